What follows belongs to an exercise in optimizing a design on an open flow for small area, a short achievable clock period and few clock cycles; a production flow would make more cautious choices.
RTL that was checked went through simulation tests only; none was proved equivalent to the original.
Order is by start time. A run may have started before the one above it ended, and the first run may already hold edits.
Not every run is shown, and edits may drop behaviour that the tests do not exercise.
Only the layout flow was run in runs 11 to 15; the RTL was not checked for function there.
The clock port is modelled as an ideal driver; clocking choices that lean on that would not hold on a real chip.
Power figures rest on the tool's default switching activity, not on a simulated workload.

===== design/flow/run.sh =====
#!/bin/bash
# synth_recipe.tcl (not shown) runs the flow's synth.tcl, then flattens the netlist and writes it again
# the make line also repeats each setting of config.mk as NAME=value (left out here)
make -C /OpenROAD-flow-scripts/flow DESIGN_CONFIG=/design/flow/config.mk WORK_HOME=/design/flow/orfs CLKGATE_MAP_FILE= SYNTH_SCRIPT=/design/flow/synth_recipe.tcl finish

===== design/flow/config.mk =====
export PLATFORM = sky130hd
export DESIGN_NAME = qc_fsm_complex
export DESIGN_NICKNAME = qc_fsm_complex
export VERILOG_FILES = /design/flow/design.v
export SDC_FILE = /design/flow/constraint.sdc
export NUM_CORES = 4
export LEC_CHECK = 0
export CAP_MARGIN = 20
export CORE_MARGIN = 2
export CORE_UTILIZATION = 40
export SLEW_MARGIN = 20

===== design/flow/constraint.sdc =====
create_clock -name core_clock -period 12.5 [get_ports {clk}]
set_input_delay 2.5000 -clock core_clock [delete_from_list [all_inputs] [get_ports {clk}]]
set_output_delay 2.5000 -clock core_clock [all_outputs]
set_load 0.01 [all_outputs]

===== design/flow/design.v =====
module qc_fsm_complex #(
  parameter int unsigned N    = 3,
  parameter int unsigned W    = 16,
  parameter int unsigned FRAC = W - 2
) (
  input  logic         clk,
  input  logic         reset,
  input  logic         load_ready,
  input  logic [W-1:0] load_data,
  input  logic         new_gate,
  output logic [W-1:0] send_data,
  output logic         busy,
  output logic         done,
  output logic         sat
);
  localparam int unsigned Max  = 1 << N;
  localparam int unsigned AccW = 2 * W + N;   
  localparam int unsigned ND   = W / 2;      
  localparam logic [AccW-1:0] KPos    = AccW'((((64'd1 << (2 * ND)) - 64'd1) / 64'd3) << W);
  localparam logic [AccW-1:0] AccInit = (AccW'(1) << (FRAC - 1)) - AccW'(2 * Max) * KPos;
  logic            wait_ack_q;    
  logic            cap;           
  logic            cap_q;         
  logic            ph1_q;         
  logic            ph_load_q, ph_gate_q, ph_drain_q, ph_send_q;
  logic [2*N:0]    cnt_q;         
  logic            ng_q;
  logic            lastw_q;       
  logic            done_q, sat_q;
  logic            part, row_last;
  assign part     = cnt_q[0];
  assign row_last = &cnt_q[2*N:N+1];
  assign cap = load_ready & ~wait_ack_q;
  logic wpart_q, wfirst_q, wlast_q, wrow7_q;
  logic a0_q, a1_q;
  logic r_q, r7_q;
  logic [W-1:0]       x_q;
  logic [ND-1:0]      one_q, two_q, neg_q;
  logic [2*W-1:0]     pcs_s_q, pcs_c_q;
  logic [AccW-1:0]    acc_re_q, acc_im_q;
  logic [W-1:0]       send_q;
  logic [2*W-1:0]     s_q [Max];      
  logic [2*W-1:0]     o_q [Max-1];
  logic [2*W-1:0] m_s, m_c;
  qc_mul_cs u_mul (.x(x_q), .one(one_q), .two(two_q), .neg(neg_q), .s(m_s), .c(m_c));
  logic          y_re, y_neg, y_ld;
  logic [W-1:0]  y;
  logic [ND-1:0] y_one, y_two, y_negd;
  assign y_ld  = cap_q | ph1_q;
  assign y_re  = ph_load_q | (cap_q ? part : wpart_q);
  assign y_neg = ~cap_q & ~wpart_q;
  assign y     = y_re ? s_q[0][W-1:0] : s_q[0][2*W-1:W];
  always_comb begin
    for (int i = 0; i < ND; i++) begin
      logic b2, b1, b0;
      b2 = y[2*i+1];
      b1 = y[2*i];
      b0 = (i == 0) ? 1'b0 : y[2*i-1];
      y_one[i]  = b1 ^ b0;
      y_two[i]  = (b2 & ~b1 & ~b0) | (~b2 & b1 & b0);
      y_negd[i] = b2 ^ y_neg;
    end
  end
  logic [AccW-1:0] acc_base, acc_sum;
  assign acc_base = wfirst_q ? AccInit : (a1_q ? acc_im_q : acc_re_q);
  assign acc_sum  = acc_base + AccW'(pcs_s_q) + AccW'(pcs_c_q);
  logic          ovf_re, ovf_im;
  logic [W-1:0]  res_re, res_im;
  assign ovf_re = ~(&acc_re_q[AccW-1:FRAC+W-1]) & (|acc_re_q[AccW-1:FRAC+W-1]);
  assign ovf_im = ~(&acc_im_q[AccW-1:FRAC+W-1]) & (|acc_im_q[AccW-1:FRAC+W-1]);
  assign res_re = ovf_re ? {acc_re_q[AccW-1], {(W-1){~acc_re_q[AccW-1]}}} : acc_re_q[FRAC+W-1:FRAC];
  assign res_im = ovf_im ? {acc_im_q[AccW-1], {(W-1){~acc_im_q[AccW-1]}}} : acc_im_q[FRAC+W-1:FRAC];
  logic rot, rot_cp, ld_im, push_o, push_s;
  assign rot    = cap_q & (ph_load_q ? ~part : part);
  assign rot_cp = ph_gate_q & row_last;
  assign ld_im  = cap_q & ph_load_q & part;
  assign push_s = r_q & r7_q;
  assign push_o = (r_q & ~r7_q) | (rot & rot_cp);
  always_ff @(posedge clk or posedge reset) begin
    if (reset) begin
      wait_ack_q <= 1'b0;
      cap_q      <= 1'b0;
      ph1_q      <= 1'b0;
      ph_load_q  <= 1'b1;
      ph_gate_q  <= 1'b0;
      ph_drain_q <= 1'b0;
      ph_send_q  <= 1'b0;
      cnt_q      <= '0;
      lastw_q    <= 1'b0;
      done_q     <= 1'b0;
      sat_q      <= 1'b0;
      a0_q       <= 1'b0;
      a1_q       <= 1'b0;
      r_q        <= 1'b0;
      send_q     <= '0;
    end else begin
      if (cap) wait_ack_q <= 1'b1;
      else if (!load_ready) wait_ack_q <= 1'b0;
      cap_q  <= cap;
      ph1_q  <= cap_q & ph_gate_q;
      a0_q   <= cap_q & ph_gate_q;
      a1_q   <= ph1_q;
      r_q    <= a1_q & wlast_q;
      done_q <= lastw_q & wait_ack_q & ~load_ready;
      if (cap) begin
        lastw_q <= ph_send_q & (cnt_q[N:0] == (N+1)'(2 * Max - 1));
        if (ph_send_q) send_q <= part ? s_q[0][2*W-1:W] : s_q[0][W-1:0];
      end
      if (cap_q) begin
        cnt_q <= cnt_q + 1'b1;
        if (ph_load_q) begin
          if (cnt_q[N:0] == (N+1)'(2 * Max - 1)) begin
            cnt_q     <= '0;
            ph_load_q <= 1'b0;
            ph_gate_q <= 1'b1;
          end
          if (cnt_q[N:0] == '0) sat_q <= 1'b0;
        end
        if (ph_gate_q && (&cnt_q) && !ng_q) begin
          ph_gate_q  <= 1'b0;
          ph_drain_q <= 1'b1;
        end
        if (ph_send_q && cnt_q[N:0] == (N+1)'(2 * Max - 1)) begin
          cnt_q     <= '0;
          ph_send_q <= 1'b0;
          ph_load_q <= 1'b1;
        end
      end
      if (ph_drain_q && a1_q) begin
        ph_drain_q <= 1'b0;
        ph_send_q  <= 1'b1;
      end
      if (r_q) sat_q <= sat_q | ovf_re | ovf_im;
    end
  end
  always_ff @(posedge clk) begin
    ng_q <= new_gate;
    if (!wait_ack_q) x_q <= load_data;
    if (cap_q) begin
      wpart_q  <= part;
      wfirst_q <= (cnt_q[N:0] == '0);
      wlast_q  <= (cnt_q[N:0] == (N+1)'(2 * Max - 1));
      wrow7_q  <= row_last;
    end
    r7_q <= wrow7_q;
    if (y_ld) begin
      one_q <= y_one;
      two_q <= y_two;
      neg_q <= y_negd;
    end
    pcs_s_q <= m_s;
    pcs_c_q <= m_c;
    if (a0_q) acc_re_q <= acc_sum;
    if (a1_q) acc_im_q <= acc_sum;
    if (rot) begin
      for (int i = 0; i < Max - 1; i++) s_q[i] <= s_q[i+1];
      if (ph_load_q)   s_q[Max-1] <= {x_q, x_q};
      else if (rot_cp) s_q[Max-1] <= o_q[0];
      else             s_q[Max-1] <= s_q[0];
    end else if (push_s) begin
      s_q[Max-1] <= {res_im, res_re};
    end else if (ld_im) begin
      s_q[Max-1][2*W-1:W] <= x_q;
    end
    if (push_o) begin
      for (int i = 0; i < Max - 2; i++) o_q[i] <= o_q[i+1];
      o_q[Max-2] <= {res_im, res_re};
    end
  end
  assign send_data = send_q;
  assign busy      = ph_drain_q;
  assign done      = done_q;
  assign sat       = sat_q;
endmodule
module qc_mul_cs (
  input  logic [15:0] x,
  input  logic [7:0]  one,
  input  logic [7:0]  two,
  input  logic [7:0]  neg,
  output logic [31:0] s,
  output logic [31:0] c
);
  wire pp1 = ((one[0] & x[0]) | (two[0] & 1'b0)) ^ neg[0];
  wire pp2 = ((one[0] & x[1]) | (two[0] & x[0])) ^ neg[0];
  wire pp3 = ((one[0] & x[2]) | (two[0] & x[1])) ^ neg[0];
  wire pp4 = ((one[0] & x[3]) | (two[0] & x[2])) ^ neg[0];
  wire pp5 = ((one[0] & x[4]) | (two[0] & x[3])) ^ neg[0];
  wire pp6 = ((one[0] & x[5]) | (two[0] & x[4])) ^ neg[0];
  wire pp7 = ((one[0] & x[6]) | (two[0] & x[5])) ^ neg[0];
  wire pp8 = ((one[0] & x[7]) | (two[0] & x[6])) ^ neg[0];
  wire pp9 = ((one[0] & x[8]) | (two[0] & x[7])) ^ neg[0];
  wire pp10 = ((one[0] & x[9]) | (two[0] & x[8])) ^ neg[0];
  wire pp11 = ((one[0] & x[10]) | (two[0] & x[9])) ^ neg[0];
  wire pp12 = ((one[0] & x[11]) | (two[0] & x[10])) ^ neg[0];
  wire pp13 = ((one[0] & x[12]) | (two[0] & x[11])) ^ neg[0];
  wire pp14 = ((one[0] & x[13]) | (two[0] & x[12])) ^ neg[0];
  wire pp15 = ((one[0] & x[14]) | (two[0] & x[13])) ^ neg[0];
  wire pp16 = ((one[0] & x[15]) | (two[0] & x[14])) ^ neg[0];
  wire pp17 = ~(((one[0] & x[15]) | (two[0] & x[15])) ^ neg[0]);
  wire pp18 = ((one[1] & x[0]) | (two[1] & 1'b0)) ^ neg[1];
  wire pp19 = ((one[1] & x[1]) | (two[1] & x[0])) ^ neg[1];
  wire pp20 = ((one[1] & x[2]) | (two[1] & x[1])) ^ neg[1];
  wire pp21 = ((one[1] & x[3]) | (two[1] & x[2])) ^ neg[1];
  wire pp22 = ((one[1] & x[4]) | (two[1] & x[3])) ^ neg[1];
  wire pp23 = ((one[1] & x[5]) | (two[1] & x[4])) ^ neg[1];
  wire pp24 = ((one[1] & x[6]) | (two[1] & x[5])) ^ neg[1];
  wire pp25 = ((one[1] & x[7]) | (two[1] & x[6])) ^ neg[1];
  wire pp26 = ((one[1] & x[8]) | (two[1] & x[7])) ^ neg[1];
  wire pp27 = ((one[1] & x[9]) | (two[1] & x[8])) ^ neg[1];
  wire pp28 = ((one[1] & x[10]) | (two[1] & x[9])) ^ neg[1];
  wire pp29 = ((one[1] & x[11]) | (two[1] & x[10])) ^ neg[1];
  wire pp30 = ((one[1] & x[12]) | (two[1] & x[11])) ^ neg[1];
  wire pp31 = ((one[1] & x[13]) | (two[1] & x[12])) ^ neg[1];
  wire pp32 = ((one[1] & x[14]) | (two[1] & x[13])) ^ neg[1];
  wire pp33 = ((one[1] & x[15]) | (two[1] & x[14])) ^ neg[1];
  wire pp34 = ~(((one[1] & x[15]) | (two[1] & x[15])) ^ neg[1]);
  wire pp35 = ((one[2] & x[0]) | (two[2] & 1'b0)) ^ neg[2];
  wire pp36 = ((one[2] & x[1]) | (two[2] & x[0])) ^ neg[2];
  wire pp37 = ((one[2] & x[2]) | (two[2] & x[1])) ^ neg[2];
  wire pp38 = ((one[2] & x[3]) | (two[2] & x[2])) ^ neg[2];
  wire pp39 = ((one[2] & x[4]) | (two[2] & x[3])) ^ neg[2];
  wire pp40 = ((one[2] & x[5]) | (two[2] & x[4])) ^ neg[2];
  wire pp41 = ((one[2] & x[6]) | (two[2] & x[5])) ^ neg[2];
  wire pp42 = ((one[2] & x[7]) | (two[2] & x[6])) ^ neg[2];
  wire pp43 = ((one[2] & x[8]) | (two[2] & x[7])) ^ neg[2];
  wire pp44 = ((one[2] & x[9]) | (two[2] & x[8])) ^ neg[2];
  wire pp45 = ((one[2] & x[10]) | (two[2] & x[9])) ^ neg[2];
  wire pp46 = ((one[2] & x[11]) | (two[2] & x[10])) ^ neg[2];
  wire pp47 = ((one[2] & x[12]) | (two[2] & x[11])) ^ neg[2];
  wire pp48 = ((one[2] & x[13]) | (two[2] & x[12])) ^ neg[2];
  wire pp49 = ((one[2] & x[14]) | (two[2] & x[13])) ^ neg[2];
  wire pp50 = ((one[2] & x[15]) | (two[2] & x[14])) ^ neg[2];
  wire pp51 = ~(((one[2] & x[15]) | (two[2] & x[15])) ^ neg[2]);
  wire pp52 = ((one[3] & x[0]) | (two[3] & 1'b0)) ^ neg[3];
  wire pp53 = ((one[3] & x[1]) | (two[3] & x[0])) ^ neg[3];
  wire pp54 = ((one[3] & x[2]) | (two[3] & x[1])) ^ neg[3];
  wire pp55 = ((one[3] & x[3]) | (two[3] & x[2])) ^ neg[3];
  wire pp56 = ((one[3] & x[4]) | (two[3] & x[3])) ^ neg[3];
  wire pp57 = ((one[3] & x[5]) | (two[3] & x[4])) ^ neg[3];
  wire pp58 = ((one[3] & x[6]) | (two[3] & x[5])) ^ neg[3];
  wire pp59 = ((one[3] & x[7]) | (two[3] & x[6])) ^ neg[3];
  wire pp60 = ((one[3] & x[8]) | (two[3] & x[7])) ^ neg[3];
  wire pp61 = ((one[3] & x[9]) | (two[3] & x[8])) ^ neg[3];
  wire pp62 = ((one[3] & x[10]) | (two[3] & x[9])) ^ neg[3];
  wire pp63 = ((one[3] & x[11]) | (two[3] & x[10])) ^ neg[3];
  wire pp64 = ((one[3] & x[12]) | (two[3] & x[11])) ^ neg[3];
  wire pp65 = ((one[3] & x[13]) | (two[3] & x[12])) ^ neg[3];
  wire pp66 = ((one[3] & x[14]) | (two[3] & x[13])) ^ neg[3];
  wire pp67 = ((one[3] & x[15]) | (two[3] & x[14])) ^ neg[3];
  wire pp68 = ~(((one[3] & x[15]) | (two[3] & x[15])) ^ neg[3]);
  wire pp69 = ((one[4] & x[0]) | (two[4] & 1'b0)) ^ neg[4];
  wire pp70 = ((one[4] & x[1]) | (two[4] & x[0])) ^ neg[4];
  wire pp71 = ((one[4] & x[2]) | (two[4] & x[1])) ^ neg[4];
  wire pp72 = ((one[4] & x[3]) | (two[4] & x[2])) ^ neg[4];
  wire pp73 = ((one[4] & x[4]) | (two[4] & x[3])) ^ neg[4];
  wire pp74 = ((one[4] & x[5]) | (two[4] & x[4])) ^ neg[4];
  wire pp75 = ((one[4] & x[6]) | (two[4] & x[5])) ^ neg[4];
  wire pp76 = ((one[4] & x[7]) | (two[4] & x[6])) ^ neg[4];
  wire pp77 = ((one[4] & x[8]) | (two[4] & x[7])) ^ neg[4];
  wire pp78 = ((one[4] & x[9]) | (two[4] & x[8])) ^ neg[4];
  wire pp79 = ((one[4] & x[10]) | (two[4] & x[9])) ^ neg[4];
  wire pp80 = ((one[4] & x[11]) | (two[4] & x[10])) ^ neg[4];
  wire pp81 = ((one[4] & x[12]) | (two[4] & x[11])) ^ neg[4];
  wire pp82 = ((one[4] & x[13]) | (two[4] & x[12])) ^ neg[4];
  wire pp83 = ((one[4] & x[14]) | (two[4] & x[13])) ^ neg[4];
  wire pp84 = ((one[4] & x[15]) | (two[4] & x[14])) ^ neg[4];
  wire pp85 = ~(((one[4] & x[15]) | (two[4] & x[15])) ^ neg[4]);
  wire pp86 = ((one[5] & x[0]) | (two[5] & 1'b0)) ^ neg[5];
  wire pp87 = ((one[5] & x[1]) | (two[5] & x[0])) ^ neg[5];
  wire pp88 = ((one[5] & x[2]) | (two[5] & x[1])) ^ neg[5];
  wire pp89 = ((one[5] & x[3]) | (two[5] & x[2])) ^ neg[5];
  wire pp90 = ((one[5] & x[4]) | (two[5] & x[3])) ^ neg[5];
  wire pp91 = ((one[5] & x[5]) | (two[5] & x[4])) ^ neg[5];
  wire pp92 = ((one[5] & x[6]) | (two[5] & x[5])) ^ neg[5];
  wire pp93 = ((one[5] & x[7]) | (two[5] & x[6])) ^ neg[5];
  wire pp94 = ((one[5] & x[8]) | (two[5] & x[7])) ^ neg[5];
  wire pp95 = ((one[5] & x[9]) | (two[5] & x[8])) ^ neg[5];
  wire pp96 = ((one[5] & x[10]) | (two[5] & x[9])) ^ neg[5];
  wire pp97 = ((one[5] & x[11]) | (two[5] & x[10])) ^ neg[5];
  wire pp98 = ((one[5] & x[12]) | (two[5] & x[11])) ^ neg[5];
  wire pp99 = ((one[5] & x[13]) | (two[5] & x[12])) ^ neg[5];
  wire pp100 = ((one[5] & x[14]) | (two[5] & x[13])) ^ neg[5];
  wire pp101 = ((one[5] & x[15]) | (two[5] & x[14])) ^ neg[5];
  wire pp102 = ~(((one[5] & x[15]) | (two[5] & x[15])) ^ neg[5]);
  wire pp103 = ((one[6] & x[0]) | (two[6] & 1'b0)) ^ neg[6];
  wire pp104 = ((one[6] & x[1]) | (two[6] & x[0])) ^ neg[6];
  wire pp105 = ((one[6] & x[2]) | (two[6] & x[1])) ^ neg[6];
  wire pp106 = ((one[6] & x[3]) | (two[6] & x[2])) ^ neg[6];
  wire pp107 = ((one[6] & x[4]) | (two[6] & x[3])) ^ neg[6];
  wire pp108 = ((one[6] & x[5]) | (two[6] & x[4])) ^ neg[6];
  wire pp109 = ((one[6] & x[6]) | (two[6] & x[5])) ^ neg[6];
  wire pp110 = ((one[6] & x[7]) | (two[6] & x[6])) ^ neg[6];
  wire pp111 = ((one[6] & x[8]) | (two[6] & x[7])) ^ neg[6];
  wire pp112 = ((one[6] & x[9]) | (two[6] & x[8])) ^ neg[6];
  wire pp113 = ((one[6] & x[10]) | (two[6] & x[9])) ^ neg[6];
  wire pp114 = ((one[6] & x[11]) | (two[6] & x[10])) ^ neg[6];
  wire pp115 = ((one[6] & x[12]) | (two[6] & x[11])) ^ neg[6];
  wire pp116 = ((one[6] & x[13]) | (two[6] & x[12])) ^ neg[6];
  wire pp117 = ((one[6] & x[14]) | (two[6] & x[13])) ^ neg[6];
  wire pp118 = ((one[6] & x[15]) | (two[6] & x[14])) ^ neg[6];
  wire pp119 = ~(((one[6] & x[15]) | (two[6] & x[15])) ^ neg[6]);
  wire pp120 = ((one[7] & x[0]) | (two[7] & 1'b0)) ^ neg[7];
  wire pp121 = ((one[7] & x[1]) | (two[7] & x[0])) ^ neg[7];
  wire pp122 = ((one[7] & x[2]) | (two[7] & x[1])) ^ neg[7];
  wire pp123 = ((one[7] & x[3]) | (two[7] & x[2])) ^ neg[7];
  wire pp124 = ((one[7] & x[4]) | (two[7] & x[3])) ^ neg[7];
  wire pp125 = ((one[7] & x[5]) | (two[7] & x[4])) ^ neg[7];
  wire pp126 = ((one[7] & x[6]) | (two[7] & x[5])) ^ neg[7];
  wire pp127 = ((one[7] & x[7]) | (two[7] & x[6])) ^ neg[7];
  wire pp128 = ((one[7] & x[8]) | (two[7] & x[7])) ^ neg[7];
  wire pp129 = ((one[7] & x[9]) | (two[7] & x[8])) ^ neg[7];
  wire pp130 = ((one[7] & x[10]) | (two[7] & x[9])) ^ neg[7];
  wire pp131 = ((one[7] & x[11]) | (two[7] & x[10])) ^ neg[7];
  wire pp132 = ((one[7] & x[12]) | (two[7] & x[11])) ^ neg[7];
  wire pp133 = ((one[7] & x[13]) | (two[7] & x[12])) ^ neg[7];
  wire pp134 = ((one[7] & x[14]) | (two[7] & x[13])) ^ neg[7];
  wire pp135 = ((one[7] & x[15]) | (two[7] & x[14])) ^ neg[7];
  wire pp136 = ~(((one[7] & x[15]) | (two[7] & x[15])) ^ neg[7]);
  wire hs137 = pp11 ^ pp26;
  wire hc138 = pp11 & pp26;
  wire hs139 = pp12 ^ pp27;
  wire hc140 = pp12 & pp27;
  wire fs141 = pp13 ^ pp28 ^ pp43;
  wire fc142 = (pp13 & pp28) | (pp43 & (pp13 ^ pp28));
  wire hs143 = pp58 ^ pp73;
  wire hc144 = pp58 & pp73;
  wire fs145 = pp14 ^ pp29 ^ pp44;
  wire fc146 = (pp14 & pp29) | (pp44 & (pp14 ^ pp29));
  wire hs147 = pp59 ^ pp74;
  wire hc148 = pp59 & pp74;
  wire fs149 = pp15 ^ pp30 ^ pp45;
  wire fc150 = (pp15 & pp30) | (pp45 & (pp15 ^ pp30));
  wire fs151 = pp60 ^ pp75 ^ pp90;
  wire fc152 = (pp60 & pp75) | (pp90 & (pp60 ^ pp75));
  wire hs153 = pp105 ^ pp120;
  wire hc154 = pp105 & pp120;
  wire fs155 = pp16 ^ pp31 ^ pp46;
  wire fc156 = (pp16 & pp31) | (pp46 & (pp16 ^ pp31));
  wire fs157 = pp61 ^ pp76 ^ pp91;
  wire fc158 = (pp61 & pp76) | (pp91 & (pp61 ^ pp76));
  wire hs159 = pp106 ^ pp121;
  wire hc160 = pp106 & pp121;
  wire fs161 = pp17 ^ pp32 ^ pp47;
  wire fc162 = (pp17 & pp32) | (pp47 & (pp17 ^ pp32));
  wire fs163 = pp62 ^ pp77 ^ pp92;
  wire fc164 = (pp62 & pp77) | (pp92 & (pp62 ^ pp77));
  wire hs165 = pp107 ^ pp122;
  wire hc166 = pp107 & pp122;
  wire fs167 = pp33 ^ pp48 ^ pp63;
  wire fc168 = (pp33 & pp48) | (pp63 & (pp33 ^ pp48));
  wire fs169 = pp78 ^ pp93 ^ pp108;
  wire fc170 = (pp78 & pp93) | (pp108 & (pp78 ^ pp93));
  wire fs171 = pp34 ^ pp49 ^ pp64;
  wire fc172 = (pp34 & pp49) | (pp64 & (pp34 ^ pp49));
  wire hs173 = pp79 ^ pp94;
  wire hc174 = pp79 & pp94;
  wire fs175 = pp50 ^ pp65 ^ pp80;
  wire fc176 = (pp50 & pp65) | (pp80 & (pp50 ^ pp65));
  wire hs177 = pp51 ^ pp66;
  wire hc178 = pp51 & pp66;
  wire hs179 = pp7 ^ pp22;
  wire hc180 = pp7 & pp22;
  wire hs181 = pp8 ^ pp23;
  wire hc182 = pp8 & pp23;
  wire fs183 = pp9 ^ pp24 ^ pp39;
  wire fc184 = (pp9 & pp24) | (pp39 & (pp9 ^ pp24));
  wire hs185 = pp54 ^ pp69;
  wire hc186 = pp54 & pp69;
  wire fs187 = pp10 ^ pp25 ^ pp40;
  wire fc188 = (pp10 & pp25) | (pp40 & (pp10 ^ pp25));
  wire hs189 = pp55 ^ pp70;
  wire hc190 = pp55 & pp70;
  wire fs191 = hs137 ^ pp41 ^ pp56;
  wire fc192 = (hs137 & pp41) | (pp56 & (hs137 ^ pp41));
  wire fs193 = pp71 ^ pp86 ^ neg[5];
  wire fc194 = (pp71 & pp86) | (neg[5] & (pp71 ^ pp86));
  wire fs195 = hs139 ^ pp42 ^ pp57;
  wire fc196 = (hs139 & pp42) | (pp57 & (hs139 ^ pp42));
  wire fs197 = pp72 ^ pp87 ^ hc138;
  wire fc198 = (pp72 & pp87) | (hc138 & (pp72 ^ pp87));
  wire fs199 = fs141 ^ hs143 ^ pp88;
  wire fc200 = (fs141 & hs143) | (pp88 & (fs141 ^ hs143));
  wire fs201 = pp103 ^ neg[6] ^ hc140;
  wire fc202 = (pp103 & neg[6]) | (hc140 & (pp103 ^ neg[6]));
  wire fs203 = fs145 ^ hs147 ^ pp89;
  wire fc204 = (fs145 & hs147) | (pp89 & (fs145 ^ hs147));
  wire fs205 = pp104 ^ fc142 ^ hc144;
  wire fc206 = (pp104 & fc142) | (hc144 & (pp104 ^ fc142));
  wire fs207 = fs149 ^ fs151 ^ hs153;
  wire fc208 = (fs149 & fs151) | (hs153 & (fs149 ^ fs151));
  wire fs209 = neg[7] ^ fc146 ^ hc148;
  wire fc210 = (neg[7] & fc146) | (hc148 & (neg[7] ^ fc146));
  wire fs211 = fs155 ^ fs157 ^ hs159;
  wire fc212 = (fs155 & fs157) | (hs159 & (fs155 ^ fs157));
  wire fs213 = fc150 ^ fc152 ^ hc154;
  wire fc214 = (fc150 & fc152) | (hc154 & (fc150 ^ fc152));
  wire fs215 = fs161 ^ fs163 ^ hs165;
  wire fc216 = (fs161 & fs163) | (hs165 & (fs161 ^ fs163));
  wire fs217 = fc156 ^ fc158 ^ hc160;
  wire fc218 = (fc156 & fc158) | (hc160 & (fc156 ^ fc158));
  wire fs219 = fs167 ^ fs169 ^ pp123;
  wire fc220 = (fs167 & fs169) | (pp123 & (fs167 ^ fs169));
  wire fs221 = fc162 ^ fc164 ^ hc166;
  wire fc222 = (fc162 & fc164) | (hc166 & (fc162 ^ fc164));
  wire fs223 = fs171 ^ hs173 ^ pp109;
  wire fc224 = (fs171 & hs173) | (pp109 & (fs171 ^ hs173));
  wire fs225 = pp124 ^ fc168 ^ fc170;
  wire fc226 = (pp124 & fc168) | (fc170 & (pp124 ^ fc168));
  wire fs227 = fs175 ^ pp95 ^ pp110;
  wire fc228 = (fs175 & pp95) | (pp110 & (fs175 ^ pp95));
  wire fs229 = pp125 ^ fc172 ^ hc174;
  wire fc230 = (pp125 & fc172) | (hc174 & (pp125 ^ fc172));
  wire fs231 = hs177 ^ pp81 ^ pp96;
  wire fc232 = (hs177 & pp81) | (pp96 & (hs177 ^ pp81));
  wire fs233 = pp111 ^ pp126 ^ fc176;
  wire fc234 = (pp111 & pp126) | (fc176 & (pp111 ^ pp126));
  wire fs235 = pp67 ^ pp82 ^ pp97;
  wire fc236 = (pp67 & pp82) | (pp97 & (pp67 ^ pp82));
  wire fs237 = pp112 ^ pp127 ^ hc178;
  wire fc238 = (pp112 & pp127) | (hc178 & (pp112 ^ pp127));
  wire fs239 = pp68 ^ pp83 ^ pp98;
  wire fc240 = (pp68 & pp83) | (pp98 & (pp68 ^ pp83));
  wire hs241 = pp113 ^ pp128;
  wire hc242 = pp113 & pp128;
  wire fs243 = pp84 ^ pp99 ^ pp114;
  wire fc244 = (pp84 & pp99) | (pp114 & (pp84 ^ pp99));
  wire hs245 = pp85 ^ pp100;
  wire hc246 = pp85 & pp100;
  wire hs247 = pp5 ^ pp20;
  wire hc248 = pp5 & pp20;
  wire hs249 = pp6 ^ pp21;
  wire hc250 = pp6 & pp21;
  wire fs251 = hs179 ^ pp37 ^ pp52;
  wire fc252 = (hs179 & pp37) | (pp52 & (hs179 ^ pp37));
  wire fs253 = hs181 ^ pp38 ^ pp53;
  wire fc254 = (hs181 & pp38) | (pp53 & (hs181 ^ pp38));
  wire fs255 = fs183 ^ hs185 ^ neg[4];
  wire fc256 = (fs183 & hs185) | (neg[4] & (fs183 ^ hs185));
  wire fs257 = fs187 ^ hs189 ^ fc184;
  wire fc258 = (fs187 & hs189) | (fc184 & (fs187 ^ hs189));
  wire fs259 = fs191 ^ fs193 ^ fc188;
  wire fc260 = (fs191 & fs193) | (fc188 & (fs191 ^ fs193));
  wire fs261 = fs195 ^ fs197 ^ fc192;
  wire fc262 = (fs195 & fs197) | (fc192 & (fs195 ^ fs197));
  wire fs263 = fs199 ^ fs201 ^ fc196;
  wire fc264 = (fs199 & fs201) | (fc196 & (fs199 ^ fs201));
  wire fs265 = fs203 ^ fs205 ^ fc200;
  wire fc266 = (fs203 & fs205) | (fc200 & (fs203 ^ fs205));
  wire fs267 = fs207 ^ fs209 ^ fc204;
  wire fc268 = (fs207 & fs209) | (fc204 & (fs207 ^ fs209));
  wire fs269 = fs211 ^ fs213 ^ fc208;
  wire fc270 = (fs211 & fs213) | (fc208 & (fs211 ^ fs213));
  wire fs271 = fs215 ^ fs217 ^ fc212;
  wire fc272 = (fs215 & fs217) | (fc212 & (fs215 ^ fs217));
  wire fs273 = fs219 ^ fs221 ^ fc216;
  wire fc274 = (fs219 & fs221) | (fc216 & (fs219 ^ fs221));
  wire fs275 = fs223 ^ fs225 ^ fc220;
  wire fc276 = (fs223 & fs225) | (fc220 & (fs223 ^ fs225));
  wire fs277 = fs227 ^ fs229 ^ fc224;
  wire fc278 = (fs227 & fs229) | (fc224 & (fs227 ^ fs229));
  wire fs279 = fs231 ^ fs233 ^ fc228;
  wire fc280 = (fs231 & fs233) | (fc228 & (fs231 ^ fs233));
  wire fs281 = fs235 ^ fs237 ^ fc232;
  wire fc282 = (fs235 & fs237) | (fc232 & (fs235 ^ fs237));
  wire fs283 = fs239 ^ hs241 ^ fc236;
  wire fc284 = (fs239 & hs241) | (fc236 & (fs239 ^ hs241));
  wire fs285 = fs243 ^ pp129 ^ fc240;
  wire fc286 = (fs243 & pp129) | (fc240 & (fs243 ^ pp129));
  wire fs287 = hs245 ^ pp115 ^ pp130;
  wire fc288 = (hs245 & pp115) | (pp130 & (hs245 ^ pp115));
  wire fs289 = pp101 ^ pp116 ^ pp131;
  wire fc290 = (pp101 & pp116) | (pp131 & (pp101 ^ pp116));
  wire hs291 = pp102 ^ pp117;
  wire hc292 = pp102 & pp117;
  wire hs293 = pp3 ^ pp18;
  wire hc294 = pp3 & pp18;
  wire hs295 = pp4 ^ pp19;
  wire hc296 = pp4 & pp19;
  wire fs297 = hs247 ^ pp35 ^ neg[2];
  wire fc298 = (hs247 & pp35) | (neg[2] & (hs247 ^ pp35));
  wire fs299 = hs249 ^ pp36 ^ hc248;
  wire fc300 = (hs249 & pp36) | (hc248 & (hs249 ^ pp36));
  wire fs301 = fs251 ^ neg[3] ^ hc250;
  wire fc302 = (fs251 & neg[3]) | (hc250 & (fs251 ^ neg[3]));
  wire fs303 = fs253 ^ hc180 ^ fc252;
  wire fc304 = (fs253 & hc180) | (fc252 & (fs253 ^ hc180));
  wire fs305 = fs255 ^ hc182 ^ fc254;
  wire fc306 = (fs255 & hc182) | (fc254 & (fs255 ^ hc182));
  wire fs307 = fs257 ^ hc186 ^ fc256;
  wire fc308 = (fs257 & hc186) | (fc256 & (fs257 ^ hc186));
  wire fs309 = fs259 ^ hc190 ^ fc258;
  wire fc310 = (fs259 & hc190) | (fc258 & (fs259 ^ hc190));
  wire fs311 = fs261 ^ fc194 ^ fc260;
  wire fc312 = (fs261 & fc194) | (fc260 & (fs261 ^ fc194));
  wire fs313 = fs263 ^ fc198 ^ fc262;
  wire fc314 = (fs263 & fc198) | (fc262 & (fs263 ^ fc198));
  wire fs315 = fs265 ^ fc202 ^ fc264;
  wire fc316 = (fs265 & fc202) | (fc264 & (fs265 ^ fc202));
  wire fs317 = fs267 ^ fc206 ^ fc266;
  wire fc318 = (fs267 & fc206) | (fc266 & (fs267 ^ fc206));
  wire fs319 = fs269 ^ fc210 ^ fc268;
  wire fc320 = (fs269 & fc210) | (fc268 & (fs269 ^ fc210));
  wire fs321 = fs271 ^ fc214 ^ fc270;
  wire fc322 = (fs271 & fc214) | (fc270 & (fs271 ^ fc214));
  wire fs323 = fs273 ^ fc218 ^ fc272;
  wire fc324 = (fs273 & fc218) | (fc272 & (fs273 ^ fc218));
  wire fs325 = fs275 ^ fc222 ^ fc274;
  wire fc326 = (fs275 & fc222) | (fc274 & (fs275 ^ fc222));
  wire fs327 = fs277 ^ fc226 ^ fc276;
  wire fc328 = (fs277 & fc226) | (fc276 & (fs277 ^ fc226));
  wire fs329 = fs279 ^ fc230 ^ fc278;
  wire fc330 = (fs279 & fc230) | (fc278 & (fs279 ^ fc230));
  wire fs331 = fs281 ^ fc234 ^ fc280;
  wire fc332 = (fs281 & fc234) | (fc280 & (fs281 ^ fc234));
  wire fs333 = fs283 ^ fc238 ^ fc282;
  wire fc334 = (fs283 & fc238) | (fc282 & (fs283 ^ fc238));
  wire fs335 = fs285 ^ hc242 ^ fc284;
  wire fc336 = (fs285 & hc242) | (fc284 & (fs285 ^ hc242));
  wire fs337 = fs287 ^ fc244 ^ fc286;
  wire fc338 = (fs287 & fc244) | (fc286 & (fs287 ^ fc244));
  wire fs339 = fs289 ^ hc246 ^ fc288;
  wire fc340 = (fs289 & hc246) | (fc288 & (fs289 ^ hc246));
  wire fs341 = hs291 ^ pp132 ^ fc290;
  wire fc342 = (hs291 & pp132) | (fc290 & (hs291 ^ pp132));
  wire fs343 = pp118 ^ pp133 ^ hc292;
  wire fc344 = (pp118 & pp133) | (hc292 & (pp118 ^ pp133));
  wire hs345 = pp119 ^ pp134;
  wire hc346 = pp119 & pp134;
  assign s = {1'b0, pp136, pp135, hs345, fs343, fs341, fs339, fs337, fs335, fs333, fs331, fs329, fs327, fs325, fs323, fs321, fs319, fs317, fs315, fs313, fs311, fs309, fs307, fs305, fs303, fs301, fs299, fs297, hs295, hs293, pp2, pp1};
  assign c = {1'b0, 1'b0, hc346, fc344, fc342, fc340, fc338, fc336, fc334, fc332, fc330, fc328, fc326, fc324, fc322, fc320, fc318, fc316, fc314, fc312, fc310, fc308, fc306, fc304, fc302, fc300, fc298, hc296, hc294, neg[1], 1'b0, neg[0]};
endmodule

==> flow_summary.ini, run 1 <==
[run_status]
status = no timing/DRC/antenna violations

[clocking]
insertion_delay_ns = 0.63
clock_sinks = 691
post_cts_buffers = 0
clock_path_buffers = 3
root_buffer = clkbuf_16
cts_resized = 0
cts_inserted_buffers = 73
clk_pin_slew_ns = 0.06
cts_tree = done
ctsHoldBuffers = 0
cts_htree_levels = 3

[power]
power_density_nw_per_um2 = 232.4
ir_drop_mv = 0.1283
p_total_mw = 7.916
p_leak_nw = 12.33

[grt]
grt_max_degree = 143
grtUsageTotal = 0.1717
grt_remaining_overflow = 0
antenna_found_initial = 0
first_global_vias = 16468
grt_pass1_wl_um = 101300

[finish]
area_delta_synth_final_pct = 12.53
multi_input_area_um2 = 9366
regArea_um2 = 19950
nets = 2254
fill_cells = 6486
drive_gt1_frac = 0.08231
instances_no_fill = 3095
diodes = 0

[sta]
skew_ns = 0.02657
slew_violations = 0
rsz0062_at_grt = no
setup_violations = 0
tns_ns = 0
slew_headroom = 0.2338
min_period_ns = 4.563
fmax_mhz = 219.1
whs_ns = 0.3459
final_hold_viol_count = 0
period_share = 0.3651
worst_pin_slew_ns = 1.149

[routing]
vias = 16459
met1Wirelength_um = 29990
route.met2.wl_um = 30250
firstDrtPassIters = 6
wl_per_cell_um = 21.34
highest_layer = met4
wirelength_um = 66040
route.met3.wl_um = 3664
ant_nets = 0
viasPerCell = 5.318
drc = 0
dr.first_iter.drc_count = 1474

[critical_path]
max_stage_delay_ns = 0.72
cp_cell_sequence = buf_4, mux2i_1, nor2_1, fa_1, ha_1, a21oi_1, o21ai_0, a211o_1, a211o_1, a311oi_1, o41ai_2, xor2_1
cp_slowest_cell = dfrtp_4
cp_max_fo = 52
start_kind = register
crit_top_cell = a211o_1
cp_top_family = compound AO/OA/AOI/OAI gates
critPathKind = reg2reg
critical_path_arrival_ns = 4.92
required_ns = 12.86
crit_path_end_kind = register
crit_buf_inv = 1

[yosys]
ys_seq_area_frac = 0.6589
synth_fp_nets = 2254
ys_ff_latch = 691
synth_edf_count = 593
async_reset_ff_frac = 0.05065
synth_cell_types = 61
syn_avg_cell_area_um2 = 14.65
synth_ff_type = edfxtp_1
syn-instance-count = 2066
netlist_area_um2 = 30270
yosysWarnings = 3

[job]
drv_cap = 0

[place]
gp_congestion = 0.8498
dpl.hpwl_um = 43800
port_buffers = 38
dp_cells = 2959

[die]
start_util = 0.4053
die_w_um = 279.1
die_area_um2 = 77900
core_um2 = 74700
die_y_um = 279.1
row_count = 100
io_pins = 39

[hold_path]
hp-class = reg2reg
[cell usage after synthesis, drive strengths merged (11+ instances only)]
master | instances | share of area
o21a | 20 | 0.0050
a22oi | 121 | 0.030
a211oi | 15 | 0.0037
xor2 | 82 | 0.024
o221a | 16 | 0.0060
mux2i | 82 | 0.027
nand2 | 119 | 0.015
xnor2 | 106 | 0.031
nor2b | 11 | 0.0023
nand3 | 15 | 0.0025
nor3 | 11 | 0.0018
nor2 | 99 | 0.012
o21ai | 77 | 0.013
ha | 57 | 0.024
a21oi | 64 | 0.011
a21o | 19 | 0.0047
inv | 124 | 0.015
edfxtp | 593 | 0.59
clkbuf | 107 | 0.013
buf | 27 | 0.0034
dfxtp | 63 | 0.042
fa | 111 | 0.073
dfrtp | 34 | 0.028
nand4 | 11 | 0.0023
[area by class of cell]
| type | count | share of cell area |
|---|---|---|
| inverter | 126 | 0.01410 |
| sequential | 691 | 0.5856 |
| clock buffer | 105 | 0.06141 |
| tap | 969 | 0.03559 |
| clock inverter | 30 | 0.01230 |
| multi-input combinational | 1115 | 0.2750 |
| timing repair buffer | 59 | 0.01601 |
[cell families (layout without fill, tap and decap cells)]
group / Yosys count / in the layout / synth area share
multiplexers: 90 / 90 / 0.03009
buffers and inverters: 260 / 320 / 0.03228
XOR/XNOR: 188 / 188 / 0.05439
AO/OA/AOI/OAI: 378 / 378 / 0.08593
AND/OR/NAND/NOR: 291 / 291 / 0.04150
adder cells (fa/ha/maj): 168 / 168 / 0.09696
flip-flops: 691 / 691 / 0.6589
[worst reg2reg max path, cell delays in order, from the launching register on]
cell      delay [ns]
dfrtp_4         0.72
buf_4           0.66
mux2i_1         0.27
nor2_1          0.07
fa_1            0.46
ha_1            0.39
a21oi_1         0.20
o21ai_0         0.15
a211o_1         0.36
a211o_1         0.32
a311oi_1        0.38
o41ai_2         0.15
xor2_1          0.16
[cell usage in the layout (no fill, tap or decap), types with 11 or more instances in the layout]
master / count
clkbuf_1: 18
o221a_2: 16
clkbuf_16: 74
xor2_1: 82
nand2_1: 118
clkbuf_8: 12
a22oi_1: 121
nand3_1: 15
o21a_1: 20
dfrtp_1: 33
nor2_1: 98
nor3_1: 11
nor2b_1: 11
a21o_1: 19
a211oi_1: 15
xnor2_1: 106
mux2i_1: 82
buf_4: 20
fa_1: 111
edfxtp_1: 593
dfxtp_1: 63
nand4_1: 11
o21ai_0: 73
clkdlybuf4s50_1: 38
a21oi_1: 64
inv_1: 121
ha_1: 57
[final timing paths]
kind                          from      endpoint  slack [ns]  cells past startpoint
hold / removal             wrow7_q          r7_q        0.35                      0
setup / recovery              a1_q  acc_im_q[31]        7.94                     12
setup reg to reg              a1_q  acc_im_q[31]        7.94                     12
min in group asynchronous    reset    send_q[13]        2.31                      3
hold reg to reg            wrow7_q          r7_q        0.35                      0
max in group asynchronous    reset          a1_q        9.77                      3
[registers in the layout, summed over array words and instances (netlist names), 16 cells and up, named ones only]
| name | flops |
|---|---|
| acc_re_q | 35 |
| o_q | 224 |
| x_q | 16 |
| pcs_s_q | 31 |
| s_q | 256 |
| send_q | 16 |
| pcs_c_q | 29 |
| acc_im_q | 35 |
[report_power, final]
| part | leakage (nW) | internal [mW] | total [mW] | switching [mW] |
|---|---|---|---|---|
| clock | 1.22 | 1.29 | 2.19 | 0.905 |
| combinational | 4.72 | 1.08 | 2.69 | 1.61 |
| sequential | 6.39 | 2.87 | 3.04 | 0.164 |
[per-layer routing]
metal / GRT usage / vias to the layer above
met2: 0.2666 / 535
li1: - / 7456
met3: 0.02669 / 147
met4: 0.06493 / 0
met5: 0 / -
met1: 0.2442 / 8321
[stage by stage]
step / instance area [um2] / setup slack [ns] / utilization
floorplan: 30280 / 4.899 / -
global placement: 31540 / 8.005 / 0.4222
detailed placement: 31540 / 7.945 / 0.4222
CTS: 34050 / 7.912 / 0.4558
global route: 34070 / 7.630 / 0.4560
finish: 34070 / 7.937 / 0.4560
Testbench counts, summed over its fixed seeds: cycles 66,240.
==> inputs of run 2 (changes only) <==
--- a/design/flow/config.mk
+++ b/design/flow/config.mk
@@ -5,6 +5,7 @@
 export SDC_FILE = /design/flow/constraint.sdc
 export NUM_CORES = 4
 export LEC_CHECK = 0
+export ABC_CLOCK_PERIOD_IN_PS = 3000
 export CAP_MARGIN = 20
 export CORE_MARGIN = 2
 export CORE_UTILIZATION = 40
==> run 2 against run 1 <==
  * Global-route usage is the same
  * Worst hold slack did not move
  * Critical path depth stayed put
  * Clock power about the same
  * Sequential share of layout area did not move
  * Maximum frequency did not move
  * Still clean
  * Worst setup slack unchanged
  * Total power stayed put
  * Wire length unchanged
==> flow_summary.ini, run 2 <==
[die]
die_w_um = 279.1
die_y_um = 279.1
core_um2 = 74700
row_count = 100
die_area_um2 = 77900
io_pins = 39
start_util = 0.4053

[finish]
drive_gt1_frac = 0.08231
regArea_um2 = 19950
layout_commonest_cell = edfxtp_1
diodes = 0
design_area_um2 = 34070
regMostFlops = s_q
layout_common_cells = edfxtp_1, inv_1, a22oi_1
area_delta_synth_final_pct = 12.53
top_regs = s_q (256), o_q (224)
fill_cells = 6486
nets = 2254
largest_reg_flops = 256
multi_input_area_um2 = 9366

[clocking]
cts_htree_levels = 3
insertion_delay_ns = 0.63
cts_resized = 0
clock_sinks = 691
cts_inserted_buffers = 73
clock_path_buffers = 3
cts_tree = done
root_buffer = clkbuf_16
clk_pin_slew_ns = 0.06
ctsHoldBuffers = 0
post_cts_buffers = 0

[yosys]
synth_fp_nets = 2254
synth_cell_types = 61
yosysTopAreaCellShare = 0.5882
synthTopCellsByArea = edfxtp_1, fa_1, dfxtp_1, xnor2_1, a22oi_1
synth_common_cells = edfxtp_1, inv_1, a22oi_1, nand2_1, fa_1
yosysWarnings = 3
syn_avg_cell_area_um2 = 14.65
syn-instance-count = 2066
ys_ff_latch = 691
synth_top_area_cell = edfxtp_1
synth_ff_type = edfxtp_1
netlist_area_um2 = 30270
synth.most_common_cell = edfxtp_1
synth_edf_count = 593
ys_seq_area_frac = 0.6589
async_reset_ff_frac = 0.05065

[sta]
min_period_ns = 4.563
final_hold_viol_count = 0
finalWorstSetupSlack_ns = 7.937
tns_ns = 0
setup_violations = 0
fmax_mhz = 219.1
slew_violations = 0
period_share = 0.3651
rsz0062_at_grt = no
worst_pin_slew_ns = 1.149
skew_ns = 0.02657
slew_headroom = 0.2338
whs_ns = 0.3459

[place]
dpl.hpwl_um = 43800
post-place-ws_ns = 7.945
placed_area_um2 = 31540
port_buffers = 38
gp_congestion = 0.8498

[power]
power.internal_mw = 5.240
p_sw_frac = 0.3380
power_switching_mw = 2.675
pwr-share-clk = 0.277
ir_drop_mv = 0.1283
p_leak_nw = 12.33
pwr-share-seq = 0.383
p_comb_frac = 0.339
power_density_nw_per_um2 = 232.4
p_total_mw = 7.916

[grt]
grt_use_met3 = 0.02669
grtUsageTotal = 0.1717
grt_pass1_wl_um = 101300
grt_max_degree = 143
grt_remaining_overflow = 0
grt.busiest_layer = met2
grtUsageMet2 = 0.2666
first_global_vias = 16468
antenna_found_initial = 0
use_met1 = 0.2442

[critical_path]
start_kind = register
cp_cell_sequence = buf_4, mux2i_1, nor2_1, fa_1, ha_1, a21oi_1, o21ai_0, a211o_1, a211o_1, a311oi_1, o41ai_2, xor2_1
cp_slowest_cell = dfrtp_4
critPathKind = reg2reg
cp_top_family = compound AO/OA/AOI/OAI gates
startpoint = a1_q
timing.rr.start = a1_q
required_ns = 12.86
crit_top_cell = a211o_1
crit_buf_inv = 1
critical_path_arrival_ns = 4.92
max_stage_delay_ns = 0.72
cp_max_fo = 52
crit_path_end_kind = register

[routing]
firstDrtPassIters = 6
ant_nets = 0
wl_per_cell_um = 21.34
viasPerCell = 5.318
wirelength_um = 66040
vias = 16459
drc = 0
dr.first_iter.drc_count = 1474

[job]
drv_cap = 0

[run_status]
status = no timing/DRC/antenna violations

[hold_path]
hp-class = reg2reg
hp-start = wrow7_q
## run 2: cell counts in the layout (fill, tap and decap cells not counted)
Identical to the previous run, type by type.
## run 2: cell type report
type | count | share of cell area
inverters | 126 | 0.01410
repair buffers | 59 | 0.01601
flip-flops and latches | 691 | 0.5856
well taps | 969 | 0.03559
multi-input cells | 1115 | 0.2750
clock inverters | 30 | 0.01230
clock buffers | 105 | 0.06141
## run 2: worst register-to-register path: stages (launching register included)
cell and delay [ns]:
dfrtp_4 0.72, buf_4 0.66, mux2i_1 0.27, nor2_1 0.07, fa_1 0.46, ha_1 0.39, a21oi_1 0.20, o21ai_0 0.15
a211o_1 0.36, a211o_1 0.32, a311oi_1 0.38, o41ai_2 0.15, xor2_1 0.16
## run 2: through the flow
stage,util,cells
floorplan,-,2066
global placement,0.4222,2959
detailed placement,0.4222,2959
CTS,0.4558,3094
global route,0.4560,3095
finish,0.4560,3095
## run 2: cell families (layout without fill, tap and decap cells)
group           count (synthesis)  after routing  synth area share
fa+ha+maj                     168            168           0.09696
buf+inv                       260            320           0.03228
simple gates                  291            291           0.04150
mux                            90             90           0.03009
compound gates                378            378           0.08593
flops                         691            691            0.6589
xor+xnor                      188            188           0.05439
## run 2: power groups by stage
stage	Sequential [mW]	Combinational (mW)	Clock, mW
after floorplan	2.99	2.01	0
after global placement	3.08	2.61	0
after detailed placement	3.08	2.63	0
after CTS	3.04	2.68	2.25
after global routing	3.06	3.05	2.33
final	3.04	2.69	2.19
## run 2: path summary, 6_finish.rpt
path	depth (start not counted)	to	slack [ns]
setup / recovery	12	acc_im_q[31]	7.94
hold / removal	0	r7_q	0.35
setup reg to reg	12	acc_im_q[31]	7.94
hold reg to reg	0	r7_q	0.35
max in group asynchronous	3	a1_q	9.77
min in group asynchronous	3	send_q[13]	2.31
## run 2: routing by layer
layer | vias up | wire length [um]
met4 | 0 | 2142
met1 | 8321 | 29990
li1 | 7456 | -
met3 | 147 | 3664
met2 | 535 | 30250
met5 | - | 0
==> inputs of run 3 (changes only) <==
--- a/design/flow/config.mk
+++ b/design/flow/config.mk
@@ -9,4 +9,6 @@
 export CAP_MARGIN = 20
 export CORE_MARGIN = 2
 export CORE_UTILIZATION = 40
+export CTS_BUF_LIST = sky130_fd_sc_hd__clkbuf_4 sky130_fd_sc_hd__clkbuf_8
+export CTS_CLUSTER_SIZE = 40
 export SLEW_MARGIN = 20
==> run 3 against run 2 <==
  * Worst hold slack gained 0.0061 ns
  * Total power shrank 0.92%
  * Non-clock buffer count is the same
  * First-iteration DRC count shrank 1.8%
  * Utilization is essentially flat
  * Critical endpoint unchanged
  * Largest cell class unchanged
  * Largest power group unchanged
==> flow_summary.ini, run 3 <==
[finish]
nets = 2292
layout_common_cells = edfxtp_1, clkbuf_8, inv_1, a22oi_1, nand2_1
final_util = 0.4561
area_delta_synth_final_pct = 12.55
largest_reg_flops = 256
layout_commonest_cell = edfxtp_1
fill_cells = 6501
drive_gt1_frac = 0.1176
regMostFlops = s_q
top_regs = s_q (256), o_q (224)

[sta]
period_share = 0.3668
slew_violations = 0
final_hold_viol_count = 0
setup_violations = 0
tns_ns = 0
worst_pin_slew_ns = 1.185
rsz0062_at_grt = no
finalWorstSetupSlack_ns = 7.915
slew_headroom = 0.2103
min_period_ns = 4.585
skew_ns = 0.05847
fmax_mhz = 218.1

[yosys]
synthTopCellsByArea = edfxtp_1, fa_1, dfxtp_1, xnor2_1, a22oi_1
async_reset_ff_frac = 0.05065
synth_xor_area_frac = 0.05439
synth-compound-area-share = 0.08593
synth_top_area_cell = edfxtp_1
syn_avg_cell_area_um2 = 14.65
yosysTopAreaCellShare = 0.5882
synth_fp_nets = 2254
synth_edf_count = 593
synth_comb_area_leader = adder cells
yosys.area_share.simple = 0.04150
synth_ff_type = edfxtp_1
ys_ff_latch = 691
netlist_area_um2 = 30270
synth_cell_types = 61
ys_seq_area_frac = 0.6589
synth_common_cells = edfxtp_1, inv_1, a22oi_1, nand2_1, fa_1
yosysWarnings = 3
synth-adder-area-share = 0.09696
muxShareOfSynthArea = 0.03009
synth.most_common_cell = edfxtp_1
syn-instance-count = 2066

[grt]
grt_max_degree = 143
grtUsageMet2 = 0.2686
grt_pass1_wl_um = 102800
first_global_vias = 16838
antenna_found_initial = 1
grt_use_met3 = 0.03096
grt_remaining_overflow = 0
grtUsageTotal = 0.1736
use_met1 = 0.2449
grt.busiest_layer = met2

[die]
die_y_um = 279.1
die_area_um2 = 77900
row_count = 100
core_um2 = 74700
io_pins = 39
die_w_um = 279.1
start_util = 0.4053

[job]
drv_cap = 0

[clocking]
clock_path_buffers = 3
clk_pin_slew_ns = 0.07
ctsHoldBuffers = 0
post_cts_buffers = 0
clock_sinks = 691
cts_inserted_buffers = 111
cts_resized = 0
insertion_delay_ns = 0.74
cts_tree = done
root_buffer = clkbuf_8
cts_htree_levels = 3

[power]
ir_drop_mv = 0.1322
power_density_nw_per_um2 = 230.2
p_total_mw = 7.843
p_leak_nw = 12.45

[routing]
wirelength_um = 66810
dr.first_iter.drc_count = 1447
vias = 16674
wl_per_cell_um = 21.06
ant_nets = 0
drc = 0
firstDrtPassIters = 5
viasPerCell = 5.257

[critical_path]
critical_path_arrival_ns = 5.04
max_stage_delay_ns = 0.72
crit_top_cell = a211o_1
critPathKind = reg2reg
crit_path_end_kind = register
cp_cell_sequence = buf_4, mux2i_1, nor2_1, fa_1, ha_1, a21oi_1, o21ai_0, a211o_1, a211o_1, a311oi_1, o41ai_2, xor2_1
crit_buf_inv = 1
required_ns = 12.95
cp_max_fo = 52
cp_slowest_cell = dfrtp_4
cp_top_family = compound AO/OA/AOI/OAI gates
start_kind = register

[place]
post-place-ws_ns = 7.945
gp_congestion = 0.8498
port_buffers = 38
dpl.hpwl_um = 43800

[run_status]
status = no timing/DRC/antenna violations

[hold_path]
hp-class = reg2reg
[run 3: cell counts after synthesis]
No cell type changed its count.
[run 3: logic make-up after synthesis]
logic type	after synthesis
AOI/OAI and AO/OA	378
xor gates and xnor gates	188
buffers and inverters	260
DFF	691
adders and majority gates	168
muxes	90
and+or+nand+nor	291
[run 3: final cells by class]
class                           count  area [um2]  area share
Sequential cell                   691       19950      0.5855
Multi-Input combinational cell   1115        9366      0.2749
Clock buffer                      170        2096     0.06151
Tap cell                          969        1212     0.03558
Timing Repair Buffer               59       545.5     0.01601
Inverter                          126       480.5     0.01410
Clock inverter                     41       420.4     0.01234
Antenna cell                        1       2.502  0.00007344
[run 3: stage by stage]
step                      cells  hold WS [ns]  area, um2
after global routing       3172        0.3614      34070
final                      3172        0.3520      34070
after floorplan            2066        0.3233      30280
after global placement     2959        0.3288      31540
after detailed placement   2959        0.3294      31540
after CTS                  3170        0.3511      34060
[run 3: power breakdown]
| group | switching, mW | total (mW) | leakage [nW] | internal [mW] |
|---|---|---|---|---|
| Clock | 0.914 | 2.12 | 1.33 | 1.21 |
| Combinational | 1.60 | 2.68 | 4.72 | 1.08 |
| Sequential | 0.164 | 3.04 | 6.39 | 2.87 |
[run 3: path summary, 6_finish.rpt]
check	from	endpoint	slack (ns)	depth (start not counted)
min in group asynchronous	reset	send_q[7]	2.19	3
max in group asynchronous	reset	a1_q	9.87	3
max reg2reg	a1_q	acc_im_q[31]	7.92	12
max	a1_q	acc_im_q[31]	7.92	12
min	wrow7_q	r7_q	0.35	0
min reg2reg	wrow7_q	r7_q	0.35	0
[run 3: worst reg2reg max path: cells and delay by family, from the launching register on]
| kind | cells | cell delay (ns) |
|---|---|---|
| AOI/OAI and AO/OA | 6 | 1.59 |
| adders and majority gates | 2 | 0.86 |
| DFF | 1 | 0.72 |
| buffers and inverters | 1 | 0.66 |
| muxes | 1 | 0.27 |
| xor gates and xnor gates | 1 | 0.16 |
| and+or+nand+nor | 1 | 0.07 |
[run 3: metal layers]
layer  share of wire  routed length, um  vias up
met5               0                  0        -
met4           0.031               2053        0
met3           0.059               3965      150
met2            0.46              30670      567
met1            0.45              30120     8405
li1                -                  -     7552
==> inputs of run 4 (changes only) <==
--- a/design/flow/design.v
+++ b/design/flow/design.v
@@ -14,7 +14,7 @@
   output logic         sat
 );
   localparam int unsigned Max  = 1 << N;
-  localparam int unsigned AccW = 2 * W + N;   
+  localparam int unsigned AccW = 2 * W + N + 1;   
   localparam int unsigned ND   = W / 2;      
   localparam logic [AccW-1:0] KPos    = AccW'((((64'd1 << (2 * ND)) - 64'd1) / 64'd3) << W);
   localparam logic [AccW-1:0] AccInit = (AccW'(1) << (FRAC - 1)) - AccW'(2 * Max) * KPos;
@@ -33,11 +33,11 @@
   assign cap = load_ready & ~wait_ack_q;
   logic wpart_q, wfirst_q, wlast_q, wrow7_q;
   logic a0_q, a1_q;
-  logic r_q, r7_q;
+  logic r_q;
   logic [W-1:0]       x_q;
   logic [ND-1:0]      one_q, two_q, neg_q;
   logic [2*W-1:0]     pcs_s_q, pcs_c_q;
-  logic [AccW-1:0]    acc_re_q, acc_im_q;
+  logic [AccW-1:0]    acc_a_q, acc_b_q;    
   logic [W-1:0]       send_q;
   logic [2*W-1:0]     s_q [Max];      
   logic [2*W-1:0]     o_q [Max-1];
@@ -62,20 +62,19 @@
     end
   end
   logic [AccW-1:0] acc_base, acc_sum;
-  assign acc_base = wfirst_q ? AccInit : (a1_q ? acc_im_q : acc_re_q);
+  assign acc_base = wfirst_q ? AccInit : acc_a_q;
   assign acc_sum  = acc_base + AccW'(pcs_s_q) + AccW'(pcs_c_q);
   logic          ovf_re, ovf_im;
+  logic [AccW-1:0] acc_re_q, acc_im_q;
+  assign acc_re_q = acc_a_q;
+  assign acc_im_q = acc_b_q;
   logic [W-1:0]  res_re, res_im;
   assign ovf_re = ~(&acc_re_q[AccW-1:FRAC+W-1]) & (|acc_re_q[AccW-1:FRAC+W-1]);
   assign ovf_im = ~(&acc_im_q[AccW-1:FRAC+W-1]) & (|acc_im_q[AccW-1:FRAC+W-1]);
   assign res_re = ovf_re ? {acc_re_q[AccW-1], {(W-1){~acc_re_q[AccW-1]}}} : acc_re_q[FRAC+W-1:FRAC];
   assign res_im = ovf_im ? {acc_im_q[AccW-1], {(W-1){~acc_im_q[AccW-1]}}} : acc_im_q[FRAC+W-1:FRAC];
-  logic rot, rot_cp, ld_im, push_o, push_s;
-  assign rot    = cap_q & (ph_load_q ? ~part : part);
+  logic rot_q, ld_im_q, push_o_q, push_s_q, rot_cp;
   assign rot_cp = ph_gate_q & row_last;
-  assign ld_im  = cap_q & ph_load_q & part;
-  assign push_s = r_q & r7_q;
-  assign push_o = (r_q & ~r7_q) | (rot & rot_cp);
   always_ff @(posedge clk or posedge reset) begin
     if (reset) begin
       wait_ack_q <= 1'b0;
@@ -92,6 +91,10 @@
       a0_q       <= 1'b0;
       a1_q       <= 1'b0;
       r_q        <= 1'b0;
+      rot_q      <= 1'b0;
+      ld_im_q    <= 1'b0;
+      push_o_q   <= 1'b0;
+      push_s_q   <= 1'b0;
       send_q     <= '0;
     end else begin
       if (cap) wait_ack_q <= 1'b1;
@@ -101,6 +104,10 @@
       a0_q   <= cap_q & ph_gate_q;
       a1_q   <= ph1_q;
       r_q    <= a1_q & wlast_q;
+      rot_q    <= cap & (ph_load_q ? ~part : (ph_gate_q | ph_send_q) & part);
+      ld_im_q  <= cap & ph_load_q & part;
+      push_s_q <= a1_q & wlast_q & wrow7_q;
+      push_o_q <= (a1_q & wlast_q & ~wrow7_q) | (cap & ph_gate_q & row_last & part);
       done_q <= lastw_q & wait_ack_q & ~load_ready;
       if (cap) begin
         lastw_q <= ph_send_q & (cnt_q[N:0] == (N+1)'(2 * Max - 1));
@@ -142,7 +149,6 @@
       wlast_q  <= (cnt_q[N:0] == (N+1)'(2 * Max - 1));
       wrow7_q  <= row_last;
     end
-    r7_q <= wrow7_q;
     if (y_ld) begin
       one_q <= y_one;
       two_q <= y_two;
@@ -150,19 +156,21 @@
     end
     pcs_s_q <= m_s;
     pcs_c_q <= m_c;
-    if (a0_q) acc_re_q <= acc_sum;
-    if (a1_q) acc_im_q <= acc_sum;
-    if (rot) begin
+    if (a0_q | a1_q) begin
+      acc_a_q <= acc_b_q;
+      acc_b_q <= acc_sum;
+    end
+    if (rot_q) begin
       for (int i = 0; i < Max - 1; i++) s_q[i] <= s_q[i+1];
       if (ph_load_q)   s_q[Max-1] <= {x_q, x_q};
       else if (rot_cp) s_q[Max-1] <= o_q[0];
       else             s_q[Max-1] <= s_q[0];
-    end else if (push_s) begin
+    end else if (push_s_q) begin
       s_q[Max-1] <= {res_im, res_re};
-    end else if (ld_im) begin
+    end else if (ld_im_q) begin
       s_q[Max-1][2*W-1:W] <= x_q;
     end
-    if (push_o) begin
+    if (push_o_q) begin
       for (int i = 0; i < Max - 2; i++) o_q[i] <= o_q[i+1];
       o_q[Max-2] <= {res_im, res_re};
     end
==> design/flow/config.mk (replaced) <==
export PLATFORM = sky130hd
export DESIGN_NAME = qc_fsm_complex
export DESIGN_NICKNAME = qc_fsm_complex
export VERILOG_FILES = /design/flow/design.v
export SDC_FILE = /design/flow/constraint.sdc
export NUM_CORES = 4
export LEC_CHECK = 0
export CAP_MARGIN = 20
export CORE_MARGIN = 2
export CORE_UTILIZATION = 70
export PLACE_DENSITY = 0.75
export SLEW_MARGIN = 20
==> run 4 against run 3 <==
  * Clock power is 2% lower
  * Register-to-register slack better by 0.49 ns
  * Synthesized cell count is 0.63% lower
  * Clock skew is 0.038 ns lower
  * Critical endpoint is now acc_b_q[22]
  * Critical path type unchanged
  * Total power is 6.7% lower
==> flow_summary.ini, run 4 <==
[power]
pwr-share-clk = 0.283
p_sw_frac = 0.3241
p_leak_nw = 12.23
p_total_mw = 7.316
power_density_nw_per_um2 = 219.5
power.internal_mw = 4.945
ir_drop_mv = 0.2439
power_switching_mw = 2.371
pwr-share-seq = 0.392
p_comb_frac = 0.325

[yosys]
synth_fp_nets = 2241
syn_avg_cell_area_um2 = 14.75
synth_cell_types = 63
synthTopCellsByArea = edfxtp_1, fa_1, dfxtp_1, dfrtp_1, xnor2_1
synth.most_common_cell = edfxtp_1
synth_ff_type = edfxtp_1
ys_ff_latch = 696
muxShareOfSynthArea = 0.02790
syn-instance-count = 2053
yosysTopAreaCellShare = 0.5902
synth-compound-area-share = 0.07964
yosys.area_share.simple = 0.04612
async_reset_ff_frac = 0.05603
synth_comb_area_leader = adder cells
synth_xor_area_frac = 0.05410
yosysWarnings = 3
netlist_area_um2 = 30280
synth_common_cells = edfxtp_1, inv_1, a22oi_1, clkbuf_1, fa_1
synth_top_area_cell = edfxtp_1
synth-adder-area-share = 0.09695
ys_seq_area_frac = 0.6634
synth_edf_count = 595

[run_status]
status = no timing/DRC/antenna violations

[die]
row_count = 76
die_area_um2 = 44930
die_y_um = 212.0
io_pins = 39
die_w_um = 212.0
core_um2 = 42890
start_util = 0.7059

[finish]
layout_common_cells = edfxtp_1, inv_1, a22oi_1
regMostFlops = s_q
largest_reg_flops = 256
fill_cells = 2441
instances_no_fill = 2692
final_util = 0.7773
diodes = 0
drive_gt1_frac = 0.08021
top_regs = s_q (256), o_q (224)
layout_commonest_cell = edfxtp_1
nets = 2238
design_area_um2 = 33330
area_delta_synth_final_pct = 10.10

[place]
post-place-ws_ns = 8.233
dp_cells = 2563
dpl.hpwl_um = 39830
placed_area_um2 = 31040
gp_congestion = 0.9009
port_buffers = 38

[clocking]
clk_pin_slew_ns = 0.06
post_cts_buffers = 0
cts_tree = done
clock_path_buffers = 3
root_buffer = clkbuf_16
clock_sinks = 696
cts_resized = 0
cts_inserted_buffers = 70
insertion_delay_ns = 0.61
ctsHoldBuffers = 0
cts_htree_levels = 3

[sta]
skew_ns = 0.02091
slew_violations = 0
min_period_ns = 4.097
period_share = 0.3278
setup_violations = 0
tns_ns = 0
rsz0062_at_grt = no
finalWorstSetupSlack_ns = 8.403
final_hold_viol_count = 0
whs_ns = 0.4089
slew_headroom = 0.2585
worst_pin_slew_ns = 1.112
fmax_mhz = 244.1

[critical_path]
cp_max_fo = 36
timing.rr.start = wfirst_q
r2r_slack_ns = 8.40
required_ns = 12.84
start_kind = register
crit_path_end_kind = register
r2r_end = acc_b_q[22]
critPathKind = reg2reg
critical_path_arrival_ns = 4.44
worst-r2r-cell-count = 13

[job]
drv_cap = 0

[routing]
vias = 16522
dr.first_iter.drc_count = 1689
firstDrtPassIters = 6
wirelength_um = 63980
wl_per_cell_um = 23.77
ant_nets = 0
viasPerCell = 6.137
drc = 0

[hold_path]
hold_path_end = o_q[4][0]
hp-class = reg2reg
hp-start = o_q[5][0]
min_delay_path_depth = 0

[grt]
antenna_found_initial = 0
grtUsageTotal = 0.2982
grt_pass1_wl_um = 98550
first_global_vias = 16793
grt_remaining_overflow = 0
grt_max_degree = 82
-- run 4: cell count changes in the layout (fill, tap and decap cells not counted), moves of 19 or more --
cell / previous run / this run
clkbuf_4: 39 / 0
clkbuf_16: 0 / 72
clkbuf_8: 131 / 5
clkbuf_1: 0 / 19
nor2_1: 98 / 75
nand2b_1: 1 / 21
a21o_1: 19 / 44
mux2i_1: 82 / 63
-- run 4: layer usage --
layer | routed length, um | vias to the layer above | global-route usage
met4 | 2004 | 0 | 0.1030
met5 | 0 | - | 0
met1 | 26900 | 8241 | 0.4434
met2 | 29380 | 800 | 0.4490
li1 | - | 7338 | -
met3 | 5703 | 143 | 0.05800
-- run 4: worst max-delay path: stages (launching register included) --
cell      delay (ns)
edfxtp_1        0.37
buf_4           0.25
nand2b_1        0.22
fa_1            0.54
inv_1           0.06
ha_1            0.29
a211oi_1        0.39
o21ai_1         0.21
nor3b_1         0.19
o21bai_1        0.23
a21boi_1        0.15
o41ai_1         0.52
o21ai_0         0.22
xor2_1          0.17
-- run 4: cells by family after synthesis --
group | Yosys count
XOR/XNOR | 187
buffers and inverters | 254
multiplexers | 82
AO/OA/AOI/OAI | 366
adder cells (fa/ha/maj) | 168
AND/OR/NAND/NOR | 300
flip-flops | 696
-- run 4: how the worst max path moves through the flow --
stage / startpoint / to / slack (ns)
floorplan: rot_q / s_q[7][30] / 6.24
global placement: load_ready / send_q[10] / 8.35
detailed placement: load_ready / send_q[13] / 8.23
CTS: ph_drain_q / busy / 8.40
global route: wfirst_q / acc_b_q[22] / 8.21
finish: wfirst_q / acc_b_q[22] / 8.40
-- run 4: final cells by class --
cell class | count | area [um2] | area share
multi-input cells | 1103 | 9239 | 0.2772
flip-flops and latches | 696 | 20090 | 0.6028
clock buffers | 96 | 1942 | 0.05825
clock inverters | 33 | 350.3 | 0.01051
inverters | 123 | 461.7 | 0.01385
well taps | 585 | 732.0 | 0.02196
repair buffers | 56 | 515.5 | 0.01546
-- run 4: power by group through the flow --
stage / clock [mW] / combinational (mW) / sequential [mW]
after global routing: 2.18 / 2.69 / 2.88
after floorplan: 0 / 1.82 / 2.82
final: 2.07 / 2.38 / 2.87
after detailed placement: 0 / 2.32 / 2.91
after CTS: 2.10 / 2.37 / 2.87
after global placement: 0 / 2.25 / 2.91
Testbench counts for the RTL of run 4, summed over its fixed seeds: cycles 66,240.
==> inputs of run 5 (changes only) <==
--- a/design/flow/config.mk
+++ b/design/flow/config.mk
@@ -7,6 +7,5 @@
 export LEC_CHECK = 0
 export CAP_MARGIN = 20
 export CORE_MARGIN = 2
-export CORE_UTILIZATION = 70
-export PLACE_DENSITY = 0.75
+export CORE_UTILIZATION = 40
 export SLEW_MARGIN = 20
==> run 5 against run 4 <==
  * Still clean
  * Worst hold slack better by 0.0033 ns
  * Wire length rose by 1.9%
  * Die area up 73%
  * Non-clock buffer count grew 3
  * Final area increased by 1.7%
  * Area after synthesis stayed put
  * Flip-flop and latch count is the same
  * Worst setup slack got worse by 0.029 ns
  * First-iteration DRC count shrank 7.8%
  * Sequential power is essentially flat
  * Utilization fell by 32 points
  * Clock power grew 2%
  * Largest power group unchanged
==> flow_summary.ini, run 5 <==
[clocking]
cts_htree_levels = 3
clk_pin_slew_ns = 0.06
clock_path_buffers = 3
cts_resized = 0
clock_sinks = 696
ctsHoldBuffers = 0
insertion_delay_ns = 0.61
root_buffer = clkbuf_16
cts_inserted_buffers = 70
cts_tree = done
post_cts_buffers = 0

[yosys]
synth_top_area_cell = edfxtp_1
ys_ff_latch = 696
async_reset_ff_frac = 0.05603
ys_seq_area_frac = 0.6634
synth_ff_type = edfxtp_1
synth_cell_types = 63
synth.most_common_cell = edfxtp_1
netlist_area_um2 = 30280
synth_common_cells = edfxtp_1, inv_1, a22oi_1, clkbuf_1, fa_1
synthTopCellsByArea = edfxtp_1, fa_1, dfxtp_1, dfrtp_1, xnor2_1
yosysTopAreaCellShare = 0.5902
yosysWarnings = 3
synth_fp_nets = 2241
syn-instance-count = 2053
synth_edf_count = 595
syn_avg_cell_area_um2 = 14.75

[finish]
largest_reg_flops = 256
instances_no_fill = 3078
regMostFlops = s_q
drive_gt1_frac = 0.07918
layout_common_cells = edfxtp_1, inv_1, a22oi_1
area_delta_synth_final_pct = 12.00
diodes = 0
top_regs = s_q (256), o_q (224)
layout_commonest_cell = edfxtp_1
nets = 2241
final_util = 0.4539

[place]
dp_cells = 2947
gp_congestion = 0.8351
dpl.hpwl_um = 40770
port_buffers = 38

[sta]
period_share = 0.3301
worst_pin_slew_ns = 1.206
rsz0062_at_grt = no
slew_headroom = 0.1959
final_hold_viol_count = 0
slew_violations = 0
fmax_mhz = 242.4
setup_violations = 0
min_period_ns = 4.126
tns_ns = 0
skew_ns = 0.01417

[grt]
grt_max_degree = 167
antenna_found_initial = 1
first_global_vias = 16303
grt_remaining_overflow = 0
grt_pass1_wl_um = 99440
grtUsageTotal = 0.1686

[die]
io_pins = 39
start_util = 0.4053
row_count = 100
die_w_um = 279.1
die_y_um = 279.1
core_um2 = 74700
die_area_um2 = 77910

[critical_path]
cp_cell_sequence = clkdlybuf4s50_1
crit_path_end_kind = output port
r2r_slack_ns = 8.39
max_stage_delay_ns = 0.58
startpoint = sat_q
cp_slowest_cell = clkdlybuf4s50_1
worst-r2r-cell-count = 13
r2r_end = acc_b_q[22]
critical_path_arrival_ns = 1.63
crit_buf_inv = 1
timing.rr.start = wfirst_q
start_kind = register
required_ns = 10.00
cp_top_family = buffers and inverters
cp.depth = 1
critPathKind = reg2out
cp_max_fo = 3
crit_path_end = sat

[run_status]
status = no timing/DRC/antenna violations

[routing]
firstDrtPassIters = 5
vias = 16283
ant_nets = 0
dr.first_iter.drc_count = 1557
wl_per_cell_um = 21.19
viasPerCell = 5.290
wirelength_um = 65230
drc = 0

[hold_path]
min_delay_path_depth = 0
hp-class = reg2reg

[power]
power_density_nw_per_um2 = 219.0
ir_drop_mv = 0.09376
p_leak_nw = 12.26

[job]
drv_cap = 0
## run 5: cell types whose count changed in the layout (fill, tap and decap cells not counted), sizes merged
cell    delta
clkbuf    -10
bufinv     +4
buf        +3
inv        +3
clkinv     +2
## run 5: cell type report
type	instances	area (um2)
clock buffer	86	1833
tap	969	1212
multi-input combinational	1103	9238
inverter	123	461.7
clock inverter	42	485.5
sequential	696	20090
timing repair buffer	59	583.1
fill	6401	40790
## run 5: cell families after synthesis
group | synth area share
flip-flops | 0.6634
buffers and inverters | 0.03186
adder cells (fa/ha/maj) | 0.09695
XOR/XNOR | 0.05410
AND/OR/NAND/NOR | 0.04612
AO/OA/AOI/OAI | 0.07964
multiplexers | 0.02790
## run 5: routing by layer
layer | track usage | up-vias | part of all wire | wire length [um]
met2 | 0.2529 | 612 | 0.44 | 29020
li1 | - | 7337 | - | -
met1 | 0.2465 | 8215 | 0.46 | 30010
met3 | 0.03297 | 119 | 0.072 | 4686
met5 | 0 | - | 0 | 0
met4 | 0.05473 | 0 | 0.023 | 1518
## run 5: worst min-delay path by stage
stage	start	endpoint	slack [ns]
after floorplan	neg_q[0]	pcs_c_q[0]	0.35
after global placement	s_q[3][29]	s_q[2][29]	0.40
after detailed placement	o_q[1][21]	o_q[0][21]	0.40
after CTS	o_q[6][19]	o_q[5][19]	0.41
after global routing	o_q[2][29]	o_q[1][29]	0.42
final	s_q[5][31]	s_q[4][31]	0.41
## run 5: where the power goes
group / switching, mW / internal (mW)
Clock: 0.876 / 1.24
Sequential: 0.134 / 2.72
Combinational: 1.41 / 1.04
## run 5: per-stage QoR
step                hold slack (ns)  area [um2]  power (mW)  setup slack, ns
floorplan                    0.3462       30280       4.639            6.239
global placement             0.4003       31530       5.251            8.302
detailed placement           0.4045       31530       5.288            8.208
CTS                          0.4061       33850       7.473            8.328
global route                 0.4151       33910       7.903            8.033
finish                       0.4122       33910       7.426            8.374
==> inputs of run 6 (changes only) <==
==> design/flow/flow/run.sh (new file) <==
#!/bin/bash
# The standard layout (standard.sh: standard synthesis, floorplan, place, CTS, route),
# with two changes to how it is made: the port buffers are buf_4 cells instead of the
# resizer's default pick (a delay cell), and timing repair aims at a setup slack margin
# well past zero, so that the layout runs faster than the clock period asks for.
# The clock period, SDC and all other settings are the standard flow's.
set -euo pipefail
cd "$(dirname "$0")/.."
export BUFFER_PORTS_ARGS="-buffer_cell sky130_fd_sc_hd__buf_4"
export SETUP_SLACK_MARGIN="${QC_SETUP_MARGIN:-9}"
export TNS_END_PERCENT=100
bash standard.sh > make_standard.log 2>&1
==> design/flow/standard.sh (new file) <==
#!/bin/bash
# synth_recipe.tcl (not shown) runs the flow's synth.tcl, then flattens the netlist and writes it again
# the make line also repeats each setting of config.mk as NAME=value (left out here)
make -C /OpenROAD-flow-scripts/flow DESIGN_CONFIG=/design/flow/config.mk WORK_HOME=/design/flow/orfs CLKGATE_MAP_FILE= SYNTH_SCRIPT=/design/flow/synth_recipe.tcl "${@:-finish}"
--- a/design/flow/config.mk
+++ b/design/flow/config.mk
@@ -7,5 +7,6 @@
 export LEC_CHECK = 0
 export CAP_MARGIN = 20
 export CORE_MARGIN = 2
-export CORE_UTILIZATION = 40
+export CORE_UTILIZATION = 70
+export PLACE_DENSITY = 0.75
 export SLEW_MARGIN = 20
removed: design/flow/run.sh
==> run 6 against run 5 <==
  * Still clean
  * Cell count down 8.8%
  * Non-clock buffer count up 116
  * Total power up 7.1%
  * Utilization up 36 points
  * Clock skew up 0.015 ns
  * Critical path depth unchanged
  * Global-route usage up 14 points
  * Combinational power up 25%
  * Via count up 5.7%
  * Register-to-register slack better by 0.54 ns
  * Largest cell class unchanged
  * Largest power group is now combinational logic
==> flow_summary.ini, run 6 <==
[hold_path]
min_delay_path_depth = 0
hp-class = reg2reg

[routing]
wl_per_cell_um = 24.24
wirelength_um = 68020
firstDrtPassIters = 8
viasPerCell = 6.134
drc = 0
dr.first_iter.drc_count = 2086
vias = 17211
ant_nets = 0

[sta]
tns_ns = 0
slew_violations = 0
rsz0062_at_grt = yes
final_hold_viol_count = 0
period_share = 0.2938
worst_pin_slew_ns = 1.172
setup_violations = 0
finalWorstSetupSlack_ns = 8.828
fmax_mhz = 272.3
skew_ns = 0.02961
slew_headroom = 0.2173
whs_ns = 0.4032
min_period_ns = 3.672

[place]
dpl.hpwl_um = 40040
gp_congestion = 0.8985
placed_area_um2 = 30930
port_buffers = 38
post-place-ws_ns = 8.649

[critical_path]
crit_path_end_kind = output port
critPathKind = reg2out
required_ns = 10.00
start_kind = register
crit_buf_inv = 1
max_stage_delay_ns = 0.43
cp_top_family = flip-flops
cp.depth = 1
worst-r2r-cell-count = 9
cp_cell_sequence = buf_6
critical_path_arrival_ns = 1.17
cp_max_fo = 2
cp_slowest_cell = dfrtp_1

[power]
pwr-share-seq = 0.356
p_comb_frac = 0.386
power_density_nw_per_um2 = 227.7
power.internal_mw = 5.314
p_leak_nw = 12.99
ir_drop_mv = 0.3410
pwr-share-clk = 0.259
power_switching_mw = 2.642
p_sw_frac = 0.3321

[clocking]
cts_tree = done
insertion_delay_ns = 0.61
cts_htree_levels = 3
clock_sinks = 696
ctsHoldBuffers = 0
clock_path_buffers = 3
root_buffer = clkbuf_16
cts_inserted_buffers = 69
clk_pin_slew_ns = 0.06

[die]
start_util = 0.7059
row_count = 76
die_area_um2 = 44930
die_w_um = 212.0
core_um2 = 42890
io_pins = 39
die_y_um = 212.0

[grt]
antenna_found_initial = 1
grt_remaining_overflow = 0
grt_pass1_wl_um = 102200
grtUsageTotal = 0.3116
grt_max_degree = 83
first_global_vias = 17041

[finish]
top_regs = s_q (256), o_q (224)
regMostFlops = s_q
drive_gt1_frac = 0.1784
nets = 2356
layout_common_cells = edfxtp_1, buf_4, inv_1
design_area_um2 = 34950
area_delta_synth_final_pct = 15.43
fill_cells = 2239
largest_reg_flops = 256
layout_commonest_cell = edfxtp_1

[yosys]
yosys.area_share.simple = 0.04612
syn-instance-count = 2053
synth_xor_area_frac = 0.05410
synth.most_common_cell = edfxtp_1
async_reset_ff_frac = 0.05603
synthTopCellsByArea = edfxtp_1, fa_1, dfxtp_1, dfrtp_1, xnor2_1
ys_seq_area_frac = 0.6634
yosysTopAreaCellShare = 0.5902
synth_top_area_cell = edfxtp_1
muxShareOfSynthArea = 0.02790
synth_comb_area_leader = adder cells
yosysWarnings = 3
ys_ff_latch = 696
synth-adder-area-share = 0.09695
synth_fp_nets = 2241
synth_edf_count = 595
synth-compound-area-share = 0.07964
synth_cell_types = 63
synth_ff_type = edfxtp_1
synth_common_cells = edfxtp_1, inv_1, a22oi_1, clkbuf_1, fa_1
netlist_area_um2 = 30280
syn_avg_cell_area_um2 = 14.75

[run_status]
status = no timing/DRC/antenna violations

[job]
drv_cap = 0
==> run 6: cell counts after synthesis <==
Identical to the previous run, type by type.
==> run 6: kinds of logic after synthesis <==
group,after synthesis
multiplexers,82
flip-flops,696
AO/OA/AOI/OAI,366
buffers and inverters,254
adder cells (fa/ha/maj),168
XOR/XNOR,187
AND/OR/NAND/NOR,300
==> run 6: timing repair <==
item / 4_1_cts / 5_1_grt
pin swaps: 24 / 40
setup buffers: 92 / 26
hold endpoints to repair: 0 / 0
setup endpoints to repair: 123 / 121
cloned: 2 / 1
resized for setup: 73 / 74
==> run 6: path summary, 6_finish.rpt <==
path	start	endpoint	slack, ns
min in group asynchronous	reset	send_q[10]	2.02
min reg2reg	a0_q	a1_q	0.40
max in group asynchronous	reset	push_o_q	10.08
max	sat_q	sat	8.83
max reg2reg	one_q[2]	pcs_s_q[13]	8.93
min	a0_q	a1_q	0.40
==> run 6: metrics by stage <==
step	power, mW	cells	utilization
after floorplan	4.640	2053	-
after global placement	5.175	2561	0.7211
after detailed placement	5.259	2561	0.7211
after CTS	7.610	2778	0.8017
after global routing	8.389	2805	0.8148
final	7.956	2806	0.8149
==> run 6: layout make-up <==
cell class                      count  area, um2  area share
Sequential cell                   696      20090      0.5750
Multi-Input combinational cell   1103       9767      0.2795
Clock buffer                       89       1896     0.05424
Timing Repair Buffer              175       1653     0.04730
Tap cell                          585      732.0     0.02095
Inverter                          123      464.2     0.01328
Clock inverter                     34      339.1    0.009703
Antenna cell                        1      2.502  0.00007161
==> run 6: power by group through the flow <==
| stage | clock network [mW] | logic, mW | registers [mW] |
|---|---|---|---|
| floorplan | 0 | 1.82 | 2.82 |
| global placement | 0 | 2.26 | 2.91 |
| detailed placement | 0 | 2.35 | 2.91 |
| CTS | 2.08 | 2.71 | 2.83 |
| global route | 2.16 | 3.38 | 2.84 |
| finish | 2.06 | 3.07 | 2.83 |
==> run 6: metal layers <==
| metal | vias to the layer above | track usage | routed length (um) |
|---|---|---|---|
| li1 | 7565 | - | - |
| met1 | 8575 | 0.4557 | 28050 |
| met2 | 925 | 0.4692 | 31120 |
| met3 | 146 | 0.07432 | 6828 |
| met4 | 0 | 0.1025 | 2024 |
| met5 | - | 0 | 0 |
==> inputs of run 7 (changes only) <==
==> design/flow/run.sh (new file) <==
#!/bin/bash
# synth_recipe.tcl (not shown) runs the flow's synth.tcl, then flattens the netlist and writes it again
# the make line also repeats each setting of config.mk as NAME=value (left out here)
make -C /OpenROAD-flow-scripts/flow DESIGN_CONFIG=/design/flow/config.mk WORK_HOME=/design/flow/orfs CLKGATE_MAP_FILE= SYNTH_SCRIPT=/design/flow/synth_recipe.tcl finish
--- a/design/flow/config.mk
+++ b/design/flow/config.mk
@@ -8,5 +8,8 @@
 export CAP_MARGIN = 20
 export CORE_MARGIN = 2
 export CORE_UTILIZATION = 70
+export CTS_BUF_LIST = sky130_fd_sc_hd__clkbuf_16
+export CTS_CLUSTER_DIAMETER = 100
+export CTS_CLUSTER_SIZE = 30
 export PLACE_DENSITY = 0.75
 export SLEW_MARGIN = 20
removed: design/flow/flow/run.sh
removed: design/flow/standard.sh
==> run 7 against run 6 <==
  * Clock skew decreased by 0.0051 ns
  * Worst hold slack gained 0.013 ns
  * Clock power decreased by 48%
  * Via count fell by 6.9%
  * Worst setup slack worse by 0.43 ns
  * Register-to-register slack got worse by 0.48 ns
  * Die area did not move
  * Cell count decreased by 6.9%
  * First-iteration DRC count down 20%
  * Maximum frequency fell by 11%
  * Non-clock buffer count shrank 119
==> flow_summary.ini, run 7 <==
[sta]
period_share = 0.3285
slew_headroom = 0.2625
tns_ns = 0
final_hold_viol_count = 0
fmax_mhz = 243.5
setup_violations = 0
rsz0062_at_grt = no
slew_violations = 0
skew_ns = 0.02453
worst_pin_slew_ns = 1.106
finalWorstSetupSlack_ns = 8.394
min_period_ns = 4.106

[yosys]
yosys.area_share.simple = 0.04612
synth_top_area_cell = edfxtp_1
synthTopCellsByArea = edfxtp_1, fa_1, dfxtp_1, dfrtp_1, xnor2_1
ys_ff_latch = 696
synth.most_common_cell = edfxtp_1
synth-adder-area-share = 0.09695
synth_common_cells = edfxtp_1, inv_1, a22oi_1, clkbuf_1, fa_1
muxShareOfSynthArea = 0.02790
synth-compound-area-share = 0.07964
synth_comb_area_leader = adder cells
synth_edf_count = 595
yosysWarnings = 3
async_reset_ff_frac = 0.05603
synth_cell_types = 63
syn-instance-count = 2053
yosysTopAreaCellShare = 0.5902
syn_avg_cell_area_um2 = 14.75
synth_fp_nets = 2241
synth_ff_type = edfxtp_1
synth_xor_area_frac = 0.05410
ys_seq_area_frac = 0.6634
netlist_area_um2 = 30280

[critical_path]
cp_max_fo = 3
startpoint = ph_drain_q
crit_buf_inv = 1
cp_slowest_cell = clkdlybuf4s50_1
required_ns = 10.00
r2r_slack_ns = 8.45
timing.rr.start = wfirst_q
crit_path_end = busy
max_stage_delay_ns = 0.58
r2r_end = acc_b_q[22]
cp_cell_sequence = clkdlybuf4s50_1
critical_path_arrival_ns = 1.61
critPathKind = reg2out
cp_top_family = buffers and inverters
start_kind = register
cp.depth = 1
worst-r2r-cell-count = 13
crit_path_end_kind = output port

[clocking]
cts_resized = 0
post_cts_buffers = 0
ctsHoldBuffers = 0
insertion_delay_ns = 0.61
clock_sinks = 696
clk_pin_slew_ns = 0.12
clock_path_buffers = 3
cts_tree = done
cts_inserted_buffers = 27
cts_htree_levels = 1
root_buffer = clkbuf_16

[place]
gp_congestion = 0.9009
dpl.hpwl_um = 39830
port_buffers = 38
post-place-ws_ns = 8.233
placed_area_um2 = 31040

[finish]
largest_reg_flops = 256
final_util = 0.7421
regMostFlops = s_q
fill_cells = 2630
layout_commonest_cell = edfxtp_1
diodes = 0
drive_gt1_frac = 0.04783
nets = 2195
top_regs = s_q (256), o_q (224)
layout_common_cells = edfxtp_1, inv_1, a22oi_1
area_delta_synth_final_pct = 5.125
design_area_um2 = 31830

[routing]
wl_per_cell_um = 23.33
viasPerCell = 6.133
dr.first_iter.drc_count = 1663
firstDrtPassIters = 6
vias = 16025
ant_nets = 0
drc = 0
wirelength_um = 60970

[die]
core_um2 = 42890
die_area_um2 = 44930
start_util = 0.7059
die_w_um = 212.0
io_pins = 39
row_count = 76
die_y_um = 212.0

[job]
drv_cap = 0

[power]
p_leak_nw = 11.56
power_density_nw_per_um2 = 197.6
ir_drop_mv = 0.2424
p_total_mw = 6.290

[grt]
grt_max_degree = 82
grtUsageTotal = 0.2813
first_global_vias = 16179
antenna_found_initial = 0
grt_remaining_overflow = 0
grt_pass1_wl_um = 94270

[run_status]
status = no timing/DRC/antenna violations

[hold_path]
hp-class = reg2reg
## run 7: cell counts after synthesis
Identical to the previous run, type by type.
## run 7: worst min path at each step
stage	start	end	slack [ns]	cells past startpoint
2_1_floorplan	neg_q[0]	pcs_c_q[0]	0.35	0
3_5_place_dp	o_q[1][25]	o_q[0][25]	0.40	0
3_3_place_gp	o_q[3][28]	o_q[2][28]	0.40	0
4_1_cts	o_q[2][14]	o_q[1][14]	0.42	0
6_report	o_q[6][22]	o_q[5][22]	0.42	0
5_1_grt	o_q[6][22]	o_q[5][22]	0.43	0
## run 7: per-stage QoR
step,cells,hold WS [ns]
after floorplan,2053,0.3462
after global placement,2563,0.4002
after detailed placement,2563,0.4045
after CTS,2613,0.4242
after global routing,2613,0.4283
final,2613,0.4165
## run 7: cells by family after synthesis
kind of cell	Yosys count
XOR/XNOR	187
buffers and inverters	254
flip-flops	696
AO/OA/AOI/OAI	366
AND/OR/NAND/NOR	300
adder cells (fa/ha/maj)	168
multiplexers	82
## run 7: metal layers
metal	GRT usage	part of all wire	vias to the layer above
met4	0.08184	0.027	0
met3	0.03798	0.087	118
li1	-	-	7207
met2	0.4245	0.45	694
met5	0	0	-
met1	0.4360	0.44	8006
## run 7: layout make-up
cell class / instances / area, um2 / share of cell area
Clock inverter: 23 / 108.9 / 0.003420
Inverter: 123 / 461.7 / 0.01451
Sequential cell: 696 / 20090 / 0.6314
Multi-Input combinational cell: 1103 / 9239 / 0.2903
Tap cell: 585 / 732.0 / 0.02300
Clock buffer: 27 / 675.6 / 0.02123
Timing Repair Buffer: 56 / 515.5 / 0.01620
## run 7: where the power goes
| part | leakage [nW] | internal (mW) | switching (mW) |
|---|---|---|---|
| combinational | 4.68 | 1.01 | 1.35 |
| sequential | 6.42 | 2.72 | 0.143 |
| clock | 0.453 | 0.405 | 0.662 |
==> inputs of run 8 (changes only) <==
--- a/design/flow/config.mk
+++ b/design/flow/config.mk
@@ -8,8 +8,8 @@
 export CAP_MARGIN = 20
 export CORE_MARGIN = 2
 export CORE_UTILIZATION = 70
-export CTS_BUF_LIST = sky130_fd_sc_hd__clkbuf_16
-export CTS_CLUSTER_DIAMETER = 100
-export CTS_CLUSTER_SIZE = 30
+export CTS_BUF_LIST = sky130_fd_sc_hd__clkbuf_8 sky130_fd_sc_hd__clkbuf_16
+export CTS_CLUSTER_DIAMETER = 80
+export CTS_CLUSTER_SIZE = 20
 export PLACE_DENSITY = 0.75
 export SLEW_MARGIN = 20
==> run 8 against run 7 <==
  * Critical path type unchanged
  * Largest power group unchanged
  * Critical endpoint unchanged
  * Cell count up 1.0%
  * Highest routed layer unchanged
  * Synthesized cell count stayed put
  * Critical path depth unchanged
==> flow_summary.ini, run 8 <==
[critical_path]
crit_path_end_kind = output port
timing.rr.start = wfirst_q
r2r_end = acc_b_q[22]
critPathKind = reg2out
cp.depth = 1
worst-r2r-cell-count = 13
crit_buf_inv = 1
r2r_slack_ns = 8.45
cp_max_fo = 3
startpoint = ph_drain_q
cp_top_family = buffers and inverters
crit_path_end = busy
cp_cell_sequence = clkdlybuf4s50_1
required_ns = 10.00
cp_slowest_cell = clkdlybuf4s50_1
start_kind = register
max_stage_delay_ns = 0.58
critical_path_arrival_ns = 1.58

[routing]
viasPerCell = 6.136
wirelength_um = 61500
drc = 0
firstDrtPassIters = 5
wl_per_cell_um = 23.30
ant_nets = 0
vias = 16192
dr.first_iter.drc_count = 1611

[power]
p_total_mw = 6.568
p_sw_frac = 0.3373
power_switching_mw = 2.215
power.internal_mw = 4.353
p_leak_nw = 11.81
pwr-share-seq = 0.436
power_density_nw_per_um2 = 203.6
pwr-share-clk = 0.205
ir_drop_mv = 0.2427
p_comb_frac = 0.359

[finish]
layout_common_cells = edfxtp_1, inv_1, a22oi_1
top_regs = s_q (256), o_q (224)
regArea_um2 = 20090
final_util = 0.7525
drive_gt1_frac = 0.05453
regMostFlops = s_q
design_area_um2 = 32270
fill_cells = 2615
nets = 2209
diodes = 0
multi_input_area_um2 = 9239
instances_no_fill = 2639
area_delta_synth_final_pct = 6.588
layout_commonest_cell = edfxtp_1
largest_reg_flops = 256

[clocking]
insertion_delay_ns = 0.59
clock_sinks = 696
clock_path_buffers = 3
cts_tree = done
root_buffer = clkbuf_16
cts_htree_levels = 2
cts_inserted_buffers = 41
clk_pin_slew_ns = 0.08
post_cts_buffers = 0
cts_resized = 0
ctsHoldBuffers = 0

[die]
io_pins = 39
die_area_um2 = 44930
row_count = 76
die_w_um = 212.0
start_util = 0.7059
die_y_um = 212.0
core_um2 = 42890

[yosys]
synth_cell_types = 63
syn_avg_cell_area_um2 = 14.75
ys_seq_area_frac = 0.6634
synth_top_area_cell = edfxtp_1
ys_ff_latch = 696
async_reset_ff_frac = 0.05603
synth_fp_nets = 2241
netlist_area_um2 = 30280
yosysWarnings = 3
synth_edf_count = 595
synthTopCellsByArea = edfxtp_1, fa_1, dfxtp_1, dfrtp_1, xnor2_1
synth_common_cells = edfxtp_1, inv_1, a22oi_1, clkbuf_1, fa_1
syn-instance-count = 2053
synth_ff_type = edfxtp_1
synth.most_common_cell = edfxtp_1
yosysTopAreaCellShare = 0.5902

[hold_path]
hp-class = reg2reg

[place]
placed_area_um2 = 31040
port_buffers = 38
gp_congestion = 0.9009
dp_cells = 2563
dpl.hpwl_um = 39830

[grt]
grtUsageTotal = 0.2869
grt_max_degree = 82
grt_pass1_wl_um = 95470
grt_remaining_overflow = 0
antenna_found_initial = 0
first_global_vias = 16331

[sta]
rsz0062_at_grt = no
fmax_mhz = 245.0
skew_ns = 0.02886
worst_pin_slew_ns = 1.131
final_hold_viol_count = 0
slew_violations = 0
period_share = 0.3265
setup_violations = 0
slew_headroom = 0.2458
min_period_ns = 4.082
tns_ns = 0

[job]
drv_cap = 0

[run_status]
status = no timing/DRC/antenna violations
==> run 8: stage by stage <==
stage | hold slack (ns) | setup WS [ns]
2_1_floorplan | 0.3462 | 6.239
3_3_place_gp | 0.4002 | 8.347
3_5_place_dp | 0.4045 | 8.233
4_1_cts | 0.4002 | 8.382
5_1_grt | 0.3963 | 8.207
6_report | 0.4009 | 8.418
==> run 8: area by class of cell <==
cell class / count / area share
Clock buffer: 42 / 0.03257
Clock inverter: 34 / 0.005506
Inverter: 123 / 0.01431
Multi-Input combinational cell: 1103 / 0.2863
Sequential cell: 696 / 0.6227
Tap cell: 585 / 0.02268
Timing Repair Buffer: 56 / 0.01597
==> run 8: per-layer routing <==
| metal | vias up | GRT usage | part of all wire |
|---|---|---|---|
| met5 | - | 0 | 0 |
| met4 | 0 | 0.08329 | 0.025 |
| met3 | 113 | 0.05073 | 0.092 |
| met2 | 763 | 0.4296 | 0.45 |
| met1 | 8067 | 0.4394 | 0.43 |
| li1 | 7249 | - | - |
==> run 8: kinds of logic (layout without fill, tap and decap cells) <==
family	after synthesis	in the layout	share of synthesized area
multiplexers	82	82	0.02790
XOR/XNOR	187	187	0.05410
AO/OA/AOI/OAI	366	366	0.07964
buffers and inverters	254	255	0.03186
adder cells (fa/ha/maj)	168	168	0.09695
AND/OR/NAND/NOR	300	300	0.04612
flip-flops	696	696	0.6634
==> run 8: power groups by stage <==
stage | logic (mW) | registers, mW | clock network (mW)
2_1_floorplan | 1.82 | 2.82 | 0
3_3_place_gp | 2.25 | 2.91 | 0
3_5_place_dp | 2.32 | 2.91 | 0
4_1_cts | 2.36 | 2.86 | 1.38
5_1_grt | 2.68 | 2.88 | 1.45
6_report | 2.36 | 2.86 | 1.35
==> run 8: worst min-delay path by stage <==
stage | to | from | cells past startpoint
global placement | o_q[2][28] | o_q[3][28] | 0
floorplan | pcs_c_q[0] | neg_q[0] | 0
global route | o_q[5][22] | o_q[6][22] | 0
finish | o_q[0][25] | o_q[1][25] | 0
CTS | o_q[0][25] | o_q[1][25] | 0
detailed placement | o_q[0][25] | o_q[1][25] | 0
==> inputs of run 9 (changes only) <==
==> design/flow/flow/run.sh (new file) <==
#!/bin/bash
# The standard layout (standard.sh: standard synthesis, floorplan, place, CTS, route),
# with two changes to how it is made: the port buffers are buf_4 cells instead of the
# resizer's default pick (a delay cell), and timing repair aims at a setup slack margin
# well past zero, so that the layout runs faster than the clock period asks for.
# The clock period, SDC and all other settings are the standard flow's.
set -euo pipefail
cd "$(dirname "$0")/.."
export BUFFER_PORTS_ARGS="-buffer_cell sky130_fd_sc_hd__buf_4"
export SETUP_SLACK_MARGIN="${QC_SETUP_MARGIN:-9}"
export TNS_END_PERCENT=100
bash standard.sh > make_standard.log 2>&1
==> design/flow/standard.sh (new file) <==
#!/bin/bash
# synth_recipe.tcl (not shown) runs the flow's synth.tcl, then flattens the netlist and writes it again
# the make line also repeats each setting of config.mk as NAME=value (left out here)
make -C /OpenROAD-flow-scripts/flow DESIGN_CONFIG=/design/flow/config.mk WORK_HOME=/design/flow/orfs CLKGATE_MAP_FILE= SYNTH_SCRIPT=/design/flow/synth_recipe.tcl "${@:-finish}"
removed: design/flow/run.sh
==> run 9 against run 8 <==
  * Global-route usage rose by 1.1 points
  * Total power rose by 8.6%
  * Cell count rose by 4.8%
  * Synthesized cell count did not move
  * Worst hold slack improved by 0.0078 ns
  * Area after synthesis did not move
  * Largest cell class unchanged
  * Highest routed layer unchanged
==> flow_summary.ini, run 9 <==
[run_status]
status = no timing/DRC/antenna violations

[grt]
grt_max_degree = 83
grt_pass1_wl_um = 98210
grt_remaining_overflow = 0
antenna_found_initial = 1
grtUsageTotal = 0.2974
first_global_vias = 16531

[routing]
dr.first_iter.drc_count = 1651
route.met2.wl_um = 29680
route.met3.wl_um = 6543
viasPerCell = 6.071
wl_per_cell_um = 23.47
vias = 16793
wirelength_um = 64930
highest_layer = met4
met1Wirelength_um = 27180
drc = 0
firstDrtPassIters = 6
ant_nets = 0

[clocking]
clock_sinks = 696
ctsHoldBuffers = 0
cts_tree = done
root_buffer = clkbuf_16
cts_inserted_buffers = 41
clk_pin_slew_ns = 0.09
insertion_delay_ns = 0.59
clock_path_buffers = 3
cts_htree_levels = 2

[critical_path]
cp_slowest_cell = dfrtp_1
cp_max_fo = 2
timing.rr.start = wfirst_q
r2r_slack_ns = 8.97
required_ns = 10.00
crit_buf_inv = 1
cp_top_family = flip-flops
critPathKind = reg2out
worst-r2r-cell-count = 14
r2r_end = acc_b_q[22]
critical_path_arrival_ns = 1.17
start_kind = register
cp_cell_sequence = buf_6
max_stage_delay_ns = 0.44
crit_path_end_kind = output port

[finish]
top_regs = s_q (256), o_q (224)
regMostFlops = s_q
largest_reg_flops = 256
final_util = 0.7917
diodes = 0
drive_gt1_frac = 0.1564
layout_common_cells = edfxtp_1, inv_1, buf_4
area_delta_synth_final_pct = 12.15
layout_commonest_cell = edfxtp_1
nets = 2336

[place]
gp_congestion = 0.8985
post-place-ws_ns = 8.649
port_buffers = 38
dpl.hpwl_um = 40040

[die]
die_w_um = 212.0
io_pins = 39
start_util = 0.7059
core_um2 = 42890
die_area_um2 = 44930
die_y_um = 212.0
row_count = 76

[yosys]
synth_edf_count = 595
synth_ff_type = edfxtp_1
synth_fp_nets = 2241
yosysWarnings = 3
synthTopCellsByArea = edfxtp_1, fa_1, dfxtp_1, dfrtp_1, xnor2_1
ys_seq_area_frac = 0.6634
synth_cell_types = 63
synth.most_common_cell = edfxtp_1
synth_top_area_cell = edfxtp_1
async_reset_ff_frac = 0.05603
yosysTopAreaCellShare = 0.5902
syn_avg_cell_area_um2 = 14.75
synth_common_cells = edfxtp_1, inv_1, a22oi_1, clkbuf_1, fa_1
syn-instance-count = 2053
ys_ff_latch = 696
netlist_area_um2 = 30280

[sta]
fmax_mhz = 272.4
finalWorstSetupSlack_ns = 8.829
rsz0062_at_grt = yes
slew_violations = 0
worst_pin_slew_ns = 1.117
min_period_ns = 3.671
skew_ns = 0.02545
setup_violations = 0
slew_headroom = 0.2552
final_hold_viol_count = 0
period_share = 0.2936
tns_ns = 0

[hold_path]
min_delay_path_depth = 0
hp-start = a0_q
hp-class = reg2reg
hold_path_end = a1_q

[power]
p_leak_nw = 12.65
ir_drop_mv = 0.3119
power_density_nw_per_um2 = 210.2

[job]
drv_cap = 0
==> run 9: cell counts after synthesis <==
No cell type changed its count.
==> run 9: layout make-up <==
type	count	area, um2
inverter	123	464.2
timing repair buffer	183	1770
clock inverter	34	170.2
clock buffer	42	1040
tap	585	732.0
multi-input combinational	1103	9684
sequential	696	20090
fill	2376	8932
==> run 9: worst max-delay path by stage <==
stage / endpoint / slack [ns] / cells past startpoint / from
2_1_floorplan: rot_q / 8.97 / 1 / reset
3_3_place_gp: pcs_s_q[19] / 8.74 / 7 / neg_q[3]
3_5_place_dp: pcs_s_q[19] / 8.65 / 7 / neg_q[3]
4_1_cts: sat / 8.82 / 1 / sat_q
5_1_grt: sat / 8.81 / 1 / sat_q
6_report: sat / 8.83 / 1 / sat_q
==> run 9: cell families (layout without fill, tap and decap cells) <==
| logic type | count (synthesis) | count (layout) | share of synthesized area |
|---|---|---|---|
| multiplexers | 82 | 82 | 0.02790 |
| XOR/XNOR | 187 | 187 | 0.05410 |
| AND/OR/NAND/NOR | 300 | 300 | 0.04612 |
| flip-flops | 696 | 696 | 0.6634 |
| adder cells (fa/ha/maj) | 168 | 168 | 0.09695 |
| AO/OA/AOI/OAI | 366 | 366 | 0.07964 |
| buffers and inverters | 254 | 382 | 0.03186 |
==> run 9: layer usage <==
layer / vias up / GRT usage
met5: - / 0
met4: 0 / 0.08378
met3: 127 / 0.06809
met2: 830 / 0.4467
met1: 8333 / 0.4443
li1: 7503 / -
==> run 9: stage by stage <==
step | area, um2 | hold WS [ns] | instances | power [mW]
after floorplan | 30280 | 0.3462 | 2053 | 4.640
after global placement | 30930 | 0.3754 | 2561 | 5.175
after detailed placement | 30930 | 0.3955 | 2561 | 5.259
after CTS | 33420 | 0.4078 | 2734 | 6.883
after global routing | 33950 | 0.4149 | 2766 | 7.580
final | 33950 | 0.4088 | 2766 | 7.136
==> run 9: repair_timing <==
| action | in CTS | in global routing |
|---|---|---|
| gates resized for setup | 72 | 53 |
| pin swaps | 26 | 25 |
| setup buffers | 95 | 31 |
| endpoints found under the setup margin | 122 | 120 |
| gates cloned | 2 | 0 |
| endpoints found under the hold margin | 0 | 0 |
==> run 9: where the power goes <==
group / switching (mW) / total, mW / internal [mW]
clock network: 0.724 / 1.34 / 0.615
logic: 1.62 / 2.98 / 1.35
registers: 0.0995 / 2.82 / 2.72
total: 2.45 / 7.14 / 4.69
==> inputs of run 10 (changes only) <==
--- a/design/flow/config.mk
+++ b/design/flow/config.mk
@@ -8,8 +8,8 @@
 export CAP_MARGIN = 20
 export CORE_MARGIN = 2
 export CORE_UTILIZATION = 70
-export CTS_BUF_LIST = sky130_fd_sc_hd__clkbuf_8 sky130_fd_sc_hd__clkbuf_16
-export CTS_CLUSTER_DIAMETER = 80
-export CTS_CLUSTER_SIZE = 20
+export CTS_BUF_LIST = sky130_fd_sc_hd__clkbuf_16
+export CTS_CLUSTER_DIAMETER = 90
+export CTS_CLUSTER_SIZE = 24
 export PLACE_DENSITY = 0.75
 export SLEW_MARGIN = 20
==> run 10 against run 9 <==
  * Still clean on timing, DRC and antenna
  * Worst setup slack got worse by 0.0032 ns
  * Cell count decreased by 0.80%
  * First-iteration DRC count increased by 15%
  * Combinational power about the same
  * Utilization decreased by 0.71 points
  * Sequential share of layout area increased by 0.54 points
  * Flip-flop and latch count unchanged
  * Highest routed layer unchanged
==> flow_summary.ini, run 10 <==
[run_status]
status = no timing/DRC/antenna violations

[grt]
grtUsageTotal = 0.2947
first_global_vias = 16377
grt_pass1_wl_um = 97350
grt_remaining_overflow = 0
antenna_found_initial = 2
grt_max_degree = 83

[die]
die_y_um = 212.0
die_area_um2 = 44930
io_pins = 39
die_w_um = 212.0
core_um2 = 42890
start_util = 0.7059
row_count = 76

[yosys]
synth_cell_types = 63
netlist_area_um2 = 30280
yosysWarnings = 3
synth.most_common_cell = edfxtp_1
yosysTopAreaCellShare = 0.5902
synth_edf_count = 595
ys_ff_latch = 696
synthTopCellsByArea = edfxtp_1, fa_1, dfxtp_1, dfrtp_1, xnor2_1
synth_ff_type = edfxtp_1
async_reset_ff_frac = 0.05603
syn_avg_cell_area_um2 = 14.75
synth_common_cells = edfxtp_1, inv_1, a22oi_1, clkbuf_1, fa_1
synth_top_area_cell = edfxtp_1
syn-instance-count = 2053
ys_seq_area_frac = 0.6634
synth_fp_nets = 2241

[critical_path]
cp_max_fo = 2
start_kind = register
required_ns = 10.00
critical_path_arrival_ns = 1.17
crit_buf_inv = 1
max_stage_delay_ns = 0.44
startpoint = sat_q
crit_path_end_kind = output port
cp_slowest_cell = dfrtp_1
timing.rr.start = wfirst_q
worst-r2r-cell-count = 13
cp_top_family = flip-flops
critPathKind = reg2out
r2r_end = acc_b_q[34]
r2r_slack_ns = 8.93
cp_cell_sequence = buf_6

[clocking]
cts_inserted_buffers = 35
clock_sinks = 696
clk_pin_slew_ns = 0.09
ctsHoldBuffers = 0
cts_htree_levels = 2
cts_tree = done
clock_path_buffers = 3
root_buffer = clkbuf_16
insertion_delay_ns = 0.59

[finish]
design_area_um2 = 33650
fill_cells = 2440
area_delta_synth_final_pct = 11.14
regArea_um2 = 20090
nets = 2320
drive_gt1_frac = 0.1478
regMostFlops = s_q
layout_commonest_cell = edfxtp_1
largest_reg_flops = 256
top_regs = s_q (256), o_q (224)
diodes = 0
multi_input_area_um2 = 9632
layout_common_cells = edfxtp_1, inv_1, buf_4

[routing]
viasPerCell = 6.097
wl_per_cell_um = 23.58
drc = 0
ant_nets = 0
dr.first_iter.drc_count = 1900
vias = 16730
wirelength_um = 64690
firstDrtPassIters = 6

[sta]
tns_ns = 0
slew_headroom = 0.2758
period_share = 0.2939
rsz0062_at_grt = yes
fmax_mhz = 272.2
setup_violations = 0
final_hold_viol_count = 0
skew_ns = 0.02562
worst_pin_slew_ns = 1.086
min_period_ns = 3.674
slew_violations = 0

[place]
gp_congestion = 0.8985
placed_area_um2 = 30930
dpl.hpwl_um = 40040
port_buffers = 38

[power]
p_leak_nw = 12.48
power_switching_mw = 2.419
power.internal_mw = 4.609
p_total_mw = 7.028
pwr-share-clk = 0.178
p_sw_frac = 0.3442
ir_drop_mv = 0.3017
pwr-share-seq = 0.401
power_density_nw_per_um2 = 208.9
p_comb_frac = 0.421

[hold_path]
hp-class = reg2reg
hp-start = o_q[2][8]
hold_path_end = o_q[1][8]
min_delay_path_depth = 0

[job]
drv_cap = 0
## run 10: changes by cell type in the layout (fill, tap and decap cells not counted), moves of 2 or more
cell / change
a22oi_2: -2
a22oi_1: +2
buf_12: -3
buf_4: -7
buf_6: -3
clkbuf_16: -2
inv_1: -6
## run 10: power groups by stage
| stage | Sequential, mW | Combinational, mW | Clock [mW] |
|---|---|---|---|
| 6_report | 2.82 | 2.96 | 1.25 |
| 5_1_grt | 2.83 | 3.28 | 1.35 |
| 4_1_cts | 2.83 | 2.55 | 1.27 |
| 3_5_place_dp | 2.91 | 2.35 | 0 |
| 3_3_place_gp | 2.91 | 2.26 | 0 |
| 2_1_floorplan | 2.82 | 1.82 | 0 |
## run 10: per-layer routing
metal | GRT usage | up-vias | routed length (um) | part of all wire
li1 | - | 7464 | - | -
met1 | 0.4497 | 8343 | 27800 | 0.43
met2 | 0.4362 | 776 | 29190 | 0.45
met3 | 0.05934 | 147 | 5789 | 0.089
met4 | 0.08888 | 0 | 1909 | 0.030
met5 | 0 | - | 0 | 0
## run 10: per-stage QoR
step / util / cells / setup WS, ns / hold WS, ns
global route: 0.7846 / 2744 / 8.754 / 0.4194
detailed placement: 0.7211 / 2561 / 8.649 / 0.3955
floorplan: - / 2053 / 8.971 / 0.3462
finish: 0.7846 / 2744 / 8.826 / 0.4108
CTS: 0.7677 / 2705 / 8.813 / 0.4133
global placement: 0.7211 / 2561 / 8.738 / 0.3754
## run 10: worst max-delay path by stage
stage               depth (start not counted)     endpoint  slack, ns
detailed placement                          7  pcs_s_q[19]       8.65
global route                               12  acc_b_q[35]       8.75
finish                                      1          sat       8.83
floorplan                                   1        rot_q       8.97
CTS                                         1          sat       8.81
global placement                            7  pcs_s_q[19]       8.74
## run 10: timing repair
item | in CTS | in global routing
endpoints found under the setup margin | 122 | 197
setup buffers | 80 | 36
cloned | 0 | 2
endpoints found under the hold margin | 0 | 0
gates resized for setup | 44 | 70
pin swaps | 6 | 31
## run 10: cell families (layout without fill, tap and decap cells)
logic type                 Yosys count  count (layout)  share of synthesized area
buffers and inverters              254             360                    0.03186
and+or+nand+nor                    300             300                    0.04612
adders and majority gates          168             168                    0.09695
AOI/OAI and AO/OA                  366             366                    0.07964
xor gates and xnor gates           187             187                    0.05410
muxes                               82              82                    0.02790
DFF                                696             696                     0.6634
## run 10: cell type report
type | count | share of cell area
repair buffers | 173 | 0.04953
clock buffers | 37 | 0.02752
clock inverters | 27 | 0.003979
well taps | 585 | 0.02175
multi-input cells | 1103 | 0.2863
flip-flops and latches | 696 | 0.5972
inverters | 123 | 0.01380
==> inputs of run 11 (changes only) <==
--- a/design/flow/design.v
+++ b/design/flow/design.v
@@ -87,7 +87,6 @@
       cnt_q      <= '0;
       lastw_q    <= 1'b0;
       done_q     <= 1'b0;
-      sat_q      <= 1'b0;
       a0_q       <= 1'b0;
       a1_q       <= 1'b0;
       r_q        <= 1'b0;
@@ -95,7 +94,6 @@
       ld_im_q    <= 1'b0;
       push_o_q   <= 1'b0;
       push_s_q   <= 1'b0;
-      send_q     <= '0;
     end else begin
       if (cap) wait_ack_q <= 1'b1;
       else if (!load_ready) wait_ack_q <= 1'b0;
@@ -109,10 +107,7 @@
       push_s_q <= a1_q & wlast_q & wrow7_q;
       push_o_q <= (a1_q & wlast_q & ~wrow7_q) | (cap & ph_gate_q & row_last & part);
       done_q <= lastw_q & wait_ack_q & ~load_ready;
-      if (cap) begin
-        lastw_q <= ph_send_q & (cnt_q[N:0] == (N+1)'(2 * Max - 1));
-        if (ph_send_q) send_q <= part ? s_q[0][2*W-1:W] : s_q[0][W-1:0];
-      end
+      if (cap) lastw_q <= ph_send_q & (cnt_q[N:0] == (N+1)'(2 * Max - 1));
       if (cap_q) begin
         cnt_q <= cnt_q + 1'b1;
         if (ph_load_q) begin
@@ -121,7 +116,6 @@
             ph_load_q <= 1'b0;
             ph_gate_q <= 1'b1;
           end
-          if (cnt_q[N:0] == '0) sat_q <= 1'b0;
         end
         if (ph_gate_q && (&cnt_q) && !ng_q) begin
           ph_gate_q  <= 1'b0;
@@ -137,10 +131,12 @@
         ph_drain_q <= 1'b0;
         ph_send_q  <= 1'b1;
       end
-      if (r_q) sat_q <= sat_q | ovf_re | ovf_im;
     end
   end
   always_ff @(posedge clk) begin
+    if (cap && ph_send_q) send_q <= part ? s_q[0][2*W-1:W] : s_q[0][W-1:0];
+    if (cap_q && ph_load_q && cnt_q[N:0] == '0) sat_q <= 1'b0;
+    else if (r_q) sat_q <= sat_q | ovf_re | ovf_im;
     ng_q <= new_gate;
     if (!wait_ack_q) x_q <= load_data;
     if (cap_q) begin
--- a/design/flow/flow/run.sh
+++ b/design/flow/flow/run.sh
@@ -7,6 +7,6 @@
 set -euo pipefail
 cd "$(dirname "$0")/.."
 export BUFFER_PORTS_ARGS="-buffer_cell sky130_fd_sc_hd__buf_4"
-export SETUP_SLACK_MARGIN="${QC_SETUP_MARGIN:-9}"
+export SETUP_SLACK_MARGIN="${QC_SETUP_MARGIN:-8.9}"
 export TNS_END_PERCENT=100
 bash standard.sh > make_standard.log 2>&1
==> run 11 against run 10 <==
  * Still clean
  * Worst setup slack gained 0.026 ns
  * Die area grew 0.29%
  * Flip-flop and latch count is the same
  * Synthesized cell count grew 0.24%
  * Critical path depth is the same
  * Largest power group is now sequential cells
==> flow_summary.ini, run 11 <==
[yosys]
netlist_area_um2 = 30360
synth_cell_types = 67
syn_avg_cell_area_um2 = 14.75
synthTopCellsByArea = edfxtp_1, fa_1, dfxtp_1, xnor2_1, a22oi_1
synth_edf_count = 611
ys_ff_latch = 696
synth_fp_nets = 2246
async_reset_ff_frac = 0.03161
synth_ff_type = edfxtp_1
synth_top_area_cell = edfxtp_1
yosysWarnings = 3
synth_common_cells = edfxtp_1, inv_1, a22oi_1, clkbuf_1, fa_1
syn-instance-count = 2058
yosysTopAreaCellShare = 0.6043
ys_seq_area_frac = 0.6640
synth.most_common_cell = edfxtp_1

[grt]
first_global_vias = 16466
antenna_found_initial = 2
grt_max_degree = 98
grt_remaining_overflow = 0
grt_pass1_wl_um = 97840
grtUsageTotal = 0.2943

[sta]
slew_headroom = 0.2295
rsz0062_at_grt = yes
finalWorstSetupSlack_ns = 8.852
final_hold_viol_count = 0
period_share = 0.2918
min_period_ns = 3.648
setup_violations = 0
fmax_mhz = 274.1
slew_violations = 0
worst_pin_slew_ns = 1.151
skew_ns = 0.02548
tns_ns = 0

[die]
die_y_um = 212.3
core_um2 = 42980
start_util = 0.7065
row_count = 76
die_w_um = 212.3
io_pins = 39
die_area_um2 = 45060

[clocking]
insertion_delay_ns = 0.59
clock_sinks = 696
cts_htree_levels = 2
cts_tree = done
root_buffer = clkbuf_16
clk_pin_slew_ns = 0.09
cts_inserted_buffers = 35
clock_path_buffers = 3
ctsHoldBuffers = 0

[critical_path]
start_kind = register
cp_max_fo = 1
cp_top_family = flip-flops
crit_buf_inv = 1
required_ns = 10.00
cp_cell_sequence = buf_6
critical_path_arrival_ns = 1.15
crit_path_end_kind = output port
critPathKind = reg2out
cp_slowest_cell = edfxtp_1
max_stage_delay_ns = 0.43

[finish]
regMostFlops = s_q
layout_common_cells = edfxtp_1, inv_1, a22oi_1
largest_reg_flops = 256
nets = 2286
regArea_um2 = 20170
diodes = 0
design_area_um2 = 33250
multi_input_area_um2 = 9373
drive_gt1_frac = 0.1417
area_delta_synth_final_pct = 9.490
top_regs = s_q (256), o_q (224)
layout_commonest_cell = edfxtp_1
fill_cells = 2537
instances_no_fill = 2702

[routing]
drc = 0
wirelength_um = 65790
wl_per_cell_um = 24.35
vias = 16866
dr.first_iter.drc_count = 1932
viasPerCell = 6.242
ant_nets = 0
firstDrtPassIters = 6

[run_status]
status = no timing/DRC/antenna violations

[power]
ir_drop_mv = 0.2620
power_density_nw_per_um2 = 204.0
p_leak_nw = 11.98

[place]
dpl.hpwl_um = 41190
post-place-ws_ns = 8.646
placed_area_um2 = 30960
port_buffers = 38
dp_cells = 2557
gp_congestion = 0.9185

[job]
drv_cap = 0

[hold_path]
hp-class = reg2reg
[run 11: changes by cell type after synthesis, moves of 16 or more]
cell	before	now
mux2i_1	63	13
o21ai_0	82	52
a21o_1	44	22
nand3_1	29	49
dfrtp_1	38	21
mux2_2	19	36
edfxtp_1	595	611
[run 11: timing repair]
| item | CTS | global route |
|---|---|---|
| cloned | 0 | 3 |
| resized for setup | 26 | 49 |
| setup buffers | 40 | 46 |
| pin swaps | 4 | 16 |
| setup endpoints to repair | 134 | 131 |
| endpoints found under the hold margin | 0 | 0 |
[run 11: kinds of logic after synthesis]
logic type,count (synthesis),synth area share
AO/OA/AOI/OAI,355,0.08130
XOR/XNOR,190,0.05480
adder cells (fa/ha/maj),168,0.09667
buffers and inverters,269,0.03391
flip-flops,696,0.6640
multiplexers,50,0.01813
AND/OR/NAND/NOR,330,0.05122
[run 11: layer usage]
layer,GRT usage,part of all wire
met1,0.4451,0.42
met2,0.4410,0.46
met3,0.05613,0.097
met4,0.09236,0.025
met5,0,0.00040
[run 11: area by class of cell]
| class | count | area share |
|---|---|---|
| repair buffers | 142 | 0.04411 |
| clock buffers | 36 | 0.02710 |
| well taps | 585 | 0.02202 |
| clock inverters | 20 | 0.003312 |
| inverters | 130 | 0.01475 |
| multi-input cells | 1093 | 0.2819 |
| flip-flops and latches | 696 | 0.6068 |
[run 11: through the flow]
step | hold WS, ns | power, mW | utilization
2_1_floorplan | 0.3462 | 4.677 | -
3_3_place_gp | 0.3808 | 5.239 | 0.7204
3_5_place_dp | 0.3882 | 5.307 | 0.7204
4_1_cts | 0.4132 | 6.589 | 0.7557
5_1_grt | 0.4267 | 7.220 | 0.7735
6_report | 0.4172 | 6.782 | 0.7735
[run 11: where the power goes]
group	leakage, nW	internal [mW]	total (mW)	switching [mW]
registers	6.33	2.73	2.83	0.102
logic	5.10	1.18	2.73	1.55
clock network	0.548	0.532	1.22	0.691
total	12.0	4.44	6.78	2.34
[run 11: path summary, 6_finish.rpt]
| check | cells after the start | slack, ns | to | start |
|---|---|---|---|---|
| max in group asynchronous | 2 | 9.80 | rot_q | reset |
| setup reg to reg | 13 | 8.92 | acc_b_q[34] | wfirst_q |
| min in group asynchronous | 2 | 2.09 | done_q | reset |
| hold / removal | 0 | 0.42 | s_q[2][23] | s_q[3][23] |
| hold reg to reg | 0 | 0.42 | s_q[2][23] | s_q[3][23] |
| setup / recovery | 1 | 8.85 | send_data[13] | send_q[13] |
==> inputs of run 12 (changes only) <==
--- a/design/flow/flow/run.sh
+++ b/design/flow/flow/run.sh
@@ -7,6 +7,6 @@
 set -euo pipefail
 cd "$(dirname "$0")/.."
 export BUFFER_PORTS_ARGS="-buffer_cell sky130_fd_sc_hd__buf_4"
-export SETUP_SLACK_MARGIN="${QC_SETUP_MARGIN:-8.9}"
+export SETUP_SLACK_MARGIN="${QC_SETUP_MARGIN:-9.4}"
 export TNS_END_PERCENT=100
 bash standard.sh > make_standard.log 2>&1
==> run 12 against run 11 <==
  * Wire length increased by 7.1%
  * Sequential share of layout area shrank 3.6 points
  * Total power increased by 17%
==> flow_summary.ini, run 12 <==
[grt]
grt_remaining_overflow = 0
grt_max_degree = 98
grt_pass1_wl_um = 103700
grtUsageTotal = 0.3159
first_global_vias = 17348
antenna_found_initial = 1

[die]
start_util = 0.7065
die_y_um = 212.3
core_um2 = 42980
die_area_um2 = 45060
row_count = 76
die_w_um = 212.3
io_pins = 39

[sta]
skew_ns = 0.02738
slew_headroom = 0.3047
setup_violations = 0
fmax_mhz = 275.4
min_period_ns = 3.631
slew_violations = 0
worst_pin_slew_ns = 1.039
period_share = 0.2905
tns_ns = 0
rsz0062_at_grt = yes
final_hold_viol_count = 0

[power]
ir_drop_mv = 0.3155
power_density_nw_per_um2 = 224.1
p_leak_nw = 12.70

[yosys]
synthTopCellsByArea = edfxtp_1, fa_1, dfxtp_1, xnor2_1, a22oi_1
ys_ff_latch = 696
synth_fp_nets = 2246
synth_top_area_cell = edfxtp_1
synth.most_common_cell = edfxtp_1
synth_ff_type = edfxtp_1
yosysTopAreaCellShare = 0.6043
netlist_area_um2 = 30360
syn-instance-count = 2058
synth_edf_count = 611
async_reset_ff_frac = 0.03161
synth_cell_types = 67
yosysWarnings = 3
ys_seq_area_frac = 0.6640
syn_avg_cell_area_um2 = 14.75
synth_common_cells = edfxtp_1, inv_1, a22oi_1, clkbuf_1, fa_1

[routing]
firstDrtPassIters = 7
vias = 17462
viasPerCell = 6.239
dr.first_iter.drc_count = 2148
wirelength_um = 70460
ant_nets = 0
wl_per_cell_um = 25.17
drc = 0

[critical_path]
crit_buf_inv = 1
crit_path_end = send_data[2]
required_ns = 10.00
timing.rr.start = wfirst_q
max_stage_delay_ns = 0.42
start_kind = register
cp_cell_sequence = buf_6
cp_slowest_cell = edfxtp_1
cp_top_family = flip-flops
startpoint = send_q[2]
cp.depth = 1
critPathKind = reg2out
r2r_end = acc_b_q[34]
r2r_slack_ns = 8.96
critical_path_arrival_ns = 1.13
cp_max_fo = 1
worst-r2r-cell-count = 13
crit_path_end_kind = output port

[place]
gp_congestion = 0.9296
port_buffers = 38
dpl.hpwl_um = 42050
dp_cells = 2561
placed_area_um2 = 31200

[job]
drv_cap = 0

[finish]
instances_no_fill = 2799
top_regs = s_q (256), o_q (224)
area_delta_synth_final_pct = 16.28
drive_gt1_frac = 0.2526
nets = 2382
layout_common_cells = edfxtp_1, buf_4, inv_1
layout_commonest_cell = edfxtp_1
regMostFlops = s_q
largest_reg_flops = 256
fill_cells = 2188
design_area_um2 = 35310

[clocking]
ctsHoldBuffers = 0
clk_pin_slew_ns = 0.10
clock_sinks = 696
clock_path_buffers = 3
cts_htree_levels = 2
root_buffer = clkbuf_16
insertion_delay_ns = 0.58
cts_inserted_buffers = 35
cts_tree = done

[hold_path]
hp-class = reg2reg

[run_status]
status = no timing/DRC/antenna violations
==> run 12: cell counts after synthesis <==
Identical to the previous run, type by type.
==> run 12: metal layers <==
layer,global-route usage,wire [um],vias to the layer above
met3,0.07016,7014,213
met5,0,0,-
met4,0.1107,2678,0
met1,0.4481,27790,8698
li1,-,-,7618
met2,0.4919,32980,933
==> run 12: per-stage QoR <==
stage / utilization / power, mW / hold slack, ns / setup slack (ns)
6_report: 0.8214 / 7.913 / 0.4065 / 8.869
5_1_grt: 0.8214 / 8.326 / 0.4146 / 8.834
4_1_cts: 0.8048 / 7.446 / 0.4064 / 8.842
3_5_place_dp: 0.7260 / 5.392 / 0.3902 / 8.766
3_3_place_gp: 0.7260 / 5.334 / 0.3870 / 8.779
2_1_floorplan: - / 4.772 / 0.3472 / 9.296
==> run 12: worst min path at each step <==
stage | from | end | slack (ns) | cells past startpoint
finish | s_q[5][14] | s_q[4][14] | 0.41 | 0
global route | s_q[5][28] | s_q[4][28] | 0.41 | 0
CTS | s_q[5][14] | s_q[4][14] | 0.41 | 0
detailed placement | a0_q | a1_q | 0.39 | 0
global placement | a0_q | a1_q | 0.39 | 0
floorplan | neg_q[0] | pcs_c_q[0] | 0.35 | 0
==> run 12: cell families (layout without fill, tap and decap cells) <==
group                    after synthesis  count (layout)  share of synthesized area
flip-flops                           696             696                     0.6640
AO/OA/AOI/OAI                        355             355                    0.08130
AND/OR/NAND/NOR                      330             331                    0.05122
buffers and inverters                269             423                    0.03391
XOR/XNOR                             190             190                    0.05480
adder cells (fa/ha/maj)              168             168                    0.09667
multiplexers                          50              50                    0.01813
other                                  0               1                          0
==> run 12: timing repair <==
action,4_1_cts,5_1_grt
setup endpoints to repair,164,160
pin swaps,83,102
setup buffers,145,28
endpoints found under the hold margin,0,0
cloned,7,1
gates resized for setup,172,123
==> run 12: area by class of cell <==
class / instances / area (um2) / share of cell area
Timing Repair Buffer: 237 / 2391 / 0.06772
Inverter: 130 / 493.0 / 0.01396
Tap cell: 585 / 732.0 / 0.02073
Antenna cell: 1 / 2.502 / 0.00007088
Clock inverter: 19 / 108.9 / 0.003083
Multi-Input combinational cell: 1094 / 10480 / 0.2969
Clock buffer: 37 / 925.9 / 0.02622
Sequential cell: 696 / 20170 / 0.5713
==> run 12: power by group <==
part           switching, mW  internal (mW)
sequential            0.0982           2.73
combinational           2.02           1.82
clock                  0.696          0.545
total                   2.81           5.10
==> inputs of run 13 (changes only) <==
--- a/design/flow/flow/run.sh
+++ b/design/flow/flow/run.sh
@@ -7,6 +7,6 @@
 set -euo pipefail
 cd "$(dirname "$0")/.."
 export BUFFER_PORTS_ARGS="-buffer_cell sky130_fd_sc_hd__buf_4"
-export SETUP_SLACK_MARGIN="${QC_SETUP_MARGIN:-9.4}"
+export SETUP_SLACK_MARGIN="${QC_SETUP_MARGIN:-8.9}"
 export TNS_END_PERCENT=100
 bash standard.sh > make_standard.log 2>&1
--- a/design/flow/config.mk
+++ b/design/flow/config.mk
@@ -7,9 +7,9 @@
 export LEC_CHECK = 0
 export CAP_MARGIN = 20
 export CORE_MARGIN = 2
-export CORE_UTILIZATION = 70
+export CORE_UTILIZATION = 80
 export CTS_BUF_LIST = sky130_fd_sc_hd__clkbuf_16
 export CTS_CLUSTER_DIAMETER = 90
 export CTS_CLUSTER_SIZE = 24
-export PLACE_DENSITY = 0.75
+export PLACE_DENSITY = 0.85
 export SLEW_MARGIN = 20
==> run 13 against run 12 <==
  * Worst hold slack worse by 0.011 ns
  * Via count up 11%
  * Worst setup slack worse by 0.24 ns
  * Synthesized cell count unchanged
  * Die area down 12%
  * Final area down 4.2%
  * Largest power group unchanged
  * Flip-flop and latch count unchanged
  * Critical endpoint is now pcs_s_q[14]
==> flow_summary.ini, run 13 <==
[critical_path]
required_ns = 13.10
cp_max_fo = 18
start_kind = register
critical_path_arrival_ns = 4.46
crit_path_end_kind = register
critPathKind = reg2reg
r2r_slack_ns = 8.63

[power]
p_total_mw = 7.555
power_switching_mw = 2.779
power_density_nw_per_um2 = 223.3
p_sw_frac = 0.3678
pwr-share-seq = 0.378
p_leak_nw = 12.22
ir_drop_mv = 0.3174
power.internal_mw = 4.776
pwr-share-clk = 0.171
p_comb_frac = 0.452

[job]
drv_cap = 0

[run_status]
status = no timing/DRC/antenna violations

[routing]
wirelength_um = 85540
drc = 0
viasPerCell = 7.266
dr.first_iter.drc_count = 3247
ant_nets = 0
vias = 19350
wl_per_cell_um = 32.12
firstDrtPassIters = 13

[sta]
final_hold_viol_count = 0
min_period_ns = 3.866
tns_ns = 0
period_share = 0.3093
fmax_mhz = 258.6
slew_headroom = 0.2061
finalWorstSetupSlack_ns = 8.634
rsz0062_at_grt = yes
setup_violations = 0
skew_ns = 0.07583
slew_violations = 0
worst_pin_slew_ns = 1.191

[yosys]
syn_avg_cell_area_um2 = 14.75
netlist_area_um2 = 30360
async_reset_ff_frac = 0.03161
syn-instance-count = 2058
synth_edf_count = 611
yosysWarnings = 3
synth.most_common_cell = edfxtp_1
synth_cell_types = 67
synth_ff_type = edfxtp_1
yosysTopAreaCellShare = 0.6043
synth_top_area_cell = edfxtp_1
ys_ff_latch = 696
synth_common_cells = edfxtp_1, inv_1, a22oi_1, clkbuf_1, fa_1
synthTopCellsByArea = edfxtp_1, fa_1, dfxtp_1, xnor2_1, a22oi_1
ys_seq_area_frac = 0.6640
synth_fp_nets = 2246

[finish]
top_regs = s_q (256), o_q (224)
regMostFlops = s_q
diodes = 0
layout_common_cells = edfxtp_1, inv_1, buf_4
nets = 2322
layout_commonest_cell = edfxtp_1
area_delta_synth_final_pct = 11.41
largest_reg_flops = 256
drive_gt1_frac = 0.1757

[die]
start_util = 0.8100
die_w_um = 198.8
die_area_um2 = 39530
io_pins = 39
core_um2 = 37490
row_count = 71
die_y_um = 198.8

[place]
port_buffers = 38
gp_congestion = 0.9506
post-place-ws_ns = 8.594
dpl.hpwl_um = 43620

[grt]
grt.busiest_layer = met2
antenna_found_initial = 2
grt_max_degree = 189
grt_use_met3 = 0.1255
grt_remaining_overflow = 0
first_global_vias = 18255
use_met1 = 0.5348
grtUsageTotal = 0.4065
grt_pass1_wl_um = 114800
grtUsageMet2 = 0.6527

[clocking]
cts_htree_levels = 2
clock_path_buffers = 3
ctsHoldBuffers = 0
cts_inserted_buffers = 35
clk_pin_slew_ns = 0.12
clock_sinks = 696
root_buffer = clkbuf_16
insertion_delay_ns = 0.64
cts_tree = done

[hold_path]
hp-class = reg2reg
[run 13: cell count changes in the layout (fill, tap and decap cells not counted), moves of 19 or more]
cell	change
fa_1	+19
fa_2	-19
a22oi_2	-41
buf_6	-31
a22oi_1	+41
buf_4	-27
[run 13: metal layers]
metal,vias to the layer above,part of all wire
li1,7484,-
met1,9178,0.31
met2,2105,0.46
met3,583,0.15
met4,0,0.076
met5,-,0
[run 13: layout make-up]
class / instances / area, um2
clock buffer: 36 / 900.9
clock inverter: 19 / 108.9
fill: 1276 / 3659
inverter: 130 / 490.5
multi-input combinational: 1093 / 9754
sequential: 696 / 20170
tap: 511 / 639.4
timing repair buffer: 178 / 1767
[run 13: critical path: stages (launching register included)]
cell and delay [ns]:
edfxtp_1 0.79, a22oi_1 0.60, xor2_1 0.32, fa_1 0.52
fa_1 0.53, inv_1 0.06, fa_1 0.51, fa_1 0.55
[run 13: stage by stage]
step / area, um2 / instances / utilization / hold WS, ns
6_report: 33830 / 2663 / 0.9024 / 0.3956
5_1_grt: 33830 / 2663 / 0.9024 / 0.4136
4_1_cts: 32690 / 2594 / 0.8719 / 0.4008
3_5_place_dp: 30870 / 2481 / 0.8234 / 0.3722
3_3_place_gp: 30860 / 2481 / 0.8233 / 0.3764
2_1_floorplan: 30370 / 2058 / - / 0.3462
[run 13: cells by family after synthesis]
logic type               after synthesis  synth area share
adder cells (fa/ha/maj)              168           0.09667
AO/OA/AOI/OAI                        355           0.08130
flip-flops                           696            0.6640
XOR/XNOR                             190           0.05480
buffers and inverters                269           0.03391
AND/OR/NAND/NOR                      330           0.05122
multiplexers                          50           0.01813
[run 13: power by group through the flow]
stage / clock, mW / combinational, mW / sequential (mW)
2_1_floorplan: 0 / 1.84 / 2.83
3_3_place_gp: 0 / 2.26 / 2.93
3_5_place_dp: 0 / 2.37 / 2.93
4_1_cts: 1.24 / 2.65 / 2.86
5_1_grt: 1.34 / 3.64 / 2.86
6_report: 1.29 / 3.41 / 2.85
[run 13: repair_timing]
item / CTS / global route
endpoints found under the setup margin: 51 / 127
pin swaps: 17 / 45
cloned: 2 / 1
gates resized for setup: 58 / 92
setup buffers: 56 / 67
[run 13: final timing paths]
check / from / to / cells past startpoint
max: x_q[3] / pcs_s_q[14] / 7
min: s_q[5][0] / s_q[4][0] / 0
max reg2reg: x_q[3] / pcs_s_q[14] / 7
min reg2reg: s_q[5][0] / s_q[4][0] / 0
max in group asynchronous: reset / push_o_q / 2
min in group asynchronous: reset / done_q / 2
==> inputs of run 14 (changes only) <==
--- a/design/flow/flow/run.sh
+++ b/design/flow/flow/run.sh
@@ -7,6 +7,6 @@
 set -euo pipefail
 cd "$(dirname "$0")/.."
 export BUFFER_PORTS_ARGS="-buffer_cell sky130_fd_sc_hd__buf_4"
-export SETUP_SLACK_MARGIN="${QC_SETUP_MARGIN:-8.9}"
+export SETUP_SLACK_MARGIN="${QC_SETUP_MARGIN:-8.8}"
 export TNS_END_PERCENT=100
 bash standard.sh > make_standard.log 2>&1
--- a/design/flow/config.mk
+++ b/design/flow/config.mk
@@ -7,9 +7,9 @@
 export LEC_CHECK = 0
 export CAP_MARGIN = 20
 export CORE_MARGIN = 2
-export CORE_UTILIZATION = 80
+export CORE_UTILIZATION = 70
 export CTS_BUF_LIST = sky130_fd_sc_hd__clkbuf_16
 export CTS_CLUSTER_DIAMETER = 90
 export CTS_CLUSTER_SIZE = 24
-export PLACE_DENSITY = 0.85
+export PLACE_DENSITY = 0.75
 export SLEW_MARGIN = 20
==> run 14 against run 13 <==
  * Final area fell by 3.6%
  * First-iteration DRC count fell by 40%
  * Area after synthesis did not move
  * Worst setup slack improved by 0.21 ns
  * Worst hold slack improved by 0.018 ns
  * Utilization fell by 14 points
  * Synthesized cell count did not move
  * Critical path type is now reg2out
==> flow_summary.ini, run 14 <==
[run_status]
status = no timing/DRC/antenna violations

[critical_path]
crit_buf_inv = 1
cp_cell_sequence = buf_4
crit_path_end_kind = output port
cp_slowest_cell = dfxtp_1
cp_top_family = flip-flops
timing.rr.start = one_q[4]
required_ns = 10.00
r2r_slack_ns = 8.86
r2r_end = pcs_s_q[17]
cp.depth = 1
critical_path_arrival_ns = 1.16
worst-r2r-cell-count = 7
max_stage_delay_ns = 0.43
critPathKind = reg2out
cp_max_fo = 2
start_kind = register

[power]
p_leak_nw = 11.74
power_density_nw_per_um2 = 202.1
ir_drop_mv = 0.2373

[die]
io_pins = 39
die_y_um = 212.3
core_um2 = 42980
row_count = 76
die_w_um = 212.3
die_area_um2 = 45060
start_util = 0.7065

[routing]
ant_nets = 0
vias = 16705
dr.first_iter.drc_count = 1960
drc = 0
firstDrtPassIters = 8
wl_per_cell_um = 24.05
wirelength_um = 64200
viasPerCell = 6.259

[grt]
grt_use_met3 = 0.05170
grtUsageMet2 = 0.4365
grt.busiest_layer = met1
grt_pass1_wl_um = 97010
antenna_found_initial = 2
grt_max_degree = 98
use_met1 = 0.4463
grt_remaining_overflow = 0
first_global_vias = 16274
grtUsageTotal = 0.2920

[hold_path]
hp-start = a0_q
hp-class = reg2reg
hold_path_end = a1_q
min_delay_path_depth = 0

[sta]
period_share = 0.2925
whs_ns = 0.4134
min_period_ns = 3.657
setup_violations = 0
skew_ns = 0.02303
slew_headroom = 0.2055
tns_ns = 0
fmax_mhz = 273.5
rsz0062_at_grt = no
finalWorstSetupSlack_ns = 8.843
final_hold_viol_count = 0
slew_violations = 0
worst_pin_slew_ns = 1.187

[clocking]
clock_sinks = 696
cts_inserted_buffers = 35
clock_path_buffers = 3
cts_tree = done
ctsHoldBuffers = 0
cts_htree_levels = 2
insertion_delay_ns = 0.59
root_buffer = clkbuf_16
clk_pin_slew_ns = 0.09

[finish]
design_area_um2 = 32620
drive_gt1_frac = 0.1171
largest_reg_flops = 256
diodes = 0
nets = 2253
layout_common_cells = edfxtp_1, inv_1, a22oi_1
top_regs = s_q (256), o_q (224)
layout_commonest_cell = edfxtp_1
regMostFlops = s_q
area_delta_synth_final_pct = 7.425

[yosys]
synth.most_common_cell = edfxtp_1
syn_avg_cell_area_um2 = 14.75
synth_fp_nets = 2246
ys_seq_area_frac = 0.6640
synth_edf_count = 611
netlist_area_um2 = 30360
synthTopCellsByArea = edfxtp_1, fa_1, dfxtp_1, xnor2_1, a22oi_1
synth_cell_types = 67
synth_top_area_cell = edfxtp_1
synth_ff_type = edfxtp_1
yosysWarnings = 3
yosysTopAreaCellShare = 0.6043
async_reset_ff_frac = 0.03161
synth_common_cells = edfxtp_1, inv_1, a22oi_1, clkbuf_1, fa_1
syn-instance-count = 2058
ys_ff_latch = 696

[place]
placed_area_um2 = 30960
dpl.hpwl_um = 41190
post-place-ws_ns = 8.646
port_buffers = 38
gp_congestion = 0.9185

[job]
drv_cap = 0
[run 14: how the worst max path moves through the flow]
stage	start	to	slack, ns
after floorplan	neg_q[2]	pcs_s_q[13]	8.94
final	sat_q	sat	8.84
after detailed placement	load_ready	send_q[12]	8.65
after CTS	sat_q	sat	8.81
after global routing	wfirst_q	acc_b_q[22]	8.79
after global placement	load_ready	send_q[12]	8.69
[run 14: kinds of logic (layout without fill, tap and decap cells)]
| group | Yosys count | in the layout | share of synthesized area |
|---|---|---|---|
| flops | 696 | 696 | 0.6640 |
| compound gates | 355 | 355 | 0.08130 |
| simple gates | 330 | 330 | 0.05122 |
| buf+inv | 269 | 295 | 0.03391 |
| xor+xnor | 190 | 190 | 0.05480 |
| fa+ha+maj | 168 | 168 | 0.09667 |
| mux | 50 | 50 | 0.01813 |
[run 14: layout make-up]
type,count,area [um2]
clock buffer,36,900.9
inverter,130,489.2
sequential,696,20170
fill,2584,10360
multi-input combinational,1093,9225
tap,585,732.0
timing repair buffer,109,992.2
clock inverter,20,110.1
[run 14: where the power goes]
part	internal, mW	switching (mW)
combinational	1.06	1.47
sequential	2.73	0.112
clock	0.532	0.693
[run 14: metal layers]
metal | up-vias | wire length, um | share of wire
met1 | 8302 | 27530 | 0.43
met5 | - | 26 | 0.00040
met3 | 139 | 6153 | 0.096
met4 | 4 | 1702 | 0.027
li1 | 7351 | - | -
met2 | 909 | 28790 | 0.45
[run 14: stage by stage]
step	total power, mW	std cells	util
floorplan	4.677	2058	-
global placement	5.239	2557	0.7204
detailed placement	5.307	2557	0.7204
CTS	6.538	2632	0.7480
global route	7.019	2669	0.7589
finish	6.591	2669	0.7589
[run 14: repair_timing]
action,4_1_cts,5_1_grt
gates resized for setup,3,13
endpoints found under the setup margin,104,108
gates cloned,0,0
setup buffers,19,37
pin swaps,0,5
==> inputs of run 15 (changes only) <==
--- a/design/flow/flow/run.sh
+++ b/design/flow/flow/run.sh
@@ -7,6 +7,6 @@
 set -euo pipefail
 cd "$(dirname "$0")/.."
 export BUFFER_PORTS_ARGS="-buffer_cell sky130_fd_sc_hd__buf_4"
-export SETUP_SLACK_MARGIN="${QC_SETUP_MARGIN:-8.8}"
+export SETUP_SLACK_MARGIN="${QC_SETUP_MARGIN:-8.9}"
 export TNS_END_PERCENT=100
 bash standard.sh > make_standard.log 2>&1
--- a/design/flow/config.mk
+++ b/design/flow/config.mk
@@ -5,6 +5,7 @@
 export SDC_FILE = /design/flow/constraint.sdc
 export NUM_CORES = 4
 export LEC_CHECK = 0
+export ABC_AREA = 1
 export CAP_MARGIN = 20
 export CORE_MARGIN = 2
 export CORE_UTILIZATION = 70
==> run 15 against run 14 <==
  * Sequential power is essentially flat
  * Synthesized cell count rose by 13%
  * Flip-flop and latch count stayed put
  * Critical endpoint is now send_data[0]
==> flow_summary.ini, run 15 <==
[critical_path]
cp_slowest_cell = edfxtp_1
crit_buf_inv = 1
cp_cell_sequence = buf_6
critPathKind = reg2out
crit_path_end_kind = output port
critical_path_arrival_ns = 1.19
cp_top_family = flip-flops
max_stage_delay_ns = 0.44
cp_max_fo = 1
start_kind = register
required_ns = 10.00

[routing]
dr.first_iter.drc_count = 2530
viasPerCell = 6.103
ant_nets = 0
drc = 0
vias = 18552
wl_per_cell_um = 25.11
firstDrtPassIters = 7
wirelength_um = 76350

[sta]
min_period_ns = 3.686
skew_ns = 0.03373
fmax_mhz = 271.3
worst_pin_slew_ns = 1.036
final_hold_viol_count = 0
setup_violations = 0
slew_violations = 0
rsz0062_at_grt = yes
tns_ns = 0
period_share = 0.2949
slew_headroom = 0.3093

[yosys]
syn-instance-count = 2324
yosysTopAreaCellShare = 0.6037
netlist_area_um2 = 30390
ys_ff_latch = 696
synth.most_common_cell = edfxtp_1
synth_ff_type = edfxtp_1
syn_avg_cell_area_um2 = 13.08
ys_seq_area_frac = 0.6633
synth_top_area_cell = edfxtp_1
synth_edf_count = 611
synthTopCellsByArea = edfxtp_1, fa_1, xor2_1, nand2_1, dfxtp_1
synth_common_cells = edfxtp_1, nand2_1, inv_1, xor2_1, o22ai_1
yosysWarnings = 3
synth_cell_types = 49
async_reset_ff_frac = 0.03161
synth_fp_nets = 2512

[place]
dpl.hpwl_um = 49260
gp_congestion = 0.9090
dp_cells = 2877
port_buffers = 38

[finish]
top_regs = s_q (256), o_q (224)
regMostFlops = s_q
diodes = 0
largest_reg_flops = 256
nets = 2615
layout_commonest_cell = edfxtp_1
instances_no_fill = 3040
area_delta_synth_final_pct = 9.135
layout_common_cells = edfxtp_1, nand2_1, inv_1
drive_gt1_frac = 0.1051
fill_cells = 2577
final_util = 0.7717

[die]
start_util = 0.7071
die_w_um = 212.4
row_count = 76
die_y_um = 212.4
core_um2 = 42980
die_area_um2 = 45100
io_pins = 39

[grt]
antenna_found_initial = 0
grt_pass1_wl_um = 111000
grt_remaining_overflow = 0
grt_max_degree = 87
grtUsageTotal = 0.3428
first_global_vias = 18238

[clocking]
cts_htree_levels = 2
ctsHoldBuffers = 0
insertion_delay_ns = 0.60
cts_tree = done
cts_inserted_buffers = 36
clock_sinks = 696
clock_path_buffers = 3
clk_pin_slew_ns = 0.09
root_buffer = clkbuf_16

[power]
p_leak_nw = 12.83
power_density_nw_per_um2 = 206.2
ir_drop_mv = 0.2265

[hold_path]
hp-class = reg2reg

[job]
drv_cap = 0

[run_status]
status = no timing/DRC/antenna violations
run 15: cell count changes after synthesis, moves of 26 or more:
cell | previous run | this run
mux2_2 | 36 | 0
xnor2_1 | 104 | 3
clkbuf_1 | 114 | 46
nand2b_1 | 26 | 0
a22oi_1 | 121 | 1
nand2_1 | 94 | 372
inv_1 | 129 | 282
xor2_1 | 86 | 168
o21ai_0 | 52 | 97
o22ai_1 | 2 | 120
run 15: logic make-up (layout without fill, tap and decap cells):
| kind of cell | after synthesis | count (layout) | synth area share |
|---|---|---|---|
| AO/OA/AOI/OAI | 330 | 330 | 0.06418 |
| XOR/XNOR | 171 | 171 | 0.04928 |
| adder cells (fa/ha/maj) | 168 | 168 | 0.09657 |
| buffers and inverters | 372 | 503 | 0.04808 |
| flip-flops | 696 | 696 | 0.6633 |
| AND/OR/NAND/NOR | 587 | 587 | 0.07859 |
run 15: cell type report:
class,count,area (um2),share of cell area
sequential,696,20170,0.6080
multi-input combinational,1256,8777,0.2646
timing repair buffer,143,1202,0.03625
inverter,291,1190,0.03587
clock buffer,36,900.9,0.02716
tap,585,732.0,0.02207
clock inverter,30,183.9,0.005545
timing repair inverter,3,15.01,0.0004526
run 15: metrics by stage:
step                cell area [um2]  worst slack, ns  hold WS (ns)  total power [mW]
floorplan                     30400            9.013        0.3427             4.643
CTS                           32440            8.837        0.4124             6.781
finish                        33170            8.814        0.4056             6.840
detailed placement            31130            8.709        0.4045             5.482
global route                  33170            8.791        0.4221             7.269
global placement              31130            8.785        0.3780             5.434
run 15: where the power goes:
group          total [mW]  switching, mW  internal, mW
clock network        1.30          0.749         0.547
registers            2.86          0.132          2.73
logic                2.69           1.72         0.962
run 15: final timing paths:
kind / to / cells after the start / slack (ns) / from
min in group asynchronous: r_q / 2 / 2.10 / reset
hold reg to reg: o_q[1][2] / 0 / 0.41 / o_q[2][2]
max in group asynchronous: push_o_q / 2 / 9.74 / reset
hold / removal: o_q[1][2] / 0 / 0.41 / o_q[2][2]
setup reg to reg: pcs_s_q[17] / 9 / 8.93 / x_q[8]
setup / recovery: send_data[0] / 1 / 8.81 / send_q[0]
run 15: routing by layer:
layer	share of wire	vias to the layer above	wire length (um)	GRT usage
met5	0	-	0	0
met4	0.051	0	3858	0.1473
met3	0.084	223	6448	0.05244
met2	0.49	1132	37500	0.5798
met1	0.37	9081	28540	0.4477
li1	-	8116	-	-
run 15: repair_timing:
action | in CTS | in global routing
setup buffers | 17 | 76
cloned | 0 | 3
setup endpoints to repair | 30 | 38
gates resized for setup | 20 | 27
==> inputs of run 16 (changes only) <==
--- a/design/flow/design.v
+++ b/design/flow/design.v
@@ -31,7 +31,7 @@
   assign part     = cnt_q[0];
   assign row_last = &cnt_q[2*N:N+1];
   assign cap = load_ready & ~wait_ack_q;
-  logic wpart_q, wfirst_q, wlast_q, wrow7_q;
+  logic wfirst_q, wlast_q, wrow7_q;
   logic a0_q, a1_q;
   logic r_q;
   logic [W-1:0]       x_q;
@@ -43,12 +43,11 @@
   logic [2*W-1:0]     o_q [Max-1];
   logic [2*W-1:0] m_s, m_c;
   qc_mul_cs u_mul (.x(x_q), .one(one_q), .two(two_q), .neg(neg_q), .s(m_s), .c(m_c));
-  logic          y_re, y_neg, y_ld;
+  logic          y_re, y_neg;
   logic [W-1:0]  y;
   logic [ND-1:0] y_one, y_two, y_negd;
-  assign y_ld  = cap_q | ph1_q;
-  assign y_re  = ph_load_q | (cap_q ? part : wpart_q);
-  assign y_neg = ~cap_q & ~wpart_q;
+  assign y_re  = cap_q ? part : ~part;
+  assign y_neg = ~cap_q & part;
   assign y     = y_re ? s_q[0][W-1:0] : s_q[0][2*W-1:W];
   always_comb begin
     for (int i = 0; i < ND; i++) begin
@@ -140,16 +139,13 @@
     ng_q <= new_gate;
     if (!wait_ack_q) x_q <= load_data;
     if (cap_q) begin
-      wpart_q  <= part;
       wfirst_q <= (cnt_q[N:0] == '0);
       wlast_q  <= (cnt_q[N:0] == (N+1)'(2 * Max - 1));
       wrow7_q  <= row_last;
     end
-    if (y_ld) begin
-      one_q <= y_one;
-      two_q <= y_two;
-      neg_q <= y_negd;
-    end
+    one_q <= y_one;
+    two_q <= y_two;
+    neg_q <= y_negd;
     pcs_s_q <= m_s;
     pcs_c_q <= m_c;
     if (a0_q | a1_q) begin
--- a/design/flow/config.mk
+++ b/design/flow/config.mk
@@ -5,7 +5,6 @@
 export SDC_FILE = /design/flow/constraint.sdc
 export NUM_CORES = 4
 export LEC_CHECK = 0
-export ABC_AREA = 1
 export CAP_MARGIN = 20
 export CORE_MARGIN = 2
 export CORE_UTILIZATION = 70
==> run 16 against run 15 <==
  * Largest cell class unchanged
  * Critical path depth unchanged
  * Clock-buffer cell count rose by 2
  * Via count fell by 11%
  * First-iteration DRC count is 31% lower
  * Combinational power up 54%
  * Final area down 0.91%
  * Global-route usage shrank 5.4 points
  * Area after synthesis fell by 0.72%
  * Synthesized cell count down 11%
  * Highest routed layer unchanged
  * Maximum frequency up 2.0%
==> flow_summary.ini, run 16 <==
[die]
start_util = 0.7052
io_pins = 39
die_area_um2 = 44790
die_w_um = 211.6
core_um2 = 42790
die_y_um = 211.6
row_count = 76

[yosys]
synth_edf_count = 587
synth_common_cells = edfxtp_1, nand2_1, inv_1, clkbuf_1, a22oi_1
syn_avg_cell_area_um2 = 14.51
synth.most_common_cell = edfxtp_1
ys_seq_area_frac = 0.6595
synthTopCellsByArea = edfxtp_1, fa_1, dfxtp_1, a22oi_1, xnor2_1
synth_fp_nets = 2268
netlist_area_um2 = 30180
synth_ff_type = edfxtp_1
synth_cell_types = 71
async_reset_ff_frac = 0.03165
ys_ff_latch = 695
yosysWarnings = 3
syn-instance-count = 2079
synth_top_area_cell = edfxtp_1
yosysTopAreaCellShare = 0.5841

[routing]
wirelength_um = 63300
viasPerCell = 6.157
drc = 0
vias = 16446
dr.first_iter.drc_count = 1745
ant_nets = 0
firstDrtPassIters = 5
wl_per_cell_um = 23.70

[place]
post-place-ws_ns = 8.641
gp_congestion = 0.9263
port_buffers = 38
dpl.hpwl_um = 40390

[sta]
worst_pin_slew_ns = 1.020
finalWorstSetupSlack_ns = 8.888
fmax_mhz = 276.8
period_share = 0.2890
final_hold_viol_count = 0
slew_headroom = 0.3198
rsz0062_at_grt = yes
slew_violations = 0
tns_ns = 0
setup_violations = 0
min_period_ns = 3.612
skew_ns = 0.03042

[grt]
grtUsageTotal = 0.2886
grt_max_degree = 87
grt_remaining_overflow = 0
first_global_vias = 16130
grt_pass1_wl_um = 95640
antenna_found_initial = 0

[critical_path]
crit_buf_inv = 1
start_kind = register
max_stage_delay_ns = 0.40
timing.rr.start = wfirst_q
critPathKind = reg2out
cp_cell_sequence = buf_6
crit_path_end_kind = output port
cp_top_family = flip-flops
cp_slowest_cell = edfxtp_1
startpoint = send_q[12]
cp_max_fo = 1
required_ns = 10.00
critical_path_arrival_ns = 1.11

[finish]
largest_reg_flops = 256
fill_cells = 2523
nets = 2286
diodes = 0
area_delta_synth_final_pct = 8.927
layout_commonest_cell = edfxtp_1
multi_input_area_um2 = 9578
drive_gt1_frac = 0.1322
top_regs = s_q (256), o_q (224)
regMostFlops = s_q
layout_common_cells = edfxtp_1, inv_1, nand2_1
regArea_um2 = 19930

[job]
drv_cap = 0

[power]
p_leak_nw = 12.09
power_density_nw_per_um2 = 255.3
ir_drop_mv = 0.2311

[clocking]
cts_htree_levels = 2
clock_path_buffers = 3
clock_sinks = 695
root_buffer = clkbuf_16
clk_pin_slew_ns = 0.09
cts_inserted_buffers = 36
ctsHoldBuffers = 0
cts_tree = done
insertion_delay_ns = 0.59

[run_status]
status = no timing/DRC/antenna violations

[hold_path]
hp-start = a0_q
hp-class = reg2reg
[run 16: changes by cell type after synthesis, sizes merged, moves of 25 or more]
cell / previous run / this run
nand2: 374 / 154
inv: 290 / 134
a22oi: 1 / 120
o22ai: 120 / 2
xnor2: 3 / 99
xor2: 168 / 87
clkbuf: 46 / 121
o21ai: 119 / 51
nor2: 111 / 62
a21o: 1 / 32
nand3: 67 / 41
mux2: 0 / 25
[run 16: timing repair]
action	4_1_cts	5_1_grt
cloned	1	1
pin swaps	4	22
resized for setup	33	74
setup endpoints to repair	46	47
setup buffers	31	28
[run 16: logic make-up (layout without fill, tap and decap cells)]
family / count (synthesis) / after routing / share of synthesized area
compound gates: 369 / 369 / 0.08753
xor+xnor: 186 / 186 / 0.05398
fa+ha+maj: 169 / 169 / 0.09769
buf+inv: 273 / 319 / 0.03404
flops: 695 / 695 / 0.6595
mux: 38 / 38 / 0.01364
simple gates: 349 / 349 / 0.05365
[run 16: metal layers]
layer  track usage  routed length [um]
met2        0.4290               28730
met5             0                   0
met4       0.08936                1630
met1        0.4366               27090
met3       0.05978                5852
[run 16: cell type report]
class | count | area share
Sequential cell | 695 | 0.6062
Multi-Input combinational cell | 1111 | 0.2914
Timing Repair Buffer | 118 | 0.03228
Clock inverter | 28 | 0.004948
Inverter | 135 | 0.01545
Tap cell | 546 | 0.02078
Clock buffer | 38 | 0.02893
[run 16: final timing paths]
| path | depth (start not counted) | to | slack (ns) |
|---|---|---|---|
| min in group asynchronous | 2 | done_q | 2.09 |
| hold / removal | 0 | a1_q | 0.40 |
| hold reg to reg | 0 | a1_q | 0.40 |
| setup reg to reg | 12 | acc_b_q[34] | 8.90 |
| setup / recovery | 1 | send_data[12] | 8.89 |
| max in group asynchronous | 2 | push_o_q | 9.78 |
[run 16: stage by stage]
step	total power, mW	hold slack [ns]	utilization	cell area, um2	cells
global route	9.004	0.4107	0.7682	32870	2671
detailed placement	6.610	0.3758	0.7187	30750	2541
CTS	8.007	0.4026	0.7544	32280	2639
global placement	6.455	0.3595	0.7187	30750	2541
finish	8.391	0.4026	0.7682	32870	2671
floorplan	5.644	0.3290	-	30180	2079
[run 16: report_power, final]
part / switching (mW) / leakage (nW) / internal, mW
registers: 0.202 / 6.30 / 2.78
clock network: 0.709 / 0.622 / 0.567
logic: 2.25 / 5.17 / 1.88
total: 3.16 / 12.1 / 5.23
Testbench counts for the RTL of run 16, summed over its fixed seeds: cycles 66,240.
==> inputs of run 17 (changes only) <==
--- a/design/flow/config.mk
+++ b/design/flow/config.mk
@@ -11,5 +11,6 @@
 export CTS_BUF_LIST = sky130_fd_sc_hd__clkbuf_16
 export CTS_CLUSTER_DIAMETER = 90
 export CTS_CLUSTER_SIZE = 24
+export GPL_TIMING_DRIVEN = 1
 export PLACE_DENSITY = 0.75
 export SLEW_MARGIN = 20
==> run 17 against run 16 <==
  * Still clean on timing, DRC and antenna
  * Critical path depth unchanged
  * Clock skew unchanged
  * Die area unchanged
  * Global-route usage unchanged
  * Non-clock buffer count unchanged
  * Via count unchanged
  * Utilization unchanged
  * Maximum frequency unchanged
  * Final area unchanged
  * Sequential share of layout area unchanged
  * Critical path type unchanged
  * Largest power group unchanged
  * Highest routed layer unchanged
==> flow_summary.ini, run 17 <==
[run_status]
status = no timing/DRC/antenna violations

[sta]
tns_ns = 0
min_period_ns = 3.612
slew_headroom = 0.3198
fmax_mhz = 276.8
setup_violations = 0
period_share = 0.2890
worst_pin_slew_ns = 1.020
skew_ns = 0.03042
final_hold_viol_count = 0
slew_violations = 0
rsz0062_at_grt = yes
finalWorstSetupSlack_ns = 8.888

[finish]
instances_no_fill = 2671
top_regs = s_q (256), o_q (224)
layout_commonest_cell = edfxtp_1
area_delta_synth_final_pct = 8.927
layout_common_cells = edfxtp_1, inv_1, nand2_1
drive_gt1_frac = 0.1322
regMostFlops = s_q
nets = 2286
largest_reg_flops = 256
diodes = 0

[critical_path]
r2r_end = acc_b_q[34]
cp_max_fo = 1
cp_top_family = flip-flops
cp_cell_sequence = buf_6
max_stage_delay_ns = 0.40
crit_buf_inv = 1
crit_path_end_kind = output port
start_kind = register
r2r_slack_ns = 8.90
timing.rr.start = wfirst_q
critical_path_arrival_ns = 1.11
cp_slowest_cell = edfxtp_1
critPathKind = reg2out
required_ns = 10.00
worst-r2r-cell-count = 12

[die]
start_util = 0.7052
die_y_um = 211.6
die_area_um2 = 44790
core_um2 = 42790
io_pins = 39
die_w_um = 211.6
row_count = 76

[place]
dp_cells = 2541
port_buffers = 38
dpl.hpwl_um = 40390
post-place-ws_ns = 8.641
gp_congestion = 0.9263

[clocking]
insertion_delay_ns = 0.59
cts_htree_levels = 2
cts_tree = done
ctsHoldBuffers = 0
clock_sinks = 695
root_buffer = clkbuf_16
clk_pin_slew_ns = 0.09
cts_inserted_buffers = 36
clock_path_buffers = 3

[grt]
grtUsageTotal = 0.2886
antenna_found_initial = 0
grt_max_degree = 87
first_global_vias = 16130
grt_pass1_wl_um = 95640
grt_remaining_overflow = 0

[yosys]
synth_edf_count = 587
async_reset_ff_frac = 0.03165
synth_ff_type = edfxtp_1
yosysWarnings = 3
synth_cell_types = 71
synth_fp_nets = 2268
ys_ff_latch = 695
synth.most_common_cell = edfxtp_1
netlist_area_um2 = 30180
syn_avg_cell_area_um2 = 14.51
synth_common_cells = edfxtp_1, nand2_1, inv_1, clkbuf_1, a22oi_1
syn-instance-count = 2079
synthTopCellsByArea = edfxtp_1, fa_1, dfxtp_1, a22oi_1, xnor2_1
synth_top_area_cell = edfxtp_1
ys_seq_area_frac = 0.6595
yosysTopAreaCellShare = 0.5841

[routing]
ant_nets = 0
drc = 0
firstDrtPassIters = 5
vias = 16446
wirelength_um = 63300
dr.first_iter.drc_count = 1745
viasPerCell = 6.157
wl_per_cell_um = 23.70

[hold_path]
hp-start = a0_q
hold_path_end = a1_q
hp-class = reg2reg
min_delay_path_depth = 0

[job]
drv_cap = 0

[power]
ir_drop_mv = 0.2311
p_leak_nw = 12.09
power_density_nw_per_um2 = 255.3
-- run 17: cell counts after synthesis --
Identical to the previous run, type by type.
-- run 17: repair_timing --
| item | 4_1_cts | 5_1_grt |
|---|---|---|
| gates resized for setup | 33 | 74 |
| cloned | 1 | 1 |
| setup buffers | 31 | 28 |
| pin swaps | 4 | 22 |
| endpoints found under the setup margin | 46 | 47 |
-- run 17: power by group --
| part | switching (mW) | internal (mW) | total [mW] | leakage [nW] |
|---|---|---|---|---|
| registers | 0.202 | 2.78 | 2.99 | 6.30 |
| logic | 2.25 | 1.88 | 4.13 | 5.17 |
| clock network | 0.709 | 0.567 | 1.28 | 0.622 |
| total | 3.16 | 5.23 | 8.39 | 12.1 |
-- run 17: worst max path at each step --
| stage | start | slack, ns | cells past startpoint | end |
|---|---|---|---|---|
| floorplan | wfirst_q | 8.91 | 12 | acc_b_q[29] |
| global placement | wfirst_q | 8.72 | 12 | acc_b_q[34] |
| detailed placement | wfirst_q | 8.64 | 12 | acc_b_q[34] |
| CTS | send_q[11] | 8.86 | 1 | send_data[11] |
| global route | wfirst_q | 8.76 | 12 | acc_b_q[34] |
| finish | send_q[12] | 8.89 | 1 | send_data[12] |
-- run 17: cell type report --
type	instances	area [um2]
Sequential cell	695	19930
Fill cell	2523	9921
Tap cell	546	683.2
Clock buffer	38	950.9
Inverter	135	508.0
Timing Repair Buffer	118	1061
Clock inverter	28	162.7
Multi-Input combinational cell	1111	9578
-- run 17: logic make-up after synthesis --
family	after synthesis	share of synthesized area
adders and majority gates	169	0.09769
muxes	38	0.01364
buffers and inverters	273	0.03404
xor gates and xnor gates	186	0.05398
DFF	695	0.6595
AOI/OAI and AO/OA	369	0.08753
and+or+nand+nor	349	0.05365
-- run 17: through the flow --
| stage | area, um2 | power, mW | hold slack [ns] | util |
|---|---|---|---|---|
| floorplan | 30180 | 5.644 | 0.3290 | - |
| global placement | 30750 | 6.455 | 0.3595 | 0.7187 |
| detailed placement | 30750 | 6.610 | 0.3758 | 0.7187 |
| CTS | 32280 | 8.007 | 0.4026 | 0.7544 |
| global route | 32870 | 9.004 | 0.4107 | 0.7682 |
| finish | 32870 | 8.391 | 0.4026 | 0.7682 |
-- run 17: metal layers --
layer  track usage  vias up  share of wire
li1              -     7430              -
met1        0.4366     8169           0.43
met2        0.4290      736           0.45
met3       0.05978      111          0.092
met4       0.08936        0          0.026
met5             0        -              0
==> inputs of run 18 (changes only) <==
--- a/design/flow/config.mk
+++ b/design/flow/config.mk
@@ -7,10 +7,9 @@
 export LEC_CHECK = 0
 export CAP_MARGIN = 20
 export CORE_MARGIN = 2
-export CORE_UTILIZATION = 70
+export CORE_UTILIZATION = 60
 export CTS_BUF_LIST = sky130_fd_sc_hd__clkbuf_16
 export CTS_CLUSTER_DIAMETER = 90
 export CTS_CLUSTER_SIZE = 24
-export GPL_TIMING_DRIVEN = 1
-export PLACE_DENSITY = 0.75
+export PLACE_DENSITY = 0.7
 export SLEW_MARGIN = 20
==> run 18 against run 17 <==
  * Still clean
  * Critical path depth stayed put
  * First-iteration DRC count up 7.4%
  * Sequential share of layout area fell by 0.55 points
  * Critical path type unchanged
  * Largest cell class unchanged
==> flow_summary.ini, run 18 <==
[run_status]
status = no timing/DRC/antenna violations

[sta]
min_period_ns = 3.630
tns_ns = 0
final_hold_viol_count = 0
slew_headroom = 0.2850
finalWorstSetupSlack_ns = 8.870
fmax_mhz = 275.4
whs_ns = 0.3974
skew_ns = 0.02621
worst_pin_slew_ns = 1.070
rsz0062_at_grt = yes
period_share = 0.2904
slew_violations = 0
setup_violations = 0

[critical_path]
worst-r2r-cell-count = 12
cp_cell_sequence = buf_6
critPathKind = reg2out
max_stage_delay_ns = 0.41
crit_path_end = send_data[10]
cp_slowest_cell = edfxtp_1
cp_max_fo = 1
crit_buf_inv = 1
required_ns = 10.00
critical_path_arrival_ns = 1.13
cp_top_family = flip-flops
timing.rr.start = wfirst_q
startpoint = send_q[10]
start_kind = register
r2r_end = acc_b_q[29]
crit_path_end_kind = output port
cp.depth = 1
r2r_slack_ns = 8.91

[die]
row_count = 82
die_y_um = 228.3
die_area_um2 = 52100
core_um2 = 49860
start_util = 0.6052
io_pins = 39
die_w_um = 228.3

[yosys]
synth_ff_type = edfxtp_1
synth_fp_nets = 2268
ys_seq_area_frac = 0.6595
synthTopCellsByArea = edfxtp_1, fa_1, dfxtp_1, a22oi_1, xnor2_1
syn_avg_cell_area_um2 = 14.51
syn-instance-count = 2079
synth_top_area_cell = edfxtp_1
yosysWarnings = 3
synth_edf_count = 587
synth.most_common_cell = edfxtp_1
async_reset_ff_frac = 0.03165
yosysTopAreaCellShare = 0.5841
synth_cell_types = 71
netlist_area_um2 = 30180
ys_ff_latch = 695
synth_common_cells = edfxtp_1, nand2_1, inv_1, clkbuf_1, a22oi_1

[power]
p_total_mw = 8.597
p_leak_nw = 12.13
p_comb_frac = 0.501
power_density_nw_per_um2 = 259.1
pwr-share-clk = 0.153
pwr-share-seq = 0.345
ir_drop_mv = 0.2311
power.internal_mw = 5.298
p_sw_frac = 0.3838
power_switching_mw = 3.300

[job]
drv_cap = 0

[finish]
drive_gt1_frac = 0.1390
regMostFlops = s_q
instances_no_fill = 2809
final_util = 0.6653
fill_cells = 3473
nets = 2298
layout_commonest_cell = edfxtp_1
largest_reg_flops = 256
diodes = 0
multi_input_area_um2 = 9587
area_delta_synth_final_pct = 9.939
layout_common_cells = edfxtp_1, nand2_1, inv_1
regArea_um2 = 19930
design_area_um2 = 33180
top_regs = s_q (256), o_q (224)

[place]
dpl.hpwl_um = 40880
gp_congestion = 0.9198
placed_area_um2 = 30950
post-place-ws_ns = 8.577
port_buffers = 38
dp_cells = 2672

[routing]
drc = 0
ant_nets = 0
wl_per_cell_um = 22.71
dr.first_iter.drc_count = 1875
viasPerCell = 5.906
firstDrtPassIters = 6
wirelength_um = 63790
vias = 16590

[clocking]
cts_tree = done
ctsHoldBuffers = 0
insertion_delay_ns = 0.59
cts_htree_levels = 2
root_buffer = clkbuf_16
cts_inserted_buffers = 38
clock_path_buffers = 3
clk_pin_slew_ns = 0.09
clock_sinks = 695

[hold_path]
hp-class = reg2reg
hp-start = a0_q

[grt]
grt_pass1_wl_um = 97640
grtUsageTotal = 0.2477
first_global_vias = 16356
grt_remaining_overflow = 0
antenna_found_initial = 0
grt_max_degree = 83
[run 18: cell counts after synthesis]
No cell type changed its count.
[run 18: layer usage]
metal | GRT usage | share of wire
met2 | 0.3641 | 0.44
met1 | 0.3742 | 0.44
met5 | 0 | 0
met4 | 0.08313 | 0.030
met3 | 0.05025 | 0.085
[run 18: area by class of cell]
| type | count | share of cell area |
|---|---|---|
| clock buffers | 38 | 0.02866 |
| multi-input cells | 1111 | 0.2890 |
| flip-flops and latches | 695 | 0.6007 |
| inverters | 135 | 0.01535 |
| repair buffers | 128 | 0.03474 |
| well taps | 672 | 0.02534 |
| clock inverters | 30 | 0.006261 |
[run 18: power groups by stage]
| stage | logic [mW] | registers [mW] | clock network (mW) |
|---|---|---|---|
| 6_report | 4.31 | 2.97 | 1.32 |
| 5_1_grt | 4.79 | 2.99 | 1.43 |
| 4_1_cts | 4.00 | 2.96 | 1.35 |
| 3_5_place_dp | 3.70 | 3.02 | 0 |
| 3_3_place_gp | 3.59 | 3.02 | 0 |
| 2_1_floorplan | 2.75 | 2.89 | 0 |
[run 18: cell families (layout without fill, tap and decap cells)]
kind of cell / Yosys count / after routing / synth area share
AOI/OAI and AO/OA: 369 / 369 / 0.08753
xor gates and xnor gates: 186 / 186 / 0.05398
adders and majority gates: 169 / 169 / 0.09769
buffers and inverters: 273 / 331 / 0.03404
DFF: 695 / 695 / 0.6595
muxes: 38 / 38 / 0.01364
and+or+nand+nor: 349 / 349 / 0.05365
[run 18: how the worst min path moves through the flow]
stage / end / cells past startpoint
after floorplan: pcs_c_q[0] / 0
after global placement: a1_q / 0
after detailed placement: a1_q / 0
after CTS: a1_q / 0
after global routing: a1_q / 0
final: a1_q / 0
[run 18: timing repair]
action	CTS	global route
pin swaps	17	24
setup endpoints to repair	52	47
hold endpoints to repair	0	0
gates cloned	1	0
setup buffers	42	25
resized for setup	49	58
==> inputs of run 19 (changes only) <==
--- a/design/flow/flow/run.sh
+++ b/design/flow/flow/run.sh
@@ -9,4 +9,5 @@
 export BUFFER_PORTS_ARGS="-buffer_cell sky130_fd_sc_hd__buf_4"
 export SETUP_SLACK_MARGIN="${QC_SETUP_MARGIN:-8.9}"
 export TNS_END_PERCENT=100
+export CTS_ARGS="-sink_clustering_enable -repair_clock_nets -sink_clustering_size 24 -sink_clustering_max_diameter 90 -buf_list sky130_fd_sc_hd__clkbuf_16 -distance_between_buffers 400 -branching_point_buffers_distance 400"
 bash standard.sh > make_standard.log 2>&1
--- a/design/flow/config.mk
+++ b/design/flow/config.mk
@@ -7,9 +7,9 @@
 export LEC_CHECK = 0
 export CAP_MARGIN = 20
 export CORE_MARGIN = 2
-export CORE_UTILIZATION = 60
+export CORE_UTILIZATION = 70
 export CTS_BUF_LIST = sky130_fd_sc_hd__clkbuf_16
 export CTS_CLUSTER_DIAMETER = 90
 export CTS_CLUSTER_SIZE = 24
-export PLACE_DENSITY = 0.7
+export PLACE_DENSITY = 0.75
 export SLEW_MARGIN = 20
==> run 19 against run 18 <==
  * First-iteration DRC count down 6.9%
  * Wire length is 0.76% lower
  * Die area decreased by 14%
  * Sequential power is essentially flat
  * Synthesized cell count did not move
  * Worst hold slack better by 0.0052 ns
==> flow_summary.ini, run 19 <==
[yosys]
synthTopCellsByArea = edfxtp_1, fa_1, dfxtp_1, a22oi_1, xnor2_1
syn-instance-count = 2079
syn_avg_cell_area_um2 = 14.51
synth_fp_nets = 2268
synth_ff_type = edfxtp_1
synth_top_area_cell = edfxtp_1
yosysTopAreaCellShare = 0.5841
synth_common_cells = edfxtp_1, nand2_1, inv_1, clkbuf_1, a22oi_1
yosysWarnings = 3
ys_seq_area_frac = 0.6595
async_reset_ff_frac = 0.03165
ys_ff_latch = 695
synth_cell_types = 71
synth.most_common_cell = edfxtp_1
netlist_area_um2 = 30180
synth_edf_count = 587

[critical_path]
r2r_slack_ns = 8.90
worst-r2r-cell-count = 12
critical_path_arrival_ns = 1.11
cp_cell_sequence = buf_6
cp_slowest_cell = edfxtp_1
cp_top_family = flip-flops
cp_max_fo = 1
crit_buf_inv = 1
r2r_end = acc_b_q[34]
required_ns = 10.00
cp.depth = 1
timing.rr.start = wfirst_q
start_kind = register
max_stage_delay_ns = 0.40
critPathKind = reg2out
crit_path_end_kind = output port

[sta]
slew_headroom = 0.3198
skew_ns = 0.03042
min_period_ns = 3.612
setup_violations = 0
fmax_mhz = 276.8
final_hold_viol_count = 0
period_share = 0.2890
worst_pin_slew_ns = 1.020
rsz0062_at_grt = yes
tns_ns = 0
slew_violations = 0

[grt]
grt_max_degree = 87
first_global_vias = 16130
antenna_found_initial = 0
grt_pass1_wl_um = 95640
grtUsageTotal = 0.2886
grt_remaining_overflow = 0

[place]
placed_area_um2 = 30750
port_buffers = 38
dpl.hpwl_um = 40390
gp_congestion = 0.9263

[routing]
dr.first_iter.drc_count = 1745
ant_nets = 0
vias = 16446
wl_per_cell_um = 23.70
viasPerCell = 6.157
drc = 0
wirelength_um = 63300
firstDrtPassIters = 5

[clocking]
clock_path_buffers = 3
clk_pin_slew_ns = 0.09
cts_htree_levels = 2
root_buffer = clkbuf_16
cts_tree = done
ctsHoldBuffers = 0
cts_inserted_buffers = 36
clock_sinks = 695
insertion_delay_ns = 0.59

[finish]
top_regs = s_q (256), o_q (224)
regMostFlops = s_q
layout_commonest_cell = edfxtp_1
design_area_um2 = 32870
largest_reg_flops = 256
nets = 2286
layout_common_cells = edfxtp_1, inv_1, nand2_1
fill_cells = 2523
drive_gt1_frac = 0.1322
diodes = 0
area_delta_synth_final_pct = 8.927

[die]
core_um2 = 42790
start_util = 0.7052
die_y_um = 211.6
row_count = 76
io_pins = 39
die_w_um = 211.6
die_area_um2 = 44790

[power]
p_leak_nw = 12.09
ir_drop_mv = 0.2311
power_density_nw_per_um2 = 255.3

[hold_path]
hp-start = a0_q
hold_path_end = a1_q
hp-class = reg2reg
min_delay_path_depth = 0

[job]
drv_cap = 0

[run_status]
status = no timing/DRC/antenna violations
-- run 19: cell counts after synthesis --
Identical to the previous run, type by type.
-- run 19: worst reg2reg max path, delay by kind of cell, from the launching register on --
kind | cells | cell delay (ns)
flip-flops | 1 | 0.46
AO/OA/AOI/OAI | 6 | 0.93
adder cells (fa/ha/maj) | 2 | 0.85
buffers and inverters | 2 | 0.47
multiplexers | 1 | 0.33
AND/OR/NAND/NOR | 1 | 0.31
-- run 19: cell families (layout without fill, tap and decap cells) --
group	Yosys count	after routing	share of synthesized area
buffers and inverters	273	319	0.03404
DFF	695	695	0.6595
xor gates and xnor gates	186	186	0.05398
and+or+nand+nor	349	349	0.05365
AOI/OAI and AO/OA	369	369	0.08753
adders and majority gates	169	169	0.09769
muxes	38	38	0.01364
-- run 19: repair_timing --
action,CTS,global route
resized for setup,33,74
cloned,1,1
setup buffers,31,28
setup endpoints to repair,46,47
pin swaps,4,22
-- run 19: area by class of cell --
class | instances | area [um2] | area share
Sequential cell | 695 | 19930 | 0.6062
Multi-Input combinational cell | 1111 | 9578 | 0.2914
Timing Repair Buffer | 118 | 1061 | 0.03228
Clock buffer | 38 | 950.9 | 0.02893
Tap cell | 546 | 683.2 | 0.02078
Inverter | 135 | 508.0 | 0.01545
Clock inverter | 28 | 162.7 | 0.004948
-- run 19: worst max-delay path by stage --
stage	from	end	slack, ns
4_1_cts	send_q[11]	send_data[11]	8.86
6_report	send_q[12]	send_data[12]	8.89
2_1_floorplan	wfirst_q	acc_b_q[29]	8.91
5_1_grt	wfirst_q	acc_b_q[34]	8.76
3_5_place_dp	wfirst_q	acc_b_q[34]	8.64
3_3_place_gp	wfirst_q	acc_b_q[34]	8.72
-- run 19: where the power goes --
part	total [mW]	switching [mW]	internal, mW	leakage, nW
sequential	2.99	0.202	2.78	6.30
combinational	4.13	2.25	1.88	5.17
clock	1.28	0.709	0.567	0.622
total	8.39	3.16	5.23	12.1
-- run 19: metal layers --
metal / vias up / GRT usage / part of all wire
met3: 111 / 0.05978 / 0.092
li1: 7430 / - / -
met1: 8169 / 0.4366 / 0.43
met5: - / 0 / 0
met4: 0 / 0.08936 / 0.026
met2: 736 / 0.4290 / 0.45
-- run 19: through the flow --
stage                       util  worst slack, ns  total power [mW]  hold WS (ns)  std cells
after floorplan                -            8.907             5.644        0.3290       2079
after global placement    0.7187            8.718             6.455        0.3595       2541
after detailed placement  0.7187            8.641             6.610        0.3758       2541
after CTS                 0.7544            8.857             8.007        0.4026       2639
after global routing      0.7682            8.765             9.004        0.4107       2671
final                     0.7682            8.888             8.391        0.4026       2671
==> inputs of run 20 (changes only) <==
==> design/flow/run.sh (new file) <==
#!/bin/bash
# synth_recipe.tcl (not shown) runs the flow's synth.tcl, then flattens the netlist and writes it again
# the make line also repeats each setting of config.mk as NAME=value (left out here)
make -C /OpenROAD-flow-scripts/flow DESIGN_CONFIG=/design/flow/config.mk WORK_HOME=/design/flow/orfs CLKGATE_MAP_FILE= SYNTH_SCRIPT=/design/flow/synth_recipe.tcl finish
--- a/design/flow/config.mk
+++ b/design/flow/config.mk
@@ -8,8 +8,8 @@
 export CAP_MARGIN = 20
 export CORE_MARGIN = 2
 export CORE_UTILIZATION = 70
-export CTS_BUF_LIST = sky130_fd_sc_hd__clkbuf_16
-export CTS_CLUSTER_DIAMETER = 90
-export CTS_CLUSTER_SIZE = 24
+export CTS_BUF_LIST = sky130_fd_sc_hd__clkbuf_8 sky130_fd_sc_hd__clkbuf_16
+export CTS_CLUSTER_DIAMETER = 80
+export CTS_CLUSTER_SIZE = 20
 export PLACE_DENSITY = 0.75
 export SLEW_MARGIN = 20
removed: design/flow/flow/run.sh
removed: design/flow/standard.sh
==> run 20 against run 19 <==
  * Total power decreased by 3.9%
  * Non-clock buffer count down 60
  * Area after synthesis stayed put
  * Critical endpoint is now busy
  * Final area shrank 2.2%
  * Critical path depth unchanged
  * Register-to-register slack lost 0.36 ns
==> flow_summary.ini, run 20 <==
[run_status]
status = no timing/DRC/antenna violations

[routing]
firstDrtPassIters = 7
vias = 16479
wl_per_cell_um = 24.26
ant_nets = 0
dr.first_iter.drc_count = 1795
viasPerCell = 6.283
drc = 0
wirelength_um = 63630

[yosys]
synth-adder-area-share = 0.09769
synth_xor_area_frac = 0.05398
synth_fp_nets = 2268
syn-instance-count = 2079
yosysTopAreaCellShare = 0.5841
synthTopCellsByArea = edfxtp_1, fa_1, dfxtp_1, a22oi_1, xnor2_1
synth_cell_types = 71
yosys.area_share.simple = 0.05365
ys_seq_area_frac = 0.6595
synth.most_common_cell = edfxtp_1
synth_edf_count = 587
synth_ff_type = edfxtp_1
synth_top_area_cell = edfxtp_1
yosysWarnings = 3
ys_ff_latch = 695
synth_common_cells = edfxtp_1, nand2_1, inv_1, clkbuf_1, a22oi_1
async_reset_ff_frac = 0.03165
netlist_area_um2 = 30180
synth-compound-area-share = 0.08753
synth_comb_area_leader = adder cells
syn_avg_cell_area_um2 = 14.51
muxShareOfSynthArea = 0.01364

[die]
core_um2 = 42790
row_count = 76
die_w_um = 211.6
die_y_um = 211.6
io_pins = 39
die_area_um2 = 44790
start_util = 0.7052

[critical_path]
critical_path_arrival_ns = 1.54
start_kind = register
cp_max_fo = 3
r2r_end = pcs_s_q[13]
critPathKind = reg2out
cp_slowest_cell = clkdlybuf4s50_1
r2r_slack_ns = 8.54
timing.rr.start = x_q[13]
startpoint = ph_drain_q
required_ns = 10.00
crit_buf_inv = 1
max_stage_delay_ns = 0.55
crit_path_end_kind = output port
cp_top_family = buffers and inverters
worst-r2r-cell-count = 9
cp_cell_sequence = clkdlybuf4s50_1

[hold_path]
min_delay_path_depth = 0
hold_path_end = a1_q
hp-start = a0_q
hp-class = reg2reg

[clocking]
post_cts_buffers = 0
insertion_delay_ns = 0.61
cts_tree = done
cts_resized = 0
clock_path_buffers = 3
clk_pin_slew_ns = 0.09
root_buffer = clkbuf_16
ctsHoldBuffers = 0
cts_htree_levels = 2
clock_sinks = 695
cts_inserted_buffers = 42

[sta]
finalWorstSetupSlack_ns = 8.456
final_hold_viol_count = 0
slew_violations = 0
tns_ns = 0
rsz0062_at_grt = no
period_share = 0.3235
setup_violations = 0
worst_pin_slew_ns = 1.107
skew_ns = 0.03851
slew_headroom = 0.2607
min_period_ns = 4.044
fmax_mhz = 247.3

[finish]
multi_input_area_um2 = 9254
layout_common_cells = edfxtp_1, inv_1, nand2_1
regMostFlops = s_q
fill_cells = 2600
top_regs = s_q (256), o_q (224)
layout_commonest_cell = edfxtp_1
largest_reg_flops = 256
nets = 2232
area_delta_synth_final_pct = 6.543
regArea_um2 = 19910
drive_gt1_frac = 0.06259
diodes = 0
final_util = 0.7513

[power]
power_density_nw_per_um2 = 250.7
ir_drop_mv = 0.2126
p_total_mw = 8.062
p_leak_nw = 11.76

[place]
port_buffers = 38
post-place-ws_ns = 8.253
dpl.hpwl_um = 40890
gp_congestion = 0.9059

[grt]
grtUsageTotal = 0.2936
grt_max_degree = 91
antenna_found_initial = 1
first_global_vias = 16394
grt_remaining_overflow = 0
grt_pass1_wl_um = 96700

[job]
drv_cap = 0
-- run 20: metal layers --
metal	global-route usage	vias up	wire length, um	share of wire
met5	0.01446	-	93	0.0015
met4	0.1141	4	2209	0.035
met3	0.07032	177	5949	0.093
met2	0.4346	773	28470	0.45
met1	0.4274	8191	26900	0.42
li1	-	7334	-	-
-- run 20: power by group --
| group | total (mW) | leakage (nW) | internal [mW] | switching, mW |
|---|---|---|---|---|
| combinational | 3.69 | 4.74 | 1.58 | 2.11 |
| sequential | 3.00 | 6.30 | 2.78 | 0.218 |
| clock | 1.38 | 0.719 | 0.644 | 0.733 |
| total | 8.06 | 11.8 | 5.00 | 3.06 |
-- run 20: worst max-delay path by stage --
stage | to | depth (start not counted)
2_1_floorplan | s_q[7][30] | 3
3_3_place_gp | send_q[12] | 4
3_5_place_dp | send_q[13] | 4
4_1_cts | busy | 1
5_1_grt | busy | 1
6_report | busy | 1
-- run 20: per-stage QoR --
| stage | cell area, um2 | hold slack (ns) | std cells |
|---|---|---|---|
| 4_1_cts | 32150 | 0.3950 | 2623 |
| 5_1_grt | 32150 | 0.4064 | 2623 |
| 6_report | 32150 | 0.3890 | 2623 |
| 2_1_floorplan | 30180 | 0.3290 | 2079 |
| 3_3_place_gp | 30880 | 0.3576 | 2545 |
| 3_5_place_dp | 30880 | 0.3666 | 2545 |
-- run 20: area by class of cell --
type / instances / share of cell area
inverter: 135 / 0.01576
clock inverter: 34 / 0.005526
multi-input combinational: 1111 / 0.2878
timing repair buffer: 58 / 0.01650
clock buffer: 44 / 0.03390
sequential: 695 / 0.6192
tap: 546 / 0.02125
-- run 20: cell families after synthesis --
family,Yosys count
AOI/OAI and AO/OA,369
adders and majority gates,169
buffers and inverters,273
muxes,38
DFF,695
and+or+nand+nor,349
xor gates and xnor gates,186
==> inputs of run 21 (changes only) <==
==> design/flow/flow/run.sh (new file) <==
#!/bin/bash
# The standard layout (standard.sh: standard synthesis, floorplan, place, CTS, route),
# with two changes to how it is made: the port buffers are buf_4 cells instead of the
# resizer's default pick (a delay cell), and timing repair aims at a setup slack margin
# well past zero, so that the layout runs faster than the clock period asks for.
# The clock period, SDC and all other settings are the standard flow's.
set -euo pipefail
cd "$(dirname "$0")/.."
export BUFFER_PORTS_ARGS="-buffer_cell sky130_fd_sc_hd__buf_4"
export SETUP_SLACK_MARGIN="${QC_SETUP_MARGIN:-8.9}"
export TNS_END_PERCENT=100
bash standard.sh > make_standard.log 2>&1
==> design/flow/standard.sh (new file) <==
#!/bin/bash
# synth_recipe.tcl (not shown) runs the flow's synth.tcl, then flattens the netlist and writes it again
# the make line also repeats each setting of config.mk as NAME=value (left out here)
make -C /OpenROAD-flow-scripts/flow DESIGN_CONFIG=/design/flow/config.mk WORK_HOME=/design/flow/orfs CLKGATE_MAP_FILE= SYNTH_SCRIPT=/design/flow/synth_recipe.tcl "${@:-finish}"
--- a/design/flow/config.mk
+++ b/design/flow/config.mk
@@ -8,8 +8,8 @@
 export CAP_MARGIN = 20
 export CORE_MARGIN = 2
 export CORE_UTILIZATION = 70
-export CTS_BUF_LIST = sky130_fd_sc_hd__clkbuf_8 sky130_fd_sc_hd__clkbuf_16
-export CTS_CLUSTER_DIAMETER = 80
-export CTS_CLUSTER_SIZE = 20
+export CTS_BUF_LIST = sky130_fd_sc_hd__clkbuf_8
+export CTS_CLUSTER_DIAMETER = 70
+export CTS_CLUSTER_SIZE = 16
 export PLACE_DENSITY = 0.75
 export SLEW_MARGIN = 20
removed: design/flow/run.sh
==> run 21 against run 20 <==
  * Final area rose by 1.8%
  * Synthesized cell count did not move
  * Worst setup slack improved by 0.31 ns
  * Register-to-register slack improved by 0.35 ns
  * Cell count rose by 3.0%
  * Combinational power rose by 12%
  * Worst hold slack improved by 0.025 ns
  * Critical path depth did not move
  * Critical endpoint is now send_data[15]
  * Maximum frequency rose by 8.2%
  * Clock-buffer cell count rose by 9
  * Still clean on timing, DRC and antenna
  * Critical path type unchanged
  * Wire length fell by 0.16%
==> flow_summary.ini, run 21 <==
[run_status]
status = no timing/DRC/antenna violations

[sta]
finalWorstSetupSlack_ns = 8.762
slew_headroom = 0.3271
min_period_ns = 3.738
period_share = 0.2990
slew_violations = 0
worst_pin_slew_ns = 1.009
final_hold_viol_count = 0
fmax_mhz = 267.5
setup_violations = 0
rsz0062_at_grt = yes
tns_ns = 0
skew_ns = 0.02342

[yosys]
synth.most_common_cell = edfxtp_1
synth_comb_area_leader = adder cells
syn_avg_cell_area_um2 = 14.51
yosys.area_share.simple = 0.05365
synth-adder-area-share = 0.09769
synth_common_cells = edfxtp_1, nand2_1, inv_1, clkbuf_1, a22oi_1
netlist_area_um2 = 30180
synth-compound-area-share = 0.08753
async_reset_ff_frac = 0.03165
synth_top_area_cell = edfxtp_1
yosysTopAreaCellShare = 0.5841
synth_cell_types = 71
synth_ff_type = edfxtp_1
ys_seq_area_frac = 0.6595
yosysWarnings = 3
synth_xor_area_frac = 0.05398
ys_ff_latch = 695
synthTopCellsByArea = edfxtp_1, fa_1, dfxtp_1, a22oi_1, xnor2_1
muxShareOfSynthArea = 0.01364
synth_edf_count = 587
syn-instance-count = 2079
synth_fp_nets = 2268

[critical_path]
critPathKind = reg2out
cp_cell_sequence = buf_6
max_stage_delay_ns = 0.42
r2r_end = acc_b_q[29]
cp_top_family = flip-flops
start_kind = register
crit_buf_inv = 1
cp_max_fo = 1
timing.rr.start = wfirst_q
r2r_slack_ns = 8.89
required_ns = 10.00
cp_slowest_cell = edfxtp_1
cp.depth = 1
critical_path_arrival_ns = 1.24
worst-r2r-cell-count = 12
crit_path_end_kind = output port

[die]
io_pins = 39
core_um2 = 42790
die_w_um = 211.6
die_y_um = 211.6
die_area_um2 = 44790
start_util = 0.7052
row_count = 76

[job]
drv_cap = 0

[routing]
viasPerCell = 6.139
ant_nets = 0
firstDrtPassIters = 5
drc = 0
wl_per_cell_um = 23.50
dr.first_iter.drc_count = 1670
wirelength_um = 63530
vias = 16593

[finish]
multi_input_area_um2 = 9594
nets = 2303
largest_reg_flops = 256
layout_common_cells = edfxtp_1, inv_1, nand2_1
layout_commonest_cell = edfxtp_1
fill_cells = 2562
top_regs = s_q (256), o_q (224)
diodes = 0
regArea_um2 = 19930
area_delta_synth_final_pct = 8.508
drive_gt1_frac = 0.1428
regMostFlops = s_q

[clocking]
clk_pin_slew_ns = 0.10
root_buffer = clkbuf_8
cts_inserted_buffers = 51
cts_htree_levels = 2
cts_tree = done
insertion_delay_ns = 0.68
ctsHoldBuffers = 0
clock_sinks = 695
clock_path_buffers = 3

[grt]
grt_pass1_wl_um = 95640
antenna_found_initial = 0
grt_remaining_overflow = 0
grt_max_degree = 87
first_global_vias = 16213
grtUsageTotal = 0.2900

[power]
p_leak_nw = 12.09
power_density_nw_per_um2 = 251.0
ir_drop_mv = 0.2331

[hold_path]
min_delay_path_depth = 0
hold_path_end = o_q[1][10]
hp-start = o_q[2][10]
hp-class = reg2reg

[place]
gp_congestion = 0.9263
dpl.hpwl_um = 40390
port_buffers = 38
post-place-ws_ns = 8.641
-- run 21: cell type report --
class	count	share of cell area
clock buffers	53	0.02228
multi-input cells	1111	0.2930
repair buffers	120	0.03332
flip-flops and latches	695	0.6086
well taps	546	0.02086
inverters	135	0.01551
clock inverters	43	0.006381
-- run 21: layer usage --
layer,GRT usage,part of all wire
met4,0.09738,0.025
met2,0.4226,0.45
met5,0,0
met3,0.07106,0.093
met1,0.4357,0.43
-- run 21: worst max path at each step --
stage,start,to,slack (ns)
after detailed placement,wfirst_q,acc_b_q[34],8.64
after global placement,wfirst_q,acc_b_q[34],8.72
after floorplan,wfirst_q,acc_b_q[29],8.91
after CTS,send_q[15],send_data[15],8.73
final,send_q[15],send_data[15],8.76
after global routing,send_q[13],send_data[13],8.70
-- run 21: power breakdown --
group	switching [mW]	leakage, nW	internal, mW
sequential	0.201	6.30	2.78
combinational	2.24	5.19	1.88
clock	0.707	0.598	0.406
total	3.15	12.1	5.07
-- run 21: cell families (layout without fill, tap and decap cells) --
logic type               Yosys count  count (layout)
AND/OR/NAND/NOR                  349             349
adder cells (fa/ha/maj)          169             169
buffers and inverters            273             351
AO/OA/AOI/OAI                    369             369
XOR/XNOR                         186             186
flip-flops                       695             695
multiplexers                      38              38
-- run 21: worst reg2reg max path, stage by stage, from the launching register on --
cell and delay, ns:
edfxtp_1 0.44, buf_4 0.20, buf_16 0.15, or2_2 0.30
fa_1 0.53, ha_4 0.23, a21o_1 0.19, o21a_1 0.24
a2111oi_4 0.27, a21oi_4 0.12, a21boi_2 0.23, mux2_1 0.34
and4_1 0.14
-- run 21: metrics by stage --
stage	hold slack (ns)	instance area (um2)	instances	util	power, mW
finish	0.4137	32740	2703	0.7652	8.217
global route	0.4112	32740	2703	0.7652	8.839
CTS	0.4060	32200	2676	0.7526	7.864
detailed placement	0.3758	30750	2541	0.7187	6.610
global placement	0.3595	30750	2541	0.7187	6.455
floorplan	0.3290	30180	2079	-	5.644
-- run 21: timing repair --
action,in CTS,in global routing
endpoints found under the setup margin,47,50
cloned,2,0
pin swaps,14,30
gates resized for setup,39,76
setup buffers,37,24
==> inputs of run 22 (changes only) <==
==> design/flow/flow/run.sh (replaced) <==
#!/bin/bash
# The standard layout (standard.sh: standard synthesis, floorplan, place, CTS, route),
# with three changes to how it is made:
#  - the port buffers are buf_4 cells instead of the resizer's default pick (a delay cell);
#  - timing repair aims at a setup slack margin well past zero, so that the layout runs
#    faster than the clock period asks for;
#  - after CTS, the root buffer that CTS puts right at the clock port is taken out, so the
#    port drives the four buffers of the tree's first level directly (unroot.tcl). Every
#    register's clock still passes two levels of clock buffers; all arrive equally earlier.
# The clock period, SDC and all other settings are the standard flow's.
set -euo pipefail
cd "$(dirname "$0")/.."
export BUFFER_PORTS_ARGS="-buffer_cell sky130_fd_sc_hd__buf_4"
export SETUP_SLACK_MARGIN=8.9
export TNS_END_PERCENT=100
R=orfs/results/sky130hd/qc_fsm_complex/base
bash standard.sh cts > make_cts.log 2>&1
UNROOT_IN=$R/4_cts.odb UNROOT_OUT=$R/4_cts.odb openroad -no_init -exit flow/unroot.tcl > unroot.log 2>&1
bash standard.sh finish > make_finish.log 2>&1
==> design/flow/flow/unroot.tcl (new file) <==
set in_db  $::env(UNROOT_IN)
set out_db $::env(UNROOT_OUT)
read_db $in_db
set block [ord::get_db_block]
set port_net [$block findNet clk]
set root ""
foreach it [$port_net getITerms] {
  if {[[$it getInst] getName] ne ""} { lappend root [$it getInst] }
}
puts "port net loads: [llength $root]"
if {[llength $root] != 1} { puts "UNROOT: port drives [llength $root] cells, left as is"; write_db $out_db; exit 0 }
set root [lindex $root 0]
set master [[$root getMaster] getName]
if {![string match "sky130_fd_sc_hd__clkbuf_*" $master]} { puts "UNROOT: root is $master, left as is"; write_db $out_db; exit 0 }
set out_net ""
foreach it [$root getITerms] {
  if {[$it isOutputSignal]} { set out_net [$it getNet] }
}
set loads {}
foreach it [$out_net getITerms] {
  if {[$it getInst] ne $root} { lappend loads $it }
}
if {[llength [$out_net getBTerms]] > 0} { puts "UNROOT: root output drives a port, left as is"; write_db $out_db; exit 0 }
puts "root [$root getName] ($master) drives [llength $loads] pins on [$out_net getName]"
if {[llength $loads] > 4} { puts "UNROOT: too many loads, left as is"; write_db $out_db; exit 0 }
foreach it $loads {
  puts "  move [[$it getInst] getName]/[[$it getMTerm] getName] to [$port_net getName]"
  $it disconnect
  $it connect $port_net
}
foreach it [$root getITerms] { if {[$it getNet] ne "NULL"} { $it disconnect } }
odb::dbInst_destroy $root
odb::dbNet_destroy $out_net
write_db $out_db
puts "UNROOT: done"
--- a/design/flow/config.mk
+++ b/design/flow/config.mk
@@ -8,8 +8,8 @@
 export CAP_MARGIN = 20
 export CORE_MARGIN = 2
 export CORE_UTILIZATION = 70
-export CTS_BUF_LIST = sky130_fd_sc_hd__clkbuf_8
-export CTS_CLUSTER_DIAMETER = 70
-export CTS_CLUSTER_SIZE = 16
+export CTS_BUF_LIST = sky130_fd_sc_hd__clkbuf_16
+export CTS_CLUSTER_DIAMETER = 90
+export CTS_CLUSTER_SIZE = 24
 export PLACE_DENSITY = 0.75
 export SLEW_MARGIN = 20
==> run 22 against run 21 <==
  * Still clean
  * Area after synthesis unchanged
  * Flip-flop and latch count stayed put
  * Cell count decreased by 1.4%
  * Combinational power barely moved
  * Non-clock buffer count down 7
  * Synthesized cell count unchanged
  * Worst setup slack improved by 0.17 ns
  * Critical endpoint is now acc_b_q[34]
  * Largest cell class unchanged
  * Largest power group unchanged
==> flow_summary.ini, run 22 <==
[sta]
setup_violations = 0
period_share = 0.2856
skew_ns = 0.03309
worst_pin_slew_ns = 1.017
fmax_mhz = 280.1
tns_ns = 0
finalWorstSetupSlack_ns = 8.930
min_period_ns = 3.570
slew_violations = 0
whs_ns = 0.4033
slew_headroom = 0.3218
final_hold_viol_count = 0
rsz0062_at_grt = yes

[run_status]
status = no timing/DRC/antenna violations

[critical_path]
start_kind = register
cp_top_family = compound AO/OA/AOI/OAI gates
timing.rr.start = wfirst_q
cp_cell_sequence = buf_12, or2_2, fa_1, ha_2, and2_1, a21oi_2, a31oi_1, a311oi_2, buf_4, o311ai_4, a21oi_2, mux2_2
max_stage_delay_ns = 0.50
cp_max_fo = 6
critPathKind = reg2reg
crit_path_end_kind = register
critical_path_arrival_ns = 3.70
r2r_slack_ns = 8.93
worst-r2r-cell-count = 12
r2r_end = acc_b_q[34]
crit_top_cell = a21oi_2
crit_buf_inv = 2
cp_slowest_cell = fa_1
required_ns = 12.63

[clocking]
clock_sinks = 695
ctsHoldBuffers = 0
clock_path_buffers = 3
clk_pin_slew_ns = 0.10
insertion_delay_ns = 0.40
cts_tree = done
root_buffer = clkbuf_16
cts_inserted_buffers = 36
cts_htree_levels = 2

[place]
post-place-ws_ns = 8.641
dp_cells = 2541
gp_congestion = 0.9263
dpl.hpwl_um = 40390
placed_area_um2 = 30750
port_buffers = 38

[grt]
grt_max_degree = 87
first_global_vias = 16137
grt.busiest_layer = met1
grtUsageMet2 = 0.4283
grt_pass1_wl_um = 95420
antenna_found_initial = 0
grtUsageTotal = 0.2867
use_met1 = 0.4356
grt_use_met3 = 0.05667
grt_remaining_overflow = 0

[finish]
regMostFlops = s_q
design_area_um2 = 32770
instances_no_fill = 2665
largest_reg_flops = 256
diodes = 0
layout_common_cells = edfxtp_1, inv_1, nand2_1
layout_commonest_cell = edfxtp_1
nets = 2280
top_regs = s_q (256), o_q (224)
final_util = 0.7658
area_delta_synth_final_pct = 8.591
drive_gt1_frac = 0.1312

[power]
power_density_nw_per_um2 = 253.8
pwr-share-clk = 0.149
power_switching_mw = 3.129
p_leak_nw = 12.04
p_comb_frac = 0.492
ir_drop_mv = 0.2400
pwr-share-seq = 0.359
power.internal_mw = 5.187
p_total_mw = 8.315
p_sw_frac = 0.3763

[routing]
viasPerCell = 6.199
drc = 0
wl_per_cell_um = 23.65
dr.first_iter.drc_count = 1677
ant_nets = 0
firstDrtPassIters = 5
wirelength_um = 63040
vias = 16520

[yosys]
muxShareOfSynthArea = 0.01364
synth_cell_types = 71
synth_fp_nets = 2268
synthTopCellsByArea = edfxtp_1, fa_1, dfxtp_1, a22oi_1, xnor2_1
ys_ff_latch = 695
yosysTopAreaCellShare = 0.5841
synth_xor_area_frac = 0.05398
synth_ff_type = edfxtp_1
ys_seq_area_frac = 0.6595
syn_avg_cell_area_um2 = 14.51
synth_top_area_cell = edfxtp_1
synth-adder-area-share = 0.09769
yosys.area_share.simple = 0.05365
yosysWarnings = 3
synth-compound-area-share = 0.08753
async_reset_ff_frac = 0.03165
synth_comb_area_leader = adder cells
synth_edf_count = 587
synth_common_cells = edfxtp_1, nand2_1, inv_1, clkbuf_1, a22oi_1
netlist_area_um2 = 30180
synth.most_common_cell = edfxtp_1
syn-instance-count = 2079

[die]
start_util = 0.7052
io_pins = 39
die_y_um = 211.6
row_count = 76
core_um2 = 42790
die_area_um2 = 44790
die_w_um = 211.6

[hold_path]
hp-class = reg2reg
min_delay_path_depth = 0
hp-start = a0_q
hold_path_end = a1_q

[job]
drv_cap = 0
[run 22: cell counts after synthesis]
No cell type changed its count.
[run 22: logic make-up after synthesis]
| group | Yosys count |
|---|---|
| compound gates | 369 |
| buf+inv | 273 |
| flops | 695 |
| fa+ha+maj | 169 |
| mux | 38 |
| xor+xnor | 186 |
| simple gates | 349 |
[run 22: per-layer routing]
metal,vias to the layer above,share of wire,wire length [um]
met5,-,0,0
met4,0,0.027,1677
met3,118,0.090,5648
met2,766,0.45,28520
met1,8221,0.43,27190
li1,7415,-,-
[run 22: worst max-delay path by stage]
stage	from	to	slack, ns	cells past startpoint
after global routing	wfirst_q	acc_b_q[17]	8.81	14
after floorplan	wfirst_q	acc_b_q[29]	8.91	12
after global placement	wfirst_q	acc_b_q[34]	8.72	12
final	wfirst_q	acc_b_q[34]	8.93	12
after CTS	send_q[11]	send_data[11]	8.86	1
after detailed placement	wfirst_q	acc_b_q[34]	8.64	12
[run 22: area by class of cell]
class | instances | area [um2]
clock buffer | 37 | 925.9
sequential | 695 | 19930
multi-input combinational | 1111 | 9579
tap | 546 | 683.2
inverter | 135 | 508.0
fill | 2535 | 10020
clock inverter | 28 | 162.7
timing repair buffer | 113 | 983.4
[run 22: what timing repair did]
action	CTS	global route
cloned	1	0
setup buffers	31	24
endpoints found under the setup margin	46	29
gates resized for setup	33	70
pin swaps	4	17
[run 22: power by group through the flow]
stage	Combinational, mW	Sequential [mW]	Clock, mW
global route	4.59	3.00	1.34
CTS	3.73	2.98	1.30
floorplan	2.75	2.89	0
global placement	3.42	3.04	0
detailed placement	3.58	3.03	0
finish	4.09	2.99	1.24
[run 22: worst register-to-register path, cell delays in order, from the launching register on]
cell      delay [ns]
edfxtp_1        0.45
buf_12          0.18
or2_2           0.31
fa_1            0.50
ha_2            0.31
and2_1          0.19
a21oi_2         0.20
a31oi_1         0.13
a311oi_2        0.26
buf_4           0.17
o311ai_4        0.13
a21oi_2         0.18
mux2_2          0.33
==> inputs of run 23 (changes only) <==
--- a/design/flow/flow/run.sh
+++ b/design/flow/flow/run.sh
@@ -11,7 +11,7 @@
 set -euo pipefail
 cd "$(dirname "$0")/.."
 export BUFFER_PORTS_ARGS="-buffer_cell sky130_fd_sc_hd__buf_4"
-export SETUP_SLACK_MARGIN=8.9
+export SETUP_SLACK_MARGIN=9.0
 export TNS_END_PERCENT=100
 R=orfs/results/sky130hd/qc_fsm_complex/base
 bash standard.sh cts > make_cts.log 2>&1
==> run 23 against run 22 <==
  * Final area grew 0.36%
  * Via count rose by 1.5%
  * Maximum frequency down 1.3%
  * Largest cell class unchanged
  * Highest routed layer unchanged
==> flow_summary.ini, run 23 <==
[hold_path]
hold_path_end = a1_q
hp-start = a0_q
min_delay_path_depth = 0
hp-class = reg2reg

[grt]
grt_pass1_wl_um = 96320
grtUsageTotal = 0.2889
antenna_found_initial = 1
first_global_vias = 16324
grt_remaining_overflow = 0
grt_max_degree = 93

[yosys]
yosysTopAreaCellShare = 0.5841
synth_comb_area_leader = adder cells
synth_cell_types = 71
yosysWarnings = 3
ys_ff_latch = 695
syn_avg_cell_area_um2 = 14.51
muxShareOfSynthArea = 0.01364
synth.most_common_cell = edfxtp_1
synth_edf_count = 587
synth_common_cells = edfxtp_1, nand2_1, inv_1, clkbuf_1, a22oi_1
synth_fp_nets = 2268
async_reset_ff_frac = 0.03165
synthTopCellsByArea = edfxtp_1, fa_1, dfxtp_1, a22oi_1, xnor2_1
ys_seq_area_frac = 0.6595
synth-compound-area-share = 0.08753
syn-instance-count = 2079
yosys.area_share.simple = 0.05365
synth_ff_type = edfxtp_1
netlist_area_um2 = 30180
synth-adder-area-share = 0.09769
synth_xor_area_frac = 0.05398
synth_top_area_cell = edfxtp_1

[clocking]
cts_inserted_buffers = 35
cts_tree = done
insertion_delay_ns = 0.38
clock_path_buffers = 3
clock_sinks = 695
clk_pin_slew_ns = 0.10
cts_htree_levels = 2
root_buffer = clkbuf_16

[finish]
drive_gt1_frac = 0.1381
fill_cells = 2531
top_regs = s_q (256), o_q (224)
instances_no_fill = 2675
diodes = 0
layout_commonest_cell = edfxtp_1
regArea_um2 = 19930
layout_common_cells = edfxtp_1, nand2_1, inv_1
nets = 2293
area_delta_synth_final_pct = 8.985
multi_input_area_um2 = 9612
largest_reg_flops = 256
regMostFlops = s_q

[sta]
final_hold_viol_count = 0
period_share = 0.2893
slew_violations = 0
whs_ns = 0.3860
rsz0062_at_grt = yes
fmax_mhz = 276.5
tns_ns = 0
setup_violations = 0
worst_pin_slew_ns = 1.094
finalWorstSetupSlack_ns = 8.883
skew_ns = 0.02166
min_period_ns = 3.617
slew_headroom = 0.2681

[power]
p_total_mw = 8.327
power_density_nw_per_um2 = 253.2
ir_drop_mv = 0.2217
p_leak_nw = 12.11

[critical_path]
cp_max_fo = 5
critical_path_arrival_ns = 3.82
crit_path_end_kind = register
cp_cell_sequence = buf_6, buf_6, clkbuf_16, nor2b_4, fa_1, ha_4, o21a_1, a21oi_4, buf_4, o31ai_4, a211oi_4, o41ai_4, buf_4, xor2_1
timing.rr.start = wfirst_q
r2r_slack_ns = 8.88
required_ns = 12.70
worst-r2r-cell-count = 14
max_stage_delay_ns = 0.47
cp_slowest_cell = fa_1
start_kind = register
r2r_end = acc_b_q[26]
critPathKind = reg2reg

[die]
row_count = 76
io_pins = 39
core_um2 = 42790
die_y_um = 211.6
die_area_um2 = 44790
start_util = 0.7052
die_w_um = 211.6

[routing]
wl_per_cell_um = 23.86
firstDrtPassIters = 6
ant_nets = 0
viasPerCell = 6.270
wirelength_um = 63830
vias = 16772
dr.first_iter.drc_count = 1901
drc = 0

[place]
dpl.hpwl_um = 40510
port_buffers = 38
post-place-ws_ns = 8.644
gp_congestion = 0.9305
dp_cells = 2541

[job]
drv_cap = 0

[run_status]
status = no timing/DRC/antenna violations
[run 23: cell counts after synthesis]
No cell type changed its count.
[run 23: kinds of logic after synthesis]
logic type	after synthesis
muxes	38
adders and majority gates	169
DFF	695
AOI/OAI and AO/OA	369
and+or+nand+nor	349
buffers and inverters	273
xor gates and xnor gates	186
[run 23: layout make-up]
type	count	share of cell area
Clock inverter	27	0.003652
Timing Repair Buffer	127	0.03599
Tap cell	546	0.02077
Inverter	135	0.01548
Clock buffer	34	0.02587
Multi-Input combinational cell	1111	0.2923
Sequential cell	695	0.6060
[run 23: critical path, delay by kind of cell, from the launching register on]
family                   cells  cell delay, ns
AO/OA/AOI/OAI                5            1.15
adder cells (fa/ha/maj)      2            0.79
buffers and inverters        5            0.77
flip-flops                   1            0.40
XOR/XNOR                     1            0.19
AND/OR/NAND/NOR              1            0.12
[run 23: how the worst max path moves through the flow]
stage | endpoint | cells past startpoint | slack [ns] | from
after floorplan | acc_b_q[34] | 13 | 9.00 | wfirst_q
after global routing | acc_b_q[30] | 13 | 8.84 | wfirst_q
after CTS | send_data[0] | 1 | 8.86 | send_q[0]
final | acc_b_q[26] | 14 | 8.88 | wfirst_q
after detailed placement | acc_b_q[34] | 12 | 8.64 | wfirst_q
after global placement | acc_b_q[34] | 12 | 8.72 | wfirst_q
[run 23: timing repair]
item,CTS,global route
cloned,1,3
pin swaps,11,35
hold buffers,0,0
setup buffers,42,26
setup endpoints to repair,51,79
gates resized for setup,41,71
[run 23: metrics by stage]
| step | util | area [um2] |
|---|---|---|
| after floorplan | - | 30200 |
| after global placement | 0.7191 | 30770 |
| after detailed placement | 0.7191 | 30770 |
| after CTS | 0.7546 | 32290 |
| after global routing | 0.7686 | 32890 |
| final | 0.7686 | 32890 |
[run 23: routing by layer]
metal  vias to the layer above  track usage  part of all wire
met5                         -            0                 0
met4                         0      0.07528             0.024
met3                       135      0.05711             0.094
met2                       787       0.4360              0.46
met1                      8405       0.4395              0.42
li1                       7445            -                 -
[run 23: where the power goes]
| group | internal, mW | total [mW] | switching (mW) |
|---|---|---|---|
| Combinational | 1.91 | 4.18 | 2.27 |
| Clock | 0.506 | 1.16 | 0.659 |
| Sequential | 2.78 | 2.99 | 0.202 |
| Total | 5.20 | 8.33 | 3.13 |
==> inputs of run 24 (changes only) <==
--- a/design/flow/flow/run.sh
+++ b/design/flow/flow/run.sh
@@ -11,7 +11,7 @@
 set -euo pipefail
 cd "$(dirname "$0")/.."
 export BUFFER_PORTS_ARGS="-buffer_cell sky130_fd_sc_hd__buf_4"
-export SETUP_SLACK_MARGIN=9.0
+export SETUP_SLACK_MARGIN=9.15
 export TNS_END_PERCENT=100
 R=orfs/results/sky130hd/qc_fsm_complex/base
 bash standard.sh cts > make_cts.log 2>&1
==> run 24 against run 23 <==
  * Synthesized cell count stayed put
  * Flip-flop and latch count stayed put
  * Combinational power is 11% higher
  * Clock power is 7% higher
  * Largest cell class unchanged
  * Highest routed layer unchanged
==> flow_summary.ini, run 24 <==
[sta]
worst_pin_slew_ns = 1.074
skew_ns = 0.02170
min_period_ns = 3.647
tns_ns = 0
fmax_mhz = 274.2
rsz0062_at_grt = yes
final_hold_viol_count = 0
period_share = 0.2918
setup_violations = 0
slew_violations = 0
slew_headroom = 0.2842

[place]
dp_cells = 2541
gp_congestion = 0.9113
port_buffers = 38
dpl.hpwl_um = 39810

[grt]
grt_max_degree = 100
grt_pass1_wl_um = 98840
first_global_vias = 16648
grt_remaining_overflow = 0
antenna_found_initial = 0
grtUsageTotal = 0.2981

[critical_path]
timing.rr.start = wfirst_q
required_ns = 12.65
startpoint = wfirst_q
crit_path_end = acc_b_q[30]
worst-r2r-cell-count = 14
cp_max_fo = 6
critPathKind = reg2reg
r2r_slack_ns = 8.85
crit_path_end_kind = register
r2r_end = acc_b_q[30]
critical_path_arrival_ns = 3.79
start_kind = register

[finish]
fill_cells = 2443
largest_reg_flops = 256
nets = 2340
area_delta_synth_final_pct = 11.77
top_regs = s_q (256), o_q (224)
regMostFlops = s_q
layout_common_cells = edfxtp_1, inv_1, nand2_1
instances_no_fill = 2726
layout_commonest_cell = edfxtp_1
drive_gt1_frac = 0.1762

[yosys]
yosysTopAreaCellShare = 0.5841
synthTopCellsByArea = edfxtp_1, fa_1, dfxtp_1, a22oi_1, xnor2_1
synth_edf_count = 587
ys_seq_area_frac = 0.6595
async_reset_ff_frac = 0.03165
synth_top_area_cell = edfxtp_1
yosysWarnings = 3
syn_avg_cell_area_um2 = 14.51
synth_common_cells = edfxtp_1, nand2_1, inv_1, clkbuf_1, a22oi_1
synth_ff_type = edfxtp_1
synth.most_common_cell = edfxtp_1
syn-instance-count = 2079
synth_fp_nets = 2268
netlist_area_um2 = 30180
synth_cell_types = 71
ys_ff_latch = 695

[clocking]
root_buffer = clkbuf_16
clock_sinks = 695
clk_pin_slew_ns = 0.10
clock_path_buffers = 3
insertion_delay_ns = 0.39
cts_htree_levels = 2
cts_inserted_buffers = 36
cts_tree = done

[routing]
dr.first_iter.drc_count = 2020
viasPerCell = 6.213
route.met2.wl_um = 29340
ant_nets = 0
wirelength_um = 65590
wl_per_cell_um = 24.06
firstDrtPassIters = 6
route.met3.wl_um = 5897
vias = 16937
met1Wirelength_um = 27810
highest_layer = met4
drc = 0

[die]
die_area_um2 = 44790
start_util = 0.7052
row_count = 76
core_um2 = 42790
die_y_um = 211.6
die_w_um = 211.6
io_pins = 39

[power]
ir_drop_mv = 0.2925
power.internal_mw = 5.506
power_switching_mw = 3.363
pwr-share-seq = 0.337
pwr-share-clk = 0.140
p_leak_nw = 12.45
p_sw_frac = 0.3791
power_density_nw_per_um2 = 262.9
p_comb_frac = 0.523

[run_status]
status = no timing/DRC/antenna violations

[job]
drv_cap = 0

[hold_path]
hp-class = reg2reg
==> run 24: layout make-up <==
class	instances	area (um2)	share of cell area
multi-input combinational	1111	9894	0.2934
sequential	695	19950	0.5915
inverter	135	511.7	0.01517
timing repair buffer	173	1595	0.04730
clock buffer	37	925.9	0.02745
antenna	1	2.502	0.00007419
tap	546	683.2	0.02025
clock inverter	28	163.9	0.004860
==> run 24: how the worst min path moves through the flow <==
stage                        start          to  cells past startpoint
after floorplan           neg_q[0]  pcs_c_q[0]                      0
after global placement        a0_q        a1_q                      0
after detailed placement      a0_q        a1_q                      0
after CTS                     a0_q        a1_q                      0
after global routing          a0_q        a1_q                      0
final                         a0_q        a1_q                      0
==> run 24: what timing repair did <==
| item | CTS | global route |
|---|---|---|
| gates resized for setup | 120 | 66 |
| pin swaps | 34 | 59 |
| cloned | 2 | 1 |
| setup buffers | 95 | 20 |
| setup endpoints to repair | 61 | 56 |
| hold buffers | 0 | 0 |
==> run 24: cell families after synthesis <==
logic type | count (synthesis) | share of synthesized area
simple gates | 349 | 0.05365
compound gates | 369 | 0.08753
mux | 38 | 0.01364
buf+inv | 273 | 0.03404
flops | 695 | 0.6595
xor+xnor | 186 | 0.05398
fa+ha+maj | 169 | 0.09769
==> run 24: power by group through the flow <==
stage / Sequential [mW] / Combinational (mW) / Clock (mW)
after floorplan: 2.89 / 2.78 / 0
after global placement: 3.03 / 3.47 / 0
after detailed placement: 3.03 / 3.61 / 0
after CTS: 2.97 / 4.23 / 1.30
after global routing: 3.00 / 5.16 / 1.33
final: 2.99 / 4.64 / 1.24
==> run 24: routing by layer <==
layer	up-vias	track usage
met3	164	0.05815
met5	-	0
met4	0	0.1039
met1	8405	0.4504
li1	7524	-
met2	844	0.4412
==> run 24: through the flow <==
stage,cell area (um2),utilization,worst slack [ns],total power [mW],hold slack [ns]
2_1_floorplan,30250,-,9.028,5.673,0.3290
3_3_place_gp,30780,0.7194,8.763,6.500,0.3598
3_5_place_dp,30780,0.7194,8.618,6.639,0.3626
4_1_cts,33250,0.7771,8.861,8.508,0.3843
5_1_grt,33730,0.7882,8.747,9.496,0.4047
6_report,33730,0.7882,8.853,8.869,0.3856
==> run 24: worst max-delay path, stage by stage, from the launching register on <==
cell	delay (ns)
edfxtp_1	0.45
buf_6	0.15
buf_12	0.13
buf_6	0.12
buf_6	0.12
nor2b_4	0.11
fa_1	0.46
ha_4	0.26
a21o_1	0.21
a221oi_4	0.34
o31ai_4	0.17
a211oi_4	0.35
o41ai_4	0.13
a221oi_2	0.30
xnor2_1	0.11
==> inputs of run 25 (changes only) <==
--- a/design/flow/design.v
+++ b/design/flow/design.v
@@ -31,7 +31,8 @@
   assign part     = cnt_q[0];
   assign row_last = &cnt_q[2*N:N+1];
   assign cap = load_ready & ~wait_ack_q;
-  logic wfirst_q, wlast_q, wrow7_q;
+  logic wlast_q, wrow7_q;
+  logic first0_q, first_q;
   logic a0_q, a1_q;
   logic r_q;
   logic [W-1:0]       x_q;
@@ -61,7 +62,7 @@
     end
   end
   logic [AccW-1:0] acc_base, acc_sum;
-  assign acc_base = wfirst_q ? AccInit : acc_a_q;
+  assign acc_base = first_q ? AccInit : acc_a_q;
   assign acc_sum  = acc_base + AccW'(pcs_s_q) + AccW'(pcs_c_q);
   logic          ovf_re, ovf_im;
   logic [AccW-1:0] acc_re_q, acc_im_q;
@@ -139,13 +140,14 @@
     ng_q <= new_gate;
     if (!wait_ack_q) x_q <= load_data;
     if (cap_q) begin
-      wfirst_q <= (cnt_q[N:0] == '0);
       wlast_q  <= (cnt_q[N:0] == (N+1)'(2 * Max - 1));
       wrow7_q  <= row_last;
     end
     one_q <= y_one;
     two_q <= y_two;
     neg_q <= y_negd;
+    first0_q <= cap_q & (cnt_q[N:0] == '0);
+    first_q  <= (cap_q & (cnt_q[N:0] == '0)) | first0_q;
     pcs_s_q <= m_s;
     pcs_c_q <= m_c;
     if (a0_q | a1_q) begin
--- a/design/flow/flow/run.sh
+++ b/design/flow/flow/run.sh
@@ -11,7 +11,7 @@
 set -euo pipefail
 cd "$(dirname "$0")/.."
 export BUFFER_PORTS_ARGS="-buffer_cell sky130_fd_sc_hd__buf_4"
-export SETUP_SLACK_MARGIN=9.15
+export SETUP_SLACK_MARGIN=8.9
 export TNS_END_PERCENT=100
 R=orfs/results/sky130hd/qc_fsm_complex/base
 bash standard.sh cts > make_cts.log 2>&1
==> run 25 against run 24 <==
  * Still clean on timing, DRC and antenna
  * Wire length down 6.2%
  * Highest routed layer unchanged
  * Clock skew up 0.0059 ns
  * Largest power group unchanged
  * Global-route usage down 1.3 points
  * Final area down 5.2%
==> flow_summary.ini, run 25 <==
[clocking]
cts_htree_levels = 2
root_buffer = clkbuf_16
cts_inserted_buffers = 35
clock_path_buffers = 3
clock_sinks = 696
cts_tree = done
insertion_delay_ns = 0.40
ctsHoldBuffers = 0
clk_pin_slew_ns = 0.09

[grt]
first_global_vias = 15848
grtUsageTotal = 0.2851
antenna_found_initial = 0
grt_remaining_overflow = 0
grt_max_degree = 92
grt_pass1_wl_um = 95020

[die]
die_y_um = 211.1
row_count = 75
io_pins = 39
die_area_um2 = 44550
core_um2 = 42130
start_util = 0.7124
die_w_um = 211.1

[finish]
layout_common_cells = edfxtp_1, inv_1, a22oi_1
design_area_um2 = 31980
layout_commonest_cell = edfxtp_1
top_regs = s_q (256), o_q (224)
drive_gt1_frac = 0.1012
nets = 2228
largest_reg_flops = 256
regArea_um2 = 19930
diodes = 0
area_delta_synth_final_pct = 6.544
fill_cells = 2509
regMostFlops = s_q
multi_input_area_um2 = 9149

[power]
p_sw_frac = 0.3803
pwr-share-clk = 0.151
ir_drop_mv = 0.2570
pwr-share-seq = 0.377
power.internal_mw = 4.925
power_switching_mw = 3.022
p_comb_frac = 0.472
power_density_nw_per_um2 = 248.5
p_leak_nw = 11.62

[routing]
viasPerCell = 6.219
route.met3.wl_um = 5789
drc = 0
firstDrtPassIters = 6
highest_layer = met4
ant_nets = 0
met1Wirelength_um = 26490
wirelength_um = 61520
dr.first_iter.drc_count = 1595
vias = 16193
wl_per_cell_um = 23.62
route.met2.wl_um = 27650

[yosys]
netlist_area_um2 = 30020
ys_seq_area_frac = 0.6633
synth_top_area_cell = edfxtp_1
ys_ff_latch = 696
yosysTopAreaCellShare = 0.5862
synth_common_cells = edfxtp_1, inv_1, clkbuf_1, a22oi_1, fa_1
async_reset_ff_frac = 0.03161
synth_ff_type = edfxtp_1
synth_fp_nets = 2238
synthTopCellsByArea = edfxtp_1, fa_1, dfxtp_1, xnor2_1, a22oi_1
synth_edf_count = 586
syn_avg_cell_area_um2 = 14.65
yosysWarnings = 3
synth.most_common_cell = edfxtp_1
syn-instance-count = 2049
synth_cell_types = 69

[critical_path]
cp_top_family = adder cells
start_kind = register
required_ns = 12.79
crit_buf_inv = 3
critical_path_arrival_ns = 3.94
cp_max_fo = 18
cp_cell_sequence = a22oi_1, xor2_1, fa_1, fa_1, inv_1, fa_1, inv_1, fa_1, inv_1
crit_top_cell = fa_1
timing.rr.start = x_q[9]
critPathKind = reg2reg
startpoint = x_q[9]
cp_slowest_cell = edfxtp_1
crit_path_end_kind = register
max_stage_delay_ns = 0.86

[sta]
slew_headroom = 0.2824
worst_pin_slew_ns = 1.076
fmax_mhz = 273.8
slew_violations = 0
period_share = 0.2922
skew_ns = 0.02762
min_period_ns = 3.652
rsz0062_at_grt = yes
setup_violations = 0
final_hold_viol_count = 0
tns_ns = 0

[place]
dpl.hpwl_um = 40360
gp_congestion = 0.9206
port_buffers = 38
placed_area_um2 = 30640

[run_status]
status = no timing/DRC/antenna violations

[hold_path]
hp-start = a0_q
hp-class = reg2reg

[job]
drv_cap = 0
run 25: metal layers:
metal  track usage  vias up
li1              -     7310
met1        0.4403     8023
met2        0.4188      739
met3       0.05665      121
met4       0.08426        0
met5             0        -
run 25: path summary, 6_finish.rpt:
check | slack (ns) | cells after the start | endpoint
min in group asynchronous | 2.29 | 2 | lastw_q
worst min register to register | 0.39 | 0 | a1_q
worst max-delay path | 8.85 | 9 | pcs_s_q[13]
worst max register to register | 8.85 | 9 | pcs_s_q[13]
worst min-delay path | 0.39 | 0 | a1_q
max in group asynchronous | 9.57 | 2 | rot_q
run 25: power by group through the flow:
stage / clock [mW] / sequential [mW] / combinational, mW
2_1_floorplan: 0 / 2.91 / 2.79
3_3_place_gp: 0 / 3.04 / 3.47
3_5_place_dp: 0 / 3.04 / 3.65
4_1_cts: 1.26 / 2.99 / 3.69
5_1_grt: 1.29 / 3.01 / 4.23
6_report: 1.20 / 2.99 / 3.75
run 25: cell families (layout without fill, tap and decap cells):
logic type               Yosys count  in the layout  share of synthesized area
flip-flops                       696            696                     0.6633
AO/OA/AOI/OAI                    367            367                    0.08324
AND/OR/NAND/NOR                  325            325                    0.05144
buffers and inverters            260            276                    0.03280
XOR/XNOR                         186            186                    0.05427
adder cells (fa/ha/maj)          169            169                    0.09820
multiplexers                      46             46                    0.01676
run 25: final cells by class:
class / instances / area share
Sequential cell: 696 / 0.6232
Tap cell: 539 / 0.02109
Timing Repair Buffer: 85 / 0.02281
Clock buffer: 35 / 0.02739
Multi-Input combinational cell: 1093 / 0.2861
Inverter: 129 / 0.01518
Clock inverter: 27 / 0.004264
run 25: per-stage QoR:
step / utilization / cells / hold slack [ns] / worst slack (ns) / total power, mW
after global routing: 0.7591 / 2604 / 0.4013 / 8.757 / 8.529
after floorplan: - / 2049 / 0.3290 / 8.958 / 5.700
after detailed placement: 0.7272 / 2516 / 0.3649 / 8.670 / 6.691
after global placement: 0.7272 / 2516 / 0.3507 / 8.722 / 6.509
final: 0.7591 / 2604 / 0.3932 / 8.848 / 7.946
after CTS: 0.7547 / 2588 / 0.3882 / 8.860 / 7.939
run 25: what timing repair did:
action | 4_1_cts | 5_1_grt
setup buffers | 9 | 17
setup endpoints to repair | 39 | 32
resized for setup | 16 | 18
gates cloned | 0 | 0
pin swaps | 0 | 0
Testbench counts for the RTL of run 25, summed over its fixed seeds: cycles 66,240.
==> inputs of run 26 (changes only) <==
--- a/design/flow/flow/run.sh
+++ b/design/flow/flow/run.sh
@@ -11,7 +11,7 @@
 set -euo pipefail
 cd "$(dirname "$0")/.."
 export BUFFER_PORTS_ARGS="-buffer_cell sky130_fd_sc_hd__buf_4"
-export SETUP_SLACK_MARGIN=8.9
+export SETUP_SLACK_MARGIN=9.1
 export TNS_END_PERCENT=100
 R=orfs/results/sky130hd/qc_fsm_complex/base
 bash standard.sh cts > make_cts.log 2>&1
==> run 26 against run 25 <==
  * Cell count grew 1.6%
  * Die area is the same
  * Highest routed layer unchanged
  * Worst hold slack gained 0.0071 ns
==> flow_summary.ini, run 26 <==
[run_status]
status = no timing/DRC/antenna violations

[critical_path]
crit_path_end_kind = output port
cp_max_fo = 2
required_ns = 10.00
max_stage_delay_ns = 0.44
crit_buf_inv = 1
timing.rr.start = first_q
critPathKind = reg2out
worst-r2r-cell-count = 12
cp_top_family = flip-flops
start_kind = register
r2r_slack_ns = 9.06
r2r_end = acc_b_q[30]
cp_cell_sequence = buf_6
cp_slowest_cell = dfrtp_2
critical_path_arrival_ns = 0.96

[die]
die_y_um = 211.1
row_count = 75
die_w_um = 211.1
core_um2 = 42130
die_area_um2 = 44550
io_pins = 39
start_util = 0.7124

[grt]
grt_remaining_overflow = 0
grt_max_degree = 177
first_global_vias = 16340
antenna_found_initial = 1
grt_pass1_wl_um = 97170
grtUsageTotal = 0.2951

[finish]
regMostFlops = s_q
instances_no_fill = 2646
area_delta_synth_final_pct = 9.053
layout_commonest_cell = edfxtp_1
largest_reg_flops = 256
fill_cells = 2420
diodes = 0
nets = 2268
top_regs = s_q (256), o_q (224)
drive_gt1_frac = 0.1395
layout_common_cells = edfxtp_1, inv_1, a22oi_1

[yosys]
ys_seq_area_frac = 0.6633
netlist_area_um2 = 30020
async_reset_ff_frac = 0.03161
synth_ff_type = edfxtp_1
syn-instance-count = 2049
syn_avg_cell_area_um2 = 14.65
synth_fp_nets = 2238
yosysWarnings = 3
synth_top_area_cell = edfxtp_1
synth_cell_types = 69
synth.most_common_cell = edfxtp_1
synthTopCellsByArea = edfxtp_1, fa_1, dfxtp_1, xnor2_1, a22oi_1
synth_common_cells = edfxtp_1, inv_1, clkbuf_1, a22oi_1, fa_1
yosysTopAreaCellShare = 0.5862
synth_edf_count = 586
ys_ff_latch = 696

[clocking]
clock_path_buffers = 3
ctsHoldBuffers = 0
root_buffer = clkbuf_16
cts_inserted_buffers = 36
cts_tree = done
insertion_delay_ns = 0.39
clock_sinks = 696
clk_pin_slew_ns = 0.10
cts_htree_levels = 2

[power]
pwr-share-clk = 0.151
ir_drop_mv = 0.2956
power_density_nw_per_um2 = 251.8
power_switching_mw = 3.161
p_sw_frac = 0.3835
pwr-share-seq = 0.362
p_comb_frac = 0.487
p_leak_nw = 11.89
power.internal_mw = 5.081

[sta]
min_period_ns = 3.456
tns_ns = 0
slew_headroom = 0.3076
setup_violations = 0
fmax_mhz = 289.4
final_hold_viol_count = 0
period_share = 0.2765
whs_ns = 0.4003
worst_pin_slew_ns = 1.035
skew_ns = 0.02094
slew_violations = 0
rsz0062_at_grt = yes

[routing]
wl_per_cell_um = 24.42
wirelength_um = 64600
viasPerCell = 6.282
firstDrtPassIters = 8
ant_nets = 0
drc = 0
vias = 16623
dr.first_iter.drc_count = 1844

[hold_path]
hold_path_end = a1_q
hp-start = a0_q
min_delay_path_depth = 0
hp-class = reg2reg

[place]
port_buffers = 38
dp_cells = 2514
dpl.hpwl_um = 40830
gp_congestion = 0.9000

[job]
drv_cap = 0
-- run 26: how the worst max path moves through the flow --
stage | start | to | slack [ns] | cells past startpoint
after global routing | first_q | acc_b_q[30] | 9.01 | 11
final | ph_drain_q | busy | 9.04 | 1
after CTS | ph_drain_q | busy | 8.82 | 1
after floorplan | neg_q[5] | pcs_s_q[17] | 9.10 | 8
after detailed placement | neg_q[3] | pcs_s_q[17] | 8.62 | 7
after global placement | neg_q[3] | pcs_s_q[17] | 8.69 | 7
-- run 26: final cells by class --
class,count,area (um2),share of cell area
clock inverters,28,153.9,0.004701
clock buffers,37,925.9,0.02828
flip-flops and latches,696,19950,0.6094
inverters,129,489.2,0.01494
repair buffers,124,1164,0.03555
multi-input cells,1093,9379,0.2865
well taps,539,674.4,0.02060
-- run 26: cells by family after synthesis --
| kind of cell | after synthesis | synth area share |
|---|---|---|
| flops | 696 | 0.6633 |
| buf+inv | 260 | 0.03280 |
| simple gates | 325 | 0.05144 |
| fa+ha+maj | 169 | 0.09820 |
| mux | 46 | 0.01676 |
| compound gates | 367 | 0.08324 |
| xor+xnor | 186 | 0.05427 |
-- run 26: stage by stage --
stage | cell area (um2) | setup slack (ns) | power [mW] | utilization
global placement | 30640 | 8.692 | 6.531 | 0.7273
global route | 32740 | 9.006 | 8.845 | 0.7769
finish | 32740 | 9.044 | 8.242 | 0.7769
detailed placement | 30640 | 8.623 | 6.656 | 0.7273
CTS | 32440 | 8.818 | 8.111 | 0.7699
floorplan | 30040 | 9.101 | 5.702 | -
-- run 26: power groups by stage --
stage	combinational (mW)	sequential (mW)	clock, mW
3_3_place_gp	3.50	3.03	0
3_5_place_dp	3.63	3.03	0
5_1_grt	4.51	3.00	1.33
4_1_cts	3.84	2.97	1.30
2_1_floorplan	2.79	2.91	0
6_report	4.01	2.98	1.24
-- run 26: metal layers --
| layer | wire, um | GRT usage | share of wire |
|---|---|---|---|
| met1 | 27740 | 0.4513 | 0.43 |
| met2 | 29170 | 0.4335 | 0.45 |
| met3 | 5982 | 0.06482 | 0.093 |
| met4 | 1713 | 0.08766 | 0.027 |
| met5 | 0 | 0 | 0 |
-- run 26: timing repair --
| item | in CTS | in global routing |
|---|---|---|
| resized for setup | 54 | 42 |
| endpoints found under the setup margin | 58 | 46 |
| pin swaps | 6 | 22 |
| cloned | 1 | 0 |
| setup buffers | 54 | 12 |
==> inputs of run 27 (changes only) <==
--- a/design/flow/config.mk
+++ b/design/flow/config.mk
@@ -9,7 +9,7 @@
 export CORE_MARGIN = 2
 export CORE_UTILIZATION = 70
 export CTS_BUF_LIST = sky130_fd_sc_hd__clkbuf_16
-export CTS_CLUSTER_DIAMETER = 90
-export CTS_CLUSTER_SIZE = 24
+export CTS_CLUSTER_DIAMETER = 100
+export CTS_CLUSTER_SIZE = 28
 export PLACE_DENSITY = 0.75
 export SLEW_MARGIN = 20
==> run 27 against run 26 <==
  * Still clean
  * Flip-flop and latch count stayed put
  * First-iteration DRC count fell by 6.9%
  * Worst setup slack got worse by 0.086 ns
  * Die area is the same
  * Synthesized cell count is the same
  * Wire length grew 0.25%
  * Non-clock buffer count is 6 higher
  * Sequential power barely moved
  * Largest power group unchanged
==> flow_summary.ini, run 27 <==
[run_status]
status = no timing/DRC/antenna violations

[finish]
regMostFlops = s_q
diodes = 0
layout_common_cells = edfxtp_1, inv_1, fa_1
nets = 2266
top_regs = s_q (256), o_q (224)
layout_commonest_cell = edfxtp_1
largest_reg_flops = 256
area_delta_synth_final_pct = 8.357
drive_gt1_frac = 0.1377

[critical_path]
start_kind = register
cp_max_fo = 2
crit_path_end_kind = output port
cp_top_family = flip-flops
max_stage_delay_ns = 0.45
r2r_slack_ns = 9.06
critical_path_arrival_ns = 1.04
required_ns = 10.00
critPathKind = reg2out
cp_cell_sequence = buf_6
crit_buf_inv = 1
cp_slowest_cell = dfrtp_2

[yosys]
ys_seq_area_frac = 0.6633
syn-instance-count = 2049
yosys.area_share.simple = 0.05144
muxShareOfSynthArea = 0.01676
synth-adder-area-share = 0.09820
async_reset_ff_frac = 0.03161
syn_avg_cell_area_um2 = 14.65
synth_edf_count = 586
synth_comb_area_leader = adder cells
netlist_area_um2 = 30020
synth_fp_nets = 2238
synth.most_common_cell = edfxtp_1
yosysWarnings = 3
synth_xor_area_frac = 0.05427
synth_cell_types = 69
yosysTopAreaCellShare = 0.5862
synth_ff_type = edfxtp_1
synthTopCellsByArea = edfxtp_1, fa_1, dfxtp_1, xnor2_1, a22oi_1
synth-compound-area-share = 0.08324
ys_ff_latch = 696
synth_common_cells = edfxtp_1, inv_1, clkbuf_1, a22oi_1, fa_1
synth_top_area_cell = edfxtp_1

[sta]
finalWorstSetupSlack_ns = 8.958
setup_violations = 0
whs_ns = 0.4033
rsz0062_at_grt = yes
final_hold_viol_count = 0
tns_ns = 0
skew_ns = 0.02292
worst_pin_slew_ns = 1.021
fmax_mhz = 282.4
period_share = 0.2833
slew_headroom = 0.3166
min_period_ns = 3.542
slew_violations = 0

[routing]
vias = 16631
drc = 0
dr.first_iter.drc_count = 1717
wirelength_um = 64770
wl_per_cell_um = 24.55
firstDrtPassIters = 6
viasPerCell = 6.304
ant_nets = 0

[grt]
first_global_vias = 16152
grt_remaining_overflow = 0
grt_pass1_wl_um = 96860
grtUsageTotal = 0.2924
antenna_found_initial = 3
grt_max_degree = 177

[power]
p_leak_nw = 11.82
power_density_nw_per_um2 = 246.5
ir_drop_mv = 0.3038
p_total_mw = 8.019

[clocking]
clock_path_buffers = 3
root_buffer = clkbuf_16
cts_htree_levels = 1
clk_pin_slew_ns = 0.11
insertion_delay_ns = 0.48
cts_inserted_buffers = 28
clock_sinks = 696
cts_tree = done

[die]
die_w_um = 211.1
die_y_um = 211.1
die_area_um2 = 44550
row_count = 75
start_util = 0.7124
core_um2 = 42130
io_pins = 39

[place]
port_buffers = 38
gp_congestion = 0.9000
post-place-ws_ns = 8.623
dpl.hpwl_um = 40830

[hold_path]
hp-class = reg2reg

[job]
drv_cap = 0
## run 27: repair_timing
item,CTS,global route
resized for setup,53,49
pin swaps,4,26
hold buffers,0,0
gates cloned,0,1
setup buffers,56,15
endpoints found under the setup margin,57,51
## run 27: power by group
group | switching (mW) | internal [mW]
sequential | 0.184 | 2.80
combinational | 2.26 | 1.70
clock | 0.654 | 0.423
total | 3.10 | 4.92
## run 27: layer usage
metal | up-vias | GRT usage | wire (um) | part of all wire
met5 | - | 0 | 13 | 0.00020
met4 | 2 | 0.07309 | 1538 | 0.024
met3 | 112 | 0.06527 | 5829 | 0.090
met2 | 773 | 0.4387 | 29630 | 0.46
met1 | 8363 | 0.4436 | 27760 | 0.43
li1 | 7381 | - | - | -
## run 27: logic make-up after synthesis
group,after synthesis
xor+xnor,186
compound gates,367
simple gates,325
buf+inv,260
fa+ha+maj,169
flops,696
mux,46
## run 27: through the flow
| stage | util | cells | cell area (um2) |
|---|---|---|---|
| after floorplan | - | 2049 | 30040 |
| after global placement | 0.7273 | 2514 | 30640 |
| after detailed placement | 0.7273 | 2514 | 30640 |
| after CTS | 0.7632 | 2622 | 32160 |
| after global routing | 0.7720 | 2638 | 32530 |
| final | 0.7720 | 2638 | 32530 |
## run 27: path summary, 6_finish.rpt
check / start / end / cells past startpoint
worst min register to register: a0_q / a1_q / 0
worst max register to register: first_q / acc_b_q[30] / 12
worst min-delay path: a0_q / a1_q / 0
worst max-delay path: ph_drain_q / busy / 1
max in group asynchronous: reset / push_o_q / 2
min in group asynchronous: reset / a1_q / 2
## run 27: final cells by class
class / count / area [um2]
clock buffers: 29 / 725.7
inverters: 129 / 489.2
well taps: 539 / 674.4
flip-flops and latches: 696 / 19950
clock inverters: 22 / 82.58
repair buffers: 130 / 1237
fillers: 2482 / 9608
multi-input cells: 1093 / 9365
==> inputs of run 28 (changes only) <==
--- a/design/flow/config.mk
+++ b/design/flow/config.mk
@@ -7,9 +7,9 @@
 export LEC_CHECK = 0
 export CAP_MARGIN = 20
 export CORE_MARGIN = 2
-export CORE_UTILIZATION = 70
+export CORE_UTILIZATION = 65
 export CTS_BUF_LIST = sky130_fd_sc_hd__clkbuf_16
-export CTS_CLUSTER_DIAMETER = 100
-export CTS_CLUSTER_SIZE = 28
-export PLACE_DENSITY = 0.75
+export CTS_CLUSTER_DIAMETER = 90
+export CTS_CLUSTER_SIZE = 24
+export PLACE_DENSITY = 0.7
 export SLEW_MARGIN = 20
==> run 28 against run 27 <==
  * Clock power rose by 13%
  * Maximum frequency increased by 3.3%
  * First-iteration DRC count down 0.64%
  * Global-route usage decreased by 2.0 points
  * Utilization decreased by 5.1 points
  * Final area up 0.75%
  * Sequential power about the same
  * Worst setup slack improved by 0.11 ns
  * Combinational power is essentially flat
  * Flip-flop and latch count unchanged
  * Worst hold slack got worse by 0.0029 ns
  * Via count is 1.1% lower
  * Critical path type unchanged
  * Critical endpoint unchanged
  * Highest routed layer unchanged
==> flow_summary.ini, run 28 <==
[run_status]
status = no timing/DRC/antenna violations

[critical_path]
crit_path_end = busy
worst-r2r-cell-count = 10
start_kind = register
critPathKind = reg2out
crit_path_end_kind = output port
cp.depth = 1
cp_top_family = flip-flops
required_ns = 10.00
r2r_end = acc_b_q[29]
cp_cell_sequence = buf_6
critical_path_arrival_ns = 0.93
timing.rr.start = first_q
cp_max_fo = 2
cp_slowest_cell = dfrtp_1
crit_buf_inv = 1
r2r_slack_ns = 9.13
max_stage_delay_ns = 0.41
startpoint = ph_drain_q

[routing]
viasPerCell = 6.092
wirelength_um = 63740
drc = 0
dr.first_iter.drc_count = 1706
ant_nets = 0
wl_per_cell_um = 23.62
vias = 16443
firstDrtPassIters = 5

[clocking]
cts_tree = done
cts_htree_levels = 2
clock_sinks = 696
cts_inserted_buffers = 36
clock_path_buffers = 3
clk_pin_slew_ns = 0.09
ctsHoldBuffers = 0
insertion_delay_ns = 0.39
root_buffer = clkbuf_16

[yosys]
synthTopCellsByArea = edfxtp_1, fa_1, dfxtp_1, xnor2_1, a22oi_1
ys_seq_area_frac = 0.6633
async_reset_ff_frac = 0.03161
ys_ff_latch = 696
synth.most_common_cell = edfxtp_1
synth_fp_nets = 2238
syn_avg_cell_area_um2 = 14.65
synth_top_area_cell = edfxtp_1
yosysTopAreaCellShare = 0.5862
syn-instance-count = 2049
synth_common_cells = edfxtp_1, inv_1, clkbuf_1, a22oi_1, fa_1
synth_ff_type = edfxtp_1
netlist_area_um2 = 30020
synth_cell_types = 69
yosysWarnings = 3
synth_edf_count = 586

[grt]
grt_remaining_overflow = 0
grt_max_degree = 89
first_global_vias = 16092
grt_pass1_wl_um = 97400
antenna_found_initial = 1
grtUsageTotal = 0.2726

[die]
die_w_um = 218.9
core_um2 = 45480
start_util = 0.6600
die_area_um2 = 47920
die_y_um = 218.9
io_pins = 39
row_count = 78

[finish]
top_regs = s_q (256), o_q (224)
fill_cells = 2916
layout_commonest_cell = edfxtp_1
regMostFlops = s_q
nets = 2261
design_area_um2 = 32770
layout_common_cells = edfxtp_1, inv_1, fa_1
drive_gt1_frac = 0.1453
largest_reg_flops = 256
diodes = 0
area_delta_synth_final_pct = 9.166

[sta]
period_share = 0.2744
min_period_ns = 3.430
slew_violations = 0
skew_ns = 0.02882
setup_violations = 0
final_hold_viol_count = 0
rsz0062_at_grt = yes
worst_pin_slew_ns = 1.057
tns_ns = 0
slew_headroom = 0.2951
fmax_mhz = 291.6

[power]
p_leak_nw = 11.85
power_density_nw_per_um2 = 250.5
ir_drop_mv = 0.3154

[place]
port_buffers = 38
dpl.hpwl_um = 40920
placed_area_um2 = 30700
gp_congestion = 0.9020

[job]
drv_cap = 0

[hold_path]
hp-class = reg2reg
[run 28: logic make-up after synthesis]
logic type / count (synthesis) / synth area share
and+or+nand+nor: 325 / 0.05144
adders and majority gates: 169 / 0.09820
DFF: 696 / 0.6633
muxes: 46 / 0.01676
xor gates and xnor gates: 186 / 0.05427
AOI/OAI and AO/OA: 367 / 0.08324
buffers and inverters: 260 / 0.03280
[run 28: report_power, final]
group | internal, mW | switching, mW | total (mW)
combinational | 1.74 | 2.26 | 3.99
sequential | 2.80 | 0.198 | 3.00
clock | 0.528 | 0.687 | 1.22
[run 28: what timing repair did]
item | 4_1_cts | 5_1_grt
resized for setup | 50 | 75
pin swaps | 4 | 32
endpoints found under the setup margin | 65 | 46
setup buffers | 46 | 13
gates cloned | 1 | 0
[run 28: final cells by class]
type                            instances  area [um2]  area share
Clock buffer                           35       875.8     0.02673
Clock inverter                         29       168.9    0.005155
Inverter                              129       489.2     0.01493
Multi-Input combinational cell       1093        9462      0.2887
Sequential cell                       696       19960      0.6092
Tap cell                              600       750.7     0.02291
Timing Repair Buffer                  117        1060     0.03234
[run 28: worst min-delay path by stage]
stage                    start         end  slack [ns]  depth (start not counted)
floorplan             neg_q[0]  pcs_c_q[0]        0.33                          0
global placement          a0_q        a1_q        0.36                          0
detailed placement        a0_q        a1_q        0.37                          0
CTS                       a0_q        a1_q        0.40                          0
global route        o_q[4][31]  o_q[3][31]        0.41                          0
finish                    a0_q        a1_q        0.40                          0
[run 28: stage by stage]
stage	cells	hold WS [ns]	power, mW	util	setup WS (ns)
global placement	2574	0.3576	6.572	0.6750	8.696
floorplan	2049	0.3290	5.702	-	9.101
finish	2699	0.4004	8.208	0.7205	9.070
CTS	2686	0.3983	8.088	0.7112	8.847
global route	2699	0.4100	8.874	0.7205	9.000
detailed placement	2574	0.3736	6.692	0.6750	8.646
[run 28: layer usage]
metal	vias up	part of all wire	GRT usage
met2	685	0.44	0.4041
met3	105	0.083	0.05211
met5	-	0.00020	0
li1	7382	-	-
met4	2	0.029	0.07590
met1	8269	0.44	0.4184

-- what the ideal ports hide --
How much do the figures lean on ideal ports? The routed layouts below were timed once more, with nothing changed but the port constraints. Step 1, drivers: a clkbuf_16 drives clk and a buf_2 each remaining input, both assumed. Step 2 also shifts input and output timing later by t, the mid clock arrival at the registers, as if the neighbouring blocks saw the same clock. Slacks: ideal ports / drivers / drivers and shift; pairs: ideal ports / drivers.
run	t, ns	slack for setup (ns)	hold slack, ns	worst slew at a driven data input, ns	cell pins on the clock port's net
run 1	0.676	7.937 / 7.937 / 7.937	0.346 / 0.346 / 0.346	0.04	1
run 2	0.676	7.937 / 7.937 / 7.937	0.346 / 0.346 / 0.346	0.04	1
run 3	0.766	7.915 / 7.915 / 7.915	0.352 / 0.352 / 0.352	0.04	1
run 4	0.657	8.403 / 8.367 / 8.105	0.409 / 0.409 / 0.409	0.05	1
run 5	0.661	8.374 / 8.315 / 8.212	0.412 / 0.412 / 0.412	0.04	1
run 6	0.651	8.828 / 8.772 / 8.776	0.403 / 0.403 / 0.403	0.05	1
run 7	0.657	8.394 / 8.337 / 8.219	0.416 / 0.416 / 0.416	0.06	1
run 8	0.633	8.418 / 8.362 / 8.230	0.401 / 0.401 / 0.401	0.05	1
run 9	0.635	8.829 / 8.774 / 8.634	0.409 / 0.409 / 0.409	0.05	1
run 10	0.633	8.826 / 8.770 / 8.611	0.411 / 0.411 / 0.411	0.05	1
run 11	0.632	8.852 / 8.794 / 8.642	0.417 / 0.417 / 0.417	0.04	1
run 12	0.625	8.869 / 8.814 / 8.962	0.406 / 0.406 / 0.406	0.04	1
run 13	0.657	8.634 / 8.622 / 8.497	0.396 / 0.396 / 0.396	0.07	1
run 14	0.628	8.843 / 8.789 / 8.642	0.413 / 0.413 / 0.413	0.04	1
run 15	0.647	8.814 / 8.753 / 8.574	0.406 / 0.406 / 0.406	0.05	1
run 16	0.629	8.888 / 8.829 / 8.689	0.403 / 0.403 / 0.403	0.04	1
run 17	0.629	8.888 / 8.829 / 8.689	0.403 / 0.403 / 0.403	0.04	1
run 18	0.630	8.870 / 8.812 / 8.667	0.397 / 0.397 / 0.397	0.03	1
run 19	0.629	8.888 / 8.829 / 8.689	0.403 / 0.403 / 0.403	0.04	1
run 20	0.643	8.456 / 8.401 / 8.262	0.389 / 0.389 / 0.389	0.04	1
run 21	0.721	8.762 / 8.708 / 8.694	0.414 / 0.414 / 0.414	0.04	1
run 22	0.492	8.930 / 8.930 / 8.690	0.403 / 0.403 / 0.403	0.04	4
run 23	0.482	8.883 / 8.884 / 8.872	0.386 / 0.386 / 0.386	0.04	4
run 24	0.502	8.853 / 8.853 / 8.853	0.386 / 0.386 / 0.386	0.04	4
run 25	0.500	8.848 / 8.848 / 8.688	0.393 / 0.393 / 0.393	0.05	4
run 26	0.509	9.044 / 8.920 / 8.853	0.400 / 0.400 / 0.400	0.08	4
run 27	0.549	8.958 / 8.880 / 8.826	0.403 / 0.403 / 0.403	0.09	2
run 28	0.504	9.070 / 8.946 / 8.863	0.400 / 0.400 / 0.400	0.11	4
After both steps setup and hold are still met in every run listed. For run 4, which loses most, drivers alone change the setup slack by -0.036 ns; drivers and shift together by -0.298 ns.
